What follows belongs to an exercise in optimizing a design on an open flow for small area and a short achievable clock period; a production flow would make more cautious choices. At most, simulation tests tie the RTL to the original design; equivalence was not proved. The runs stand in the order in which they began. Some may have run side by side, so a run need not build on the results above it, and the first need not be the original design. Some runs may be left out. An edit can pass the tests and still lose a function that they never use. For runs 2, 3, 5 and 6, only the layout was checked, not whether the RTL still works. No activity file was given, so power comes from the tool's default toggle rates.

### flow/run.sh
#!/bin/bash
# synth_recipe.tcl (not shown) runs the flow's synth.tcl, then flattens the netlist and writes it again
# the make line also repeats each setting of config.mk as NAME=value (left out here)
make -C /OpenROAD-flow-scripts/flow DESIGN_CONFIG=/design/flow/config.mk WORK_HOME=/design/flow/orfs CLKGATE_MAP_FILE= SYNTH_SCRIPT=/design/flow/synth_recipe.tcl finish
### flow/config.mk
export PLATFORM = sky130hd
export DESIGN_NAME = vdma_lsram_fwft_fifo
export DESIGN_NICKNAME = vdma_lsram_fwft_fifo
export VERILOG_FILES = /design/flow/design.v
export SDC_FILE = /design/flow/constraint.sdc
export NUM_CORES = 4
export LEC_CHECK = 0
export CAP_MARGIN = 20
export CORE_MARGIN = 2
export CORE_UTILIZATION = 40
export SLEW_MARGIN = 20
### flow/constraint.sdc
create_clock -name core_clock -period 4.5 [get_ports {CLK}]
set_input_delay 0.9000 -clock core_clock [delete_from_list [all_inputs] [get_ports {CLK}]]
set_output_delay 0.9000 -clock core_clock [all_outputs]
set_load 0.01 [all_outputs]
### flow/design.v
module vdma_lsram_sdp #(
  parameter int DATA_WIDTH = 32,
  parameter int ADDR_WIDTH = 7
) (
  input  logic                  clk_i,
  input  logic                  rst_i,
  input  logic                  we_i,
  input  logic [ADDR_WIDTH-1:0] waddr_i,
  input  logic [DATA_WIDTH-1:0] wdata_i,
  input  logic                  re_i,
  input  logic [ADDR_WIDTH-1:0] raddr_i,
  output logic [DATA_WIDTH-1:0] rdata_o
);
  localparam int DEPTH = 1 << ADDR_WIDTH;
  logic [DATA_WIDTH-1:0] mem_q [DEPTH];
  logic [DATA_WIDTH-1:0] rdata_q;
  always_ff @(posedge clk_i) begin
    if (we_i) mem_q[waddr_i] <= wdata_i;
  end
  always_ff @(posedge clk_i or posedge rst_i) begin
    if (rst_i)     rdata_q <= '0;
    else if (re_i) rdata_q <= mem_q[raddr_i];
  end
  assign rdata_o = rdata_q;
endmodule
module vdma_lsram_fwft_fifo #(
  parameter int DATA_WIDTH    = 32,
  parameter int ADDR_WIDTH    = 7,
  parameter int AFULL_THRESH  = 2**ADDR_WIDTH - 4,
  parameter int AEMPTY_THRESH = 4
) (
  input  logic                  CLK,
  input  logic                  RESET,
  input  logic                  FLUSH,
  input  logic                  W_EN,
  input  logic [DATA_WIDTH-1:0] W_DATA,
  input  logic                  R_EN,
  output logic [DATA_WIDTH-1:0] R_DATA,
  output logic                  FULL,
  output logic                  EMPTY,
  output logic                  AFULL,
  output logic                  AEMPTY,
  output logic [ADDR_WIDTH:0]   LEVEL,
  output logic                  OVERFLOW,
  output logic                  UNDERFLOW
);
  localparam int                DEPTH     = 1 << ADDR_WIDTH;
  localparam int                LVL_W     = ADDR_WIDTH + 1;
  localparam logic [LVL_W-1:0]  DEPTH_L   = LVL_W'(DEPTH);
  localparam logic [LVL_W-1:0]  AFULL_L   = LVL_W'(AFULL_THRESH);
  localparam logic [LVL_W-1:0]  AEMPTY_L  = LVL_W'(AEMPTY_THRESH);
  localparam logic              AFULL_RST = (AFULL_THRESH == 0);
  logic [ADDR_WIDTH-1:0] wr_ptr_q, wr_ptr_d;
  logic [ADDR_WIDTH-1:0] rd_ptr_q, rd_ptr_d;
  logic [LVL_W-1:0]      ram_cnt_q, ram_cnt_d;
  logic [LVL_W-1:0]      level_q, level_d;
  logic                  valid_q, valid_d;
  logic                  full_q, full_d;
  logic                  afull_q, afull_d;
  logic                  aempty_q, aempty_d;
  logic                  push, pop, prefetch;
  logic                  ram_we, ram_re;
  logic [DATA_WIDTH-1:0] rdata;
  always_comb begin
    push      = W_EN & ~full_q;
    pop       = R_EN & valid_q;
    prefetch  = (ram_cnt_q != '0) & (~valid_q | pop);
    ram_we    = push & ~FLUSH;
    ram_re    = prefetch & ~FLUSH;
    wr_ptr_d  = wr_ptr_q;
    rd_ptr_d  = rd_ptr_q;
    ram_cnt_d = ram_cnt_q;
    level_d   = level_q;
    valid_d   = valid_q;
    if (FLUSH) begin
      wr_ptr_d  = '0;
      rd_ptr_d  = '0;
      ram_cnt_d = '0;
      level_d   = '0;
      valid_d   = 1'b0;
    end else begin
      wr_ptr_d  = wr_ptr_q + ADDR_WIDTH'(push);
      rd_ptr_d  = rd_ptr_q + ADDR_WIDTH'(prefetch);
      ram_cnt_d = ram_cnt_q + LVL_W'(push) - LVL_W'(prefetch);
      level_d   = level_q + LVL_W'(push) - LVL_W'(pop);
      valid_d   = prefetch | (valid_q & ~pop);
    end
    full_d   = (level_d == DEPTH_L);
    afull_d  = (level_d >= AFULL_L);
    aempty_d = (level_d <= AEMPTY_L);
  end
  always_ff @(posedge CLK or posedge RESET) begin
    if (RESET) begin
      wr_ptr_q  <= '0;
      rd_ptr_q  <= '0;
      ram_cnt_q <= '0;
      level_q   <= '0;
      valid_q   <= 1'b0;
      full_q    <= 1'b0;
      afull_q   <= AFULL_RST;
      aempty_q  <= 1'b1;
    end else begin
      wr_ptr_q  <= wr_ptr_d;
      rd_ptr_q  <= rd_ptr_d;
      ram_cnt_q <= ram_cnt_d;
      level_q   <= level_d;
      valid_q   <= valid_d;
      full_q    <= full_d;
      afull_q   <= afull_d;
      aempty_q  <= aempty_d;
    end
  end
  vdma_lsram_sdp #(
    .DATA_WIDTH (DATA_WIDTH),
    .ADDR_WIDTH (ADDR_WIDTH)
  ) u_ram (
    .clk_i   (CLK),
    .rst_i   (RESET),
    .we_i    (ram_we),
    .waddr_i (wr_ptr_q),
    .wdata_i (W_DATA),
    .re_i    (ram_re),
    .raddr_i (rd_ptr_q),
    .rdata_o (rdata)
  );
  assign R_DATA = rdata;
  assign EMPTY  = ~valid_q;
  assign FULL   = full_q;
  assign AFULL  = afull_q;
  assign AEMPTY = aempty_q;
  assign LEVEL  = level_q;
  logic ovf_q, ovf_d;
  logic ufl_q, ufl_d;
  always_comb begin
    ovf_d = FLUSH ? 1'b0 : (ovf_q | (W_EN & full_q));
    ufl_d = FLUSH ? 1'b0 : (ufl_q | (R_EN & ~valid_q));
  end
  always_ff @(posedge CLK or posedge RESET) begin
    if (RESET) begin
      ovf_q <= 1'b0;
      ufl_q <= 1'b0;
    end else begin
      ovf_q <= ovf_d;
      ufl_q <= ufl_d;
    end
  end
  assign OVERFLOW  = ovf_q;
  assign UNDERFLOW = ufl_q;
endmodule
==> results of run 1 <==
sequential cells by signal (all words and copies together) (netlist names), 7 cells and up:
| name | cells |
|---|---|
| wr_ptr_q | 7 |
| rd_ptr_q | 7 |
| ram_cnt_q | 8 |
| u_ram.rdata_q | 32 |
| u_ram.mem_q | 4096 |
| level_q | 8 |
layout make-up:
cell class	instances	area (um^2)	area share (%)
repair buffers	596	6650	3.60
clock buffers	524	10900	5.91
inverters	30	120	0.0651
multi-input cells	2682	33300	18.0
diodes	8	20.0	0.0108
well taps	5242	6560	3.55
clock inverters	234	2380	1.29
flip-flops and latches	4164	125000	67.6
repair_timing:
action | CTS | global route
endpoints found under the setup margin | 0 | 1
resized for setup | 0 | 1
hold buffers | 0 | 0
layer usage:
metal  vias up  part of all wire [%]  track usage, %
li1      32100                     -               -
met5         -                 0.019               0
met1     44400                    39            32.3
met4        12                   3.9            7.93
met3       754                    10            4.51
met2      4718                    47            36.3
cell usage after synthesis (5+ instances only):
library cell and instances:
buf_1 33, dfrtp_1 67, o21bai_1 5, inv_1 26, a2111oi_0 16, nor2b_1 16, a221oi_1 28, buf_6 53
a22oi_1 158, o31ai_1 27, a211oi_1 85, xnor2_1 11, ha_1 23, mux2i_1 430, nand3b_1 5, edfxtp_1 4096
a31oi_1 17, a21oi_1 164, nand2b_1 5, a32oi_1 18, xor2_1 11, mux4_2 855, o22ai_1 88, a22o_1 26
nand2_1 147, o21ai_0 77, nor2_1 206, buf_4 69, or3_1 8, buf_2 86, o221ai_1 104, nand3_1 48
nor3_1 24, nand4_1 7, clkbuf_1 183, a311oi_1 9, and2_1 10, nor4_1 5
path summary, 6_finish.rpt:
check	startpoint	endpoint	cells after the start
min	RESET	u_ram.rdata_q[28]	2
min reg2reg	ufl_q	ufl_q	2
max in group asynchronous	RESET	aempty_q	3
max	rd_ptr_q[0]	u_ram.rdata_q[7]	9
min in group core_clock	FLUSH	rd_ptr_q[6]	2
max reg2reg	rd_ptr_q[0]	u_ram.rdata_q[7]	9
through the flow:
step	total power, uW	setup WS, ns	hold WS [ns]	util, %
floorplan	58500	0.212	0.516	-
global placement	66200	0.113	0.481	43.2
detailed placement	66400	0.0807	0.495	43.2
CTS	100000	0.0488	0.309	46.6
global route	103000	0.258	0.367	46.6
finish	99700	0.345	0.341	46.6
cells by family after synthesis:
family	count (synthesis)	synth area share (%)
flops	4164	78.2
xor+xnor	22	0.121
mux	1288	14.8
compound gates	849	3.71
fa+ha+maj	25	0.206
simple gates	498	1.36
buf+inv	455	1.56
where the power goes:
part | internal [uW] | leakage (uW) | total [uW] | switching (uW)
clock | 19500 | 0.00645 | 34200 | 14700
sequential | 42900 | 0.0377 | 43600 | 680
combinational | 9890 | 0.0128 | 21900 | 12000
total | 72300 | 0.0569 | 99700 | 27400
worst max-delay path: cells and delay by family (launching register included):
kind                   cells  cell delay (ns)
and+or+nand+nor            1             0.51
DFF                        1             0.91
buffers and inverters      3             0.97
AOI/OAI and AO/OA          5             1.59
==> results.txt, run 1 <==
Critical path:
- The maximum fanout encountered on the critical timing path is 21.
- The signal on the critical path passes through buf_12 > buf_4 > nand2_2 > buf_12 > o221ai_1 > a21oi_1 > a211oi_1 > a21oi_1 > o31ai_1.
- The type of the setup path with the least slack is reg2reg.
- The arrival time of the worst setup path is 5.03 ns.
- The cell type of the slowest stage on the worst timing path is dfrtp_4.
- The data required time at the worst endpoint is between 5 and 6 ns.
- The endpoint class of the critical path is a register.
- The register-to-register path setup slack is 0.34 ns.
- The nature of the critical path startpoint is a register.
- For this run, the slowest stage of the critical path takes approximately 0.9 ns.

Detailed routing:
- The number of violations reported at the end of detailed-routing iteration 0 is roughly 12000.
- The total routed wirelength is approximately 480000 um.
- The first detailed-routing pass ran for 6 iterations.
- The average detailed-routed wire length per instance is 35.3 um.
- In the routed layout, each cell is associated on average with a via count of about 6.
- The number of antenna-violating nets in the routed design is 0.
- The overall via count from detail_route is between 80000 and 90000.
- For this run, design rule violations remaining after detail routing come to 0.

Floorplanning:
- The die height is between 600 and 700 um.
- The placeable core area is about 400000 um^2.
- In this run the count of I/O pins placed on the die edge is 83.
- The floorplan step set the die width to 635 um.
- The initialized floorplan defines 231 standard-cell rows.
- The initial utilization of the core area, before any placement, comes to roughly two fifths.
- The floorplan step defined a die boundary enclosing around 400000 um^2.

Clocking:
- In this run the post-CTS setup repair buffer count came out at 0.
- The clock drives between 4000 and 5000 sinks.
- TritonCTS built the clock tree.
- The H-tree was split into 5 levels.
- The clock latency of the later-clocked register in the worst-skew pair is 0.98 ns.
- The root cell of the clock tree is clkbuf_16.
- After clock tree synthesis, the clock-pin slew on the worst setup and hold paths is 0.06 ns.
- The maximum count of clock buffers along a single path is 4.
- The number of buffers inserted during clock tree synthesis is about 410.

Placement:
- The sum of net half-perimeters after detailed placement is around 280000 um.
- Counting tap cells, the placed design contains a total of around 13000 instances.
- The count of input and output buffers is 82.
- The weighted congestion at the end of routability-driven global placement is ~0.9.
- The cell area after placement is between 150000 and 200000 um^2.

Min path:
- The worst hold path belongs to the class in2async.

Yosys:
- Summed over all instances, the cell type with the most area after synthesis is edfxtp_1.
- In the post-synthesis netlist, the biggest area contributors are edfxtp_1 77%, mux4_2 12%, mux2i_1 2.7%, dfrtp_1 1.1%, a22oi_1 0.74%.
- After synthesis the cells add up to between 150000 and 200000 um^2.
- The total number of yosys warnings is 2.
- The share of async-settable or async-resettable flops after synthesis is 1.63%.
- The top flip-flop cell by instance count after synthesis is edfxtp_1.
- Summing the sequential cell areas from Yosys gives around four fifths of the chip area.
- The post-synthesis register bit count is around 4200.
- Yosys mapped a number of flops with a built-in enable equal to a little over 4000.
- The synthesized netlist contains around 70 unique library cells.
- The top cell type's share of synthesized area is about 77%.
- The average size of a mapped cell is approximately 22 um^2.
- The post-synthesis instance total is about 7300.

STA:
- The count of endpoints failing setup in the final report is 0.
- For the pin with the worst max-slew slack, the measured transition is 1.22 ns.
- Measured against its own limit, the worst slew margin works out to a little under a fifth.
- Based on the critical path, the design can be clocked at up to 241 MHz.
- The total negative slack is 0 ns.
- The final critical-path required period is roughly 4.2 ns.
- The final period utilization is slightly above 90%.
- The max-slew violation count came to 0.
- Setup repair after global routing left no endpoint under its margin.
- The final hold violation count came to 0.
- Between clock sinks in the finished design, the worst skew comes to 0.0476 ns.

Finish:
- The post-synthesis to final-layout area growth is 15.8%.
- Cells with a size suffix above 1 make up roughly 26% of the layout.
- In the layout the commonest cells are 4096 x edfxtp_1, 855 x mux4_2, 430 x mux2i_1.
- The final cell count without fillers is between 10000 and 15000.
- After filler insertion, the fill cell instance count of the layout stands at roughly 32000.
- At the end of the flow, the number of nets in the layout was a little under 8000.
- The most common cell after layout, fill and taps aside is edfxtp_1.
- The final design instance area without fill is between 150000 and 200000 um^2.

Global routing:
- The first-pass GRT wire length is roughly 650000 um.
- The initial antenna violation count is 42.
- The via count of the first global-routing pass is 80200.
- The global-route usage over all layers is between 20% and 30%.
- After global routing the overflow that remains totals 0.
- Entering global routing, the biggest net connects around 130 pins.

Run status:
- The run finished with no timing, DRC or antenna violations.

Power:
- The ratio of total power to cell area is approximately 540 nW/um^2.
- The total leakage power is 0.0569 uW.
- VDD sags by at most ~0.00037 V.

Flow run:
- The number of maximum-capacitance violations is 0.
==> run 2: changes to the inputs <==
==> flow/design.v (replaced) <==
module vdma_lsram_sdp #(
  parameter int DATA_WIDTH = 32,
  parameter int ADDR_WIDTH = 7
) (
  input  logic                  clk_i,
  input  logic                  shift_i,
  input  logic [DATA_WIDTH-1:0] wdata_i,
  input  logic                  re_i,
  input  logic [ADDR_WIDTH:0]   level_i,
  output logic [DATA_WIDTH-1:0] rdata_o
);
  localparam int ENTRIES = (1 << ADDR_WIDTH) - 1;
  logic [DATA_WIDTH-1:0] mem_q [ENTRIES];
  logic [DATA_WIDTH-1:0] rdata_q, rdata_d;
  logic [ENTRIES-1:0]    rsel_q, rsel_d;
  always_comb begin
    for (int i = 0; i < ENTRIES; i++) begin
      if (i == 0) rsel_d[i] = (level_i[ADDR_WIDTH:1] == '0) | (level_i == (ADDR_WIDTH+1)'(2));
      else        rsel_d[i] = (level_i == (ADDR_WIDTH+1)'(i + 2));
    end
  end
  for (genvar b = 0; b < DATA_WIDTH; b++) begin : g_bit
    logic [ENTRIES-1:0] col;
    for (genvar i = 0; i < ENTRIES; i++) begin : g_col
      assign col[i] = mem_q[i][b];
    end
    vdma_lsram_rd_slice #(.N(ENTRIES)) u_rd (.d_i(col), .sel_i(rsel_q), .y_o(rdata_d[b]));
  end
  always_ff @(posedge clk_i) begin
    if (shift_i) begin
      mem_q[0] <= wdata_i;
      for (int i = 1; i < ENTRIES; i++) mem_q[i] <= mem_q[i-1];
    end
    if (re_i) rdata_q <= rdata_d;
    rsel_q <= rsel_d;
  end
  assign rdata_o = rdata_q;
endmodule
module vdma_lsram_rd_slice #(
  parameter int N = 127
) (
  input  logic [N-1:0] d_i,
  input  logic [N-1:0] sel_i,
  output logic         y_o
);
  localparam int G = (N + 2) / 3;
  logic [3*G-1:0] d, s;
  logic [G-1:0]   t_n;
  assign d = (3*G)'(d_i);
  assign s = (3*G)'(sel_i);
  for (genvar g = 0; g < G; g++) begin : g_aoi
    vdma_lsram_aoi222 u_aoi (.a_i(d[3*g +: 3]), .b_i(s[3*g +: 3]), .y_no(t_n[g]));
  end
  assign y_o = ~&t_n;
endmodule
module vdma_lsram_aoi222 (
  input  logic [2:0] a_i,
  input  logic [2:0] b_i,
  output logic       y_no
);
  assign y_no = ~|(a_i & b_i);
endmodule
module vdma_lsram_fwft_fifo #(
  parameter int DATA_WIDTH    = 32,
  parameter int ADDR_WIDTH    = 7,
  parameter int AFULL_THRESH  = 2**ADDR_WIDTH - 4,
  parameter int AEMPTY_THRESH = 4
) (
  input  logic                  CLK,
  input  logic                  RESET,
  input  logic                  FLUSH,
  input  logic                  W_EN,
  input  logic [DATA_WIDTH-1:0] W_DATA,
  input  logic                  R_EN,
  output logic [DATA_WIDTH-1:0] R_DATA,
  output logic                  FULL,
  output logic                  EMPTY,
  output logic                  AFULL,
  output logic                  AEMPTY,
  output logic [ADDR_WIDTH:0]   LEVEL,
  output logic                  OVERFLOW,
  output logic                  UNDERFLOW
);
  localparam int               DEPTH    = 1 << ADDR_WIDTH;
  localparam int               LVL_W    = ADDR_WIDTH + 1;
  localparam logic [LVL_W-1:0] AFULL_L  = LVL_W'(AFULL_THRESH);
  localparam logic [LVL_W-1:0] AEMPTY_L = LVL_W'(AEMPTY_THRESH);
  logic [LVL_W-1:0]      level_q;
  logic                  valid_q, afull_q, aempty_q, ovf_q, ufl_q;
  logic                  full, push, pop, stored, refill, rd_load;
  logic [LVL_W-1:0]      level_d, level_nxt;
  logic                  afull_d, aempty_d;
  assign full    = level_q[ADDR_WIDTH];
  assign push    = W_EN & ~full;
  assign pop     = R_EN & valid_q;
  assign stored  = (level_q[LVL_W-1:1] != '0) | (level_q[0] & ~valid_q);
  assign refill  = stored & (~valid_q | R_EN);
  assign rd_load = ~valid_q | R_EN;
  always_comb begin
    level_d  = level_q;
    afull_d  = afull_q;
    aempty_d = aempty_q;
    if (push & ~pop) begin
      level_d  = level_q + 1'b1;
      afull_d  = (level_q >= AFULL_L - 1'b1);
      aempty_d = (level_q <= AEMPTY_L - 1'b1);
    end else if (pop & ~push) begin
      level_d  = level_q - 1'b1;
      afull_d  = (level_q >= AFULL_L + 1'b1);
      aempty_d = (level_q <= AEMPTY_L + 1'b1);
    end
  end
  assign level_nxt = FLUSH ? '0 : level_d;
  always_ff @(posedge CLK or posedge RESET) begin
    if (RESET) begin
      level_q  <= '0;
      valid_q  <= 1'b0;
      afull_q  <= 1'b0;
      aempty_q <= 1'b1;
      ovf_q    <= 1'b0;
      ufl_q    <= 1'b0;
    end else if (FLUSH) begin
      level_q  <= '0;
      valid_q  <= 1'b0;
      afull_q  <= 1'b0;
      aempty_q <= 1'b1;
      ovf_q    <= 1'b0;
      ufl_q    <= 1'b0;
    end else begin
      level_q  <= level_d;
      valid_q  <= refill | (valid_q & ~R_EN);
      afull_q  <= afull_d;
      aempty_q <= aempty_d;
      ovf_q    <= ovf_q | (W_EN & full);
      ufl_q    <= ufl_q | (R_EN & ~valid_q);
    end
  end
  vdma_lsram_sdp #(
    .DATA_WIDTH (DATA_WIDTH),
    .ADDR_WIDTH (ADDR_WIDTH)
  ) u_ram (
    .clk_i   (CLK),
    .shift_i (push),
    .wdata_i (W_DATA),
    .re_i    (rd_load),
    .level_i (level_nxt),
    .rdata_o (R_DATA)
  );
  assign EMPTY     = ~valid_q;
  assign FULL      = full;
  assign AFULL     = afull_q;
  assign AEMPTY    = aempty_q;
  assign LEVEL     = level_q;
  assign OVERFLOW  = ovf_q;
  assign UNDERFLOW = ufl_q;
endmodule
--- a/flow/config.mk
+++ b/flow/config.mk
@@ -8,4 +8,6 @@
 export CAP_MARGIN = 20
 export CORE_MARGIN = 2
-export CORE_UTILIZATION = 40
+export CORE_UTILIZATION = 60
+export SETUP_SLACK_MARGIN = 1.8
 export SLEW_MARGIN = 20
+export SYNTH_HIERARCHICAL = 1
==> run 2 against run 1 <==
Non-clock buffer count decreased by 198. Worst setup slack better by 1.3 ns. Sequential power increased by 22%. Fmax grew 45%. Sequential share of layout area is 8.3 points higher. First-iteration DRC count increased by 72%. Count of clock-buffer cells in the layout down 3. Utilization rose by 23 points. Clock power barely moved. Critical path depth is 3 lower. Total power shrank 7.4%.
==> results.txt, run 2 <==
Power:
- The peak supply drop is roughly 0.00042 V.
- The ratio of total power to cell area is roughly 560 nW/um^2.
- For this design the static power due to leakage is approximately 0.055 uW.
- The overall power after layout is slightly above 90000 uW.

STA:
- The final critical-path required period is about 2.9 ns.
- Setup repair after global routing could not meet its margin everywhere.
- The total negative slack is 0 ns.
- The slew at the pin closest to its max-slew limit is ~1.2 ns.
- The final period utilization is approximately 64%.
- The final hold violation count was 0.
- The top achievable clock speed is between 300 and 400 MHz.
- Clock skew on the completed layout was measured at around 0.036 ns.
- Setup violations remaining at the end of the flow were counted as 0.
- The relative max-transition margin is 18.0%.
- The max-slew violation count is 0.

Placement:
- The count of input and output buffers is 82.
- Summing all placed instances gives a cell area of 152000 um^2.
- After legalization and detailed placement, the total HPWL measured between 200000 and 250000 um.
- The weighted congestion at the end of routability-driven global placement is between 0.8 and 0.9.
- The number of placed instances, taps included is about 10000.

Critical path:
- Among cell families on the critical path, the largest total delay comes from simple AND/OR/NAND/NOR gates.
- In this run the worst setup path begins at u_ram.rsel_q[18].
- The endpoint class of the critical path is a register.
- Walking the worst path, the cells encountered are buf_6 > a222oi_1 > nand4_1 > nor4_1 > buf_4 > nand3_2.
- The type of the setup path with the least slack is reg2reg.
- The reg-to-reg startpoint is u_ram.rsel_q[18].
- The data required time at the worst endpoint is around 5.2 ns.
- The worst stage delay on the critical path is between 0.7 and 0.8 ns.
- The worst setup path is launched from a register.
- The number of buffer and inverter stages on the critical path is 2.
- The maximum fanout encountered on the critical timing path is 7.
- STA puts the critical path data arrival time at 3.58 ns.
- The slowest stage of the critical path belongs to the cell a222oi_1.

Finish:
- Leaving out fill and tap cells, the most frequent cells in the layout are 4096 x edfxtp_1, 1376 x a222oi_1, 436 x clkbuf_16.
- Cells fill around 70% of the core in the end.
- The register with the most flip-flops in the layout has 4064 of them.
- In the final layout, the registers with the most flip-flops are u_ram.mem_q x4064, u_ram.rsel_q x127, u_ram.rdata_q x32.
- After the last flow step, the layout net total stands at approximately 7300.
- u_ram.mem_q holds more flip-flops than any other register.
- Relative to the synthesized area, the layout overhead comes to 15.2%.
- The layout cell share with drive strength beyond 1 is a little over an eighth.
- The finished cells cover 166000 um^2.
- The most common cell after layout, fill and taps aside is edfxtp_1.
- The final cell count without fillers is 10800.

Global routing:
- Across every metal layer, demand over resource in global routing totals 33.6%.
- The leftover overflow at the end of global routing is 0.
- The via count of the first global-routing pass is around 75000.
- The largest net degree at the start of global routing is around 210.
- The first-pass GRT wire length is 577000 um.
- The initial antenna violation count is 18.

Detailed routing:
- Dividing the detail-routed wire length by the instance count gives 39.0 um.
- The pre-antenna-repair detailed-routing pass consisted of 11 iterations.
- For this run, design rule violations remaining after detail routing come to 0.
- The final route contains between 80000 and 90000 vias.
- For this block, the routed nets add up to about 420000 um of wire.
- The number of vias per cell is roughly 7.5.
- In this run the remaining antenna-violating nets after routing total 0.
- For this block, the initial DRC count from the detailed router was between 20000 and 25000.

Clocking:
- The longest clock path from root to sink contains 4 buffers.
- The number of clock sinks is 4236.
- The clock latency of the later-clocked register in the worst-skew pair is between 0.9 and 1 ns.
- The clock tree synthesis step divided the H-tree into 5 levels.
- TritonCTS created about 420 clock buffers.
- Clock-pin slew was measured on the worst setup and hold paths at roughly 0.060 ns.
- In this run the clock root is driven by a clkbuf_16.
- Hold repair after CTS inserted 0 buffers.
- TritonCTS built the clock tree.

Yosys:
- The xor/xnor cell area share of the yosys netlist is less than 1%.
- The post-synthesis register bit count is 4236.
- The share of async-settable or async-resettable flops after synthesis is less than 1%.
- For this run, the number of Yosys warnings is 9.
- edfxtp_1 is the most common cell in the netlist.
- The average instance in the mapped netlist occupies around 23 um^2.
- By area, the combinational part of the netlist is dominated by compound AO/OA/AOI/OAI gates.
- Counting every instance in the synthesized netlist gives 6389.
- For this run, the register share of the synthesized area comes to approximately 87%.
- In the synthesized netlist the dominant register cell turns out to be edfxtp_1.
- The synthesized-area fraction occupied by ao, oa, aoi and oai cells is around a tenth.
- The multiplexer share of the synthesized area is less than 1%.
- After synthesis, the cell types taking the most area are edfxtp_1 85%, a222oi_1 9.6%, dfxtp_1 1.8%, nand4_1 1.4%, nor2_1 0.35%.
- Counting flops with a built-in enable in the synthesized netlist gives slightly above 4000.
- The top cell type's share of synthesized area is between 80% and 90%.
- The unique cell type count in the Yosys netlist is 52.
- Summing the areas of all and, or, nand and nor instances in the mapped netlist gives about 2.7% of the synthesized area.
- The netlist area before placement is ~140000 um^2.
- Of the total synthesized cell area, the portion taken by full adders, half adders and majority gates is less than 1%.
- The largest total area in the synthesized netlist belongs to edfxtp_1.
- After synthesis, the most frequently instantiated cells are 4096 x edfxtp_1, 1376 x a222oi_1, 324 x nand4_1.

Floorplanning:
- The number of top-level design ports is between 80 and 90.
- The initial utilization of the core area, before any placement, comes to roughly 60%.
- The die width is between 400 and 500 um.
- The die height is 494 um.
- The placeable core area is ~240000 um^2.
- The area of the die is about 240000 um^2.
- After floorplanning, the core was divided into roughly 180 placement rows.

Flow run:
- The number of maximum-capacitance violations is 0.

Min path:
- In this run the worst hold path is classified as in2async.

Run status:
- The run finished with no timing, DRC or antenna violations.
run 2: worst paths after layout:
check / endpoint / slack (ns) / cells after the start
setup / recovery: u_ram.rdata_q[9] / 1.63 / 6
hold / removal: ovf_q / 0.38 / 2
setup reg to reg: u_ram.rdata_q[9] / 1.63 / 6
hold reg to reg: u_ram.mem_q[38][23] / 0.42 / 0
max in group asynchronous: level_q[2] / 3.60 / 2
min in group core_clock: u_ram.mem_q[38][23] / 0.42 / 0
run 2: per-module statistics from Yosys, one instance, submodules excluded, a selection:
module / area [um^2] / copies in the design / flops+latches
vdma_lsram_aoi222: 10.0 / 1376 / 0
vdma_lsram_fwft_fifo: 900 / 1 / 13
run 2: area by class of cell:
| class | count | area, um^2 |
|---|---|---|
| antenna | 10 | 25.0 |
| clock buffer | 521 | 11300 |
| clock inverter | 228 | 2080 |
| fill | 14900 | 72300 |
| inverter | 6 | 51.3 |
| multi-input combinational | 2208 | 18900 |
| sequential | 4236 | 126000 |
| tap | 3167 | 3960 |
| timing repair buffer | 398 | 3750 |
| timing repair inverter | 1 | 11.3 |
run 2: through the flow:
stage | hold slack, ns | setup slack, ns
6_report | 0.382 | 1.63
5_1_grt | 0.377 | 1.67
4_1_cts | 0.331 | 1.58
3_5_place_dp | 0.431 | 0.463
3_3_place_gp | 0.428 | 0.515
2_1_floorplan | 0.426 | -7.43
run 2: kinds of logic (layout without fill, tap and decap cells):
group                      count (synthesis)  after routing
and+or+nand+nor                          672            672
AOI/OAI and AO/OA                       1400           1400
xor gates and xnor gates                   3              3
buffers and inverters                     41           1154
muxes                                      2              2
other                                     32            138
adders and majority gates                  3              3
DFF                                     4236           4236
run 2: metal layers:
metal	global-route usage [%]	up-vias	share of wire, %
met4	15.3	8	5.2
met5	0	-	0.013
met2	47.6	6747	44
li1	-	31800	-
met3	7.55	753	14
met1	50.7	41800	38
run 2: repair_timing:
action / in CTS / in global routing
cloned: 1 / 2
setup buffers: 30 / 10
endpoints found under the hold margin: 0 / 0
endpoints found under the setup margin: 1502 / 1183
resized for setup: 194 / 72
pin swaps: 65 / 56
run 2: worst register-to-register path: stages, from the launching register on:
cell and delay, ns:
dfxtp_4 0.40, buf_6 0.14, a222oi_1 0.77, nand4_1 0.64, nor4_1 0.38, buf_4 0.23
nand3_2 0.07
run 2: power by group:
part / switching [uW] / internal [uW]
clock: 14500 / 19900
sequential: 3250 / 50000
combinational: 3520 / 1070
total: 21300 / 71000
==> run 3: changes to the inputs <==
--- a/flow/design.v
+++ b/flow/design.v
@@ -4,4 +4,5 @@
 ) (
   input  logic                  clk_i,
+  input  logic                  rst_i,
   input  logic                  shift_i,
   input  logic [DATA_WIDTH-1:0] wdata_i,
@@ -12,5 +13,5 @@
   localparam int ENTRIES = (1 << ADDR_WIDTH) - 1;
   logic [DATA_WIDTH-1:0] mem_q [ENTRIES];
-  logic [DATA_WIDTH-1:0] rdata_q, rdata_d;
+  logic [DATA_WIDTH-1:0] rdata_q, rdata_m;
   logic [ENTRIES-1:0]    rsel_q, rsel_d;
   always_comb begin
@@ -25,5 +26,9 @@
       assign col[i] = mem_q[i][b];
     end
-    vdma_lsram_rd_slice #(.N(ENTRIES)) u_rd (.d_i(col), .sel_i(rsel_q), .y_o(rdata_d[b]));
+    vdma_lsram_rd_slice #(.N(ENTRIES)) u_rd (
+      .d_i   (col),
+      .sel_i (rsel_q),
+      .y_o   (rdata_m[b])
+    );
   end
   always_ff @(posedge clk_i) begin
@@ -32,6 +37,9 @@
       for (int i = 1; i < ENTRIES; i++) mem_q[i] <= mem_q[i-1];
     end
-    if (re_i) rdata_q <= rdata_d;
     rsel_q <= rsel_d;
+  end
+  always_ff @(posedge clk_i or posedge rst_i) begin
+    if (rst_i) rdata_q <= '0;
+    else if (re_i) rdata_q <= rdata_m;
   end
   assign rdata_o = rdata_q;
@@ -44,13 +52,17 @@
   output logic         y_o
 );
-  localparam int G = (N + 2) / 3;
-  logic [3*G-1:0] d, s;
-  logic [G-1:0]   t_n;
-  assign d = (3*G)'(d_i);
-  assign s = (3*G)'(sel_i);
+  localparam int G = N / 3;
+  localparam int R = N - 3 * G;
+  logic [G-1:0] t_n;
+  logic         r_n;
   for (genvar g = 0; g < G; g++) begin : g_aoi
-    vdma_lsram_aoi222 u_aoi (.a_i(d[3*g +: 3]), .b_i(s[3*g +: 3]), .y_no(t_n[g]));
+    vdma_lsram_aoi222 u_aoi (.a_i(d_i[3*g +: 3]), .b_i(sel_i[3*g +: 3]), .y_no(t_n[g]));
   end
-  assign y_o = ~&t_n;
+  if (R > 0) begin : g_rest
+    assign r_n = ~|(d_i[N-1:3*G] & sel_i[N-1:3*G]);
+  end else begin : g_norest
+    assign r_n = 1'b1;
+  end
+  assign y_o = ~(&t_n & r_n);
 endmodule
 module vdma_lsram_aoi222 (
@@ -141,4 +153,5 @@
   ) u_ram (
     .clk_i   (CLK),
+    .rst_i   (RESET),
     .shift_i (push),
     .wdata_i (W_DATA),
--- a/flow/config.mk
+++ b/flow/config.mk
@@ -9,5 +9,7 @@
 export CORE_MARGIN = 2
 export CORE_UTILIZATION = 60
-export SETUP_SLACK_MARGIN = 1.8
+export CTS_CLUSTER_DIAMETER = 100
+export CTS_CLUSTER_SIZE = 30
+export SETUP_SLACK_MARGIN = 2.0
 export SLEW_MARGIN = 20
 export SYNTH_HIERARCHICAL = 1
==> run 3 against run 2 <==
Non-clock buffer count rose by 162. Utilization decreased by 2.5 points. Clock skew increased by 0.0038 ns. Critical path depth shrank 1. Critical endpoint is now u_ram.rdata_q[25]. Hold slack gained 0.052 ns.
==> results.txt, run 3 <==
Run status:
- The run finished with no timing, DRC or antenna violations.

Finish:
- Counting flops per register, the top entry is u_ram.mem_q.
- The final layout contains approximately 7100 nets.
- Compared with the post-synthesis result, the final layout area differs by 11.1%.
- In the layout the commonest cells are 4064 x edfxtp_1, 1344 x a222oi_1, 356 x nand4_1.
- The number of flip-flops under the largest register name is around 4100.
- The largest registers in the layout are u_ram.mem_q x4064, u_ram.rsel_q x127, u_ram.rdata_q x32.
- The layout cell share with drive strength beyond 1 is between 10 and 15%.
- Cells fill 67.2% of the core in the end.
- The library cell used most frequently in the layout, excluding fill and tap cells, is edfxtp_1.
- Once layout is complete, the cells apart from fillers number about 10000.

Yosys:
- In this run, distinct cell masters in the synthesized netlist total 52.
- Summing the areas of all compound-gate instances in the mapped netlist gives 9.63% of the synthesized area.
- Counting instances in the post-synthesis netlist gives the leading cell types as 4064 x edfxtp_1, 1344 x a222oi_1, 356 x nand4_1.
- The share of synthesized cell area in full adder, half adder and majority cells is less than 1%.
- During synthesis, Yosys emitted a total of 9 warnings.
- The sequential area share after synthesis is between 80% and 90%.
- The top cell type's share of synthesized area is a little over four fifths.
- The library cell with the highest instance count after synthesis is edfxtp_1.
- The multiplexer share of the synthesized area is less than 1%.
- The post-synthesis instance total is ~6400.
- Among all flip-flop cells after synthesis, the most frequent one is edfxtp_1.
- The post-synthesis cell type with the largest combined area is edfxtp_1.
- By area, the combinational part of the netlist is dominated by compound AO/OA/AOI/OAI gates.
- Yosys mapped a number of flops with a built-in enable equal to ~4100.
- In the post-synthesis netlist, the biggest area contributors are edfxtp_1 85%, a222oi_1 9.3%, dfxtp_1 1.8%, nand4_1 1.5%, dfrtp_1 0.76%.
- The post-synthesis register bit count is 4236.
- Averaged over all synthesized cells, the footprint is 22.5 um^2.
- The xor/xnor cell area share of the yosys netlist is less than 1%.
- Summing the areas of all and, or, nand and nor instances in the mapped netlist gives 2.62% of the synthesized area.
- The share of async-settable or async-resettable flops after synthesis is under 10%.
- After synthesis the cells add up to roughly 140000 um^2.

Floorplanning:
- The starting density of the core is between 60 and 70%.
- The row count is approximately 180.
- The area of the die is 244000 um^2.
- The die width is between 400 and 500 um.
- The floorplan step defined a core boundary enclosing approximately 240000 um^2.
- The die height is between 400 and 500 um.
- 83 I/O pins were placed.

Clocking:
- The clock tree from TritonCTS is built.
- The number of buffers inserted during clock tree synthesis is approximately 160.
- The longest clock path from root to sink contains 3 buffers.
- The later pin in the worst-skew pair is clocked with a latency of 0.86 ns.
- After clock tree synthesis, the clock-pin slew on the worst setup and hold paths is between 0.1 and 0.15 ns.
- The clock tree synthesis step divided the H-tree into 4 levels.
- After clock tree synthesis, the flow added hold-fix buffers numbering 0.
- In this run the clock root is driven by a clkbuf_16.
- The number of clock sinks is between 4000 and 5000.

Global routing:
- The initial antenna violation count is 30.
- For this run the aggregate overflow at the end of global routing stands at 0.
- The first-pass GRT wire length is between 500000 and 600000 um.
- Global routing used 34.2% of the available tracks.
- The via count of the first global-routing pass is 72500.
- Entering global routing, the biggest net connects ~200 pins.

Placement:
- The count of input and output buffers is just over 80.
- The sum of net half-perimeters after detailed placement is roughly 260000 um.
- OpenSTA, run right after detailed placement, puts the worst setup slack at approximately 0.38 ns.
- At the end of routability-driven placement, the weighted congestion stood at 0.868.
- The number of placed instances, taps included is between 9000 and 10000.

Critical path:
- The worst-case reg-to-reg path depth is 5.
- The worst setup path is launched from a register.
- The endpoint class of the critical path is a register.
- Along the worst path, the maximum fanout reaches 8.
- The data required time at the worst endpoint is approximately 5.2 ns.
- The worst setup path is of the reg2reg kind.
- STA puts the critical path data arrival time at 3.55 ns.

Detailed routing:
- Wires add up to approximately 440000 um.
- The number of violations reported at the end of detailed-routing iteration 0 is 22100.
- For this run, the detailed router's first-pass iteration total came to 11.
- Across all layers, the routed design uses roughly 80000 vias.
- Dividing the detail-routed via count by the number of cells gives about 8.
- In this run the remaining antenna-violating nets after routing total 0.
- The total DRC errors in the routed layout is 0.
- Dividing the detail-routed wire length by the instance count gives about 42 um.

STA:
- The final hold violation count is 0.
- The clock arrives with approximately 0.04 ns of skew.
- The max-slew violation count was 0.
- The top achievable clock speed is ~360 MHz.
- The worst hold slack across all endpoints is 0.434 ns.
- For the finished layout, the period the worst path requires is 2.81 ns.
- After layout, the worst setup slack is around 1.7 ns.
- The slew at the pin closest to its max-slew limit is 1.28 ns.
- Headroom to the max-slew limit came out at between 10% and 20%.
- Setup repair after global routing could not meet its margin everywhere.
- Setup total negative slack on the finished layout was measured at 0 ns.
- The final period utilization is between 60% and 70%.
- Setup violations remaining at the end of the flow were counted as 0.

Power:
- The peak supply drop is around 0.00038 V.
- Summed over all cells, the static leakage comes to 0.0520 uW.
- The ratio of total power to cell area is between 400 and 500 nW/um^2.

Flow run:
- The number of maximum-capacitance violations is 0.

Min path:
- The min-delay analysis places its worst path in the category reg2reg.
- The cell depth of the worst min-delay path is 0.
## run 3: cell types whose count changed in the layout (fill, tap and decap cells not counted), moves of 55 or more
| cell | delta |
|---|---|
| buf_6 | +55 |
| clkinv_2 | -73 |
| conb_1 | -128 |
| clkinv_1 | -101 |
| clkbuf_16 | -255 |
| nand3_1 | -61 |
## run 3: final timing paths
check	start	to	slack, ns
max	u_ram.rsel_q[111]	u_ram.rdata_q[25]	1.69
min	u_ram.mem_q[43][24]	u_ram.mem_q[44][24]	0.43
max reg2reg	u_ram.rsel_q[111]	u_ram.rdata_q[25]	1.69
min reg2reg	u_ram.mem_q[43][24]	u_ram.mem_q[44][24]	0.43
max in group asynchronous	RESET	u_ram.rdata_q[17]	2.88
min in group asynchronous	RESET	level_q[2]	0.58
## run 3: final cells by class
class	count	area [um^2]
multi-input combinational	2118	19300
fill	15500	78300
clock buffer	252	4540
timing repair buffer	560	6120
tap	3167	3960
clock inverter	5	65.1
sequential	4236	126000
timing repair inverter	2	32.5
antenna	21	52.6
inverter	7	57.6
## run 3: cells by family (layout without fill, tap and decap cells)
logic type | count (synthesis) | count (layout)
buffers and inverters | 46 | 826
and+or+nand+nor | 672 | 675
muxes | 34 | 35
xor gates and xnor gates | 3 | 3
adders and majority gates | 3 | 3
other | 0 | 21
AOI/OAI and AO/OA | 1400 | 1402
DFF | 4236 | 4236
## run 3: power by group
part	switching [uW]	total, uW	internal, uW
Sequential	3550	53300	49800
Combinational	3980	5770	1780
Clock	11400	18500	7080
## run 3: per-stage QoR
step | instance area [um^2] | power (uW)
2_1_floorplan | 144000 | 56000
3_3_place_gp | 151000 | 58500
3_5_place_dp | 151000 | 58700
4_1_cts | 158000 | 77000
5_1_grt | 160000 | 79600
6_report | 160000 | 77600
## run 3: timing repair
item | CTS | global route
gates resized for setup | 506 | 180
pin swaps | 165 | 145
endpoints found under the hold margin | 0 | 0
cloned | 17 | 16
setup buffers | 98 | 100
setup endpoints to repair | 3045 | 1381
## run 3: per-layer routing
metal	GRT usage (%)	share of wire (%)	wire [um]
met3	7.92	14	61500
met4	11.9	4.1	17900
met1	51.9	37	162000
met5	0	0.033	142
met2	49.7	45	194000
## run 3: per-module statistics from Yosys (local to each module, per instance), excerpt
module                cells  flip-flops and latches  area [um^2]  copies in the design
vdma_lsram_aoi222         1                       0         10.0                  1344
vdma_lsram_fwft_fifo     96                      13          900                     1
## run 3: critical path, stage by stage, from the launching register on
cell and delay, ns:
dfxtp_4 0.44, a222oi_1 1.06, nand4_1 0.37, nor3_4 0.35, nand4_1 0.17, mux2_2 0.29
==> run 4: changes to the inputs <==
--- a/flow/design.v
+++ b/flow/design.v
@@ -13,5 +13,5 @@
   localparam int ENTRIES = (1 << ADDR_WIDTH) - 1;
   logic [DATA_WIDTH-1:0] mem_q [ENTRIES];
-  logic [DATA_WIDTH-1:0] rdata_q, rdata_m;
+  logic [DATA_WIDTH-1:0] rdata_q, rdata_d;
   logic [ENTRIES-1:0]    rsel_q, rsel_d;
   always_comb begin
@@ -29,5 +29,7 @@
       .d_i   (col),
       .sel_i (rsel_q),
-      .y_o   (rdata_m[b])
+      .ld_i  (re_i),
+      .q_i   (rdata_q[b]),
+      .y_o   (rdata_d[b])
     );
   end
@@ -41,5 +43,5 @@
   always_ff @(posedge clk_i or posedge rst_i) begin
     if (rst_i) rdata_q <= '0;
-    else if (re_i) rdata_q <= rdata_m;
+    else       rdata_q <= rdata_d;
   end
   assign rdata_o = rdata_q;
@@ -50,4 +52,6 @@
   input  logic [N-1:0] d_i,
   input  logic [N-1:0] sel_i,
+  input  logic         ld_i,
+  input  logic         q_i,
   output logic         y_o
 );
@@ -64,5 +68,5 @@
     assign r_n = 1'b1;
   end
-  assign y_o = ~(&t_n & r_n);
+  assign y_o = ld_i ? ~(&t_n & r_n) : q_i;
 endmodule
 module vdma_lsram_aoi222 (
==> run 4 against run 3 <==
Hold slack improved by 0.0034 ns. Non-clock buffer count fell by 100. Total power rose by 0.54%. Largest power group unchanged.
==> results.txt, run 4 <==
Run status:
- The run finished with no timing, DRC or antenna violations.

Flow run:
- Across the run, the number of max-cap violations was 0.

STA:
- Final hold analysis gives a worst-case slack of around 0.44 ns.
- The final hold violation count was 0.
- The count of endpoints failing setup in the final report is 0.
- The clock arrives with just over 0.04 ns of skew.
- The worst path in the final design needs a cycle of approximately 2.7 ns, including I/O delays and setup.
- After routing, the total negative slack on setup checks comes to 0 ns.
- The max-slew violation count came to 0.
- Measured against its own limit, the worst slew margin works out to 14.9%.
- The top achievable clock speed is 372 MHz.
- The worst path uses 59.7% of the clock period.
- Setup repair after global routing could not meet its margin everywhere.
- The slew at the pin closest to its max-slew limit is about 1.3 ns.

Power:
- Power spread over the standard cell area amounts to about 500 nW/um^2.
- For this design the static power due to leakage is 0.0511 uW.
- Across the VDD grid, the largest voltage drop is approximately 0.00042 V.
- The overall power after layout is around 80000 uW.

Global routing:
- The via count of the first global-routing pass is between 70000 and 80000.
- The initial antenna violation count was 29.
- Global routing consumed, over all layers together, 33.9% of the routing resources.
- The first global-routing pass estimated between 500000 and 600000 um of wire.
- Entering global routing, the biggest net connects around 210 pins.
- The leftover overflow at the end of global routing is 0.

Placement:
- The count of input and output buffers is 82.
- The congestion estimate from routability-driven global placement came to about 0.9.
- After legalization and detailed placement, the total HPWL measured between 200000 and 300000 um.

Floorplanning:
- The area of the die is roughly 240000 um^2.
- The die height is 494 um.
- The starting density of the core is a little over 60%.
- The number of top-level design ports is a little over 80.
- The die is roughly 490 um wide.
- In this run the standard cell core region covers about 240000 um^2.
- The row count is ~180.

Critical path:
- The worst setup path is captured at a register.
- The number of cells on the worst reg-to-reg path is 6.
- The timing startpoint of the critical path is u_ram.rsel_q[2].
- Data on the critical path is required at its endpoint by approximately 5.2 ns.
- The reg-to-reg startpoint is u_ram.rsel_q[2].
- The slowest stage of the critical path belongs to the cell nand4_1.
- The nature of the critical path startpoint is a register.
- The maximum fanout encountered on the critical timing path is 16.
- For the worst setup path, the data arrival time is roughly 3.4 ns.
- The worst register-to-register path ends at u_ram.rdata_q[25].
- In this run the register-to-register setup slack is between 1.5 and 2 ns.
- The worst stage delay on the critical path is between 0.6 and 0.7 ns.
- The signal on the critical path passes through buf_12 > a222oi_1 > nand4_1 > nor4_2 > buf_4 > a31oi_1.
- Following the worst setup path forward leads to its endpoint at u_ram.rdata_q[25].
- The type of the setup path with the least slack is reg2reg.

Yosys:
- Summing every instance area after synthesis gives 144000 um^2.
- The average size of a mapped cell is 22.6 um^2.
- In this run, distinct cell masters in the synthesized netlist total 51.
- The biggest area contributor in the post-synthesis netlist is edfxtp_1.
- The post-synthesis instance total is around 6400.
- The library cell with the highest instance count after synthesis is edfxtp_1.
- Summed over its instances, the top area cell type makes up 84.8% of the synthesized netlist area.
- The post-synthesis register bit count is between 4000 and 5000.
- By count the netlist is led by 4064 x edfxtp_1, 1344 x a222oi_1, 324 x nand4_1.
- Of all flip-flops after synthesis, the portion carrying an async set or reset was 1.06%.
- The number of enable-type register cells in the synthesized netlist is between 4000 and 5000.
- The total number of yosys warnings is 9.
- Sequential elements use between 80% and 90% of the synthesized area.
- By area the synthesized netlist is led by edfxtp_1 85%, a222oi_1 9.3%, dfxtp_1 1.8%, nand4_1 1.4%, dfrtp_1 0.76%.
- The top flip-flop cell by instance count after synthesis is edfxtp_1.

Min path:
- The startpoint identified for the worst hold timing path is u_ram.mem_q[115][27].
- The worst hold path passes through 0 cells.
- The worst hold path class is reg2reg.

Clocking:
- The root cell of the clock tree is clkbuf_16.
- Clock-pin slew was measured on the worst setup and hold paths at between 0.1 and 0.15 ns.
- The number of buffers inserted during clock tree synthesis is around 160.
- The clock passes through at most 3 buffers.
- The CTS H-tree depth is 4.
- TritonCTS built the clock tree.
- At the later pin of the worst-skew pair, clock insertion delay measures 0.87 ns.
- The number of clock sinks is ~4200.

Detailed routing:
- The number of violations reported at the end of detailed-routing iteration 0 is just over 20000.
- The overall via count from detail_route is between 80000 and 90000.
- The number of detailed-route iterations in the first pass is 13.
- Dividing the detail-routed wire length by the instance count gives 42.0 um.
- The final layout contains routed wiring with a total length of about 430000 um.
- The number of vias per cell is a little under 8.
- In the routed design, unresolved DRC markers number 0.
- The number of antenna-violating nets in the routed design is 0.

Finish:
- In the final design database the tool counted ~7000 nets.
- The largest registers in the layout are u_ram.mem_q x4064, u_ram.rsel_q x127, u_ram.rdata_q x32.
- Of the cells placed in the final design, the portion with a size suffix greater than 1 is a little under an eighth.
- The register with the most flip-flops is u_ram.mem_q.
- The library cell used most frequently in the layout, excluding fill and tap cells, is edfxtp_1.
- The number of flip-flops under the largest register name is just over 4000.
- The post-synthesis to final-layout area growth is 10.2%.
- In the layout the commonest cells are 4064 x edfxtp_1, 1344 x a222oi_1, 324 x nand4_1.
[run 4: cells by family (layout without fill, tap and decap cells)]
family | after synthesis | count (layout) | share of synthesized area, %
mux | 2 | 2 | 0.0156
compound gates | 1432 | 1433 | 9.94
fa+ha+maj | 3 | 3 | 0.0261
flops | 4236 | 4236 | 87.3
buf+inv | 42 | 724 | 0.164
other cells | 0 | 7 | 0
xor+xnor | 3 | 3 | 0.0235
simple gates | 640 | 645 | 2.53
[run 4: cell type report]
| cell class | count | area (um^2) |
|---|---|---|
| inverter | 7 | 58.8 |
| timing repair inverter | 2 | 32.5 |
| antenna | 7 | 17.5 |
| clock buffer | 248 | 4480 |
| sequential | 4236 | 126000 |
| clock inverter | 7 | 71.3 |
| timing repair buffer | 460 | 4880 |
| multi-input combinational | 2086 | 19300 |
| tap | 3167 | 3960 |
| fill | 15700 | 79600 |
[run 4: worst min-delay path by stage]
| stage | endpoint | slack [ns] |
|---|---|---|
| after floorplan | u_ram.mem_q[100][0] | 0.43 |
| after global placement | u_ram.mem_q[115][0] | 0.43 |
| after detailed placement | u_ram.mem_q[7][17] | 0.43 |
| after CTS | u_ram.mem_q[107][29] | 0.44 |
| after global routing | u_ram.mem_q[116][27] | 0.45 |
| final | u_ram.mem_q[116][27] | 0.44 |
[run 4: timing repair]
item,CTS,global route
hold buffers,0,0
setup buffers,52,57
pin swaps,71,91
endpoints found under the setup margin,2443,839
gates cloned,5,17
gates resized for setup,446,155
[run 4: where the power goes]
part	internal [uW]	switching (uW)	total [uW]
logic	1770	4000	5760
clock network	7010	11400	18400
registers	49900	3980	53800
[run 4: per-layer routing]
layer	GRT usage [%]	share of wire, %	up-vias	wire, um
met2	50.6	45	6189	194000
met3	7.31	13	585	54900
li1	-	-	31100	-
met4	11.9	4.3	28	18600
met1	50.5	38	42200	161000
met5	0	0.044	-	188
[run 4: modules after synthesis (local to each module, per instance), excerpt]
module                area, um^2  cells
vdma_lsram_fwft_fifo         900     96
vdma_lsram_aoi222           10.0      1
[run 4: metrics by stage]
step / setup slack, ns / utilization, % / std cells / area, um^2
detailed placement: 0.406 / 63.4 / 9826 / 151000
global placement: 0.466 / 63.4 / 9822 / 151000
CTS: 1.86 / 66.0 / 10100 / 157000
finish: 1.81 / 66.6 / 10200 / 159000
global route: 1.81 / 66.6 / 10200 / 159000
floorplan: -7.43 / - / 6358 / 144000
[run 4: worst max-delay path: cells and delay by family, from the launching register on]
family          cells  cell delay [ns]
flops               1             0.37
compound gates      2             0.69
buf+inv             2             0.31
simple gates        2             1.12
==> run 5: changes to the inputs <==
--- a/flow/design.v
+++ b/flow/design.v
@@ -14,5 +14,5 @@
   logic [DATA_WIDTH-1:0] mem_q [ENTRIES];
   logic [DATA_WIDTH-1:0] rdata_q, rdata_d;
-  logic [ENTRIES-1:0]    rsel_q, rsel_d;
+  logic [ENTRIES-1:0]    rsel_nq, rsel_d;
   always_comb begin
     for (int i = 0; i < ENTRIES; i++) begin
@@ -27,6 +27,6 @@
     end
     vdma_lsram_rd_slice #(.N(ENTRIES)) u_rd (
-      .d_i   (col),
-      .sel_i (rsel_q),
+      .nd_i  (col),
+      .sel_ni (rsel_nq),
       .ld_i  (re_i),
       .q_i   (rdata_q[b]),
@@ -36,8 +36,8 @@
   always_ff @(posedge clk_i) begin
     if (shift_i) begin
-      mem_q[0] <= wdata_i;
+      mem_q[0] <= ~wdata_i;
       for (int i = 1; i < ENTRIES; i++) mem_q[i] <= mem_q[i-1];
     end
-    rsel_q <= rsel_d;
+    rsel_nq <= ~rsel_d;
   end
   always_ff @(posedge clk_i or posedge rst_i) begin
@@ -50,30 +50,30 @@
   parameter int N = 127
 ) (
-  input  logic [N-1:0] d_i,
-  input  logic [N-1:0] sel_i,
+  input  logic [N-1:0] nd_i,
+  input  logic [N-1:0] sel_ni,
   input  logic         ld_i,
   input  logic         q_i,
   output logic         y_o
 );
-  localparam int G = N / 3;
-  localparam int R = N - 3 * G;
-  logic [G-1:0] t_n;
-  logic         r_n;
-  for (genvar g = 0; g < G; g++) begin : g_aoi
-    vdma_lsram_aoi222 u_aoi (.a_i(d_i[3*g +: 3]), .b_i(sel_i[3*g +: 3]), .y_no(t_n[g]));
+  localparam int G = N / 2;
+  localparam int R = N - 2 * G;
+  logic [G-1:0] t;
+  logic         r;
+  for (genvar g = 0; g < G; g++) begin : g_oai
+    vdma_lsram_oai22 u_oai (.a_i(sel_ni[2*g +: 2]), .b_i(nd_i[2*g +: 2]), .y_o(t[g]));
   end
   if (R > 0) begin : g_rest
-    assign r_n = ~|(d_i[N-1:3*G] & sel_i[N-1:3*G]);
+    assign r = ~(sel_ni[N-1] | nd_i[N-1]);
   end else begin : g_norest
-    assign r_n = 1'b1;
+    assign r = 1'b0;
   end
-  assign y_o = ld_i ? ~(&t_n & r_n) : q_i;
+  assign y_o = ld_i ? (|t | r) : q_i;
 endmodule
-module vdma_lsram_aoi222 (
-  input  logic [2:0] a_i,
-  input  logic [2:0] b_i,
-  output logic       y_no
+module vdma_lsram_oai22 (
+  input  logic [1:0] a_i,
+  input  logic [1:0] b_i,
+  output logic       y_o
 );
-  assign y_no = ~|(a_i & b_i);
+  assign y_o = ~((a_i[0] | b_i[0]) & (a_i[1] | b_i[1]));
 endmodule
 module vdma_lsram_fwft_fifo #(
--- a/flow/config.mk
+++ b/flow/config.mk
@@ -11,5 +11,5 @@
 export CTS_CLUSTER_DIAMETER = 100
 export CTS_CLUSTER_SIZE = 30
-export SETUP_SLACK_MARGIN = 2.0
+export SETUP_SLACK_MARGIN = 1.9
 export SLEW_MARGIN = 20
 export SYNTH_HIERARCHICAL = 1
==> run 5 against run 4 <==
Critical path type unchanged. Sequential cell count unchanged. Clock power about the same. Utilization grew 0.58 points. Final cell count is 10% higher. Fmax fell by 0.20%. Clock skew rose by 0.0040 ns. Non-clock buffer count grew 110. Worst setup slack got worse by 0.0053 ns. Final area up 1.9%. Synthesized cell count is 15% higher.
==> results.txt, run 5 <==
Run status:
- The run finished with no timing, DRC or antenna violations.

Critical path:
- In this design, the critical path's most frequently occurring cell is buf_6.
- The critical path goes through buf_6 > or4_4 > nor4_4 > a211oi_2 > buf_4 > buf_8 > nor4b_4 > buf_6 > buf_12 > nand2_1.
- The timing startpoint of the critical path is level_q[3].
- The largest individual stage delay along the critical path comes from the cell or4_4.
- The register-to-register path setup slack is approximately 1.8 ns.
- In this run the worst path has a maximum fanout of 8.
- The data required time at the worst endpoint is 5.24 ns.
- In this run the critical register-to-register path is launched from level_q[3].
- The worst stage delay on the critical path is roughly 0.55 ns.
- The critical path is of the reg2reg type.
- STA classifies the critical path endpoint as a register.
- The worst setup path is launched from a register.
- The arrival time of the worst setup path is 3.43 ns.

Yosys:
- Sequential elements use approximately 86% of the synthesized area.
- In the post-synthesis netlist, the biggest area contributors are edfxtp_1 84%, o22ai_1 8.7%, nor4_1 1.8%, dfxtp_1 1.7%, nor4_2 0.83%.
- The library cell with the highest instance count after synthesis is edfxtp_1.
- Yosys printed 9 warnings.
- The unique cell type count in the Yosys netlist is 57.
- Summed over all instances, the cell type with the most area after synthesis is edfxtp_1.
- In the synthesized netlist the async set-or-reset flop fraction comes to about 1.1%.
- Among all flip-flop cells after synthesis, the most frequent one is edfxtp_1.
- A synthesized cell averages just under 20 um^2.
- Counting flops with a built-in enable in the synthesized netlist gives 4064.
- The post-synthesis register bit count is about 4200.
- The netlist area before placement is between 100000 and 150000 um^2.
- The top cell type's share of synthesized area is a little over four fifths.
- The post-synthesis instance total is between 7000 and 8000.
- After synthesis, the most frequently instantiated cells are 4064 x edfxtp_1, 2016 x o22ai_1, 417 x nor4_1.

Clocking:
- The clock latency of the later-clocked register in the worst-skew pair is roughly 0.9 ns.
- The clock tree from TritonCTS is built.
- The number of clock buffers added by TritonCTS is 159.
- The clock transition at the register clock pins on the worst setup and hold paths after CTS is approximately 0.12 ns.
- The number of hold buffers added after cts is 0.
- The tree built by TritonCTS fans out to between 4000 and 5000 sinks.
- The root buffer cell chosen for the clock tree is clkbuf_16.
- In this run the deepest clock path goes through 3 buffers.
- The CTS H-tree depth is 4.

Finish:
- The library cell used most frequently in the layout, excluding fill and tap cells, is edfxtp_1.
- u_ram.mem_q holds more flip-flops than any other register.
- The final net count is about 8100.
- The number of flip-flops under the largest register name is ~4100.
- The post-synthesis to final-layout area growth is 11.2%.
- Leaving out fill and tap cells, the most frequent cells in the layout are 4064 x edfxtp_1, 2015 x o22ai_1, 330 x buf_4.
- Of the cells placed in the final design, the portion with a size suffix greater than 1 is about 13%.
- In the final layout, the registers with the most flip-flops are u_ram.mem_q x4064, u_ram.rsel_nq x127, u_ram.rdata_q x32.
- Once layout is complete, the cells apart from fillers number 11300.

STA:
- The final hold violation count is 0.
- Adding up every negative setup slack in the final design gives 0 ns.
- The top achievable clock speed is about 370 MHz.
- The final period utilization is between 50% and 60%.
- Setup violations remaining at the end of the flow were counted as 0.
- The worst pin sits at a relative slew slack of about a fifth.
- The final critical-path required period is between 2 and 3 ns.
- Setup repair after global routing could not meet its margin everywhere.
- The final clock skew is ~0.045 ns.
- For the pin with the worst max-slew slack, the measured transition is ~1.2 ns.
- The max-slew violation count is 0.

Detailed routing:
- Across all layers, the routed design uses 84500 vias.
- The number of violations reported at the end of detailed-routing iteration 0 is between 15000 and 20000.
- The number of detailed-route iterations in the first pass is 6.
- Using the TritonRoute via totals, the vias-per-cell ratio works out to about 7.5.
- The total DRC errors in the routed layout is 0.
- The number of antenna-violating nets in the routed design is 0.
- The total routed wirelength is roughly 440000 um.
- Dividing the detail-routed wire length by the instance count gives around 39 um.

Flow run:
- Across the run, the number of max-cap violations was 0.

Power:
- The peak supply drop is between 0.0004 and 0.0005 V.
- The ratio of total power to cell area is approximately 480 nW/um^2.
- In this run the static leakage power is around 0.052 uW.

Global routing:
- The met1 demand-to-capacity share in global routing is a little under three fifths.
- The leftover overflow at the end of global routing is 0.
- The global-route usage over all layers is between 30% and 40%.
- Entering global routing, the biggest net connects slightly above 200 pins.
- In this run the most used layer during global routing was met1.
- The met2 routing resource usage after global routing is a little under half.
- The met3 layer usage reported by global route is around a tenth.
- The via count of the first global-routing pass was between 70000 and 80000.
- The first-pass GRT wire length is ~590000 um.
- The initial antenna violation count is 32.

Floorplanning:
- The die covers 246000 um^2.
- The placeable core area is ~240000 um^2.
- The die width is around 500 um.
- The number of top-level design ports is 83.
- The die height is about 500 um.
- The starting density of the core is about three fifths.
- After floorplanning, the core was divided into 180 placement rows.

Placement:
- The count of input and output buffers is 82.
- The sum of net half-perimeters after detailed placement is 275000 um.
- The congestion estimate from routability-driven global placement came to ~0.90.
- In this run, placement finished with an instance count of ~11000.

Min path:
- The worst hold path class is reg2reg.
- The source of the worst hold timing path is u_ram.mem_q[120][13].
run 5: cell count changes after synthesis, moves of 33 or more:
cell       before   now
o22ai_1         0  2016
a222oi_1     1344     0
nor4_1         66   417
nand4_1       324    67
nand2_1         5   132
nor2_1        167    42
nor4_2          0    97
a2111oi_2      33     0
nor4b_1         0    33
run 5: report_power, final:
| part | total [uW] | switching, uW | leakage (uW) | internal, uW |
|---|---|---|---|---|
| logic | 5520 | 3860 | 0.00885 | 1670 |
| registers | 53400 | 3560 | 0.0412 | 49800 |
| clock network | 18500 | 11400 | 0.00220 | 7070 |
| total | 77400 | 18900 | 0.0522 | 58500 |
run 5: metal layers:
layer	wire, um	part of all wire, %	up-vias
met5	138	0.031	-
met4	13400	3.0	20
met3	64800	15	607
met2	185000	42	6223
met1	178000	40	44400
li1	-	-	33300
run 5: worst paths after layout:
path | end | depth (start not counted)
max | u_ram.rsel_nq[21] | 10
min | u_ram.mem_q[121][13] | 0
max reg2reg | u_ram.rsel_nq[21] | 10
min reg2reg | u_ram.mem_q[121][13] | 0
max in group asynchronous | u_ram.rdata_q[29] | 3
min in group asynchronous | level_q[4] | 2
run 5: per-module statistics from Yosys, one instance, submodules excluded, a selection:
module                cell area [um^2]  copies in the design  cells  flops+latches
vdma_lsram_oai22                  6.26                  2016      1              0
vdma_lsram_fwft_fifo               900                     1     96             13
run 5: cell type report:
cell class,count,area (um^2)
inverters,39,173
multi-input cells,3012,20700
flip-flops and latches,4236,126000
fillers,15800,79100
repair inverters,1,16.3
well taps,3185,3990
repair buffers,570,6250
clock buffers,230,4500
diodes,9,22.5
clock inverters,5,53.8
run 5: stage by stage:
| step | cell area (um^2) | worst slack, ns | total power [uW] | util, % | hold slack, ns |
|---|---|---|---|---|---|
| floorplan | 146000 | -7.29 | 56300 | - | 0.427 |
| global placement | 153000 | 0.546 | 58600 | 63.6 | 0.428 |
| detailed placement | 153000 | 0.532 | 58900 | 63.6 | 0.432 |
| CTS | 160000 | 1.85 | 76900 | 66.4 | 0.443 |
| global route | 162000 | 1.78 | 79400 | 67.2 | 0.452 |
| finish | 162000 | 1.81 | 77400 | 67.2 | 0.445 |
run 5: repair_timing:
item,4_1_cts,5_1_grt
pin swaps,16,32
setup buffers,95,87
gates resized for setup,323,140
gates cloned,2,12
endpoints found under the setup margin,2516,1914
run 5: logic make-up after synthesis:
kind of cell             Yosys count  share of synthesized area, %
AO/OA/AOI/OAI                   2104                          9.09
XOR/XNOR                           3                        0.0232
adder cells (fa/ha/maj)            3                        0.0258
buffers and inverters             71                         0.255
flip-flops                      4236                          86.4
multiplexers                       2                        0.0155
AND/OR/NAND/NOR                  897                          4.17
run 5: worst max-delay path: cells and delay by family, from the launching register on:
| kind | cells | cell delay (ns) |
|---|---|---|
| AOI/OAI and AO/OA | 1 | 0.15 |
| and+or+nand+nor | 4 | 1.15 |
| buffers and inverters | 5 | 0.79 |
| DFF | 1 | 0.46 |
==> run 6: changes to the inputs <==
--- a/flow/design.v
+++ b/flow/design.v
@@ -9,4 +9,7 @@
   input  logic                  re_i,
   input  logic [ADDR_WIDTH:0]   level_i,
+  input  logic                  flush_i,
+  input  logic                  up_i,
+  input  logic                  down_i,
   output logic [DATA_WIDTH-1:0] rdata_o
 );
@@ -14,9 +17,18 @@
   logic [DATA_WIDTH-1:0] mem_q [ENTRIES];
   logic [DATA_WIDTH-1:0] rdata_q, rdata_d;
-  logic [ENTRIES-1:0]    rsel_nq, rsel_d;
+  logic [ENTRIES-1:0]    rsel_q, rsel_d;
+  localparam int LEVELS = 1 << (ADDR_WIDTH + 1);
+  logic [LEVELS-1:0] eq;
   always_comb begin
-    for (int i = 0; i < ENTRIES; i++) begin
-      if (i == 0) rsel_d[i] = (level_i[ADDR_WIDTH:1] == '0) | (level_i == (ADDR_WIDTH+1)'(2));
-      else        rsel_d[i] = (level_i == (ADDR_WIDTH+1)'(i + 2));
+    for (int k = 0; k < LEVELS; k++) eq[k] = (level_i == (ADDR_WIDTH+1)'(k));
+    if (flush_i)     rsel_d[0] = 1'b1;
+    else if (up_i)   rsel_d[0] = eq[0] | eq[1];
+    else if (down_i) rsel_d[0] = eq[0] | eq[1] | eq[2] | eq[3];
+    else             rsel_d[0] = eq[0] | eq[1] | eq[2];
+    for (int i = 1; i < ENTRIES; i++) begin
+      if (flush_i)     rsel_d[i] = 1'b0;
+      else if (up_i)   rsel_d[i] = eq[i + 1];
+      else if (down_i) rsel_d[i] = eq[i + 3];
+      else             rsel_d[i] = eq[i + 2];
     end
   end
@@ -27,6 +39,6 @@
     end
     vdma_lsram_rd_slice #(.N(ENTRIES)) u_rd (
-      .nd_i  (col),
-      .sel_ni (rsel_nq),
+      .d_i   (col),
+      .sel_i (rsel_q),
       .ld_i  (re_i),
       .q_i   (rdata_q[b]),
@@ -36,8 +48,8 @@
   always_ff @(posedge clk_i) begin
     if (shift_i) begin
-      mem_q[0] <= ~wdata_i;
+      mem_q[0] <= wdata_i;
       for (int i = 1; i < ENTRIES; i++) mem_q[i] <= mem_q[i-1];
     end
-    rsel_nq <= ~rsel_d;
+    rsel_q <= rsel_d;
   end
   always_ff @(posedge clk_i or posedge rst_i) begin
@@ -50,30 +62,41 @@
   parameter int N = 127
 ) (
-  input  logic [N-1:0] nd_i,
-  input  logic [N-1:0] sel_ni,
+  input  logic [N-1:0] d_i,
+  input  logic [N-1:0] sel_i,
   input  logic         ld_i,
   input  logic         q_i,
   output logic         y_o
 );
-  localparam int G = N / 2;
-  localparam int R = N - 2 * G;
-  logic [G-1:0] t;
-  logic         r;
-  for (genvar g = 0; g < G; g++) begin : g_oai
-    vdma_lsram_oai22 u_oai (.a_i(sel_ni[2*g +: 2]), .b_i(nd_i[2*g +: 2]), .y_o(t[g]));
-  end
-  if (R > 0) begin : g_rest
-    assign r = ~(sel_ni[N-1] | nd_i[N-1]);
-  end else begin : g_norest
-    assign r = 1'b0;
-  end
-  assign y_o = ld_i ? (|t | r) : q_i;
-endmodule
-module vdma_lsram_oai22 (
+  localparam int G = N / 3;            
+  localparam int H = G / 2;            
+  localparam int K = H + (G % 2) + ((N % 3) != 0 ? 1 : 0);
+  logic [G-1:0] t_n;
+  logic [K-1:0] u;
+  for (genvar g = 0; g < G; g++) begin : g_aoi
+    vdma_lsram_aoi222 u_aoi (.a_i(d_i[3*g +: 3]), .b_i(sel_i[3*g +: 3]), .y_no(t_n[g]));
+  end
+  for (genvar h = 0; h < H; h++) begin : g_nand
+    vdma_lsram_nand2 u_nand (.a_i(t_n[2*h +: 2]), .y_o(u[h]));
+  end
+  if (G % 2) begin : g_odd
+    assign u[H] = ~t_n[G-1];
+  end
+  if ((N % 3) != 0) begin : g_rest
+    assign u[K-1] = |(d_i[N-1:3*G] & sel_i[N-1:3*G]);
+  end
+  assign y_o = ld_i ? |u : q_i;
+endmodule
+module vdma_lsram_nand2 (
   input  logic [1:0] a_i,
-  input  logic [1:0] b_i,
   output logic       y_o
 );
-  assign y_o = ~((a_i[0] | b_i[0]) & (a_i[1] | b_i[1]));
+  assign y_o = ~&a_i;
+endmodule
+module vdma_lsram_aoi222 (
+  input  logic [2:0] a_i,
+  input  logic [2:0] b_i,
+  output logic       y_no
+);
+  assign y_no = ~|(a_i & b_i);
 endmodule
 module vdma_lsram_fwft_fifo #(
@@ -105,6 +128,6 @@
   logic                  valid_q, afull_q, aempty_q, ovf_q, ufl_q;
   logic                  full, push, pop, stored, refill, rd_load;
-  logic [LVL_W-1:0]      level_d, level_nxt;
-  logic                  afull_d, aempty_d;
+  logic [LVL_W-1:0]      level_d;
+  logic                  afull_d, aempty_d, up, down;
   assign full    = level_q[ADDR_WIDTH];
   assign push    = W_EN & ~full;
@@ -127,5 +150,6 @@
     end
   end
-  assign level_nxt = FLUSH ? '0 : level_d;
+  assign up   = push & ~pop;
+  assign down = pop & ~push;
   always_ff @(posedge CLK or posedge RESET) begin
     if (RESET) begin
@@ -161,5 +185,8 @@
     .wdata_i (W_DATA),
     .re_i    (rd_load),
-    .level_i (level_nxt),
+    .level_i (level_q),
+    .flush_i (FLUSH),
+    .up_i    (up),
+    .down_i  (down),
     .rdata_o (R_DATA)
   );
--- a/flow/config.mk
+++ b/flow/config.mk
@@ -11,5 +11,5 @@
 export CTS_CLUSTER_DIAMETER = 100
 export CTS_CLUSTER_SIZE = 30
-export SETUP_SLACK_MARGIN = 1.9
+export SETUP_SLACK_MARGIN = 2.0
 export SLEW_MARGIN = 20
 export SYNTH_HIERARCHICAL = 1
==> run 6 against run 5 <==
Sequential power grew 17%. Non-clock buffer count shrank 134. Clock power is essentially flat. First-iteration DRC count grew 27%. Die area grew 0.72%. Register-to-register slack gained 0.03 ns. Critical endpoint is now u_ram.rdata_q[16]. Total power grew 21%. Final area shrank 0.41%. Still clean on timing, DRC and antenna. Critical path depth shrank 4. Sequential cell count is the same. Area after synthesis grew 0.73%. Largest power group unchanged.
==> results.txt, run 6 <==
Run status:
- The run finished with no timing, DRC or antenna violations.

Finish:
- The layout cell share with drive strength beyond 1 is 11.8%.
- Ranked by flip-flop count, first place goes to u_ram.mem_q.
- After filler insertion, the fill cell instance count of the layout stands at ~16000.
- In the layout the commonest cells are 4064 x edfxtp_1, 1344 x a222oi_1, 707 x nand2_1.
- The post-synthesis to final-layout area growth is 9.91%.
- Leaving out fill and tap cells, the most frequent cell in the layout is edfxtp_1.
- The number of flip-flops under the largest register name is between 4000 and 5000.
- For this run, the post-layout net count is between 7000 and 8000.
- The largest registers in the layout are u_ram.mem_q x4064, u_ram.rsel_q x127, u_ram.rdata_q x32.

Yosys:
- The average size of a mapped cell is around 21 um^2.
- The netlist area before placement is approximately 150000 um^2.
- The sequential area share after synthesis is 85.8%.
- By count the netlist is led by 4064 x edfxtp_1, 1344 x a222oi_1, 722 x nand2_1.
- Of all cell types, the one taking the most synthesized area is edfxtp_1.
- The library cell with the highest instance count after synthesis is edfxtp_1.
- The post-synthesis register bit count is 4236.
- Counting flops with an async set or reset pin after synthesis yields a share of 1.06%.
- The unique cell type count in the Yosys netlist is 89.
- Sorting the synthesized cells by area gives the leading types as edfxtp_1 83%, a222oi_1 9.2%, nand2_1 1.8%, dfxtp_1 1.7%, dfrtp_1 0.75%.
- Of the post-synthesis cell area, the dominant cell type holds about 83%.
- The cell count after synthesis came out at around 7000.
- The synthesized design contains 4064 enable-type register cells.
- During synthesis, Yosys emitted a total of 9 warnings.
- In the synthesized netlist the dominant register cell turns out to be edfxtp_1.

Placement:
- The wire-length estimate of the detail-placed layout is 265000 um.
- The weighted congestion at the end of routability-driven global placement is slightly below 0.9.
- The count of input and output buffers is 82.

Clocking:
- The CTS H-tree depth is 4.
- CTS saw between 4000 and 5000 sinks.
- The number of buffers inserted during clock tree synthesis is 160.
- The root cell of the clock tree is clkbuf_16.
- The maximum count of clock buffers along a single path is 3.
- The clock tree from TritonCTS is built.
- After clock tree synthesis, the clock-pin slew on the worst setup and hold paths is ~0.11 ns.
- The clock latency of the later-clocked register in the worst-skew pair is 0.89 ns.

STA:
- Setup repair after global routing could not meet its margin everywhere.
- Based on the critical path, the design can be clocked at up to 375 MHz.
- Setup violations remaining at the end of the flow were counted as 0.
- The final hold violation count came to 0.
- The final clock skew is around 0.031 ns.
- The total negative slack is 0 ns.
- The max-slew violation count is 0.
- At the pin with the least slew margin, the transition time is around 1.2 ns.
- The final period utilization is 59.3%.
- The final critical-path required period is 2.67 ns.
- The relative max-transition margin is 17.1%.

Global routing:
- The initial antenna violation count is 26.
- The leftover overflow at the end of global routing is 0.
- The global-route usage over all layers is approximately 33%.
- Entering global routing, the biggest net connects ~190 pins.
- The via count of the first global-routing pass is about 74000.
- The first global-routing pass estimated 582000 um of wire.

Floorplanning:
- The row count is 181.
- The core region is around 240000 um^2.
- The die width is ~500 um.
- The number of top-level design ports is slightly above 80.
- The floorplan step defined a die boundary enclosing about 250000 um^2.
- The die height is 498 um.
- For this configuration, the core starts out at a cell density of around three fifths.

Min path:
- The worst hold path belongs to the class reg2reg.

Critical path:
- STA puts the critical path data required time at 5.27 ns.
- The worst setup path is captured at a register.
- Setup slack on the worst reg-to-reg path comes out at about 1.8 ns.
- Of all nets on the critical path, the largest fanout is 9.
- The arrival time of the worst setup path is 3.44 ns.
- The worst setup path is launched from a register.
- By startpoint and endpoint, the worst setup path is classified as reg2reg.

Detailed routing:
- The overall via count from detail_route is just over 80000.
- After detailed routing, the average wire length per cell comes to roughly 39 um.
- The total DRC errors in the routed layout is 0.
- The number of antenna-violating nets in the routed design is 0.
- The detailed router finished its first iteration with roughly 20000 violations.
- Summed over all layers, the routed wires come to ~420000 um.
- The number of vias per cell is roughly 7.6.
- The number of detailed-route iterations in the first pass is 14.

Power:
- Dividing total power by cell area gives a power density of between 500 and 600 nW/um^2.
- The peak supply drop is 0.000437 V.
- The analysis attributes to cell leakage a power of ~0.055 uW.
- The overall power after layout is ~94000 uW.

Flow run:
- Across the run, the number of max-cap violations was 0.
run 6: path summary, 6_finish.rpt:
path / from / endpoint / cells after the start
max reg2reg: u_ram.rsel_q[24] / u_ram.rdata_q[16] / 6
max in group asynchronous: RESET / u_ram.rdata_q[28] / 3
max: u_ram.rsel_q[24] / u_ram.rdata_q[16] / 6
min in group asynchronous: RESET / valid_q / 2
min: u_ram.mem_q[50][2] / u_ram.mem_q[51][2] / 0
min reg2reg: u_ram.mem_q[50][2] / u_ram.mem_q[51][2] / 0
run 6: metrics by stage:
| step | cells | area (um^2) | setup WS [ns] | util, % | hold WS (ns) |
|---|---|---|---|---|---|
| after CTS | 10700 | 160000 | 1.74 | 65.8 | 0.448 |
| after floorplan | 6969 | 147000 | -9.89 | - | 0.426 |
| final | 10800 | 161000 | 1.83 | 66.3 | 0.442 |
| after detailed placement | 10500 | 154000 | 0.646 | 63.2 | 0.431 |
| after global routing | 10800 | 161000 | 1.80 | 66.3 | 0.462 |
| after global placement | 10500 | 154000 | 0.570 | 63.2 | 0.427 |
run 6: cell type report:
class	count	area, um^2	share of cell area, %
Multi-Input combinational cell	2675	21500	13.4
Clock inverter	12	126	0.0785
Inverter	12	60.1	0.0373
Clock buffer	214	4420	2.74
Sequential cell	4236	126000	78.2
Antenna cell	17	42.5	0.0264
Tap cell	3202	4010	2.49
Timing Repair Buffer	436	4890	3.04
Timing Repair inverter	1	6.26	0.00388
run 6: cell families (layout without fill, tap and decap cells):
family / after synthesis / in the layout / synth area share [%]
flip-flops: 4236 / 4236 / 85.8
AO/OA/AOI/OAI: 1519 / 1519 / 10.1
AND/OR/NAND/NOR: 1135 / 1135 / 3.74
buffers and inverters: 58 / 675 / 0.219
multiplexers: 10 / 10 / 0.0760
adder cells (fa/ha/maj): 7 / 7 / 0.0649
XOR/XNOR: 4 / 4 / 0.0342
other: 0 / 17 / 0
run 6: modules after synthesis, one instance, submodules excluded, excerpt:
module | area [um^2] | cells
vdma_lsram_aoi222 | 10.0 | 1
vdma_lsram_fwft_fifo | 1010 | 107
vdma_lsram_nand2 | 3.75 | 1
run 6: timing repair:
action,in CTS,in global routing
endpoints found under the hold margin,0,0
hold buffers,0,0
gates cloned,11,16
setup endpoints to repair,2523,2761
pin swaps,39,57
resized for setup,477,109
setup buffers,42,28
run 6: metal layers:
layer | global-route usage (%) | up-vias | part of all wire (%)
met3 | 7.80 | 514 | 14
li1 | - | 32500 | -
met4 | 12.7 | 10 | 4.4
met5 | 0 | - | 0.017
met1 | 50.7 | 42800 | 39
met2 | 46.7 | 6229 | 43
run 6: power breakdown:
part / internal [uW] / switching, uW
Sequential: 56100 / 6590
Combinational: 3670 / 9100
Clock: 7060 / 11300
Total: 66800 / 27000
run 6: critical path: stages (launching register included):
cell and delay [ns]:
dfxtp_4 0.44, buf_12 0.17, a222oi_1 0.47, nand2_1 0.27, nor4_4 0.64, nand4_1 0.31, o22a_1 0.25
==> run 7: changes to the inputs <==
==> flow/design.v: back to that of run 4 <==
--- a/flow/config.mk
+++ b/flow/config.mk
@@ -11,4 +11,5 @@
 export CTS_CLUSTER_DIAMETER = 100
 export CTS_CLUSTER_SIZE = 30
+export PLACE_DENSITY = 0.72
 export SETUP_SLACK_MARGIN = 2.0
 export SLEW_MARGIN = 20
==> run 7 against run 6 <==
Critical endpoint is now u_ram.rdata_q[8]. Combinational power is 57% lower. Highest routed layer unchanged. Clock power is essentially flat. Die area shrank 1.7%.
==> results.txt, run 7 <==
Run status:
- The flow ran to the end and the layout has no timing, DRC or antenna violations.

Clocking:
- The number of clock sinks is about 4200.
- Clock-pin slew was measured on the worst setup and hold paths at about 0.12 ns.
- The clock tree synthesis step divided the H-tree into 4 levels.
- In this run, CTS created clock tree buffers numbering roughly 160.
- The tree is rooted in a clkbuf_16.
- The number of hold buffers added after cts is 0.
- The clock latency of the later-clocked register in the worst-skew pair is 0.88 ns.
- The maximum count of clock buffers along a single path is 3.
- TritonCTS built the clock tree.

Critical path:
- The critical path is of the reg2reg type.
- The reg-to-reg startpoint is u_ram.rsel_q[0].
- The register-to-register path setup slack is about 1.8 ns.
- The endpoint class of the critical path is a register.
- The arrival time of the worst setup path is 3.39 ns.
- The worst-case reg-to-reg path depth is 6.
- The maximum fanout encountered on the critical timing path is 6.
- The worst register-to-register path ends at u_ram.rdata_q[8].
- The nature of the critical path startpoint is a register.
- The data required time at the worst endpoint is around 5.2 ns.

STA:
- Across the routed clock network, the largest skew measured is ~0.030 ns.
- The top achievable clock speed is ~380 MHz.
- The count of endpoints failing setup in the final report is 0.
- The worst path in the final design needs a cycle of about 2.7 ns, including I/O delays and setup.
- The max-slew violation count is 0.
- For the pin with the worst max-slew slack, the measured transition is around 1.2 ns.
- Adding up every negative setup slack in the final design gives 0 ns.
- The final hold violation count came to 0.
- Setup repair after global routing could not meet its margin everywhere.
- The relative max-transition margin is a little under a fifth.
- Of the available clock period, the critical path in the final layout requires around three fifths.

Finish:
- The register with the most flip-flops in the layout has 4064 of them.
- The register with the most flip-flops is u_ram.mem_q.
- The largest registers in the layout are u_ram.mem_q x4064, u_ram.rsel_q x127, u_ram.rdata_q x32.
- In the layout the commonest cells are 4064 x edfxtp_1, 1344 x a222oi_1, 324 x nand4_1.
- In the final design database the tool counted 6899 nets.
- From synthesis to final layout, the design area changed by 9.60%.
- The library cell used most frequently in the layout, excluding fill and tap cells, is edfxtp_1.
- The layout cell share with drive strength beyond 1 is between 10% and 20%.
- Measured on the finished design, the core utilization comes to 66.2%.

Floorplanning:
- The total area inside the core boundary comes to 238000 um^2.
- The initial utilization of the core area, before any placement, comes to 60.4%.
- The row count is between 150 and 200.
- The die width is 494 um.
- The die covers roughly 240000 um^2.
- The die height is 494 um.
- The number of top-level design ports is 83.

Power:
- The total leakage power is 0.0506 uW.
- For this design the ratio of total power to cell area is just under 500 nW/um^2.
- Of the total power, registers draw ~69%.
- The proportion of power drawn by the clock network is between 20% and 30%.
- The combinational cell fraction of total power is slightly above 7%.
- The reported net switching power is ~19000 uW.
- Net switching is 24.3% of the power.
- The peak supply drop is around 0.00044 V.
- The internal power is 58400 uW.

Detailed routing:
- The total routed wirelength is just under 400000 um.
- The final route contains approximately 80000 vias.
- The highest layer touched by signal routing is met5.
- The average detailed-routed wire length per instance is between 30 and 40 um.
- The number of violations reported at the end of detailed-routing iteration 0 is between 20000 and 25000.
- Summed over all nets, wire length on met3 after detailed routing comes to roughly 73000 um.
- Once detail routing completed, the nets flagged for antenna violations numbered 0.
- After detailed routing, the wire length on met1 is roughly 140000 um.
- In the routed design, unresolved DRC markers number 0.
- The number of detailed-route iterations in the first pass is 13.
- The number of vias per cell is ~8.
- The met2 wire length is 170000 um.

Yosys:
- By area the synthesized netlist is led by edfxtp_1 85%, a222oi_1 9.3%, dfxtp_1 1.8%, nand4_1 1.4%, dfrtp_1 0.76%.
- The unique cell type count in the Yosys netlist is between 50 and 60.
- The netlist area before placement is between 100000 and 150000 um^2.
- The share of synthesized cell area in full adder, half adder and majority cells is less than 1%.
- The top flip-flop cell by instance count after synthesis is edfxtp_1.
- The sequential area share after synthesis is ~87%.
- The multiplexer share of the synthesized area is less than 1%.
- The top cell type's share of synthesized area is a little over four fifths.
- After synthesis, the most frequently instantiated cells are 4064 x edfxtp_1, 1344 x a222oi_1, 324 x nand4_1.
- Summing the areas of all xor and xnor instances in the mapped netlist gives less than 1% of the synthesized area.
- The post-synthesis instance total is 6358.
- The combinational family with the most area after synthesis is compound AO/OA/AOI/OAI gates.
- The number of enable-type register cells in the synthesized netlist is slightly above 4000.
- Of the total synthesized cell area, the portion taken by AND, OR, NAND and NOR gates is roughly 2.5%.
- Yosys printed 9 warnings.
- The post-synthesis cell type with the largest combined area is edfxtp_1.
- The post-synthesis register bit count is about 4200.
- The share of async-settable or async-resettable flops after synthesis is 1.06%.
- Each instance of the synthesized netlist takes up on average about 23 um^2.
- Among all cell types in the netlist, the one instantiated most often is edfxtp_1.
- Summing the areas of all compound-gate instances in the mapped netlist gives 9.94% of the synthesized area.

Placement:
- The sum of net half-perimeters after detailed placement is roughly 240000 um.
- The count of input and output buffers is between 80 and 90.
- At the end of routability-driven placement, the weighted congestion stood at between 0.8 and 0.9.

Min path:
- The worst hold path belongs to the class reg2reg.
- The worst hold path terminates at u_ram.mem_q[26][18].
- The cell depth of the worst min-delay path is 0.
- The source of the worst hold timing path is u_ram.mem_q[25][18].

Global routing:
- The largest net degree at the start of global routing is approximately 210.
- The initial antenna violation count is 25.
- The first-pass GRT wire length is 545000 um.
- For this run, the total global-route usage over all layers was measured as a little under a third.
- The via count of the first global-routing pass was 72300.
- After global routing the overflow that remains totals 0.

Flow run:
- The number of maximum-capacitance violations is 0.
## run 7: cell types whose count changed after synthesis, sizes merged, moves of 29 or more
cell     delta
a21oi      -37
a31oi      +29
nand2     -718
nor4       -63
nor4b      -38
nor2       +56
a211oi     -36
a2111oi    +29
nand4     +289
o22a       -37
## run 7: modules after synthesis (local to each module, per instance), excerpt
module	flops+latches	area, um^2
vdma_lsram_aoi222	0	10.0
vdma_lsram_fwft_fifo	13	900
## run 7: how the worst max path moves through the flow
stage / start / endpoint / slack [ns] / cells after the start
3_5_place_dp: W_EN / u_ram.rsel_q[0] / 0.43 / 8
3_3_place_gp: R_EN / u_ram.rdata_q[31] / 0.38 / 5
4_1_cts: aempty_q / AEMPTY / 1.80 / 1
6_report: u_ram.rsel_q[0] / u_ram.rdata_q[8] / 1.83 / 6
2_1_floorplan: W_EN / u_ram.rsel_q[21] / -7.43 / 10
5_1_grt: u_ram.rsel_q[1] / u_ram.rdata_q[11] / 1.82 / 5
## run 7: routing by layer
metal / up-vias / GRT usage (%)
met5: - / 0
met4: 12 / 8.44
met3: 561 / 11.3
met2: 7829 / 43.4
met1: 41000 / 48.1
li1: 30800 / -
## run 7: stage by stage
step | instances | worst slack, ns | area, um^2 | power (uW) | hold slack (ns)
2_1_floorplan | 6358 | -7.43 | 144000 | 56000 | 0.426
3_3_place_gp | 9748 | 0.375 | 150000 | 58000 | 0.428
3_5_place_dp | 9749 | 0.433 | 150000 | 58400 | 0.431
4_1_cts | 10000 | 1.80 | 156000 | 76500 | 0.427
5_1_grt | 10100 | 1.82 | 158000 | 79100 | 0.449
6_report | 10100 | 1.83 | 158000 | 77200 | 0.442
## run 7: cells by family (layout without fill, tap and decap cells)
group	count (synthesis)	count (layout)
XOR/XNOR	3	3
adder cells (fa/ha/maj)	3	3
AO/OA/AOI/OAI	1432	1432
flip-flops	4236	4236
multiplexers	2	2
other	0	10
buffers and inverters	42	618
AND/OR/NAND/NOR	640	643
## run 7: power groups by stage
| stage | clock network [uW] | logic, uW | registers, uW |
|---|---|---|---|
| final | 18200 | 5560 | 53400 |
| after global routing | 19500 | 5810 | 53800 |
| after CTS | 18300 | 4950 | 53300 |
| after detailed placement | 0 | 4400 | 54000 |
| after global placement | 0 | 4270 | 53700 |
| after floorplan | 0 | 2270 | 53700 |
## run 7: layout make-up
| cell class | instances | area, um^2 |
|---|---|---|
| sequential | 4236 | 126000 |
| antenna | 10 | 25.0 |
| multi-input combinational | 2083 | 19400 |
| timing repair buffer | 370 | 3950 |
| clock inverter | 12 | 171 |
| timing repair inverter | 2 | 32.5 |
| inverter | 7 | 58.8 |
| fill | 15100 | 80500 |
| tap | 3167 | 3960 |
| clock buffer | 227 | 4360 |
## run 7: repair_timing
| item | 4_1_cts | 5_1_grt |
|---|---|---|
| pin swaps | 39 | 110 |
| resized for setup | 426 | 171 |
| setup endpoints to repair | 3287 | 2385 |
| cloned | 13 | 11 |
| setup buffers | 48 | 44 |
## run 7: worst max-delay path, stage by stage (launching register included)
cell      delay (ns)
dfxtp_4         0.45
buf_12          0.17
buf_4           0.13
a222oi_1        0.78
nand4_1         0.23
nor4_1          0.59
a31oi_1         0.16
==> run 8: changes to the inputs <==
--- a/flow/config.mk
+++ b/flow/config.mk
@@ -11,6 +11,5 @@
 export CTS_CLUSTER_DIAMETER = 100
 export CTS_CLUSTER_SIZE = 30
-export PLACE_DENSITY = 0.72
-export SETUP_SLACK_MARGIN = 2.0
+export SETUP_SLACK_MARGIN = 1.8
 export SLEW_MARGIN = 20
 export SYNTH_HIERARCHICAL = 1
==> run 8 against run 7 <==
Area after synthesis unchanged. Sequential power increased by 0.9%. Register-to-register slack got worse by 0.15 ns. Still clean on timing, DRC and antenna. Count of clock-buffer cells in the layout increased by 21. Largest power group unchanged. Largest cell class unchanged. Sequential share of layout area increased by 0.44 points. Via count decreased by 0.67%. Routed wire length increased by 6.3%. Total power increased by 0.14%. Global-route usage increased by 2.3 points. Final cell count increased by 0.40%. Clock power about the same. Highest routed layer unchanged. Non-clock buffer count increased by 13.
==> results.txt, run 8 <==
Flow run:
- Max-cap violations in this run came to 0.

Global routing:
- The via count of the first global-routing pass is between 70000 and 80000.
- The leftover overflow at the end of global routing is 0.
- The largest net degree at the start of global routing is a little over 200.
- The first global-routing pass estimated about 580000 um of wire.
- The initial antenna violation count came to 39.
- Across every metal layer, demand over resource in global routing totals between 30% and 40%.

Critical path:
- The maximum fanout encountered on the critical timing path is 32.
- The arrival time of the worst setup path is around 3.5 ns.
- The cell type of the slowest stage on the worst timing path is nand4_1.
- The data required time at the worst endpoint is between 5 and 6 ns.
- The type of the setup path with the least slack is reg2reg.
- In this run the critical register-to-register path is captured at u_ram.rdata_q[25].
- Across all register-to-register paths, the minimum setup slack is about 1.7 ns.
- The signal on the critical path passes through buf_12 > a222oi_1 > nand4_1 > nor4_2 > buf_4 > a31oi_1.
- The largest single stage delay on the critical path is about 0.74 ns.
- STA classifies the critical path endpoint as a register.
- The worst register-to-register path has a depth of 6.
- The reg-to-reg startpoint is u_ram.rsel_q[0].
- The nature of the critical path startpoint is a register.

STA:
- The final critical-path required period is around 2.8 ns.
- Derived from the worst setup path, the maximum achievable clock frequency is approximately 360 MHz.
- The final hold violation count was 0.
- The slew at the pin closest to its max-slew limit is about 1.3 ns.
- Setup violations remaining at the end of the flow were counted as 0.
- The max-slew violation count is 0.
- The total negative slack is 0 ns.
- The slack of the critical path is approximately 1.7 ns.
- Setup repair after global routing could not meet its margin everywhere.
- The final period utilization is between 60% and 70%.
- The relative max-transition margin is about 11%.
- For the final database, setup skew stands at 0.0422 ns.
- Hold is met by 0.440 ns.

Yosys:
- In the synthesized netlist, the number of instances is 6358.
- The post-synthesis cell type with the largest combined area is edfxtp_1.
- The number of enable-type register cells in the synthesized netlist is approximately 4100.
- In the synthesized netlist, the cells that appear most often are 4064 x edfxtp_1, 1344 x a222oi_1, 324 x nand4_1.
- The total number of yosys warnings is 9.
- The top flip-flop cell by instance count after synthesis is edfxtp_1.
- The unique cell type count in the Yosys netlist is just over 50.
- By area the synthesized netlist is led by edfxtp_1 85%, a222oi_1 9.3%, dfxtp_1 1.8%, nand4_1 1.4%, dfrtp_1 0.76%.
- In this run the mean area of a mapped cell was 22.6 um^2.
- The netlist area before placement is 144000 um^2.
- In the synthesized netlist the async set-or-reset flop fraction comes to under 10%.
- In this run the biggest area consumer among cell types represents between 80% and 90% of the synthesized area.
- The library cell with the highest instance count after synthesis is edfxtp_1.
- The post-synthesis register bit count is 4236.
- The sequential area share after synthesis is 87.3%.

Clocking:
- The clock tree from TritonCTS is built.
- The root cell of the clock tree is clkbuf_16.
- Clock latency on the worst-skew pair, taken at its later pin, is 0.87 ns.
- Counting along the longest clock path gives a buffer depth of 3.
- After clock tree synthesis, the clock-pin slew on the worst setup and hold paths is around 0.11 ns.
- The number of buffers inserted during clock tree synthesis is roughly 160.
- In this run the number of H-tree levels came out at 4.
- The clock net in this run drives a total of 4236 sinks.

Detailed routing:
- The total DRC errors in the routed layout is 0.
- The number of vias per cell is between 7 and 8.
- The number of violations reported at the end of detailed-routing iteration 0 is around 20000.
- The total routed wirelength is approximately 420000 um.
- In this run the remaining antenna-violating nets after routing total 0.
- For this block, the via count after detailed routing is 79600.
- After detailed routing, the average wire length per cell comes to roughly 42 um.
- The first TritonRoute pass finished after 13 iterations.

Finish:
- The number of flip-flops under the largest register name is roughly 4000.
- The layout cell share with drive strength beyond 1 is under 10%.
- The most common cell after layout, fill and taps aside is edfxtp_1.
- In the layout the commonest cells are 4064 x edfxtp_1, 1344 x a222oi_1, 324 x nand4_1.
- The final design instance area without fill is about 160000 um^2.
- The final net count is 6911.
- The count of fill cells added during filler insertion is 15900.
- Relative to the synthesized area, the layout overhead comes to 9.00%.
- The register with the most flip-flops is u_ram.mem_q.
- The largest registers in the layout are u_ram.mem_q x4064, u_ram.rsel_q x127, u_ram.rdata_q x32.

Placement:
- In this run the cell area measured after placement is about 150000 um^2.
- The weighted congestion at the end of routability-driven global placement is a little under 0.9.
- The count of input and output buffers is 82.
- Timing analysis after detailed placement gives a worst setup slack of slightly above 0.4 ns.
- The sum of net half-perimeters after detailed placement is ~260000 um.

Floorplanning:
- The initialized floorplan defines between 150 and 200 standard-cell rows.
- The die is 494 um wide.
- The area of the die is ~240000 um^2.
- The placeable core area is 238000 um^2.
- The number of top-level design ports is 83.
- For this configuration, the core starts out at a cell density of about 60%.
- The die is between 400 and 500 um tall.

Min path:
- The worst hold path class is reg2reg.
- The sink of the worst hold path is u_ram.mem_q[104][26].
- The worst hold path passes through 0 cells.
- In this run the most critical hold path is launched from u_ram.mem_q[103][26].

Power:
- The overall power after layout is 77300 uW.
- The peak supply drop is 0.000413 V.
- Dividing total power by cell area gives a power density of 492 nW/um^2.
- In this run the static leakage power is 0.0505 uW.

Run status:
- The flow ran to the end and the layout has no timing, DRC or antenna violations.
==> run 8: changes by cell type in the layout (fill, tap and decap cells not counted), moves of 13 or more <==
cell           previous run  this run
clkbuf_1                 62        81
buf_4                   197       249
nor2_2                   24         0
dlygate4sd2_1             2        19
nor4_1                   21        40
nor2_1                  129       166
buf_16                   21         8
nor2_4                   14         1
buf_6                    58        10
==> run 8: cell families (layout without fill, tap and decap cells) <==
kind of cell / after synthesis / count (layout) / synth area share, %
other: 0 / 22 / 0
adders and majority gates: 3 / 3 / 0.0261
muxes: 2 / 2 / 0.0156
buffers and inverters: 42 / 647 / 0.164
and+or+nand+nor: 640 / 642 / 2.53
DFF: 4236 / 4236 / 87.3
xor gates and xnor gates: 3 / 3 / 0.0235
AOI/OAI and AO/OA: 1432 / 1432 / 9.94
==> run 8: what timing repair did <==
action / in CTS / in global routing
gates resized for setup: 233 / 39
pin swaps: 22 / 18
setup buffers: 23 / 18
setup endpoints to repair: 1406 / 1236
cloned: 6 / 3
hold buffers: 0 / 0
==> run 8: worst max path at each step <==
stage | start | to | cells past startpoint
2_1_floorplan | W_EN | u_ram.rsel_q[21] | 10
3_3_place_gp | W_EN | u_ram.rsel_q[74] | 8
3_5_place_dp | W_EN | u_ram.rsel_q[17] | 8
4_1_cts | level_q[7] | u_ram.rsel_q[120] | 9
5_1_grt | level_q[0] | u_ram.rsel_q[124] | 8
6_report | u_ram.rsel_q[0] | u_ram.rdata_q[25] | 6
==> run 8: power by group <==
group / internal [uW] / switching (uW)
logic: 1340 / 3690
registers: 49900 / 4030
clock network: 7010 / 11400
total: 58200 / 19100
==> run 8: per-module statistics from Yosys (local to each module, per instance), excerpt <==
module,times used,flip-flops and latches,cells
vdma_lsram_fwft_fifo,1,13,96
vdma_lsram_aoi222,1344,0,1
==> run 8: stage by stage <==
step / util [%] / std cells
after global routing: 65.8 / 10100
after floorplan: - / 6358
final: 65.9 / 10200
after CTS: 65.7 / 10100
after global placement: 63.4 / 9822
after detailed placement: 63.4 / 9826
==> run 8: cell type report <==
type / instances / area (um^2) / area share [%]
Antenna cell: 22 / 55.1 / 0.0351
Clock buffer: 248 / 4480 / 2.86
Clock inverter: 7 / 71.3 / 0.0454
Inverter: 7 / 56.3 / 0.0359
Multi-Input combinational cell: 2082 / 18800 / 12.0
Sequential cell: 4236 / 126000 / 80.2
Tap cell: 3167 / 3960 / 2.52
Timing Repair Buffer: 383 / 3640 / 2.32
Timing Repair inverter: 2 / 32.5 / 0.0207
==> run 8: critical path: cells and delay by family, from the launching register on <==
kind / cells / cell delay (ns)
buf+inv: 2 / 0.37
flops: 1 / 0.35
simple gates: 2 / 1.13
compound gates: 2 / 0.77
==> run 8: layer usage <==
| layer | up-vias | GRT usage (%) | share of wire (%) |
|---|---|---|---|
| li1 | 30900 | - | - |
| met1 | 41900 | 50.4 | 38 |
| met5 | - | 0 | 0.049 |
| met3 | 552 | 7.40 | 13 |
| met4 | 32 | 11.3 | 3.8 |
| met2 | 6255 | 50.4 | 46 |
==> run 9: changes to the inputs <==
--- a/flow/config.mk
+++ b/flow/config.mk
@@ -11,4 +11,5 @@
 export CTS_CLUSTER_DIAMETER = 100
 export CTS_CLUSTER_SIZE = 30
+export PLACE_DENSITY = 0.72
 export SETUP_SLACK_MARGIN = 1.8
 export SLEW_MARGIN = 20
==> run 9 against run 8 <==
Largest power group unchanged. Global-route usage decreased by 2.6 points. Worst setup slack about the same. Critical endpoint is now u_ram.mem_q[54][10]. Register-to-register slack improved by 0.02 ns.
==> results.txt, run 9 <==
Run status:
- The run finished with no timing, DRC or antenna violations.

Clocking:
- The clock latency of the later-clocked register in the worst-skew pair is 0.90 ns.
- The clock tree from TritonCTS is built.
- The number of clock sinks is around 4200.
- After clock tree synthesis, the flow added hold-fix buffers numbering 0.
- Clock tree synthesis inserted a total of 159 buffers.
- In this run the deepest clock path goes through 3 buffers.
- The root buffer cell chosen for the clock tree is clkbuf_16.
- The clock transition at the register clock pins on the worst setup and hold paths after CTS is about 0.11 ns.
- CTS built an H-tree with a depth of 4.

STA:
- The final hold violation count is 0.
- Setup repair after global routing could not meet its margin everywhere.
- Timing would allow up to 355 MHz.
- Across all setup checks in the final design, the least slack found is ~1.7 ns.
- The worst hold slack across all endpoints is about 0.43 ns.
- For the pin with the worst max-slew slack, the measured transition is ~1.3 ns.
- The total negative slack is 0 ns.
- Of the available clock period, the critical path in the final layout requires 62.6%.
- On the final layout, the worst clock skew is ~0.046 ns.
- The count of endpoints failing setup in the final report is 0.
- The final critical-path required period is ~2.8 ns.
- The max-slew violation count is 0.
- In this run the tightest slew margin relative to its limit is about 15%.

Power:
- The clock network accounts for 23.8% of the total power.
- Net switching is between 20 and 25% of the power.
- The share of total power dissipated in sequential elements is between 70% and 80%.
- The total leakage power is approximately 0.05 uW.
- The peak supply drop is between 0.0004 and 0.0005 V.
- The ratio of total power to cell area is approximately 490 nW/um^2.
- Per report_power, the combinational group accounts for between 6 and 7% of the total.
- The internal power is slightly below 60000 uW.
- The reported net switching power is about 18000 uW.

Floorplanning:
- The die is slightly below 500 um tall.
- The number of top-level design ports is 83.
- The row count is around 180.
- The die width is about 500 um.
- The total area inside the core boundary comes to 238000 um^2.
- The area of the die is 244000 um^2.
- The initial utilization of the core area, before any placement, comes to roughly 60%.

Yosys:
- Counting flops and latches in the post-synthesis netlist gives 4236.
- After synthesis, the largest family of logic cells by area is compound AO/OA/AOI/OAI gates.
- The average size of a mapped cell is 22.6 um^2.
- Multiplexer cells account for less than 1% of the synthesized area.
- The post-synthesis share of cell area spent on and, or, nand and nor gates is around 2.5%.
- The sequential area share after synthesis is roughly 87%.
- The share of synthesized cell area in full adder, half adder and majority cells is less than 1%.
- The synthesized-area fraction occupied by ao, oa, aoi and oai cells is 9.94%.
- The synthesized design contains approximately 4100 enable-type register cells.
- The Yosys step of the flow raised 9 warnings.
- The xor/xnor cell area share of the yosys netlist is less than 1%.
- Of all cell types, the one taking the most synthesized area is edfxtp_1.
- The cell count after synthesis came out at around 6400.
- Among all flip-flop cells after synthesis, the most frequent one is edfxtp_1.
- The netlist area before placement is ~140000 um^2.
- The synthesized design devotes to its leading area cell type 84.8% of total area.
- After synthesis, the most frequently instantiated cells are 4064 x edfxtp_1, 1344 x a222oi_1, 324 x nand4_1.
- Yosys instantiated no cell more often than edfxtp_1.
- The number of different library cells used by synthesis comes to between 50 and 60.
- Ranked by total cell area, the synthesized netlist is headed by edfxtp_1 85%, a222oi_1 9.3%, dfxtp_1 1.8%, nand4_1 1.4%, dfrtp_1 0.76%.
- The share of async-settable or async-resettable flops after synthesis is 1.06%.

Finish:
- The post-synthesis to final-layout area growth is 8.24%.
- The top cell types in the final layout, fill and taps aside, are 4064 x edfxtp_1, 1344 x a222oi_1, 324 x nand4_1.
- The layout cell share with drive strength beyond 1 is 8.08%.
- Ranked by flip-flop count, first place goes to u_ram.mem_q.
- The largest registers in the layout are u_ram.mem_q x4064, u_ram.rsel_q x127, u_ram.rdata_q x32.
- The final cell count without fillers is 10000.
- The library cell used most frequently in the layout, excluding fill and tap cells, is edfxtp_1.
- The final net count is 6808.
- The register with the most flip-flops in the layout has 4064 of them.

Global routing:
- The via count of the first global-routing pass is approximately 72000.
- The leftover overflow at the end of global routing is 0.
- Entering global routing, the biggest net connects 210 pins.
- The first global-routing pass estimated approximately 540000 um of wire.
- The global-route usage over all layers is 31.2%.
- The initial antenna violation count is 30.

Detailed routing:
- The routed layout has 79400 vias.
- The routed design has 392000 um of wire.
- Dividing the detail-routed wire length by the instance count gives about 39 um.
- Once detail routing completed, the nets flagged for antenna violations numbered 0.
- The number of violations reported at the end of detailed-routing iteration 0 is around 23000.
- For this run, design rule violations remaining after detail routing come to 0.
- Dividing the detail-routed via count by the number of cells gives between 7 and 8.
- The first TritonRoute pass finished after 14 iterations.

Critical path:
- The maximum fanout encountered on the critical timing path is roughly 180.
- The register-to-register path setup slack is about 1.7 ns.
- The critical path in this run is classified as in2reg.
- The arrival time of the worst setup path is 3.33 ns.
- Data on the critical path is required at its endpoint by around 5.0 ns.
- The nature of the critical path startpoint is a primary input.
- STA classifies the critical path endpoint as a register.

Placement:
- The number of placed instances, taps included is a little under 10000.
- The weighted congestion at the end of routability-driven global placement is ~0.9.
- The placement-stage worst setup slack is 0.433 ns.
- During placement, the flow inserted port buffers numbering 82.
- After legalization and detailed placement, the total HPWL measured around 240000 um.

Min path:
- The worst hold path class is reg2reg.

Flow run:
- The number of maximum-capacitance violations is 0.
run 9: cell counts after synthesis:
Identical to the previous run, type by type.
run 9: what timing repair did:
action                     in CTS  in global routing
setup endpoints to repair    2013               1650
resized for setup             185                 53
setup buffers                  11                  8
pin swaps                       8                 24
gates cloned                    1                  5
run 9: cell families after synthesis:
logic type / after synthesis
mux: 2
xor+xnor: 3
buf+inv: 42
compound gates: 1432
simple gates: 640
flops: 4236
fa+ha+maj: 3
run 9: area by class of cell:
| class | count | area [um^2] |
|---|---|---|
| Multi-Input combinational cell | 2080 | 18700 |
| Timing Repair inverter | 1 | 16.3 |
| Fill cell | 15300 | 82400 |
| Tap cell | 3167 | 3960 |
| Timing Repair Buffer | 283 | 2780 |
| Inverter | 7 | 53.8 |
| Sequential cell | 4236 | 126000 |
| Antenna cell | 5 | 12.5 |
| Clock inverter | 12 | 171 |
| Clock buffer | 227 | 4360 |
run 9: critical path, stage by stage:
cell,delay (ns)
clkdlybuf4s50_1,0.57
nand2b_4,0.14
clkinv_16,0.16
buf_12,0.52
buf_12,0.63
run 9: per-stage QoR:
stage / power, uW / instance area, um^2 / util [%]
finish: 76300 / 156000 / 65.4
global route: 78300 / 156000 / 65.4
CTS: 76100 / 155000 / 65.2
detailed placement: 58400 / 150000 / 63.1
global placement: 58000 / 150000 / 63.1
floorplan: 56000 / 144000 / -
run 9: power groups by stage:
| stage | combinational, uW | clock (uW) | sequential [uW] |
|---|---|---|---|
| 4_1_cts | 4470 | 18300 | 53300 |
| 3_5_place_dp | 4400 | 0 | 54000 |
| 6_report | 4690 | 18100 | 53500 |
| 5_1_grt | 4940 | 19500 | 53900 |
| 2_1_floorplan | 2270 | 0 | 53700 |
| 3_3_place_gp | 4270 | 0 | 53700 |
run 9: path summary, 6_finish.rpt:
kind / from / end / depth (start not counted)
worst max-delay path: W_EN / u_ram.mem_q[54][10] / 5
worst min-delay path: u_ram.mem_q[6][22] / u_ram.mem_q[7][22] / 0
worst max register to register: level_q[7] / u_ram.mem_q[54][10] / 4
worst min register to register: u_ram.mem_q[6][22] / u_ram.mem_q[7][22] / 0
max in group asynchronous: RESET / u_ram.rdata_q[5] / 2
min in group asynchronous: RESET / level_q[0] / 2
run 9: metal layers:
metal	track usage [%]	up-vias	wire length, um
met3	11.1	549	71600
met5	0	-	263
met4	7.96	17	10800
met1	47.9	40500	143000
met2	43.0	7705	167000
li1	-	30600	-
run 9: per-module statistics from Yosys (local to each module, per instance), a selection:
module	flip-flops and latches	cell area, um^2
vdma_lsram_fwft_fifo	13	900
vdma_lsram_aoi222	0	10.0
==> run 10: changes to the inputs <==
--- a/flow/config.mk
+++ b/flow/config.mk
@@ -12,5 +12,5 @@
 export CTS_CLUSTER_SIZE = 30
 export PLACE_DENSITY = 0.72
-export SETUP_SLACK_MARGIN = 1.8
+export SETUP_SLACK_MARGIN = 2.1
 export SLEW_MARGIN = 20
 export SYNTH_HIERARCHICAL = 1
==> run 10 against run 9 <==
Register-to-register slack better by 0.13 ns. Area after synthesis unchanged. Final cell count up 1.8%. Hold slack better by 0.010 ns.
==> results.txt, run 10 <==
Run status:
- The flow ran to the end and the layout has no timing, DRC or antenna violations.

Finish:
- In the final layout, the registers with the most flip-flops are u_ram.mem_q x4064, u_ram.rsel_q x127, u_ram.rdata_q x32.
- The area of all sequential standard cells is around 130000 um^2.
- Counting flops per register, the top entry is u_ram.mem_q.
- In the final layout, the multi-input gates occupy roughly 20000 um^2.
- The final net count is 6974.
- The number of flip-flops under the largest register name is 4064.
- The top cell types in the final layout, fill and taps aside, are 4064 x edfxtp_1, 1344 x a222oi_1, 324 x nand4_1.
- The most common cell after layout, fill and taps aside is edfxtp_1.
- The layout cell share with drive strength beyond 1 is between 10% and 20%.
- The count of fill cells added during filler insertion is ~15000.
- Relative to the synthesized area, the layout overhead comes to 10.8%.

Yosys:
- The post-synthesis cell type with the largest combined area is edfxtp_1.
- Of all flip-flops after synthesis, the portion carrying an async set or reset was 1.06%.
- The synthesized design contains 4236 register bits.
- By instance count, the leading cell after synthesis is edfxtp_1.
- The Yosys step of the flow raised 9 warnings.
- The top flip-flop cell by instance count after synthesis is edfxtp_1.
- In this run the biggest area consumer among cell types represents between 80 and 90% of the synthesized area.
- The number of enable-type register cells in the synthesized netlist is 4064.
- A synthesized cell averages approximately 23 um^2.
- Ranked by total cell area, the synthesized netlist is headed by edfxtp_1 85%, a222oi_1 9.3%, dfxtp_1 1.8%, nand4_1 1.4%, dfrtp_1 0.76%.
- The sequential area share after synthesis is between 80% and 90%.
- The post-synthesis instance total is approximately 6400.
- The unique cell type count in the Yosys netlist is slightly above 50.
- The netlist area before placement is 144000 um^2.
- Ranked by instance count, the synthesized netlist is headed by 4064 x edfxtp_1, 1344 x a222oi_1, 324 x nand4_1.

Clocking:
- The clock passes through at most 3 buffers.
- The clock transition at the register clock pins on the worst setup and hold paths after CTS is about 0.12 ns.
- The CTS H-tree depth is 4.
- The clock latency of the later-clocked register in the worst-skew pair is about 0.9 ns.
- CTS saw 4236 sinks.
- The root cell of the clock tree is clkbuf_16.
- The clock tree from TritonCTS is built.
- After clock tree synthesis, the flow added hold-fix buffers numbering 0.
- The number of buffers inserted during clock tree synthesis is 159.

Floorplanning:
- between 80 and 90 I/O pins were placed.
- After floorplanning, the core was divided into 179 placement rows.
- The die is ~490 um tall.
- The die is slightly below 500 um wide.
- The placeable core area is approximately 240000 um^2.
- For this configuration, the core starts out at a cell density of approximately three fifths.
- The floorplan step defined a die boundary enclosing between 200000 and 250000 um^2.

Detailed routing:
- The average detailed-routed wire length per instance is between 30 and 40 um.
- For this run, design rule violations remaining after detail routing come to 0.
- The number of violations reported at the end of detailed-routing iteration 0 is roughly 23000.
- The number of vias per cell is roughly 8.
- Detailed routing inserted a total of between 80000 and 90000 vias.
- The total routed wirelength is ~400000 um.
- The number of antenna-violating nets in the routed design is 0.
- The number of detailed-route iterations in the first pass is 13.

STA:
- The top achievable clock speed is 374 MHz.
- After routing, the total negative slack on setup checks comes to 0 ns.
- The max-slew violation count is 0.
- Hold timing on the final database bottoms out at a slack of 0.437 ns.
- Setup violations remaining at the end of the flow were counted as 0.
- The final hold violation count was 0.
- The slack of the critical path is 1.83 ns.
- The slew at the pin closest to its max-slew limit is 1.29 ns.
- The final clock skew is 0.0331 ns.
- Counting I/O delays and the setup requirement, the final critical path takes around 2.7 ns.
- Dividing the final minimum period by the clock period gives between 50% and 60%.
- The relative max-transition margin is 14.1%.
- Setup repair after global routing could not meet its margin everywhere.

Global routing:
- Entering global routing, the biggest net connects around 210 pins.
- The leftover overflow at the end of global routing is 0.
- For this run, the total global-route usage over all layers was measured as 31.7%.
- The via count of the first global-routing pass is between 70000 and 80000.
- The initial antenna violation count is 21.
- The first global-routing pass estimated ~550000 um of wire.

Power:
- The ratio of total power to cell area is 487 nW/um^2.
- For this design the static power due to leakage is between 0.05 and 0.06 uW.
- The peak supply drop is 0.000433 V.

Critical path:
- The nature of the critical path startpoint is a register.
- The arrival time of the worst setup path is approximately 3.5 ns.
- The type of the setup path with the least slack is reg2reg.
- STA classifies the critical path endpoint as a register.
- Of all nets on the critical path, the largest fanout is 6.
- The data required time at the worst endpoint is about 5.3 ns.

Placement:
- The sum of net half-perimeters after detailed placement is approximately 240000 um.
- Buffers placed on the I/O ports in this run total between 80 and 90.
- OpenSTA, run right after detailed placement, puts the worst setup slack at 0.433 ns.
- The congestion estimate from routability-driven global placement came to about 0.89.

Flow run:
- The tool flagged a number of max-cap violations equal to 0.

Min path:
- The worst hold path class is reg2reg.
## run 10: final timing paths
path                                startpoint                  end  slack [ns]  depth (start not counted)
setup / recovery                    level_q[2]     u_ram.rsel_q[10]        1.83                          9
hold / removal             u_ram.mem_q[27][13]  u_ram.mem_q[28][13]        0.44                          0
setup reg to reg                    level_q[2]     u_ram.rsel_q[10]        1.83                          9
hold reg to reg            u_ram.mem_q[27][13]  u_ram.mem_q[28][13]        0.44                          0
max in group asynchronous                RESET     u_ram.rdata_q[8]        3.08                          2
min in group asynchronous                RESET           level_q[0]        0.69                          2
## run 10: stage by stage
step	power (uW)	area [um^2]	cells	util, %
floorplan	56000	144000	6358	-
global placement	58000	150000	9748	63.1
detailed placement	58400	150000	9749	63.1
CTS	76900	158000	10100	66.2
global route	79600	160000	10200	66.9
finish	77700	160000	10200	66.9
## run 10: Yosys stat by module (local to each module, per instance), excerpt
| module | flip-flops and latches | times used | cells inside |
|---|---|---|---|
| vdma_lsram_fwft_fifo | 13 | 1 | 96 |
| vdma_lsram_aoi222 | 0 | 1344 | 1 |
## run 10: cells by family (layout without fill, tap and decap cells)
kind of cell	after synthesis	in the layout	synth area share, %
adder cells (fa/ha/maj)	3	3	0.0261
XOR/XNOR	3	3	0.0235
AO/OA/AOI/OAI	1432	1434	9.94
AND/OR/NAND/NOR	640	645	2.53
buffers and inverters	42	689	0.164
other	0	15	0
flip-flops	4236	4236	87.3
multiplexers	2	2	0.0156
## run 10: worst max-delay path, stage by stage (launching register included)
cell and delay (ns):
dfrtp_2 0.47, or3_4 0.42, nor3_4 0.24, a22oi_2 0.08
mux2_4 0.33, buf_6 0.13, or4_4 0.52, buf_12 0.16
buf_16 0.14, nor2_1 0.10
## run 10: final cells by class
class                           instances  share of cell area, %
Sequential cell                      4236                   78.9
Inverter                                7                 0.0416
Tap cell                             3167                   2.48
Antenna cell                           15                 0.0235
Clock buffer                          227                   2.73
Clock inverter                         12                  0.107
Timing Repair inverter                  3                 0.0275
Timing Repair Buffer                  440                   3.26
Multi-Input combinational cell       2087                   12.4
## run 10: timing repair
action	4_1_cts	5_1_grt
endpoints found under the hold margin	0	0
gates resized for setup	593	209
pin swaps	145	145
setup endpoints to repair	3415	1499
setup buffers	95	57
cloned	21	18
## run 10: per-layer routing
metal	share of wire, %	wire, um	global-route usage, %	vias to the layer above
met5	0.083	337	0.431	-
met4	3.2	13000	9.20	10
met3	19	75400	11.8	658
met2	43	172000	43.8	7992
met1	36	144000	47.8	41400
li1	-	-	-	31000
## run 10: where the power goes
| group | switching (uW) | total [uW] | internal [uW] | leakage (uW) |
|---|---|---|---|---|
| Sequential | 3640 | 53500 | 49800 | 0.0412 |
| Clock | 11300 | 18200 | 6910 | 0.00218 |
| Combinational | 4040 | 6030 | 1990 | 0.00794 |
==> run 11: changes to the inputs <==
--- a/flow/design.v
+++ b/flow/design.v
@@ -14,5 +14,5 @@
   logic [DATA_WIDTH-1:0] mem_q [ENTRIES];
   logic [DATA_WIDTH-1:0] rdata_q, rdata_d;
-  logic [ENTRIES-1:0]    rsel_q, rsel_d;
+  logic [ENTRIES-1:0]    rsel_lo_q, rsel_hi_q, rsel_d;
   always_comb begin
     for (int i = 0; i < ENTRIES; i++) begin
@@ -28,5 +28,5 @@
     vdma_lsram_rd_slice #(.N(ENTRIES)) u_rd (
       .d_i   (col),
-      .sel_i (rsel_q),
+      .sel_i (b < DATA_WIDTH / 2 ? rsel_lo_q : rsel_hi_q),
       .ld_i  (re_i),
       .q_i   (rdata_q[b]),
@@ -39,6 +39,7 @@
       for (int i = 1; i < ENTRIES; i++) mem_q[i] <= mem_q[i-1];
     end
-    rsel_q <= rsel_d;
   end
+  vdma_lsram_sel_reg #(.N(ENTRIES)) u_sel_lo (.clk_i(clk_i), .d_i(rsel_d), .q_o(rsel_lo_q));
+  vdma_lsram_sel_reg #(.N(ENTRIES)) u_sel_hi (.clk_i(clk_i), .d_i(rsel_d), .q_o(rsel_hi_q));
   always_ff @(posedge clk_i or posedge rst_i) begin
     if (rst_i) rdata_q <= '0;
@@ -76,4 +77,13 @@
 );
   assign y_no = ~|(a_i & b_i);
+endmodule
+module vdma_lsram_sel_reg #(
+  parameter int N = 127
+) (
+  input  logic         clk_i,
+  input  logic [N-1:0] d_i,
+  output logic [N-1:0] q_o
+);
+  always_ff @(posedge clk_i) q_o <= d_i;
 endmodule
 module vdma_lsram_fwft_fifo #(
--- a/flow/config.mk
+++ b/flow/config.mk
@@ -11,6 +11,5 @@
 export CTS_CLUSTER_DIAMETER = 100
 export CTS_CLUSTER_SIZE = 30
-export PLACE_DENSITY = 0.72
-export SETUP_SLACK_MARGIN = 2.1
+export SETUP_SLACK_MARGIN = 2.0
 export SLEW_MARGIN = 20
 export SYNTH_HIERARCHICAL = 1
==> run 11 against run 10 <==
Sequential share of layout area is 0.97 points higher. Synthesized cell count rose by 2.0%. Critical path depth grew 1. Sequential cell count grew 127. Final area grew 0.75%. Worst setup slack gained 0.028 ns. Hold slack improved by 0.0055 ns. Clock power is 2% higher. Die area rose by 1.8%. Critical path type unchanged. Critical endpoint is now u_ram.u_sel_hi.q_o[61]. Largest cell class unchanged.
==> results.txt, run 11 <==
Run status:
- The flow ran to the end and the layout has no timing, DRC or antenna violations.

Power:
- Of the total power, the clock network draws between 20% and 30%.
- The internal portion of the total power is 59600 uW.
- The completed layout was analyzed and its total power is ~80000 uW.
- Across the VDD grid, the largest voltage drop is roughly 0.00042 V.
- The net switching fraction of the power is 23.7%.
- Sequential cells account for between 60% and 70% of the total power.
- The total leakage power is 0.0515 uW.
- The ratio of total power to cell area is between 400 and 500 nW/um^2.
- Combinational logic is responsible for around 6.6% of the overall power.
- The reported net switching power is approximately 19000 uW.

Finish:
- The post-synthesis to final-layout area growth is 9.63%.
- The combined area of the multi-input logic cells is between 15000 and 20000 um^2.
- After filler insertion, the fill cell instance count of the layout stands at around 16000.
- The largest registers in the layout are u_ram.mem_q x4064, u_ram.u_sel_hi.q_o x127, u_ram.u_sel_lo.q_o x127.
- The post-route netlist has between 10% and 20% of its cells at a drive strength greater than 1.
- The library cells used most frequently in the layout, excluding fill and tap cells, are 4064 x edfxtp_1, 1344 x a222oi_1, 324 x nand4_1.
- The register with the most flip-flops in the layout has roughly 4000 of them.
- After the last flow step, the layout net total stands at 6986.
- The area of all sequential standard cells is between 100000 and 150000 um^2.
- The most common cell after layout, fill and taps aside is edfxtp_1.
- Ranked by flip-flop count, first place goes to u_ram.mem_q.
- The fraction of the core area covered by cells at the end of the flow is 66.1%.

Yosys:
- The netlist area before placement is about 150000 um^2.
- After synthesis, the mean cell area works out to roughly 23 um^2.
- The unique cell type count in the Yosys netlist is 54.
- The most common cell in the synthesized netlist is edfxtp_1.
- Counting instances in the post-synthesis netlist gives the leading cell types as 4064 x edfxtp_1, 1344 x a222oi_1, 324 x nand4_1.
- The synthesized design contains 4363 register bits.
- The top flip-flop cell by instance count after synthesis is edfxtp_1.
- The sequential area share after synthesis is 87.5%.
- Yosys mapped a number of flops with a built-in enable equal to 4064.
- The post-synthesis cell type with the largest combined area is edfxtp_1.
- After synthesis, the cell types taking the most area are edfxtp_1 83%, a222oi_1 9.2%, dfxtp_1 3.5%, nand4_1 1.4%, dfrtp_1 0.75%.
- The post-synthesis instance total is between 6000 and 7000.
- The total number of yosys warnings is 10.
- The share of async-settable or async-resettable flops after synthesis is around 1.0%.
- The synthesized design devotes to its leading area cell type 83.2% of total area.

Critical path:
- The reg-to-reg startpoint is level_q[5].
- The data required time at the worst endpoint is 5.22 ns.
- The worst setup path is captured at a register.
- The critical path in this run is classified as reg2reg.
- The critical path starts at level_q[5].
- The maximum fanout encountered on the critical timing path is 8.
- The worst stage delay on the critical path is 0.58 ns.
- The most numerous cell on the critical path is buf_4.
- The worst setup path is launched from a register.
- The cell type of the slowest stage on the worst timing path is or4_4.
- The signal on the critical path passes through or4_4 > nor4_4 > buf_4 > nor3_2 > a211oi_2 > buf_4 > buf_6 > nand4bb_4 > buf_12 > nor2_1.
- The worst-case reg-to-reg path depth is 10.
- The endpoint of the worst-slack reg-to-reg timing path is u_ram.u_sel_hi.q_o[61].
- For flop-to-flop paths, the worst setup slack is 1.85 ns.
- The arrival time of the worst setup path is roughly 3.4 ns.

Min path:
- The sink of the worst hold path is u_ram.mem_q[105][7].
- The worst hold path class is reg2reg.
- In this run the most critical hold path is launched from u_ram.mem_q[104][7].
- The cell depth of the worst min-delay path is 0.

Clocking:
- The number of clock sinks is ~4400.
- For the worst-skew pair, the clock arrives at the later sink with an insertion delay of between 0.8 and 0.9 ns.
- The clock transition at the register clock pins on the worst setup and hold paths after CTS is approximately 0.11 ns.
- Clock tree synthesis inserted a total of 163 buffers.
- The clock tree synthesis step divided the H-tree into 4 levels.
- TritonCTS built the clock tree.
- The root cell of the clock tree is clkbuf_16.
- The maximum count of clock buffers along a single path is 3.

Global routing:
- For this run the aggregate overflow at the end of global routing stands at 0.
- The global-route usage over all layers is 29.5%.
- met1 is the most crowded layer.
- Global routing used approximately 47% of the available met1 tracks.
- For this run, global-route usage on met2 was measured as a little over two fifths.
- The largest net degree at the start of global routing is slightly below 200.
- The first global-routing pass estimated about 530000 um of wire.
- The initial antenna violation count came to 19.
- Global routing used roughly 6.5% of the available met3 tracks.
- The via count of the first global-routing pass is a little over 70000.

STA:
- The final hold violation count was 0.
- The worst hold slack across all endpoints is ~0.44 ns.
- The slew at the pin closest to its max-slew limit is ~1.3 ns.
- After layout, the minimum clock period comes to 2.65 ns.
- Of the available clock period, the critical path in the final layout requires about three fifths.
- For the final routed database, the setup TNS stands at 0 ns.
- The worst pin sits at a relative slew slack of approximately 16%.
- The top achievable clock speed is 378 MHz.
- The max-slew violation count is 0.
- Between clock sinks in the finished design, the worst skew comes to approximately 0.034 ns.
- Setup slack on the critical path of the routed design comes to ~1.9 ns.
- Setup repair after global routing could not meet its margin everywhere.
- Setup violations remaining at the end of the flow were counted as 0.

Detailed routing:
- Across all layers, the routed design uses about 78000 vias.
- The number of violations reported at the end of detailed-routing iteration 0 is around 19000.
- The number of detailed-route iterations in the first pass is 14.
- Using the TritonRoute via totals, the vias-per-cell ratio works out to 7.57.
- Summed over all layers, the routed wires come to ~380000 um.
- The count of nets left with antenna violations once routing finished came out at 0.
- For this run, design rule violations remaining after detail routing come to 0.
- After detailed routing, the average wire length per cell comes to between 30 and 40 um.

Placement:
- The sum of net half-perimeters after detailed placement is 245000 um.
- The count of input and output buffers is between 80 and 90.
- The weighted congestion at the end of routability-driven global placement is roughly 0.86.
- The placement-stage worst setup slack is about 0.34 ns.

Floorplanning:
- From left edge to right edge, the die measures between 400 and 500 um.
- The starting density of the core is slightly above 60%.
- The die covers ~250000 um^2.
- The placeable core area is roughly 240000 um^2.
- The row count is approximately 180.
- 83 I/O pins were placed.
- The die is about 500 um tall.

Flow run:
- Across the run, the number of max-cap violations was 0.
==> run 11: Yosys stat by module (local to each module, per instance), excerpt <==
module	flops+latches	cells	times used
vdma_lsram_aoi222	0	1	1344
vdma_lsram_fwft_fifo	13	96	1
==> run 11: power by group through the flow <==
stage | Clock, uW | Combinational (uW) | Sequential [uW]
after floorplan | 0 | 2270 | 54900
after global placement | 0 | 4250 | 54800
after detailed placement | 0 | 4370 | 55100
after CTS | 19000 | 4800 | 54300
after global routing | 20200 | 5490 | 54800
final | 18600 | 5150 | 54400
==> run 11: logic make-up after synthesis <==
logic type | Yosys count | share of synthesized area, %
AO/OA/AOI/OAI | 1432 | 9.76
XOR/XNOR | 3 | 0.0230
adder cells (fa/ha/maj) | 3 | 0.0256
buffers and inverters | 42 | 0.166
flip-flops | 4363 | 87.5
multiplexers | 2 | 0.0154
AND/OR/NAND/NOR | 640 | 2.53
==> run 11: worst max-delay path: cells and delay by family, from the launching register on <==
| kind | cells | cell delay [ns] |
|---|---|---|
| AND/OR/NAND/NOR | 5 | 1.17 |
| buffers and inverters | 4 | 0.65 |
| flip-flops | 1 | 0.45 |
| AO/OA/AOI/OAI | 1 | 0.27 |
==> run 11: what timing repair did <==
item                       in CTS  in global routing
resized for setup             482                214
hold buffers                    0                  0
setup buffers                  34                 26
pin swaps                      55                 60
cloned                         17                 10
setup endpoints to repair    3522               1885
==> run 11: worst max-delay path by stage <==
stage / slack, ns / end / cells past startpoint
floorplan: -7.46 / u_ram.u_sel_hi.q_o[21] / 10
global placement: 0.40 / u_ram.u_sel_hi.q_o[7] / 9
detailed placement: 0.34 / u_ram.u_sel_hi.q_o[70] / 9
CTS: 1.84 / u_ram.u_sel_lo.q_o[8] / 9
global route: 1.80 / u_ram.u_sel_hi.q_o[61] / 10
finish: 1.85 / u_ram.u_sel_hi.q_o[61] / 10
==> run 11: layout make-up <==
class                           instances  area share (%)
Antenna cell                            6         0.00934
Clock buffer                          255            2.86
Clock inverter                          4          0.0265
Inverter                                7          0.0343
Multi-Input combinational cell       2081            12.4
Sequential cell                      4363            79.9
Tap cell                             3202            2.49
Timing Repair Buffer                  328            2.32
Timing Repair inverter                  2          0.0171
==> run 11: routing by layer <==
metal | wire length (um) | up-vias
met2 | 164000 | 5192
met1 | 158000 | 40800
met4 | 9310 | 4
li1 | - | 31200
met3 | 46100 | 447
met5 | 19 | -
==> run 11: through the flow <==
stage	cells	instance area, um^2
6_report	10200	161000
5_1_grt	10200	161000
4_1_cts	10200	159000
3_5_place_dp	9896	153000
3_3_place_gp	9894	153000
2_1_floorplan	6485	147000
==> run 12: changes to the inputs <==
--- a/flow/design.v
+++ b/flow/design.v
@@ -14,5 +14,5 @@
   logic [DATA_WIDTH-1:0] mem_q [ENTRIES];
   logic [DATA_WIDTH-1:0] rdata_q, rdata_d;
-  logic [ENTRIES-1:0]    rsel_lo_q, rsel_hi_q, rsel_d;
+  logic [ENTRIES-1:0]    rsel_q, rsel_d;
   always_comb begin
     for (int i = 0; i < ENTRIES; i++) begin
@@ -28,5 +28,5 @@
     vdma_lsram_rd_slice #(.N(ENTRIES)) u_rd (
       .d_i   (col),
-      .sel_i (b < DATA_WIDTH / 2 ? rsel_lo_q : rsel_hi_q),
+      .sel_i (rsel_q),
       .ld_i  (re_i),
       .q_i   (rdata_q[b]),
@@ -39,7 +39,6 @@
       for (int i = 1; i < ENTRIES; i++) mem_q[i] <= mem_q[i-1];
     end
+    rsel_q <= rsel_d;
   end
-  vdma_lsram_sel_reg #(.N(ENTRIES)) u_sel_lo (.clk_i(clk_i), .d_i(rsel_d), .q_o(rsel_lo_q));
-  vdma_lsram_sel_reg #(.N(ENTRIES)) u_sel_hi (.clk_i(clk_i), .d_i(rsel_d), .q_o(rsel_hi_q));
   always_ff @(posedge clk_i or posedge rst_i) begin
     if (rst_i) rdata_q <= '0;
@@ -77,13 +76,4 @@
 );
   assign y_no = ~|(a_i & b_i);
-endmodule
-module vdma_lsram_sel_reg #(
-  parameter int N = 127
-) (
-  input  logic         clk_i,
-  input  logic [N-1:0] d_i,
-  output logic [N-1:0] q_o
-);
-  always_ff @(posedge clk_i) q_o <= d_i;
 endmodule
 module vdma_lsram_fwft_fifo #(
--- a/flow/config.mk
+++ b/flow/config.mk
@@ -8,5 +8,5 @@
 export CAP_MARGIN = 20
 export CORE_MARGIN = 2
-export CORE_UTILIZATION = 60
+export CORE_UTILIZATION = 65
 export CTS_CLUSTER_DIAMETER = 100
 export CTS_CLUSTER_SIZE = 30
==> run 12 against run 11 <==
First-iteration DRC count up 12%. Hold slack about the same. Largest cell class unchanged. Final cell count down 2.7%. Final area down 1.7%. Utilization up 5.7 points. Highest routed layer unchanged. Die area down 9.3%. Routed wire length up 11%.
==> results.txt, run 12 <==
STA:
- The final critical-path required period is around 2.8 ns.
- Setup total negative slack on the finished layout was measured at 0 ns.
- The final clock skew is between 0.03 and 0.04 ns.
- The final critical path takes up between 60% and 70% of the cycle.
- For this run, the top clock speed supported by timing is approximately 360 MHz.
- The tightest hold path in the finished design has a slack of about 0.44 ns.
- For the pin with the worst max-slew slack, the measured transition is 1.22 ns.
- Setup repair after global routing could not meet its margin everywhere.
- The final hold violation count is 0.
- Setup violations remaining at the end of the flow were counted as 0.
- The relative max-transition margin is approximately a fifth.
- The max-slew violation count came to 0.

Detailed routing:
- The total DRC errors in the routed layout is 0.
- The met3 layer wire length in the routed design is 65200 um.
- The first routing iteration left about 22000 violations.
- The average detailed-routed wire length per instance is ~42 um.
- The uppermost layer routed is met5.
- Before antenna repair, the detailed router went through 13 iterations.
- Dividing the detail-routed via count by the number of cells gives ~8.
- For this block, wires on met1 add up to 148000 um.
- The met2 wire length is between 150000 and 200000 um.
- Across all layers, the routed design uses 80100 vias.
- In this run the remaining antenna-violating nets after routing total 0.
- Summed over all layers, the routed wires come to ~420000 um.

Critical path:
- The endpoint of the worst-slack reg-to-reg timing path is u_ram.rdata_q[11].
- The most critical setup path has its startpoint at u_ram.rsel_q[104].
- The endpoint class of the critical path is a register.
- The number of cells on the worst reg-to-reg path is 6.
- The maximum fanout encountered on the critical timing path is 9.
- The data required time at the worst endpoint is between 5 and 6 ns.
- Following the worst setup path forward leads to its endpoint at u_ram.rdata_q[11].
- The startpoint identified for the worst register-to-register timing path is u_ram.rsel_q[104].
- The critical path in this run is classified as reg2reg.
- The worst register-to-register path has a setup slack of approximately 1.7 ns.
- The nature of the critical path startpoint is a register.
- The arrival time of the worst setup path is between 3 and 4 ns.

Finish:
- Leaving out fill and tap cells, the most frequent cell in the layout is edfxtp_1.
- In the final layout, the multi-input gates occupy 19200 um^2.
- More flip-flops sit in one register than any other, and that register is u_ram.mem_q.
- The layout cell share with drive strength beyond 1 is approximately an eighth.
- The area growth from synthesis to layout is 9.68%.
- The count of fill cells added during filler insertion is 13300.
- The number of flip-flops under the largest register name is roughly 4000.
- At the end of the flow, the number of nets in the layout was just under 7000.
- The area of all sequential standard cells is 126000 um^2.
- The largest registers in the layout are u_ram.mem_q x4064, u_ram.rsel_q x127, u_ram.rdata_q x32.
- In the layout the commonest cells are 4064 x edfxtp_1, 1344 x a222oi_1, 324 x nand4_1.

Power:
- In this run the static leakage power is a little over 0.05 uW.
- Summing internal, switching and leakage power gives roughly 78000 uW.
- Power spread over the standard cell area amounts to between 400 and 500 nW/um^2.
- IR analysis of the VDD net gives a maximum drop of around 0.00042 V.

Clocking:
- The clock tree from TritonCTS is built.
- Counting along the longest clock path gives a buffer depth of 3.
- The number of buffers inserted during clock tree synthesis is between 150 and 200.
- The CTS H-tree depth is 4.
- The clock transition at the register clock pins on the worst setup and hold paths after CTS is ~0.11 ns.
- The tree is rooted in a clkbuf_16.
- The later pin in the worst-skew pair is clocked with a latency of between 0.8 and 0.9 ns.
- CTS saw ~4200 sinks.
- Hold repair after CTS inserted 0 buffers.

Run status:
- The run finished with no timing, DRC or antenna violations.

Floorplanning:
- The placeable core area is around 220000 um^2.
- The row count is 172.
- The die height is about 470 um.
- The area of the die is around 230000 um^2.
- In this run the count of I/O pins placed on the die edge is 83.
- The starting density of the core is approximately two thirds.
- The die width is between 400 and 500 um.

Yosys:
- The post-synthesis instance total is 6358.
- Averaged over all synthesized cells, the footprint is roughly 23 um^2.
- In the synthesized netlist the dominant register cell turns out to be edfxtp_1.
- The share of the Yosys chip area taken by registers is between 80% and 90%.
- The library cell with the highest instance count after synthesis is edfxtp_1.
- The share of async-settable or async-resettable flops after synthesis is approximately 1.1%.
- Sorting the synthesized cells by how often they occur yields 4064 x edfxtp_1, 1344 x a222oi_1, 324 x nand4_1.
- The post-synthesis cell type with the largest combined area is edfxtp_1.
- The mapped netlist covers around 140000 um^2.
- The synthesized design devotes to its leading area cell type 84.8% of total area.
- Yosys mapped a number of flops with a built-in enable equal to 4064.
- After synthesis, the cell types taking the most area are edfxtp_1 85%, a222oi_1 9.3%, dfxtp_1 1.8%, nand4_1 1.4%, dfrtp_1 0.76%.
- The total number of yosys warnings is 9.
- In this run, synthesis produced a sequential element count of approximately 4200.
- In this run, distinct cell masters in the synthesized netlist total 51.

Global routing:
- The largest net degree at the start of global routing is about 200.
- The via count of the first global-routing pass is between 70000 and 80000.
- Across every metal layer, demand over resource in global routing totals 36.3%.
- The total overflow left after global routing is 0.
- The first-pass GRT wire length is between 500000 and 600000 um.
- The initial antenna violation count is 23.

Flow run:
- The tool flagged a number of max-cap violations equal to 0.

Placement:
- Buffers placed on the I/O ports in this run total just over 80.
- The sum of net half-perimeters after detailed placement is around 250000 um.
- The weighted congestion at the end of routability-driven global placement is ~0.9.

Min path:
- The worst hold path class is reg2reg.
## run 12: changes by cell type after synthesis
cell	change
buf_1	-1
buf_2	-3
buf_4	-1
clkbuf_1	+5
dfxtp_1	-127
nor2_1	+24
nor2_2	-24
nor4_1	+1
nor4_2	-1
## run 12: how the worst min path moves through the flow
| stage | start | end | slack (ns) | depth (start not counted) |
|---|---|---|---|---|
| after floorplan | u_ram.mem_q[99][0] | u_ram.mem_q[100][0] | 0.43 | 0 |
| after global placement | u_ram.mem_q[122][0] | u_ram.mem_q[123][0] | 0.43 | 0 |
| after detailed placement | u_ram.mem_q[51][10] | u_ram.mem_q[52][10] | 0.43 | 0 |
| after CTS | u_ram.mem_q[44][20] | u_ram.mem_q[45][20] | 0.45 | 0 |
| after global routing | u_ram.mem_q[21][20] | u_ram.mem_q[22][20] | 0.46 | 0 |
| final | u_ram.mem_q[92][16] | u_ram.mem_q[93][16] | 0.44 | 0 |
## run 12: kinds of logic (layout without fill, tap and decap cells)
group	Yosys count	in the layout	share of synthesized area [%]
muxes	2	2	0.0156
and+or+nand+nor	640	644	2.53
DFF	4236	4236	87.3
other	0	10	0
adders and majority gates	3	3	0.0261
xor gates and xnor gates	3	3	0.0235
buffers and inverters	42	683	0.164
AOI/OAI and AO/OA	1432	1433	9.94
## run 12: final cells by class
class	instances	share of cell area (%)
Antenna cell	10	0.0158
Sequential cell	4236	79.7
Inverter	7	0.0357
Timing Repair inverter	1	0.0103
Multi-Input combinational cell	2085	12.2
Tap cell	2958	2.34
Clock buffer	234	2.82
Timing Repair Buffer	434	2.87
Clock inverter	7	0.0475
## run 12: metrics by stage
| stage | instance area [um^2] | setup WS (ns) | utilization (%) | instances |
|---|---|---|---|---|
| final | 158000 | 1.70 | 71.8 | 9972 |
| after global routing | 158000 | 1.74 | 71.8 | 9963 |
| after CTS | 157000 | 1.76 | 71.3 | 9917 |
| after detailed placement | 150000 | 0.398 | 68.4 | 9592 |
| after global placement | 150000 | 0.466 | 68.4 | 9591 |
| after floorplan | 144000 | -7.43 | - | 6358 |
## run 12: report_power, final
part / internal, uW / leakage (uW) / switching (uW) / total, uW
Combinational: 1810 / 0.00746 / 4040 / 5850
Clock: 6990 / 0.00219 / 11300 / 18200
Sequential: 49900 / 0.0412 / 3790 / 53600
## run 12: worst max-delay path, cell delays in order (launching register included)
cell      delay [ns]
dfxtp_4         0.39
buf_4           0.17
a222oi_1        0.99
buf_4           0.31
nand4_1         0.32
nor4_2          0.36
a31oi_1         0.11
## run 12: timing repair
action                                  in CTS  in global routing
setup buffers                               76                 35
gates resized for setup                    411                181
endpoints found under the setup margin    3311               1287
pin swaps                                   81                 99
cloned                                       8                  9
## run 12: per-module statistics from Yosys (local to each module, per instance), excerpt
| module | times used | cells |
|---|---|---|
| vdma_lsram_fwft_fifo | 1 | 96 |
| vdma_lsram_aoi222 | 1344 | 1 |
## run 12: metal layers
layer / vias up / GRT usage [%]
met3: 608 / 10.8
li1: 30900 / -
met2: 6904 / 52.9
met1: 41600 / 52.9
met4: 20 / 13.3
met5: - / 0
==> run 13: changes to the inputs <==
--- a/flow/design.v
+++ b/flow/design.v
@@ -9,4 +9,7 @@
   input  logic                  re_i,
   input  logic [ADDR_WIDTH:0]   level_i,
+  input  logic                  flush_i,
+  input  logic                  up_i,
+  input  logic                  down_i,
   output logic [DATA_WIDTH-1:0] rdata_o
 );
@@ -14,9 +17,18 @@
   logic [DATA_WIDTH-1:0] mem_q [ENTRIES];
   logic [DATA_WIDTH-1:0] rdata_q, rdata_d;
-  logic [ENTRIES-1:0]    rsel_q, rsel_d;
+  logic [ENTRIES-1:0]    rsel_lo_q, rsel_hi_q, rsel_d;
+  localparam int LEVELS = 1 << (ADDR_WIDTH + 1);
+  logic [LEVELS-1:0] eq;
   always_comb begin
-    for (int i = 0; i < ENTRIES; i++) begin
-      if (i == 0) rsel_d[i] = (level_i[ADDR_WIDTH:1] == '0) | (level_i == (ADDR_WIDTH+1)'(2));
-      else        rsel_d[i] = (level_i == (ADDR_WIDTH+1)'(i + 2));
+    for (int k = 0; k < LEVELS; k++) eq[k] = (level_i == (ADDR_WIDTH+1)'(k));
+    if (flush_i)     rsel_d[0] = 1'b1;
+    else if (up_i)   rsel_d[0] = eq[0] | eq[1];
+    else if (down_i) rsel_d[0] = eq[0] | eq[1] | eq[2] | eq[3];
+    else             rsel_d[0] = eq[0] | eq[1] | eq[2];
+    for (int i = 1; i < ENTRIES; i++) begin
+      if (flush_i)     rsel_d[i] = 1'b0;
+      else if (up_i)   rsel_d[i] = eq[i + 1];
+      else if (down_i) rsel_d[i] = eq[i + 3];
+      else             rsel_d[i] = eq[i + 2];
     end
   end
@@ -28,5 +40,5 @@
     vdma_lsram_rd_slice #(.N(ENTRIES)) u_rd (
       .d_i   (col),
-      .sel_i (rsel_q),
+      .sel_i (b < DATA_WIDTH / 2 ? rsel_lo_q : rsel_hi_q),
       .ld_i  (re_i),
       .q_i   (rdata_q[b]),
@@ -39,6 +51,7 @@
       for (int i = 1; i < ENTRIES; i++) mem_q[i] <= mem_q[i-1];
     end
-    rsel_q <= rsel_d;
   end
+  vdma_lsram_sel_reg #(.N(ENTRIES)) u_sel_lo (.clk_i(clk_i), .d_i(rsel_d), .q_o(rsel_lo_q));
+  vdma_lsram_sel_reg #(.N(ENTRIES)) u_sel_hi (.clk_i(clk_i), .d_i(rsel_d), .q_o(rsel_hi_q));
   always_ff @(posedge clk_i or posedge rst_i) begin
     if (rst_i) rdata_q <= '0;
@@ -77,4 +90,13 @@
   assign y_no = ~|(a_i & b_i);
 endmodule
+module vdma_lsram_sel_reg #(
+  parameter int N = 127
+) (
+  input  logic         clk_i,
+  input  logic [N-1:0] d_i,
+  output logic [N-1:0] q_o
+);
+  always_ff @(posedge clk_i) q_o <= d_i;
+endmodule
 module vdma_lsram_fwft_fifo #(
   parameter int DATA_WIDTH    = 32,
@@ -105,6 +127,6 @@
   logic                  valid_q, afull_q, aempty_q, ovf_q, ufl_q;
   logic                  full, push, pop, stored, refill, rd_load;
-  logic [LVL_W-1:0]      level_d, level_nxt;
-  logic                  afull_d, aempty_d;
+  logic [LVL_W-1:0]      level_d;
+  logic                  afull_d, aempty_d, up, down;
   assign full    = level_q[ADDR_WIDTH];
   assign push    = W_EN & ~full;
@@ -127,5 +149,6 @@
     end
   end
-  assign level_nxt = FLUSH ? '0 : level_d;
+  assign up   = push & ~pop;
+  assign down = pop & ~push;
   always_ff @(posedge CLK or posedge RESET) begin
     if (RESET) begin
@@ -161,5 +184,8 @@
     .wdata_i (W_DATA),
     .re_i    (rd_load),
-    .level_i (level_nxt),
+    .level_i (level_q),
+    .flush_i (FLUSH),
+    .up_i    (up),
+    .down_i  (down),
     .rdata_o (R_DATA)
   );
--- a/flow/config.mk
+++ b/flow/config.mk
@@ -8,5 +8,5 @@
 export CAP_MARGIN = 20
 export CORE_MARGIN = 2
-export CORE_UTILIZATION = 65
+export CORE_UTILIZATION = 60
 export CTS_CLUSTER_DIAMETER = 100
 export CTS_CLUSTER_SIZE = 30
==> run 13 against run 12 <==
Critical endpoint is now u_ram.rdata_q[13]. Synthesized cell count is 7.1% higher. Non-clock buffer count is 112 lower. Critical path depth is 1 lower.
==> results.txt, run 13 <==
Run status:
- The run finished with no timing, DRC or antenna violations.

Power:
- The internal power is slightly below 70000 uW.
- The analysis attributes to net switching a power of about 30000 uW.
- VDD sags by at most 0.000436 V.
- For this design the static power due to leakage is about 0.051 uW.
- Per report_power, the sequential group accounts for 65.5% of the total.
- Net switching is between 20 and 30% of the power.
- The proportion of power drawn by the clock network is 19.0%.
- Power spread over the standard cell area amounts to a little over 600 nW/um^2.
- The share of total power dissipated in combinational logic is between 15 and 20%.

Floorplanning:
- The initial utilization of the core area, before any placement, comes to 60.4%.
- The row count is 182.
- The floorplan step defined a core boundary enclosing between 200000 and 250000 um^2.
- The number of top-level design ports is 83.
- The die width is 502 um.
- The die is approximately 500 um tall.
- The die covers approximately 250000 um^2.

Yosys:
- Of all cell types, the one taking the most synthesized area is edfxtp_1.
- After synthesis, the cell types taking the most area are edfxtp_1 82%, a222oi_1 9.0%, dfxtp_1 3.4%, nand4_1 1.4%, dfrtp_1 0.74%.
- The post-synthesis register bit count is between 4000 and 5000.
- For this run, the leading register cell type out of synthesis is edfxtp_1.
- The sequential area share after synthesis is between 80 and 90%.
- The netlist area before placement is between 100000 and 150000 um^2.
- After synthesis, the netlist uses 84 different library cells.
- Yosys mapped a number of flops with a built-in enable equal to 4064.
- The top cell type's share of synthesized area is roughly 80%.
- Counting flops with an async set or reset pin after synthesis yields a share of between 1 and 1.5%.
- Each instance of the synthesized netlist takes up on average 21.8 um^2.
- By count the netlist is led by 4064 x edfxtp_1, 1344 x a222oi_1, 322 x nand4_1.
- The post-synthesis instance total is 6810.
- For this run, the number of Yosys warnings is 10.
- The library cell with the highest instance count after synthesis is edfxtp_1.

STA:
- In the final timing run, aggregate negative setup slack is 0 ns.
- The final period utilization is 59.7%.
- The top achievable clock speed is ~370 MHz.
- The smallest clock period supported by the final layout is computed as 2.69 ns.
- The final clock skew is 0.0317 ns.
- Setup repair after global routing could not meet its margin everywhere.
- The slack of the critical path is ~1.8 ns.
- For the pin with the worst max-slew slack, the measured transition is about 1.2 ns.
- Measured against its own limit, the worst slew margin works out to 18.9%.
- Setup violations remaining at the end of the flow were counted as 0.
- The final hold violation count is 0.
- The max-slew violation count is 0.

Critical path:
- The maximum fanout encountered on the critical timing path is 16.
- The endpoint class of the critical path is a register.
- The arrival time of the worst setup path is approximately 3.4 ns.
- STA classifies the critical path startpoint as a register.
- The data required time at the worst endpoint is between 5 and 6 ns.
- By startpoint and endpoint, the worst setup path is classified as reg2reg.

Finish:
- In the final layout, the registers with the most flip-flops are u_ram.mem_q x4064, u_ram.u_sel_hi.q_o x127, u_ram.u_sel_lo.q_o x127.
- In the final design database the tool counted between 7000 and 8000 nets.
- The post-synthesis to final-layout area growth is 8.92%.
- In the layout the commonest cells are 4064 x edfxtp_1, 1344 x a222oi_1, 322 x nand4_1.
- The register with the most flip-flops in the layout has roughly 4000 of them.
- The register with the most flip-flops is u_ram.mem_q.
- The most common cell after layout, fill and taps aside is edfxtp_1.
- The layout cell share with drive strength beyond 1 is a little over 9%.

Global routing:
- The largest net degree at the start of global routing is about 190.
- Global routing used a little under 30% of the available tracks.
- The via count of the first global-routing pass came to about 74000.
- The first-pass GRT wire length is 542000 um.
- Summed over all layers, the global routing overflow is 0.
- The initial antenna violation count was 25.

Clocking:
- The clock transition at the register clock pins on the worst setup and hold paths after CTS is about 0.12 ns.
- The maximum count of clock buffers along a single path is 3.
- TritonCTS built the clock tree.
- The number of buffers inserted during clock tree synthesis is roughly 160.
- The number of hold buffers added after cts is 0.
- The H-tree was split into 4 levels.
- The clock net in this run drives a total of roughly 4400 sinks.
- The clock latency of the later-clocked register in the worst-skew pair is around 0.87 ns.
- The root cell of the clock tree is clkbuf_16.

Min path:
- The worst hold path class is reg2reg.

Placement:
- OpenSTA, run right after detailed placement, puts the worst setup slack at ~0.58 ns.
- The sum of net half-perimeters after detailed placement is roughly 250000 um.
- Port buffering added 82 buffers.
- The weighted congestion at the end of routability-driven global placement is about 0.9.

Detailed routing:
- In the routed design, unresolved DRC markers number 0.
- The detailed router finished its first iteration with 20200 violations.
- The count of nets left with antenna violations once routing finished came out at 0.
- The number of detailed-route iterations in the first pass is 14.
- The average detailed-routed wire length per instance is approximately 36 um.
- The number of vias per cell is around 7.6.
- For this block, the via count after detailed routing is 80500.
- For this block, the routed nets add up to 383000 um of wire.

Flow run:
- The tool flagged a number of max-cap violations equal to 0.
## run 13: metrics by stage
step	total power, uW	util (%)	std cells	instance area (um^2)	hold slack [ns]
2_1_floorplan	70500	-	6810	149000	0.426
3_3_place_gp	77600	62.9	10300	155000	0.428
3_5_place_dp	78200	62.9	10300	155000	0.431
4_1_cts	98000	65.6	10600	161000	0.443
5_1_grt	102000	65.8	10600	162000	0.423
6_report	98400	65.8	10600	162000	0.441
## run 13: routing by layer
layer,vias to the layer above,track usage [%],part of all wire (%)
li1,32400,-,-
met1,42300,49.2,43
met2,5451,42.3,44
met3,340,5.18,12
met4,4,5.11,1.7
met5,-,0,0.0071
## run 13: final timing paths
| check | start | end | slack (ns) | cells past startpoint |
|---|---|---|---|---|
| max in group asynchronous | RESET | u_ram.rdata_q[6] | 2.72 | 2 |
| max | u_ram.u_sel_lo.q_o[117] | u_ram.rdata_q[13] | 1.81 | 5 |
| min | u_ram.mem_q[13][12] | u_ram.mem_q[14][12] | 0.44 | 0 |
| max reg2reg | u_ram.u_sel_lo.q_o[117] | u_ram.rdata_q[13] | 1.81 | 5 |
| min in group asynchronous | RESET | level_q[2] | 0.92 | 2 |
| min reg2reg | u_ram.mem_q[13][12] | u_ram.mem_q[14][12] | 0.44 | 0 |
## run 13: cell families (layout without fill, tap and decap cells)
family	Yosys count	count (layout)	synth area share [%]
compound gates	1630	1630	10.5
xor+xnor	5	5	0.0395
fa+ha+maj	7	7	0.0639
buf+inv	82	593	0.288
flops	4363	4363	86.2
mux	5	5	0.0353
other cells	0	9	0
simple gates	718	718	2.83
## run 13: final cells by class
class	count	area, um^2
flip-flops and latches	4363	128000
fillers	16300	84100
multi-input cells	2365	21000
clock buffers	251	4540
well taps	3312	4140
repair buffers	322	3810
clock inverters	12	170
inverters	8	35.0
diodes	9	22.5
## run 13: power groups by stage
stage	combinational (uW)	sequential, uW	clock, uW
after floorplan	6820	63700	0
after global routing	16000	65300	20300
after CTS	14700	64200	19200
after global placement	12900	64700	0
final	15300	64400	18700
after detailed placement	13100	65100	0
## run 13: worst max-delay path, stage by stage (launching register included)
cell and delay [ns]:
dfxtp_1 0.57, a222oi_1 0.62, nand4_1 0.28, nor4_1 0.73, buf_4 0.25, a31oi_1 0.08
## run 13: timing repair
action / CTS / global route
cloned: 19 / 3
pin swaps: 44 / 37
hold endpoints to repair: 0 / 0
resized for setup: 372 / 81
setup endpoints to repair: 3088 / 1474
setup buffers: 44 / 19
## run 13: Yosys stat by module (local to each module, per instance), excerpt
module	cell area [um^2]	flip-flops and latches
vdma_lsram_fwft_fifo	1010	13
vdma_lsram_aoi222	10.0	0

==> port drivers added, routing unchanged <==
How much do the figures lean on ideal ports? The routed layouts below were timed once more, with nothing changed but the port constraints.
Step 1 assumes that a clkbuf_16 drives the clock port and a buf_2 every other input.
Step 2 adds t to the input delays and takes it off the output delays; t is the mean of the earliest and latest rising clock arrival at the registers after step 1. Input paths then give back, and output paths get back, about the clock's delay inside the block.
Slacks: ideal / step 1 / step 2; pairs: ideal / step 1.
run | t, ns | setup slack, ns | worst data-port slew with drivers (ns)
run 1 | 1.056 | 0.345 / 0.345 / 0.180 | 0.22
run 2 | 1.045 | 1.627 / 1.627 / 1.036 | 0.07
run 3 | 0.942 | 1.692 / 1.692 / 0.971 | 0.16
run 4 | 0.955 | 1.812 / 1.794 / 1.041 | 0.08
run 5 | 0.955 | 1.806 / 1.770 / 0.925 | 0.16
run 6 | 0.972 | 1.832 / 1.811 / 1.201 | 0.04
run 7 | 0.966 | 1.834 / 1.755 / 0.940 | 0.24
run 8 | 0.956 | 1.683 / 1.683 / 0.892 | 0.08
run 9 | 0.969 | 1.684 / 1.624 / 0.655 | 0.24
run 10 | 0.955 | 1.826 / 1.743 / 0.789 | 0.24
run 11 | 0.949 | 1.854 / 1.819 / 1.073 | 0.13
run 12 | 0.942 | 1.701 / 1.701 / 0.964 | 0.08
run 13 | 0.973 | 1.813 / 1.813 / 1.156 | 0.14
After both steps every run listed still meets setup and hold. For run 10, which loses most, drivers alone change the setup slack by -0.083 ns; drivers and shift together by -1.037 ns.
